From an optimization exercise on the open Yosys and OpenROAD flow, aimed at small area, a short achievable clock period and few clock cycles per item; shortcuts taken in it are not production practice.
The RTL was checked by simulation tests, not by an equivalence proof against the original design.
Runs are listed by start time; runs that overlapped did not see each other's results, and the first one shown may already differ from the original design.
The series may have gaps, and a smaller design here may also do less where the tests do not look.
Power is estimated from default activity; no workload was simulated.

==> flow/design.v <==
package acns_pkg;
   localparam int DIM_W     = 12;
   localparam int IDX_W     = 24;
   localparam int STAT_W    = 2;
   localparam int CSR_IDX_W = 3;
   localparam int MAX_DIM   = 4096;
   localparam int FRAC_BITS = 16;
   localparam int POS_W     = 30;
   localparam int PROD_W    = 2 * DIM_W;
   localparam int DVD_W     = PROD_W + FRAC_BITS;
   localparam int CNT_W     = $clog2(DVD_W);
   localparam int ORG_W     = DVD_W + 2;
   localparam int SUM_W     = POS_W + 2;
   localparam int RC_W      = (POS_W - FRAC_BITS + 1 > DIM_W + 1) ?
                              (POS_W - FRAC_BITS + 1) : (DIM_W + 1);
   localparam int HALF      = 1 << (FRAC_BITS - 1);
   localparam int POS_MAX   = (1 << (POS_W - 1)) - 1;
   localparam logic [SUM_W-1:0] POS_MAX_S = POS_MAX;
   localparam logic [CSR_IDX_W-1:0] REG_WINDOW_LEFT   = 3'd0;
   localparam logic [CSR_IDX_W-1:0] REG_WINDOW_TOP    = 3'd1;
   localparam logic [CSR_IDX_W-1:0] REG_WINDOW_RIGHT  = 3'd2;
   localparam logic [CSR_IDX_W-1:0] REG_WINDOW_BOTTOM = 3'd3;
   localparam logic [CSR_IDX_W-1:0] REG_TARGET_WIDTH  = 3'd4;
   localparam logic [CSR_IDX_W-1:0] REG_TARGET_HEIGHT = 3'd5;
   localparam logic [CSR_IDX_W-1:0] REG_SOURCE_WIDTH  = 3'd6;
   localparam logic [CSR_IDX_W-1:0] REG_SOURCE_HEIGHT = 3'd7;
   localparam logic [STAT_W-1:0] STATUS_OK      = 2'd0;
   localparam logic [STAT_W-1:0] STATUS_CLAMPED = 2'd1;
   localparam logic [STAT_W-1:0] STATUS_EMPTY   = 2'd2;
   typedef struct packed {
      logic             clamped;
      logic [DIM_W-1:0] coord;
   } rc_type;
   function automatic logic [DIM_W-1:0] eff_dim(input logic [DIM_W-1:0] v);
      if ({20'b0, v} > MAX_DIM) begin
         eff_dim = MAX_DIM[DIM_W-1:0];
      end else begin
         eff_dim = v;
      end
   endfunction
   function automatic logic [DIM_W-1:0] nonzero_dim(input logic [DIM_W-1:0] v);
      if (v == '0) begin
         nonzero_dim = {{(DIM_W-1){1'b0}}, 1'b1};
      end else begin
         nonzero_dim = v;
      end
   endfunction
   function automatic rc_type round_clamp(input logic [POS_W-1:0] pos,
                                          input logic [DIM_W-1:0] lim);
      logic signed [RC_W-1:0] ip;
      logic signed [RC_W-1:0] top;
      rc_type r;
      ip = {{(RC_W-(POS_W-FRAC_BITS)){pos[POS_W-1]}}, pos[POS_W-1:FRAC_BITS]};
      if (pos[FRAC_BITS-1:0] > HALF[FRAC_BITS-1:0]) begin
         ip = ip + 1;
      end
      top = $signed({{(RC_W-DIM_W){1'b0}}, lim}) - 1;
      r.clamped = 1'b0;
      r.coord   = ip[DIM_W-1:0];
      if (ip < 0) begin
         r.clamped = 1'b1;
         r.coord   = '0;
      end else if (ip > top) begin
         r.clamped = 1'b1;
         r.coord   = top[DIM_W-1:0];
      end
      round_clamp = r;
   endfunction
   function automatic logic [POS_W-1:0] sat_step(input logic [DVD_W-1:0] q);
      if (|q[DVD_W-1:POS_W]) begin
         sat_step = {1'b1, {(POS_W-1){1'b1}}};
      end else begin
         sat_step = q[POS_W-1:0];
      end
   endfunction
   function automatic logic [POS_W-1:0] sat_add(input logic [POS_W-1:0] pos,
                                                input logic [POS_W-1:0] step);
      logic signed [SUM_W-1:0] s;
      s = $signed({{2{pos[POS_W-1]}}, pos}) + $signed({2'b00, step});
      if (s > $signed(POS_MAX_S)) begin
         sat_add = POS_MAX[POS_W-1:0];
      end else begin
         sat_add = s[POS_W-1:0];
      end
   endfunction
   function automatic logic [POS_W-1:0] origin_pos(input logic [DIM_W:0]   sum,
                                                   input logic [DVD_W-1:0] ext);
      logic signed [ORG_W-1:0] diff;
      logic signed [ORG_W-1:0] half_v;
      logic signed [ORG_W-1:0] hi;
      logic signed [ORG_W-1:0] lo;
      hi     = $signed({{(ORG_W-POS_W+1){1'b0}}, {(POS_W-1){1'b1}}});
      lo     = -hi - 1;
      diff   = $signed({{(ORG_W-DIM_W-1-FRAC_BITS){1'b0}}, sum, {FRAC_BITS{1'b0}}})
               - $signed({{(ORG_W-DVD_W){1'b0}}, ext});
      half_v = diff >>> 1;
      if (half_v > hi) begin
         origin_pos = hi[POS_W-1:0];
      end else if (half_v < lo) begin
         origin_pos = lo[POS_W-1:0];
      end else begin
         origin_pos = half_v[POS_W-1:0];
      end
   endfunction
endpackage
module aspect_crop_nearest_scaler (
   input  logic                             clock,
   input  logic                             reset,
   input  logic                             req_valid,
   output logic                             req_ready,
   input  logic                             req_restart,
   output logic                             rsp_valid,
   input  logic                             rsp_ready,
   output logic [acns_pkg::DIM_W-1:0]       rsp_src_col,
   output logic [acns_pkg::DIM_W-1:0]       rsp_src_row,
   output logic [acns_pkg::DIM_W-1:0]       rsp_dst_col,
   output logic [acns_pkg::DIM_W-1:0]       rsp_dst_row,
   output logic [acns_pkg::IDX_W-1:0]       rsp_src_index,
   output logic [acns_pkg::IDX_W-1:0]       rsp_dst_index,
   output logic [acns_pkg::STAT_W-1:0]      rsp_status,
   output logic                             rsp_last,
   input  logic                             csr_wr_en,
   input  logic [acns_pkg::CSR_IDX_W-1:0]   csr_index,
   input  logic [acns_pkg::DIM_W-1:0]       csr_wdata
);
   localparam int DIM_W  = acns_pkg::DIM_W;
   localparam int IDX_W  = acns_pkg::IDX_W;
   localparam int STAT_W = acns_pkg::STAT_W;
   localparam int POS_W  = acns_pkg::POS_W;
   localparam int PROD_W = acns_pkg::PROD_W;
   localparam int DVD_W  = acns_pkg::DVD_W;
   localparam int CNT_W  = acns_pkg::CNT_W;
   localparam int FRAC   = acns_pkg::FRAC_BITS;
   localparam logic [CNT_W-1:0] CNT_LAST = DVD_W - 1;
   localparam logic [DIM_W-1:0] ONE_DIM  = 1;
   localparam logic [3:0] S_IDLE    = 4'd0;
   localparam logic [3:0] S_MUL_A   = 4'd1;
   localparam logic [3:0] S_MUL_B   = 4'd2;
   localparam logic [3:0] S_SEL     = 4'd3;
   localparam logic [3:0] S_DIV     = 4'd4;
   localparam logic [3:0] S_DIV_END = 4'd5;
   localparam logic [3:0] S_LDX     = 4'd6;
   localparam logic [3:0] S_LDY     = 4'd7;
   localparam logic [3:0] S_ORIG    = 4'd8;
   localparam logic [3:0] S_PIX0    = 4'd9;
   localparam logic [3:0] S_PIX1    = 4'd10;
   localparam logic [3:0] S_PIX2    = 4'd11;
   localparam logic [3:0] S_OUT     = 4'd12;
   localparam logic [1:0] PH_ASPECT = 2'd0;
   localparam logic [1:0] PH_X      = 2'd1;
   localparam logic [1:0] PH_Y      = 2'd2;
   logic [3:0]        state_ff, state_in;
   logic [1:0]        phase_ff, phase_in;
   logic [CNT_W-1:0]  cnt_ff, cnt_in;
   logic              frame_ready_ff, frame_ready_in;
   logic              rsp_valid_ff, rsp_valid_in;
   logic [DIM_W-1:0]  window_left_ff, window_left_in;
   logic [DIM_W-1:0]  window_top_ff, window_top_in;
   logic [DIM_W-1:0]  window_right_ff, window_right_in;
   logic [DIM_W-1:0]  window_bottom_ff, window_bottom_in;
   logic [DIM_W-1:0]  target_width_ff, target_width_in;
   logic [DIM_W-1:0]  target_height_ff, target_height_in;
   logic [DIM_W-1:0]  source_width_ff, source_width_in;
   logic [DIM_W-1:0]  source_height_ff, source_height_in;
   logic [PROD_W-1:0] prod_wth_ff, prod_wth_in;
   logic [PROD_W-1:0] prod_htw_ff, prod_htw_in;
   logic              wide_ff, wide_in;
   logic [DVD_W-1:0]  wf_ff, wf_in;
   logic [DVD_W-1:0]  hf_ff, hf_in;
   logic [DVD_W-1:0]  dvd_ff, dvd_in;
   logic [DIM_W-1:0]  dvs_ff, dvs_in;
   logic [DIM_W-1:0]  rem_ff, rem_in;
   logic [POS_W-1:0]  pos_x_ff, pos_x_in;
   logic [POS_W-1:0]  pos_y_ff, pos_y_in;
   logic [POS_W-1:0]  origin_x_ff, origin_x_in;
   logic [POS_W-1:0]  step_x_ff, step_x_in;
   logic [POS_W-1:0]  step_y_ff, step_y_in;
   logic [DIM_W-1:0]  col_count_ff, col_count_in;
   logic [DIM_W-1:0]  row_count_ff, row_count_in;
   logic [DIM_W-1:0]  res_src_col_ff, res_src_col_in;
   logic [DIM_W-1:0]  res_src_row_ff, res_src_row_in;
   logic [DIM_W-1:0]  res_dst_col_ff, res_dst_col_in;
   logic [DIM_W-1:0]  res_dst_row_ff, res_dst_row_in;
   logic [IDX_W-1:0]  res_src_index_ff, res_src_index_in;
   logic [IDX_W-1:0]  res_dst_index_ff, res_dst_index_in;
   logic [STAT_W-1:0] res_status_ff, res_status_in;
   logic              res_last_ff, res_last_in;
   logic [DIM_W-1:0]  rsp_src_col_ff, rsp_src_col_in;
   logic [DIM_W-1:0]  rsp_src_row_ff, rsp_src_row_in;
   logic [DIM_W-1:0]  rsp_dst_col_ff, rsp_dst_col_in;
   logic [DIM_W-1:0]  rsp_dst_row_ff, rsp_dst_row_in;
   logic [IDX_W-1:0]  rsp_src_index_ff, rsp_src_index_in;
   logic [IDX_W-1:0]  rsp_dst_index_ff, rsp_dst_index_in;
   logic [STAT_W-1:0] rsp_status_ff, rsp_status_in;
   logic              rsp_last_ff, rsp_last_in;
   logic [DIM_W-1:0]  tw, th, sw, sh, win_w, win_h;
   logic [DIM_W-1:0]  mul_a, mul_b;
   logic [PROD_W-1:0] prod;
   logic [DIM_W+1:0]  div_diff;
   logic              div_ge;
   logic [DIM_W:0]    col_next, row_next;
   logic              col_end, is_last;
   acns_pkg::rc_type  rc_x, rc_y;
   assign tw    = acns_pkg::eff_dim(target_width_ff);
   assign th    = acns_pkg::eff_dim(target_height_ff);
   assign sw    = acns_pkg::nonzero_dim(acns_pkg::eff_dim(source_width_ff));
   assign sh    = acns_pkg::nonzero_dim(acns_pkg::eff_dim(source_height_ff));
   assign win_w = (window_right_ff > window_left_ff) ? window_right_ff - window_left_ff : '0;
   assign win_h = (window_bottom_ff > window_top_ff) ? window_bottom_ff - window_top_ff : '0;
   always_comb begin
      unique case (state_ff)
         S_MUL_A: begin
            mul_a = win_w;
            mul_b = th;
         end
         S_MUL_B: begin
            mul_a = win_h;
            mul_b = tw;
         end
         S_PIX1: begin
            mul_a = res_src_row_ff;
            mul_b = sw;
         end
         S_PIX2: begin
            mul_a = row_count_ff;
            mul_b = tw;
         end
         default: begin
            mul_a = '0;
            mul_b = '0;
         end
      endcase
   end
   assign prod = mul_a * mul_b;
   assign div_diff = {1'b0, rem_ff, dvd_ff[DVD_W-1]} - {2'b00, dvs_ff};
   assign div_ge   = ~div_diff[DIM_W+1];
   assign col_next = {1'b0, col_count_ff} + 1'b1;
   assign row_next = {1'b0, row_count_ff} + 1'b1;
   assign col_end  = col_next >= {1'b0, tw};
   assign is_last  = col_end && (row_next >= {1'b0, th});
   assign rc_x     = acns_pkg::round_clamp(pos_x_ff, sw);
   assign rc_y     = acns_pkg::round_clamp(pos_y_ff, sh);
   assign req_ready = (state_ff == S_IDLE);
   always_comb begin
      state_in         = state_ff;
      phase_in         = phase_ff;
      cnt_in           = cnt_ff;
      frame_ready_in   = frame_ready_ff;
      rsp_valid_in     = rsp_valid_ff && !rsp_ready;
      window_left_in   = window_left_ff;
      window_top_in    = window_top_ff;
      window_right_in  = window_right_ff;
      window_bottom_in = window_bottom_ff;
      target_width_in  = target_width_ff;
      target_height_in = target_height_ff;
      source_width_in  = source_width_ff;
      source_height_in = source_height_ff;
      prod_wth_in      = prod_wth_ff;
      prod_htw_in      = prod_htw_ff;
      wide_in          = wide_ff;
      wf_in            = wf_ff;
      hf_in            = hf_ff;
      dvd_in           = dvd_ff;
      dvs_in           = dvs_ff;
      rem_in           = rem_ff;
      pos_x_in         = pos_x_ff;
      pos_y_in         = pos_y_ff;
      origin_x_in      = origin_x_ff;
      step_x_in        = step_x_ff;
      step_y_in        = step_y_ff;
      col_count_in     = col_count_ff;
      row_count_in     = row_count_ff;
      res_src_col_in   = res_src_col_ff;
      res_src_row_in   = res_src_row_ff;
      res_dst_col_in   = res_dst_col_ff;
      res_dst_row_in   = res_dst_row_ff;
      res_src_index_in = res_src_index_ff;
      res_dst_index_in = res_dst_index_ff;
      res_status_in    = res_status_ff;
      res_last_in      = res_last_ff;
      rsp_src_col_in   = rsp_src_col_ff;
      rsp_src_row_in   = rsp_src_row_ff;
      rsp_dst_col_in   = rsp_dst_col_ff;
      rsp_dst_row_in   = rsp_dst_row_ff;
      rsp_src_index_in = rsp_src_index_ff;
      rsp_dst_index_in = rsp_dst_index_ff;
      rsp_status_in    = rsp_status_ff;
      rsp_last_in      = rsp_last_ff;
      if (csr_wr_en) begin
         unique case (csr_index)
            acns_pkg::REG_WINDOW_LEFT:   window_left_in   = csr_wdata;
            acns_pkg::REG_WINDOW_TOP:    window_top_in    = csr_wdata;
            acns_pkg::REG_WINDOW_RIGHT:  window_right_in  = csr_wdata;
            acns_pkg::REG_WINDOW_BOTTOM: window_bottom_in = csr_wdata;
            acns_pkg::REG_TARGET_WIDTH:  target_width_in  = csr_wdata;
            acns_pkg::REG_TARGET_HEIGHT: target_height_in = csr_wdata;
            acns_pkg::REG_SOURCE_WIDTH:  source_width_in  = csr_wdata;
            acns_pkg::REG_SOURCE_HEIGHT: source_height_in = csr_wdata;
         endcase
      end
      unique case (state_ff)
         S_IDLE: begin
            if (req_valid) begin
               if (req_restart && tw != '0 && th != '0) begin
                  state_in = S_MUL_A;
               end else begin
                  state_in = S_PIX0;
               end
            end
         end
         S_MUL_A: begin
            prod_wth_in = prod;
            state_in    = S_MUL_B;
         end
         S_MUL_B: begin
            prod_htw_in = prod;
            state_in    = S_SEL;
         end
         S_SEL: begin
            wide_in  = prod_wth_ff > prod_htw_ff;
            rem_in   = '0;
            cnt_in   = '0;
            phase_in = PH_ASPECT;
            if (prod_wth_ff > prod_htw_ff) begin
               wf_in  = {{(DVD_W-DIM_W-FRAC){1'b0}}, win_w, {FRAC{1'b0}}};
               dvd_in = {prod_wth_ff, {FRAC{1'b0}}};
               dvs_in = tw;
            end else begin
               hf_in  = {{(DVD_W-DIM_W-FRAC){1'b0}}, win_h, {FRAC{1'b0}}};
               dvd_in = {prod_htw_ff, {FRAC{1'b0}}};
               dvs_in = th;
            end
            state_in = S_DIV;
         end
         S_DIV: begin
            dvd_in = {dvd_ff[DVD_W-2:0], div_ge};
            rem_in = div_ge ? div_diff[DIM_W-1:0] : {rem_ff[DIM_W-2:0], dvd_ff[DVD_W-1]};
            cnt_in = cnt_ff + 1'b1;
            if (cnt_ff == CNT_LAST) begin
               state_in = S_DIV_END;
            end
         end
         S_DIV_END: begin
            unique case (phase_ff)
               PH_ASPECT: begin
                  if (wide_ff) begin
                     hf_in = dvd_ff;
                  end else begin
                     wf_in = dvd_ff;
                  end
                  state_in = S_LDX;
               end
               PH_X: begin
                  step_x_in = acns_pkg::sat_step(dvd_ff);
                  state_in  = S_LDY;
               end
               PH_Y: begin
                  step_y_in = acns_pkg::sat_step(dvd_ff);
                  state_in  = S_ORIG;
               end
               default: begin
                  state_in = S_IDLE;
               end
            endcase
         end
         S_LDX: begin
            if (tw > ONE_DIM) begin
               dvd_in   = wf_ff;
               dvs_in   = tw - 1'b1;
               rem_in   = '0;
               cnt_in   = '0;
               phase_in = PH_X;
               state_in = S_DIV;
            end else begin
               step_x_in = '0;
               state_in  = S_LDY;
            end
         end
         S_LDY: begin
            if (th > ONE_DIM) begin
               dvd_in   = hf_ff;
               dvs_in   = th - 1'b1;
               rem_in   = '0;
               cnt_in   = '0;
               phase_in = PH_Y;
               state_in = S_DIV;
            end else begin
               step_y_in = '0;
               state_in  = S_ORIG;
            end
         end
         S_ORIG: begin
            origin_x_in    = acns_pkg::origin_pos({1'b0, window_left_ff}
                                                  + {1'b0, window_right_ff}, wf_ff);
            pos_x_in       = origin_x_in;
            pos_y_in       = acns_pkg::origin_pos({1'b0, window_top_ff}
                                                  + {1'b0, window_bottom_ff}, hf_ff);
            col_count_in   = '0;
            row_count_in   = '0;
            frame_ready_in = 1'b1;
            state_in       = S_PIX0;
         end
         S_PIX0: begin
            if (!frame_ready_ff || tw == '0 || th == '0) begin
               frame_ready_in   = 1'b0;
               res_src_col_in   = '0;
               res_src_row_in   = '0;
               res_dst_col_in   = '0;
               res_dst_row_in   = '0;
               res_src_index_in = '0;
               res_dst_index_in = '0;
               res_status_in    = acns_pkg::STATUS_EMPTY;
               res_last_in      = 1'b0;
               state_in         = S_OUT;
            end else begin
               res_src_col_in = rc_x.coord;
               res_src_row_in = rc_y.coord;
               res_status_in  = (rc_x.clamped || rc_y.clamped) ?
                                acns_pkg::STATUS_CLAMPED : acns_pkg::STATUS_OK;
               state_in       = S_PIX1;
            end
         end
         S_PIX1: begin
            res_src_index_in = prod + {{(IDX_W-DIM_W){1'b0}}, res_src_col_ff};
            state_in         = S_PIX2;
         end
         S_PIX2: begin
            res_dst_index_in = prod + {{(IDX_W-DIM_W){1'b0}}, col_count_ff};
            res_dst_col_in   = col_count_ff;
            res_dst_row_in   = row_count_ff;
            res_last_in      = is_last;
            if (is_last) begin
               frame_ready_in = 1'b0;
            end else if (col_end) begin
               col_count_in = '0;
               row_count_in = row_next[DIM_W-1:0];
               pos_x_in     = origin_x_ff;
               pos_y_in     = acns_pkg::sat_add(pos_y_ff, step_y_ff);
            end else begin
               col_count_in = col_next[DIM_W-1:0];
               pos_x_in     = acns_pkg::sat_add(pos_x_ff, step_x_ff);
            end
            state_in = S_OUT;
         end
         S_OUT: begin
            if (!rsp_valid_ff || rsp_ready) begin
               rsp_valid_in     = 1'b1;
               rsp_src_col_in   = res_src_col_ff;
               rsp_src_row_in   = res_src_row_ff;
               rsp_dst_col_in   = res_dst_col_ff;
               rsp_dst_row_in   = res_dst_row_ff;
               rsp_src_index_in = res_src_index_ff;
               rsp_dst_index_in = res_dst_index_ff;
               rsp_status_in    = res_status_ff;
               rsp_last_in      = res_last_ff;
               state_in         = S_IDLE;
            end
         end
         default: begin
            state_in = S_IDLE;
         end
      endcase
   end
   always_ff @(posedge clock) begin
      if (reset) begin
         state_ff         <= S_IDLE;
         phase_ff         <= PH_ASPECT;
         cnt_ff           <= '0;
         frame_ready_ff   <= 1'b0;
         rsp_valid_ff     <= 1'b0;
         window_left_ff   <= '0;
         window_top_ff    <= '0;
         window_right_ff  <= '0;
         window_bottom_ff <= '0;
         target_width_ff  <= '0;
         target_height_ff <= '0;
         source_width_ff  <= ONE_DIM;
         source_height_ff <= ONE_DIM;
      end else begin
         state_ff         <= state_in;
         phase_ff         <= phase_in;
         cnt_ff           <= cnt_in;
         frame_ready_ff   <= frame_ready_in;
         rsp_valid_ff     <= rsp_valid_in;
         window_left_ff   <= window_left_in;
         window_top_ff    <= window_top_in;
         window_right_ff  <= window_right_in;
         window_bottom_ff <= window_bottom_in;
         target_width_ff  <= target_width_in;
         target_height_ff <= target_height_in;
         source_width_ff  <= source_width_in;
         source_height_ff <= source_height_in;
      end
   end
   always_ff @(posedge clock) begin
      prod_wth_ff      <= prod_wth_in;
      prod_htw_ff      <= prod_htw_in;
      wide_ff          <= wide_in;
      wf_ff            <= wf_in;
      hf_ff            <= hf_in;
      dvd_ff           <= dvd_in;
      dvs_ff           <= dvs_in;
      rem_ff           <= rem_in;
      pos_x_ff         <= pos_x_in;
      pos_y_ff         <= pos_y_in;
      origin_x_ff      <= origin_x_in;
      step_x_ff        <= step_x_in;
      step_y_ff        <= step_y_in;
      col_count_ff     <= col_count_in;
      row_count_ff     <= row_count_in;
      res_src_col_ff   <= res_src_col_in;
      res_src_row_ff   <= res_src_row_in;
      res_dst_col_ff   <= res_dst_col_in;
      res_dst_row_ff   <= res_dst_row_in;
      res_src_index_ff <= res_src_index_in;
      res_dst_index_ff <= res_dst_index_in;
      res_status_ff    <= res_status_in;
      res_last_ff      <= res_last_in;
      rsp_src_col_ff   <= rsp_src_col_in;
      rsp_src_row_ff   <= rsp_src_row_in;
      rsp_dst_col_ff   <= rsp_dst_col_in;
      rsp_dst_row_ff   <= rsp_dst_row_in;
      rsp_src_index_ff <= rsp_src_index_in;
      rsp_dst_index_ff <= rsp_dst_index_in;
      rsp_status_ff    <= rsp_status_in;
      rsp_last_ff      <= rsp_last_in;
   end
   assign rsp_valid     = rsp_valid_ff;
   assign rsp_src_col   = rsp_src_col_ff;
   assign rsp_src_row   = rsp_src_row_ff;
   assign rsp_dst_col   = rsp_dst_col_ff;
   assign rsp_dst_row   = rsp_dst_row_ff;
   assign rsp_src_index = rsp_src_index_ff;
   assign rsp_dst_index = rsp_dst_index_ff;
   assign rsp_status    = rsp_status_ff;
   assign rsp_last      = rsp_last_ff;
endmodule
==> flow/run.sh <==
#!/bin/bash
# synth_recipe.tcl (not shown) runs the flow's synth.tcl, then flattens the netlist and writes it again
# the make line also repeats each setting of config.mk as NAME=value (left out here)
make -C /OpenROAD-flow-scripts/flow DESIGN_CONFIG=/design/flow/config.mk WORK_HOME=/design/flow/orfs CLKGATE_MAP_FILE= SYNTH_SCRIPT=/design/flow/synth_recipe.tcl finish
==> flow/config.mk <==
export PLATFORM = sky130hd
export DESIGN_NAME = aspect_crop_nearest_scaler
export DESIGN_NICKNAME = aspect_crop_nearest_scaler
export VERILOG_FILES = /design/flow/design.v
export SDC_FILE = /design/flow/constraint.sdc
export NUM_CORES = 4
export LEC_CHECK = 0
export CAP_MARGIN = 20
export CORE_MARGIN = 2
export CORE_UTILIZATION = 40
export SLEW_MARGIN = 20
==> flow/constraint.sdc <==
create_clock -name core_clock -period 10.0 [get_ports {clock}]
set_input_delay 2.0000 -clock core_clock [delete_from_list [all_inputs] [get_ports {clock}]]
set_output_delay 2.0000 -clock core_clock [all_outputs]
set_load 0.01 [all_outputs]
==> results_dict.tcl, run 1 <==
set metrics [dict create \
    status "no timing/DRC/antenna violations" \
    synth_top_cell_area_share_pct 38.3 \
    io_pins 122 \
    start_kind "register" \
    avgViaCountPerCell 5.70 \
    clock_latency_ns 0.66 \
    hold_viol_final 0 \
    setup_ws_ns 0.622 \
    clock_skew_ns 0.0358 \
    core_area_mm2 0.110 \
    diodes 0 \
    drive_gt1_share_pct 6.16 \
    path_class "register to register" \
    synth_seq_area_share_pct 43.3 \
    slew_viol_final 0 \
    crit_path_start "window_top_ff[1]" \
    antenna_found_initial 4 \
    portBuffers 121 \
    rsz0062_at_grt "false" \
    grt_use_total_pct 24.0 \
    total_leakage_power_nw 19.6 \
    fin_area_mm2 0.0499 \
    avgSynthCellArea_um2 9.87 \
    finalCritPeriodShare_pct 93.8 \
    ys_warn_count 1 \
    grt_max_degree 80 \
    top_regs "dvd_ff x40, hf_ff x40, wf_ff x40" \
    die_w_um 337 \
    grt_pass1_wl_um 207000 \
    clock-root-buffer "clkbuf_16" \
    worstPathMaxFanout 9 \
    reg2reg_depth 31 \
    synth_nets 4937 \
    dieArea_mm2 0.113 \
    htreeDepth 3 \
    powerDensity_mw_per_mm2 185 \
    maxCapViolations 0 \
    r2r-start "window_top_ff[1]" \
    clk_pin_slew_ns 0.06 \
    final.min_clock_period_ns 9.38 \
    syn_to_final_growth_pct 12.7 \
    synth_common_cells "565 x edfxtp_1, 539 x nand2_1, 355 x nor2_1" \
    row_count 122 \
    hp-class "register to register" \
    vias 34800 \
    cts.path.max_buffers 3 \
    cp.required_ns 10.35 \
    synth_most_common_cell "edfxtp_1" \
    worstPathArrival_ns 9.73 \
    postSynthCellCount 4482 \
    cts.sinks 675 \
    place_area_mm2 0.0471 \
    irDropWorstVdd_mv 0.117 \
    critPathMaxStageDelay_ns 0.54 \
    synth-edff-count 565 \
    ant_nets 0 \
    yosysUniqueCellTypes 96 \
    end_kind "register" \
    syn_area_mm2 0.0442 \
    gp_congestion 0.939 \
    die_y_um 337 \
    fmax_ghz 0.107 \
    async_reset_ff_share_pct 0 \
    dp_slack_ns 0.352 \
    nNetsFinal 5005 \
    reg2reg_to "res_src_index_ff[23]" \
    dpl.hpwl_um 105000 \
    fin_util_pct 45.2 \
    crit_path_frequent_cell "fa_1" \
    r2r_setup_slack_ns 0.62 \
    yosys.area.top_type "edfxtp_1" \
    wl_um 138000 \
    wl_per_cell_um 22.6 \
    yosys-top-cells-area "edfxtp_1 38%, ha_1 9.2%, dfxtp_1 5.0%" \
    grt_pass1_vias 33100 \
    synth-main-ff-cell "edfxtp_1" \
    setup_viol 0 \
    cp-endpoint "res_src_index_ff[23]" \
    slowest_stage "fa_1" \
    tns_ns 0 \
    drt_iter0_drc 3449 \
    relSlewSlack_pct 23.0 \
    yosys_register_bits 675 \
    cts_tree "done" \
    first_pass_iters 9 \
    numCtsBuffers 79 \
    remaining_drc_errors 0 \
    start_util_pct 40.1 \
    overflow 0 \
    tightest_slew_ns 1.14 \
]
-- critical path: cells and delay by family, from the launching register on --
family | cells | cell delay, ns
AOI/OAI and AO/OA | 11 | 2.58
adders and majority gates | 7 | 3.46
xor gates and xnor gates | 1 | 0.17
buffers and inverters | 4 | 0.34
and+or+nand+nor | 8 | 2.10
DFF | 1 | 0.41
-- where the power goes --
part	leakage, nW	switching (mW)	internal, mW
Combinational	12.1	1.51	0.772
Clock	1.32	1.23	1.85
Sequential	6.20	0.319	3.55
-- repair_timing --
item / in CTS / in global routing
endpoints found under the setup margin: 0 / 8
hold buffers: 0 / 0
resized for setup: 0 / 2
setup buffers: 0 / 0
-- kinds of logic after synthesis --
| logic type | synth area share, % |
|---|---|
| AO/OA/AOI/OAI | 15.3 |
| XOR/XNOR | 5.52 |
| adder cells (fa/ha/maj) | 14.1 |
| buffers and inverters | 4.63 |
| flip-flops | 43.3 |
| multiplexers | 1.05 |
| AND/OR/NAND/NOR | 16.0 |
-- per-stage QoR --
stage                     std cells  total power [mW]  hold WS [ns]
after global placement         5956              6.15         0.402
after global routing           6102              9.62         0.423
after floorplan                4482              5.32         0.400
after CTS                      6101              9.26         0.421
after detailed placement       5956              6.17         0.405
final                          6102              9.24         0.419
-- per-layer routing --
metal / vias up / wire length [um] / track usage, %
li1: 16300 / - / -
met1: 17000 / 62200 / 34.9
met2: 1311 / 60700 / 36.7
met3: 191 / 10200 / 3.14
met4: 0 / 4810 / 8.56
met5: - / 0 / 0
-- final cells by class --
cell class | instances | area, um^2
Fill cell | 10600 | 60400
Multi-Input combinational cell | 3282 | 23200
Sequential cell | 675 | 19200
Clock buffer | 88 | 2050
Tap cell | 1488 | 1860
Timing Repair Buffer | 181 | 1660
Inverter | 331 | 1240
Clock inverter | 57 | 679
-- worst min path at each step --
stage          cells past startpoint  slack (ns)                    to                 start
2_1_floorplan                      0        0.40     rsp_dst_col_ff[0]     res_dst_col_ff[0]
6_report                           0        0.42  rsp_src_index_ff[13]  res_src_index_ff[13]
5_1_grt                            0        0.42    rsp_dst_row_ff[11]    res_dst_row_ff[11]
4_1_cts                            0        0.42           rsp_last_ff           res_last_ff
3_3_place_gp                       0        0.40           rsp_last_ff           res_last_ff
3_5_place_dp                       0        0.40           rsp_last_ff           res_last_ff
-- cell usage in the layout (no fill, tap or decap), types with 19 or more instances in the layout --
master and count:
edfxtp_1 565, nand2_1 537, nor2_1 348, inv_1 331
ha_1 325, a21oi_1 291, o21ai_0 178, xnor2_1 162
clkdlybuf4s50_1 120, xor2_1 116, dfxtp_1 110, fa_1 109
and3_1 90, nand3_1 90, and2_1 82, clkbuf_16 81
a21o_1 79, nor3_1 78, a22oi_1 60, buf_4 59
nand4_1 48, o21a_1 45, nand2b_1 44, mux2i_1 43
nor2b_1 37, a211oi_1 36, o221ai_1 33, o21bai_1 32
nor4_1 30, o21ai_1 27, a31oi_1 24, a222oi_1 24
or2_2 23, or3_1 20, o211ai_1 19
Testbench counts, summed over its fixed seeds: cycles 300,427, items 54,757.
==> run 2, diff against run 1 <==
==> flow/design.v (replaced) <==
package acns_pkg;
   localparam int DIM_W     = 12;
   localparam int IDX_W     = 24;
   localparam int STAT_W    = 2;
   localparam int CSR_IDX_W = 3;
   localparam int FRAC_BITS = 16;
   localparam int POS_W     = 30;
   localparam logic [STAT_W-1:0] STATUS_OK      = 2'd0;
   localparam logic [STAT_W-1:0] STATUS_CLAMPED = 2'd1;
   localparam logic [STAT_W-1:0] STATUS_EMPTY   = 2'd2;
endpackage
module aspect_crop_nearest_scaler (
   input  logic                             clock,
   input  logic                             reset,
   input  logic                             req_valid,
   output logic                             req_ready,
   input  logic                             req_restart,
   output logic                             rsp_valid,
   input  logic                             rsp_ready,
   output logic [acns_pkg::DIM_W-1:0]       rsp_src_col,
   output logic [acns_pkg::DIM_W-1:0]       rsp_src_row,
   output logic [acns_pkg::DIM_W-1:0]       rsp_dst_col,
   output logic [acns_pkg::DIM_W-1:0]       rsp_dst_row,
   output logic [acns_pkg::IDX_W-1:0]       rsp_src_index,
   output logic [acns_pkg::IDX_W-1:0]       rsp_dst_index,
   output logic [acns_pkg::STAT_W-1:0]      rsp_status,
   output logic                             rsp_last,
   input  logic                             csr_wr_en,
   input  logic [acns_pkg::CSR_IDX_W-1:0]   csr_index,
   input  logic [acns_pkg::DIM_W-1:0]       csr_wdata
);
   localparam logic [29:0] BIAS    = 30'h0000_7FFF;
   localparam logic [29:0] POS_TOP = 30'h1000_0000;
   localparam logic [3:0] S_IDLE = 4'd0;
   localparam logic [3:0] S_M    = 4'd1;
   localparam logic [3:0] S_INIT = 4'd2;
   localparam logic [3:0] S_DIV  = 4'd3;
   localparam logic [3:0] S_FIN  = 4'd4;
   localparam logic [3:0] S_M2   = 4'd5;
   localparam logic [3:0] S_F1   = 4'd6;
   localparam logic [3:0] S_F1A  = 4'd7;
   logic [11:0] win_l, win_t, win_r, win_b, tw, th, sw_reg, sh_reg;
   logic        fixreq;
   logic        tok0_v, tok0_r, tok1_v, tok1_r;
   logic [3:0]  st;
   logic [4:0]  cnt;
   logic        wide;
   logic        ready, first;
   logic [29:0] pos_x, pos_y, origin_x;
   logic [31:0] qx, qy;           
   logic [1:0]  qa_hi;            
   logic [23:0] rem_x, rem_y, dlong;    
   logic [11:0] rem_a;
   logic        o_valid, o_colend, o_last;
   logic [11:0] o_src_col, o_src_row, o_col, o_row;
   logic [23:0] o_src_index, o_dst_index;
   logic [1:0]  o_status;
   always_ff @(posedge clock) begin
      if (reset) begin
         win_l  <= '0;
         win_t  <= '0;
         win_r  <= '0;
         win_b  <= '0;
         tw     <= '0;
         th     <= '0;
         sw_reg <= 12'd1;
         sh_reg <= 12'd1;
      end else if (csr_wr_en) begin
         case (csr_index)
            3'd0: win_l  <= csr_wdata;
            3'd1: win_t  <= csr_wdata;
            3'd2: win_r  <= csr_wdata;
            3'd3: win_b  <= csr_wdata;
            3'd4: tw     <= csr_wdata;
            3'd5: th     <= csr_wdata;
            3'd6: sw_reg <= csr_wdata;
            default: sh_reg <= csr_wdata;
         endcase
      end
   end
   logic [11:0] sw, sh, win_w, win_h;
   assign sw    = (sw_reg == '0) ? 12'd1 : sw_reg;
   assign sh    = (sh_reg == '0) ? 12'd1 : sh_reg;
   assign win_w = (win_r > win_l) ? win_r - win_l : '0;
   assign win_h = (win_b > win_t) ? win_b - win_t : '0;
   logic out_free, p_fire, acc, setup_go, tgt_ok;
   assign tgt_ok    = (tw != '0) && (th != '0);
   assign req_ready = !tok1_v;
   assign acc       = req_valid && !tok1_v;
   assign out_free  = !o_valid || rsp_ready;
   assign setup_go  = (st == S_IDLE) && !fixreq && tok0_v && tok0_r && tgt_ok;
   assign p_fire    = (st == S_IDLE) && !fixreq && tok0_v && !(tok0_r && tgt_ok) && out_free;
   always_ff @(posedge clock) begin
      if (reset) begin
         tok0_v <= 1'b0;
         tok1_v <= 1'b0;
      end else begin
         if (p_fire) begin
            if (tok1_v) begin
               tok0_v <= 1'b1;
               tok0_r <= tok1_r;
               tok1_v <= acc;
               tok1_r <= req_restart;
            end else begin
               tok0_v <= acc;
               tok0_r <= req_restart;
            end
         end else begin
            if (!tok0_v) begin
               tok0_v <= acc;
               tok0_r <= req_restart;
            end else if (!tok1_v) begin
               tok1_v <= acc;
               tok1_r <= req_restart;
            end
            if (st == S_FIN) tok0_r <= 1'b0;    
         end
      end
   end
   logic [13:0] nx, ny;
   logic [11:0] cx, cy, cur_col, cur_row;
   logic        kx, ky, ylo, yhi, fv, col_end, is_last;
   logic [31:0] sum_x, sum_y;
   logic [29:0] adv_x, adv_y;
   logic [23:0] base, u_next;
   logic        cyc;
   assign nx = pos_x[29:16];
   assign ny = pos_y[29:16];
   always_comb begin
      kx = 1'b0;
      cx = nx[11:0];
      if (nx[13]) begin
         kx = 1'b1;
         cx = '0;
      end else if (nx[12] || nx[11:0] >= sw) begin
         kx = 1'b1;
         cx = sw - 12'd1;
      end
   end
   assign ylo = ny[13];
   assign yhi = !ny[13] && (ny[12] || ny[11:0] >= sh);
   assign ky  = ylo || yhi;
   assign cy  = ylo ? 12'd0 : (yhi ? sh - 12'd1 : ny[11:0]);
   assign base = ylo ? 24'd0 : (yhi ? dlong : rem_y);
   assign fv      = ready && tgt_ok;
   assign cur_col = (first || o_colend) ? 12'd0 : o_col + 12'd1;
   assign cur_row = first ? 12'd0 : (o_colend ? o_row + 12'd1 : o_row);
   assign col_end = ({1'b0, cur_col} + 13'd1) >= {1'b0, tw};
   assign is_last = col_end && (({1'b0, cur_row} + 13'd1) >= {1'b0, th});
   assign sum_x = {{2{pos_x[29]}}, pos_x} + {2'b00, qx[29:0]};
   assign sum_y = {{2{pos_y[29]}}, pos_y} + {2'b00, qy[29:0]};
   assign adv_x = (!sum_x[31] && (|sum_x[30:28])) ? POS_TOP : sum_x[29:0];
   assign adv_y = (!sum_y[31] && (|sum_y[30:28])) ? POS_TOP : sum_y[29:0];
   assign cyc   = sum_y[16] ^ pos_y[16] ^ qy[16];
   assign u_next = rem_y + rem_x + (cyc ? {12'd0, sw} : 24'd0);
   logic [3:0]  bsel;
   logic        bx, by, bl;
   logic [23:0] max, may, mal;
   logic [11:0] mbx, mby, mbl;
   logic [11:0] div_a;
   logic [23:0] div_x, div_y;
   logic [24:0] ax, bxo, ay, byo, al, blo;
   logic        cix, ciy, cil;
   logic [25:0] rx, ry, rl;
   logic [12:0] ta, dx_a;
   logic        ga;
   assign bsel = 4'd11 - cnt[3:0];
   always_comb begin
      if (st == S_M) begin
         may = {12'd0, win_w};  mby = th;      
         max = {12'd0, win_h};  mbx = tw;      
         mal = {12'd0, tw};     mbl = th;      
      end else if (st == S_F1) begin
         may = {12'd0, win_w};  mby = th;
         max = {12'd0, win_h};  mbx = tw;
         mal = {12'd0, o_row};  mbl = tw;      
      end else begin
         may = {{10{pos_y[29]}}, pos_y[29:16]};  mby = sw;    
         max = {10'd0, qy[29:16]};               mbx = sw;    
         mal = {12'd0, sh - 12'd1};              mbl = sw;    
      end
   end
   assign bx = mbx[bsel];
   assign by = mby[bsel];
   assign bl = mbl[bsel];
   assign div_a = wide ? tw : th;
   assign div_x = wide ? {12'd0, tw - 12'd1} : dlong;
   assign div_y = wide ? dlong : {12'd0, th - 12'd1};
   always_comb begin
      if (st == S_DIV) begin
         ax = {rem_x, qx[31]};  bxo = ~{1'b0, div_x};  cix = 1'b1;
         ay = {rem_y, qy[31]};  byo = ~{1'b0, div_y};  ciy = 1'b1;
      end else begin
         ax = {rem_x, 1'b0};    bxo = bx ? {1'b0, max} : 25'd0;  cix = 1'b0;
         ay = {rem_y, 1'b0};    byo = by ? {1'b0, may} : 25'd0;  ciy = 1'b0;
      end
      if (st == S_INIT) begin
         al = {1'b0, dlong};    blo = ~{13'd0, (rem_y > rem_x) ? tw : th};  cil = 1'b1;
      end else if (st == S_F1A) begin
         al = {1'b0, dlong};    blo = {13'd0, o_col};  cil = 1'b0;
      end else begin
         al = {dlong, 1'b0};    blo = bl ? {1'b0, mal} : 25'd0;  cil = 1'b0;
      end
   end
   assign rx = {1'b0, ax} + {1'b0, bxo} + {25'd0, cix};
   assign ry = {1'b0, ay} + {1'b0, byo} + {25'd0, ciy};
   assign rl = {1'b0, al} + {1'b0, blo} + {25'd0, cil};
   assign ta   = {rem_a, qa_hi[1]};
   assign dx_a = ta - {1'b0, div_a};
   assign ga   = ta >= {1'b0, div_a};
   logic [12:0] s_der, sum_lr, sum_tb;
   logic [33:0] diff, half;
   logic [29:0] org_der, org_dx, org_dy;
   assign sum_lr = {1'b0, win_l} + {1'b0, win_r};
   assign sum_tb = {1'b0, win_t} + {1'b0, win_b};
   assign s_der  = wide ? sum_tb : sum_lr;
   assign diff   = {5'd0, s_der, 16'd0} - {2'b00, qa_hi, pos_x};
   assign half   = {diff[33], diff[33:1]};
   always_comb begin
      if (qa_hi[1] || ($signed(half) < -34'sd536870912)) begin
         org_der = 30'h2000_0000 | BIAS;
      end else begin
         org_der = half[29:0] + BIAS;
      end
   end
   assign org_dx = ((win_r > win_l) ? {2'b00, win_l, 16'd0} : {2'b00, sum_lr, 15'd0}) | BIAS;
   assign org_dy = ((win_b > win_t) ? {2'b00, win_t, 16'd0} : {2'b00, sum_tb, 15'd0}) | BIAS;
   always_ff @(posedge clock) begin
      if (reset) begin
         st      <= S_IDLE;
         ready   <= 1'b0;
         o_valid <= 1'b0;
         fixreq  <= 1'b0;
      end else begin
         case (st)
            S_IDLE: begin
               if (fixreq)        st <= S_F1;
               else if (setup_go) st <= S_M;
            end
            S_M:    if (cnt == 5'd11) st <= S_INIT;
            S_INIT: st <= S_DIV;
            S_DIV:  if (cnt == 5'd31) st <= S_FIN;
            S_FIN:  st <= S_M2;
            S_M2:   if (cnt == 5'd11) st <= S_IDLE;
            S_F1:   if (cnt == 5'd11) st <= S_F1A;
            S_F1A:  st <= S_M2;
            default: st <= S_IDLE;
         endcase
         if (csr_wr_en && ready && (csr_index == 3'd4 || csr_index == 3'd6 || csr_index == 3'd7)) begin
            fixreq <= 1'b1;
         end else if (st == S_IDLE) begin
            fixreq <= 1'b0;
         end
         if (st == S_FIN) begin
            ready <= 1'b1;
         end else if (p_fire && (!fv || is_last)) begin
            ready <= 1'b0;
         end
         if (p_fire) begin
            o_valid <= 1'b1;
         end else if (rsp_ready) begin
            o_valid <= 1'b0;
         end
      end
   end
   always_ff @(posedge clock) begin
      case (st)
         S_IDLE: cnt <= '0;
         S_INIT: cnt <= '0;
         S_FIN:  cnt <= '0;
         S_F1A:  cnt <= '0;
         default: cnt <= cnt + 5'd1;
      endcase
      case (st)
         S_M, S_M2: begin
            rem_x <= rx[23:0];
            rem_y <= ry[23:0];
            dlong <= rl[23:0];
         end
         S_F1: begin
            dlong <= rl[23:0];
         end
         S_INIT: begin
            wide  <= rem_y > rem_x;
            dlong <= rl[23:0];                  
            if (rem_y > rem_x) begin
               rem_a <= {4'd0, rem_y[23:16]};
               {qa_hi, pos_x} <= {rem_y[15:0], 16'd0};
               rem_x <= '0;
               qx    <= {4'd0, win_w, 16'd0};
               rem_y <= {16'd0, rem_y[23:16]};
               qy    <= {rem_y[15:0], 16'd0};
            end else begin
               rem_a <= {4'd0, rem_x[23:16]};
               {qa_hi, pos_x} <= {rem_x[15:0], 16'd0};
               rem_x <= {16'd0, rem_x[23:16]};
               qx    <= {rem_x[15:0], 16'd0};
               rem_y <= '0;
               qy    <= {4'd0, win_h, 16'd0};
            end
         end
         S_DIV: begin
            rem_x <= rx[25] ? rx[23:0] : ax[23:0];
            qx    <= {qx[30:0], rx[25]};
            rem_y <= ry[25] ? ry[23:0] : ay[23:0];
            qy    <= {qy[30:0], ry[25]};
            rem_a <= ga ? dx_a[11:0] : ta[11:0];
            {qa_hi, pos_x} <= {qa_hi[0], pos_x, ga};
         end
         S_FIN: begin
            rem_x    <= '0;
            rem_y    <= '0;
            dlong    <= '0;
            first    <= 1'b1;
            origin_x <= wide ? org_dx : org_der;
            pos_x    <= wide ? org_dx : org_der;
            pos_y    <= wide ? org_der : org_dy;
            qx       <= (tw > 12'd1) ? ((qx[31] | qx[30]) ? 32'h3FFF_FFFF : {2'b00, qx[29:0]}) : '0;
            qy       <= (th > 12'd1) ? ((qy[31] | qy[30]) ? 32'h3FFF_FFFF : {2'b00, qy[29:0]}) : '0;
         end
         S_F1A: begin
            rem_x <= '0;
            rem_y <= '0;
            dlong <= '0;
         end
         S_IDLE: begin
            if (fixreq || setup_go) begin
               rem_x <= '0;
               rem_y <= '0;
               dlong <= '0;
            end
            if (p_fire && fv && !is_last) begin
               first <= 1'b0;
               if (col_end) begin
                  pos_x <= origin_x;
                  pos_y <= adv_y;
                  rem_y <= u_next;
               end else begin
                  pos_x <= adv_x;
               end
            end
         end
         default: ;
      endcase
      if (st == S_F1A) begin
         o_dst_index <= rl[23:0];
      end else if (p_fire) begin
         if (!fv) begin
            o_src_col   <= '0;
            o_src_row   <= '0;
            o_col       <= '0;
            o_row       <= '0;
            o_src_index <= '0;
            o_dst_index <= '0;
            o_status    <= acns_pkg::STATUS_EMPTY;
            o_last      <= 1'b0;
            o_colend    <= 1'b0;
         end else begin
            o_src_col   <= cx;
            o_src_row   <= cy;
            o_col       <= cur_col;
            o_row       <= cur_row;
            o_src_index <= base + {12'd0, cx};
            o_dst_index <= first ? 24'd0 :
                           (o_colend ? o_dst_index - {12'd0, o_col} + {12'd0, tw}
                                     : o_dst_index + 24'd1);
            o_status    <= (kx || ky) ? acns_pkg::STATUS_CLAMPED : acns_pkg::STATUS_OK;
            o_last      <= is_last;
            o_colend    <= col_end;
         end
      end
   end
   assign rsp_valid     = o_valid;
   assign rsp_src_col   = o_src_col;
   assign rsp_src_row   = o_src_row;
   assign rsp_dst_col   = o_col;
   assign rsp_dst_row   = o_row;
   assign rsp_src_index = o_src_index;
   assign rsp_dst_index = o_dst_index;
   assign rsp_status    = o_status;
   assign rsp_last      = o_last;
endmodule
==> results_dict.tcl, run 2 <==
set metrics [dict create \
    clock_skew_ns 0.0344 \
    synth-main-ff-cell "edfxtp_1" \
    antenna_found_initial 6 \
    synth_comb_area_leader "compound AO/OA/AOI/OAI gates" \
    reg2reg_to "rem_y[22]" \
    syn_to_final_growth_pct 10.5 \
    yosys.area.top_type "edfxtp_1" \
    remaining_drc_errors 0 \
    die_y_um 330 \
    status "no timing/DRC/antenna violations" \
    start_util_pct 40.4 \
    synth_nets 5604 \
    start_kind "register" \
    end_kind "register" \
    total_leakage_power_nw 18.6 \
    maxCapViolations 0 \
    synthAdderAreaFrac_pct 12.5 \
    wl_per_cell_um 25.5 \
    grt_use_total_pct 30.1 \
    cts_tree "done" \
    clock_latency_ns 0.68 \
    synthSimpleGateAreaFrac_pct 18.8 \
    grt_max_degree 73 \
    nFillCells 10400 \
    avgSynthCellArea_um2 8.20 \
    dieArea_mm2 0.109 \
    cp-endpoint "rem_y[22]" \
    row_count 119 \
    drive_gt1_share_pct 5.90 \
    numCtsBuffers 56 \
    syn_area_mm2 0.0425 \
    finalCritPeriodShare_pct 82.7 \
    top_regs "qx x32, qy x32" \
    yosys_register_bits 453 \
    totalPowerFinal_mw 11.1 \
    tns_ns 0 \
    fmax_ghz 0.121 \
    grt_pass1_wl_um 246000 \
    powerDensity_mw_per_mm2 236 \
    setup_viol 0 \
    nNetsFinal 5562 \
    min_from "sh_reg[6]" \
    final_cell_mix "686 x nand2_1, 495 x a21oi_1, 386 x nor2_1" \
    final.min_clock_period_ns 8.27 \
    avgViaCountPerCell 6.15 \
    crit_path_start "st[1]" \
    portBuffers 121 \
    clock-root-buffer "clkbuf_16" \
    cts_hold_buf 0 \
    clk_pin_slew_ns 0.07 \
    postSynthCellCount 5182 \
    synth_common_cells "687 x nand2_1, 500 x a21oi_1, 391 x nor2_1" \
    cts.path.max_buffers 3 \
    first_pass_iters 8 \
    layout_commonest_cell "nand2_1" \
    wl_um 168000 \
    multiInputGateArea_mm2 0.0278 \
    cts.sinks 453 \
    post_cts_buffers 0 \
    vias 40500 \
    worstPathArrival_ns 8.70 \
    dpl.hpwl_um 129000 \
    cp.required_ns 10.43 \
    drt_iter0_drc 4897 \
    overflow 0 \
    reg2reg_depth 22 \
    htreeDepth 2 \
    ant_nets 0 \
    r2r-start "st[1]" \
    synth_seq_area_share_pct 29.4 \
    io_pins 122 \
    rsz0062_at_grt "false" \
    yosys-top-cells-area "edfxtp_1 24%, ha_1 11%, nand2_1 6.1%" \
    register_area_mm2 0.0125 \
    synth-edff-count 344 \
    ys_warn_count 1 \
    path_class "register to register" \
    r2r_setup_slack_ns 1.73 \
    tightest_slew_ns 1.20 \
    synth_top_cell_area_share_pct 24.3 \
    synth_most_common_cell "nand2_1" \
    core_area_mm2 0.105 \
    async_reset_ff_share_pct 0 \
    cts_resized 0 \
    hp-class "register to register" \
    grt_pass1_vias 37500 \
    synth_xor_area_share_pct 7.17 \
    hold_viol_final 0 \
    synth_mux_area_share_pct 3.16 \
    yosysUniqueCellTypes 102 \
    relSlewSlack_pct 19.6 \
    synth_compound_area_share_pct 23.4 \
    gp_congestion 1.01 \
    irDropWorstVdd_mv 0.165 \
    worstPathMaxFanout 52 \
    slew_viol_final 0 \
    die_w_um 330 \
]
run 2: cell types whose count changed after synthesis, moves of 38 or more:
cell	before	now
fa_1	109	39
nand2_1	539	687
o22ai_1	3	77
xnor2_1	163	219
and2_1	82	44
edfxtp_1	565	344
clkbuf_1	145	258
a21oi_1	292	500
inv_1	331	284
and3_1	90	46
a21o_1	79	121
o21ai_0	183	289
a221o_1	5	55
run 2: logic make-up (layout without fill, tap and decap cells):
group,after synthesis,count (layout)
xor gates and xnor gates,347,347
AOI/OAI and AO/OA,1545,1545
buffers and inverters,598,604
DFF,453,453
other,0,2
adders and majority gates,401,401
and+or+nand+nor,1723,1723
muxes,115,115
run 2: layout make-up:
| cell class | instances | share of cell area [%] |
|---|---|---|
| Antenna cell | 2 | 0.0107 |
| Clock buffer | 73 | 3.30 |
| Clock inverter | 33 | 0.882 |
| Inverter | 288 | 2.31 |
| Multi-Input combinational cell | 4131 | 59.1 |
| Sequential cell | 453 | 26.6 |
| Tap cell | 1391 | 3.71 |
| Timing Repair Buffer | 210 | 4.04 |
run 2: worst min path at each step:
stage / to / slack, ns / depth (start not counted)
2_1_floorplan: sh_reg[6] / 0.44 / 2
3_3_place_gp: sh_reg[7] / 0.44 / 2
3_5_place_dp: sh_reg[7] / 0.45 / 2
4_1_cts: sh_reg[7] / 0.46 / 2
5_1_grt: sh_reg[6] / 0.48 / 2
6_report: sh_reg[6] / 0.46 / 2
run 2: power by group:
part	internal [mW]	total [mW]	switching [mW]
combinational	2.10	5.63	3.54
sequential	2.58	3.21	0.631
clock	1.30	2.22	0.923
total	5.97	11.1	5.09
run 2: layer usage:
| metal | share of wire (%) | global-route usage, % |
|---|---|---|
| met5 | 0.077 | 0 |
| met1 | 41 | 40.8 |
| met4 | 5.1 | 13.5 |
| met2 | 43 | 46.2 |
| met3 | 10 | 6.14 |
run 2: critical path: stages (launching register included):
cell       delay, ns
dfxtp_1         0.80
or3b_2          0.67
and2_2          0.68
buf_4           0.59
mux4_2          0.57
mux4_2          0.47
a21oi_1         0.19
buf_4           0.23
nor2_1          0.07
a21oi_1         0.14
fa_1            0.21
inv_1           0.06
fa_1            0.39
nand2_1         0.10
a21oi_1         0.10
nor4_1          0.28
o21ai_0         0.28
a41o_1          0.34
a2111oi_0       0.68
nor2_1          0.21
a21o_1          0.24
a311o_1         0.36
a221o_1         0.32
run 2: metrics by stage:
step           utilization [%]  setup slack, ns  instance area, um^2  hold slack (ns)  cells
2_1_floorplan                -             3.12                42500            0.436   5182
3_3_place_gp              42.7             2.01                45000            0.443   6472
3_5_place_dp              42.7             1.90                45000            0.452   6472
4_1_cts                   44.6             1.89                46900            0.461   6578
5_1_grt                   44.6             1.21                47000            0.477   6579
6_report                  44.6             1.73                47000            0.464   6581
Testbench counts for the RTL of run 2, summed over its fixed seeds: cycles 68,397, items 54,757.
==> run 3, diff against run 2 <==
--- a/flow/design.v
+++ b/flow/design.v
@@ -30,15 +30,16 @@
    input  logic [acns_pkg::DIM_W-1:0]       csr_wdata
 );
-   localparam logic [29:0] BIAS    = 30'h0000_7FFF;
    localparam logic [29:0] POS_TOP = 30'h1000_0000;
+   localparam logic [29:0] POS_BOT = 30'h2000_7FFF;    
    localparam logic [3:0] S_IDLE = 4'd0;
    localparam logic [3:0] S_M    = 4'd1;
-   localparam logic [3:0] S_INIT = 4'd2;
-   localparam logic [3:0] S_DIV  = 4'd3;
-   localparam logic [3:0] S_FIN  = 4'd4;
-   localparam logic [3:0] S_M2   = 4'd5;
-   localparam logic [3:0] S_F1   = 4'd6;
-   localparam logic [3:0] S_F1A  = 4'd7;
-   logic [11:0] win_l, win_t, win_r, win_b, tw, th, sw_reg, sh_reg;
+   localparam logic [3:0] S_CMP  = 4'd2;
+   localparam logic [3:0] S_INIT = 4'd3;
+   localparam logic [3:0] S_DIV  = 4'd4;
+   localparam logic [3:0] S_FIN  = 4'd5;
+   localparam logic [3:0] S_M2   = 4'd6;
+   localparam logic [3:0] S_F1   = 4'd7;
+   localparam logic [3:0] S_F1A  = 4'd8;
+   logic [11:0] win_l, win_t, win_r, win_b, tw, th, sw, sh;
    logic        fixreq;
    logic        tok0_v, tok0_r, tok1_v, tok1_r;
@@ -52,5 +53,9 @@
    logic [23:0] rem_x, rem_y, dlong;    
    logic [11:0] rem_a;
-   logic        o_valid, o_colend, o_last;
+   logic        b_valid, b_first, b_colend, b_last, b_ylo, b_yhi, b_cyc;
+   logic [11:0] b_cx, b_cy, b_col, b_row;
+   logic [12:0] b_delta;
+   logic [1:0]  b_status;
+   logic        o_valid, o_last;
    logic [11:0] o_src_col, o_src_row, o_col, o_row;
    logic [23:0] o_src_index, o_dst_index;
@@ -58,37 +63,37 @@
    always_ff @(posedge clock) begin
       if (reset) begin
-         win_l  <= '0;
-         win_t  <= '0;
-         win_r  <= '0;
-         win_b  <= '0;
-         tw     <= '0;
-         th     <= '0;
-         sw_reg <= 12'd1;
-         sh_reg <= 12'd1;
+         win_l <= '0;
+         win_t <= '0;
+         win_r <= '0;
+         win_b <= '0;
+         tw    <= '0;
+         th    <= '0;
+         sw    <= 12'd1;
+         sh    <= 12'd1;
       end else if (csr_wr_en) begin
          case (csr_index)
-            3'd0: win_l  <= csr_wdata;
-            3'd1: win_t  <= csr_wdata;
-            3'd2: win_r  <= csr_wdata;
-            3'd3: win_b  <= csr_wdata;
-            3'd4: tw     <= csr_wdata;
-            3'd5: th     <= csr_wdata;
-            3'd6: sw_reg <= csr_wdata;
-            default: sh_reg <= csr_wdata;
+            3'd0: win_l <= csr_wdata;
+            3'd1: win_t <= csr_wdata;
+            3'd2: win_r <= csr_wdata;
+            3'd3: win_b <= csr_wdata;
+            3'd4: tw    <= csr_wdata;
+            3'd5: th    <= csr_wdata;
+            3'd6: sw    <= (csr_wdata == '0) ? 12'd1 : csr_wdata;
+            default: sh <= (csr_wdata == '0) ? 12'd1 : csr_wdata;
          endcase
       end
    end
-   logic [11:0] sw, sh, win_w, win_h;
-   assign sw    = (sw_reg == '0) ? 12'd1 : sw_reg;
-   assign sh    = (sh_reg == '0) ? 12'd1 : sh_reg;
+   logic [11:0] win_w, win_h;
    assign win_w = (win_r > win_l) ? win_r - win_l : '0;
    assign win_h = (win_b > win_t) ? win_b - win_t : '0;
-   logic out_free, p_fire, acc, setup_go, tgt_ok;
+   logic out_free, b_move, p_fire, acc, setup_go, tgt_ok;
    assign tgt_ok    = (tw != '0) && (th != '0);
    assign req_ready = !tok1_v;
    assign acc       = req_valid && !tok1_v;
    assign out_free  = !o_valid || rsp_ready;
-   assign setup_go  = (st == S_IDLE) && !fixreq && tok0_v && tok0_r && tgt_ok;
-   assign p_fire    = (st == S_IDLE) && !fixreq && tok0_v && !(tok0_r && tgt_ok) && out_free;
+   assign b_move    = b_valid && out_free;
+   assign setup_go  = (st == S_IDLE) && !fixreq && tok0_v && tok0_r && tgt_ok && !b_valid;
+   assign p_fire    = (st == S_IDLE) && !fixreq && tok0_v && !(tok0_r && tgt_ok) &&
+                      (!b_valid || out_free);
    always_ff @(posedge clock) begin
       if (reset) begin
@@ -120,9 +125,8 @@
    logic [13:0] nx, ny;
    logic [11:0] cx, cy, cur_col, cur_row;
-   logic        kx, ky, ylo, yhi, fv, col_end, is_last;
+   logic        kx, ylo, yhi, fv, col_end, is_last;
    logic [31:0] sum_x, sum_y;
    logic [29:0] adv_x, adv_y;
-   logic [23:0] base, u_next;
-   logic        cyc;
+   logic [12:0] delta;
    assign nx = pos_x[29:16];
    assign ny = pos_y[29:16];
@@ -140,18 +144,21 @@
    assign ylo = ny[13];
    assign yhi = !ny[13] && (ny[12] || ny[11:0] >= sh);
-   assign ky  = ylo || yhi;
    assign cy  = ylo ? 12'd0 : (yhi ? sh - 12'd1 : ny[11:0]);
-   assign base = ylo ? 24'd0 : (yhi ? dlong : rem_y);
    assign fv      = ready && tgt_ok;
-   assign cur_col = (first || o_colend) ? 12'd0 : o_col + 12'd1;
-   assign cur_row = first ? 12'd0 : (o_colend ? o_row + 12'd1 : o_row);
+   assign cur_col = (first || b_colend) ? 12'd0 : b_col + 12'd1;
+   assign cur_row = first ? 12'd0 : (b_colend ? b_row + 12'd1 : b_row);
    assign col_end = ({1'b0, cur_col} + 13'd1) >= {1'b0, tw};
    assign is_last = col_end && (({1'b0, cur_row} + 13'd1) >= {1'b0, th});
+   assign delta   = b_colend ? {1'b0, tw} - {1'b0, b_col} : 13'd1;
    assign sum_x = {{2{pos_x[29]}}, pos_x} + {2'b00, qx[29:0]};
    assign sum_y = {{2{pos_y[29]}}, pos_y} + {2'b00, qy[29:0]};
    assign adv_x = (!sum_x[31] && (|sum_x[30:28])) ? POS_TOP : sum_x[29:0];
    assign adv_y = (!sum_y[31] && (|sum_y[30:28])) ? POS_TOP : sum_y[29:0];
-   assign cyc   = sum_y[16] ^ pos_y[16] ^ qy[16];
-   assign u_next = rem_y + rem_x + (cyc ? {12'd0, sw} : 24'd0);
+   logic [23:0] base, u_s, u_c, u_next, cyc_sw;
+   assign base   = b_ylo ? 24'd0 : (b_yhi ? dlong : rem_y);
+   assign cyc_sw = b_cyc ? {12'd0, sw} : 24'd0;
+   assign u_s    = rem_y ^ rem_x ^ cyc_sw;
+   assign u_c    = ((rem_y & rem_x) | (rem_y & cyc_sw) | (rem_x & cyc_sw)) << 1;
+   assign u_next = u_s + u_c;
    logic [3:0]  bsel;
    logic        bx, by, bl;
@@ -196,7 +203,7 @@
       end
       if (st == S_INIT) begin
-         al = {1'b0, dlong};    blo = ~{13'd0, (rem_y > rem_x) ? tw : th};  cil = 1'b1;
+         al = {1'b0, dlong};    blo = ~{13'd0, div_a};  cil = 1'b1;
       end else if (st == S_F1A) begin
-         al = {1'b0, dlong};    blo = {13'd0, o_col};  cil = 1'b0;
+         al = {1'b0, dlong};    blo = {13'd0, o_col};   cil = 1'b0;
       end else begin
          al = {dlong, 1'b0};    blo = bl ? {1'b0, mal} : 25'd0;  cil = 1'b0;
@@ -208,26 +215,20 @@
    assign ta   = {rem_a, qa_hi[1]};
    assign dx_a = ta - {1'b0, div_a};
-   assign ga   = ta >= {1'b0, div_a};
+   assign ga   = !dx_a[12] || ta[12];
    logic [12:0] s_der, sum_lr, sum_tb;
-   logic [33:0] diff, half;
+   logic [33:0] diff;
    logic [29:0] org_der, org_dx, org_dy;
    assign sum_lr = {1'b0, win_l} + {1'b0, win_r};
    assign sum_tb = {1'b0, win_t} + {1'b0, win_b};
    assign s_der  = wide ? sum_tb : sum_lr;
-   assign diff   = {5'd0, s_der, 16'd0} - {2'b00, qa_hi, pos_x};
-   assign half   = {diff[33], diff[33:1]};
-   always_comb begin
-      if (qa_hi[1] || ($signed(half) < -34'sd536870912)) begin
-         org_der = 30'h2000_0000 | BIAS;
-      end else begin
-         org_der = half[29:0] + BIAS;
-      end
-   end
-   assign org_dx = ((win_r > win_l) ? {2'b00, win_l, 16'd0} : {2'b00, sum_lr, 15'd0}) | BIAS;
-   assign org_dy = ((win_b > win_t) ? {2'b00, win_t, 16'd0} : {2'b00, sum_tb, 15'd0}) | BIAS;
+   assign diff   = {5'd0, s_der, 16'hFFFE} - {2'b00, qa_hi, pos_x};
+   assign org_der = (qa_hi[1] || ($signed(diff) < -34'sd1073676290)) ? POS_BOT : diff[30:1];
+   assign org_dx = ((win_r > win_l) ? {2'b00, win_l, 16'd0} : {2'b00, sum_lr, 15'd0}) | 30'h7FFF;
+   assign org_dy = ((win_b > win_t) ? {2'b00, win_t, 16'd0} : {2'b00, sum_tb, 15'd0}) | 30'h7FFF;
    always_ff @(posedge clock) begin
       if (reset) begin
          st      <= S_IDLE;
          ready   <= 1'b0;
+         b_valid <= 1'b0;
          o_valid <= 1'b0;
          fixreq  <= 1'b0;
@@ -238,5 +239,6 @@
                else if (setup_go) st <= S_M;
             end
-            S_M:    if (cnt == 5'd11) st <= S_INIT;
+            S_M:    if (cnt == 5'd11) st <= S_CMP;
+            S_CMP:  st <= S_INIT;
             S_INIT: st <= S_DIV;
             S_DIV:  if (cnt == 5'd31) st <= S_FIN;
@@ -258,4 +260,9 @@
          end
          if (p_fire) begin
+            b_valid <= 1'b1;
+         end else if (b_move) begin
+            b_valid <= 1'b0;
+         end
+         if (b_move) begin
             o_valid <= 1'b1;
          end else if (rsp_ready) begin
@@ -266,9 +273,6 @@
    always_ff @(posedge clock) begin
       case (st)
-         S_IDLE: cnt <= '0;
-         S_INIT: cnt <= '0;
-         S_FIN:  cnt <= '0;
-         S_F1A:  cnt <= '0;
-         default: cnt <= cnt + 5'd1;
+         S_M, S_DIV, S_M2, S_F1: cnt <= cnt + 5'd1;
+         default: cnt <= '0;
       endcase
       case (st)
@@ -281,8 +285,10 @@
             dlong <= rl[23:0];
          end
+         S_CMP: begin
+            wide <= rem_y > rem_x;
+         end
          S_INIT: begin
-            wide  <= rem_y > rem_x;
             dlong <= rl[23:0];                  
-            if (rem_y > rem_x) begin
+            if (wide) begin
                rem_a <= {4'd0, rem_y[23:16]};
                {qa_hi, pos_x} <= {rem_y[15:0], 16'd0};
@@ -335,38 +341,52 @@
                   pos_x <= origin_x;
                   pos_y <= adv_y;
-                  rem_y <= u_next;
                end else begin
                   pos_x <= adv_x;
                end
             end
+            if (b_move && b_colend && !b_last) begin
+               rem_y <= u_next;
+            end
          end
          default: ;
       endcase
-      if (st == S_F1A) begin
-         o_dst_index <= rl[23:0];
-      end else if (p_fire) begin
+      if (p_fire) begin
          if (!fv) begin
-            o_src_col   <= '0;
-            o_src_row   <= '0;
-            o_col       <= '0;
-            o_row       <= '0;
-            o_src_index <= '0;
-            o_dst_index <= '0;
-            o_status    <= acns_pkg::STATUS_EMPTY;
-            o_last      <= 1'b0;
-            o_colend    <= 1'b0;
+            b_cx     <= '0;
+            b_cy     <= '0;
+            b_col    <= '0;
+            b_row    <= '0;
+            b_status <= acns_pkg::STATUS_EMPTY;
+            b_last   <= 1'b0;
+            b_colend <= 1'b0;
+            b_first  <= 1'b1;
+            b_ylo    <= 1'b1;
+            b_yhi    <= 1'b0;
          end else begin
-            o_src_col   <= cx;
-            o_src_row   <= cy;
-            o_col       <= cur_col;
-            o_row       <= cur_row;
-            o_src_index <= base + {12'd0, cx};
-            o_dst_index <= first ? 24'd0 :
-                           (o_colend ? o_dst_index - {12'd0, o_col} + {12'd0, tw}
-                                     : o_dst_index + 24'd1);
-            o_status    <= (kx || ky) ? acns_pkg::STATUS_CLAMPED : acns_pkg::STATUS_OK;
-            o_last      <= is_last;
-            o_colend    <= col_end;
+            b_cx     <= cx;
+            b_cy     <= cy;
+            b_col    <= cur_col;
+            b_row    <= cur_row;
+            b_status <= (kx || ylo || yhi) ? acns_pkg::STATUS_CLAMPED : acns_pkg::STATUS_OK;
+            b_last   <= is_last;
+            b_colend <= col_end;
+            b_first  <= first;
+            b_ylo    <= ylo;
+            b_yhi    <= yhi;
          end
+         b_delta <= delta;
+         b_cyc   <= sum_y[16] ^ pos_y[16] ^ qy[16];
+      end
+      if (st == S_F1A) begin
+         o_dst_index <= rl[23:0];
+      end else if (b_move) begin
+         o_src_col   <= b_cx;
+         o_src_row   <= b_cy;
+         o_col       <= b_col;
+         o_row       <= b_row;
+         o_src_index <= base + {12'd0, b_cx};
+         o_dst_index <= b_first ? 24'd0 : o_dst_index + {{11{b_delta[12]}}, b_delta};
+         o_status    <= b_status;
+         o_last      <= b_last;
       end
    end
--- a/flow/config.mk
+++ b/flow/config.mk
@@ -9,3 +9,4 @@
 export CORE_MARGIN = 2
 export CORE_UTILIZATION = 40
+export SETUP_SLACK_MARGIN = 5
 export SLEW_MARGIN = 20
==> results_dict.tcl, run 3 <==
set metrics [dict create \
    status "no timing/DRC/antenna violations" \
    critPathMaxStageDelay_ns 0.48 \
    cts_hold_buf 0 \
    yosys_register_bits 523 \
    final.min_clock_period_ns 5.32 \
    wl_per_cell_um 24.6 \
    relSlewSlack_pct 24.4 \
    synth_comb_area_leader "compound AO/OA/AOI/OAI gates" \
    register_area_mm2 0.0146 \
    remaining_drc_errors 0 \
    setup_viol 0 \
    cp.required_ns 10.38 \
    hp-class "register to register" \
    r2r-start "st[2]" \
    portBuffers 121 \
    rsz0062_at_grt "true" \
    start_kind "register" \
    grt_max_degree 81 \
    multiInputGateArea_mm2 0.0279 \
    combPwrFrac_pct 53.7 \
    htreeDepth 3 \
    tightest_slew_ns 1.13 \
    synth_seq_area_share_pct 34.5 \
    synth-main-ff-cell "edfxtp_1" \
    cts.path.max_buffers 3 \
    power_switching_mw 6.13 \
    avgViaCountPerCell 6.11 \
    numCtsBuffers 66 \
    row_count 119 \
    grt_pass1_vias 36000 \
    swShare_pct 45.5 \
    nNetsFinal 5405 \
    ant_nets 0 \
    finalCritPeriodShare_pct 53.2 \
    worstPathArrival_ns 5.70 \
    synthAdderAreaFrac_pct 12.0 \
    wl_um 158000 \
    synth_most_common_cell "nand2_1" \
    layout_commonest_cell "nand2_1" \
    yosysUniqueCellTypes 95 \
    clock_skew_ns 0.0522 \
    synth_compound_area_share_pct 23.0 \
    diodes 0 \
    die_w_um 329 \
    pwr-share-clk_pct 17.8 \
    path_class "register to register" \
    synthSimpleGateAreaFrac_pct 15.9 \
    core_area_mm2 0.105 \
    crit_chain "and2_4 > o21ai_4 > buf_12 > buf_8 > mux4_2 > mux4_2 > o211ai_1 > buf_4 > nor2_2 > a21oi_2 > fa_2 > inv_2 > fa_2 > a21o_1 > a2111oi_4 > o311ai_2 > a31o_2 > nand2_2 > o21ai_4 > a221oi_2 > xnor2_1 > a222oi_1 > o21ai_1" \
    internal_power_mw 7.36 \
    fmax_ghz 0.188 \
    synth-edff-count 412 \
    grt_use_total_pct 28.0 \
    cpLargestDelayFamily "compound AO/OA/AOI/OAI gates" \
    die_y_um 329 \
    fin_util_pct 48.7 \
    clk_pin_slew_ns 0.07 \
    clock_latency_ns 0.67 \
    clock-root-buffer "clkbuf_16" \
    grt_use_met1_pct 38.1 \
    ys_warn_count 1 \
    io_pins 122 \
    busiest_layer "met2" \
    synth_common_cells "460 x nand2_1, 449 x a21oi_1, 434 x nor2_1" \
    slew_viol_final 0 \
    postSynthCellCount 4801 \
    syn_to_final_growth_pct 21.0 \
    synth_xor_area_share_pct 6.39 \
    end_kind "register" \
    total_leakage_power_nw 19.8 \
    grt_pass1_wl_um 230000 \
    nFillCells 9906 \
    overflow 0 \
    totalPowerFinal_mw 13.5 \
    drive_gt1_share_pct 16.2 \
    first_pass_iters 6 \
    seqPwrFrac_pct 28.5 \
    gp_congestion 0.980 \
    fin_area_mm2 0.0512 \
    cts.sinks 523 \
    maxCapViolations 0 \
    grtUsageMet3_pct 5.82 \
    start_util_pct 40.3 \
    vias 39300 \
    whs_ns 0.416 \
    async_reset_ff_share_pct 0 \
    worstPathMaxFanout 4 \
    dieArea_mm2 0.108 \
    tns_ns 0 \
    cts_tree "done" \
    yosys.area.top_type "edfxtp_1" \
    hold_viol_final 0 \
    min_from "b_cy[5]" \
    crit_path_start "st[2]" \
    synth_nets 5212 \
    synth_top_cell_area_share_pct 29.2 \
    synth_mux_area_share_pct 3.40 \
    avgSynthCellArea_um2 8.82 \
    drt_iter0_drc 4309 \
    grtUsageMet2_pct 43.4 \
    dpl.hpwl_um 116000 \
    top_regs "qx x32, qy x32" \
    yosys-top-cells-area "edfxtp_1 29%, ha_1 11%, a21oi_1 5.3%" \
    crit_buf_inv 4 \
    antenna_found_initial 2 \
    final_cell_mix "444 x nand2_1, 413 x nor2_1, 412 x edfxtp_1" \
    syn_area_mm2 0.0423 \
    slowest_stage "mux4_2" \
    powerDensity_mw_per_mm2 263 \
    irDropWorstVdd_mv 0.187 \
    place_area_mm2 0.0450 \
]
run 3: cell count changes in the layout (fill, tap and decap cells not counted), moves of 31 or more:
cell | previous run | this run
o21ai_0 | 289 | 199
o21ai_1 | 7 | 55
edfxtp_1 | 344 | 412
xnor2_1 | 218 | 184
buf_4 | 89 | 199
nand3_1 | 124 | 77
ha_1 | 362 | 331
a21oi_1 | 495 | 385
buf_6 | 0 | 38
nand2_1 | 686 | 444
inv_1 | 280 | 240
a221o_1 | 55 | 13
a21oi_2 | 2 | 51
run 3: per-layer routing:
layer / share of wire [%] / up-vias
li1: - / 18100
met2: 44 / 1809
met3: 8.8 / 350
met1: 43 / 19000
met4: 4.5 / 2
met5: 0.0095 / -
run 3: timing repair:
action / CTS / global route
cloned: 13 / 5
setup endpoints to repair: 243 / 218
resized for setup: 314 / 218
setup buffers: 117 / 73
pin swaps: 99 / 104
run 3: power groups by stage:
stage	registers (mW)	logic [mW]	clock network [mW]
floorplan	3.42	4.41	0
global placement	3.84	6.08	0
detailed placement	3.84	6.12	0
CTS	3.80	6.73	2.43
global route	3.86	7.80	2.51
finish	3.84	7.25	2.40
run 3: final timing paths:
check                  to  slack (ns)  depth (start not counted)
max             rem_y[22]        4.68                         23
min          o_src_row[5]        0.42                          0
max reg2reg     rem_y[22]        4.68                         23
min reg2reg  o_src_row[5]        0.42                          0
run 3: per-stage QoR:
step | cells | setup WS, ns
after floorplan | 4801 | 4.71
final | 6437 | 4.68
after CTS | 6357 | 4.73
after global routing | 6437 | 4.46
after global placement | 6107 | 2.96
after detailed placement | 6107 | 2.88
run 3: cells by family after synthesis:
| kind of cell | count (synthesis) |
|---|---|
| DFF | 523 |
| and+or+nand+nor | 1446 |
| xor gates and xnor gates | 309 |
| AOI/OAI and AO/OA | 1483 |
| adders and majority gates | 390 |
| buffers and inverters | 526 |
| muxes | 124 |
run 3: area by class of cell:
| cell class | instances | share of cell area, % |
|---|---|---|
| repair buffers | 389 | 7.41 |
| clock buffers | 81 | 3.40 |
| flip-flops and latches | 523 | 28.6 |
| well taps | 1391 | 3.40 |
| clock inverters | 39 | 0.767 |
| inverters | 255 | 1.90 |
| multi-input cells | 3759 | 54.6 |
Testbench counts for the RTL of run 3, summed over its fixed seeds: cycles 68,781, items 54,757.
==> run 4, diff against run 3 <==
--- a/flow/design.v
+++ b/flow/design.v
@@ -41,4 +41,6 @@
    localparam logic [3:0] S_F1   = 4'd7;
    localparam logic [3:0] S_F1A  = 4'd8;
+   localparam logic [3:0] S_F1B  = 4'd9;
+   localparam logic [3:0] S_FIN2 = 4'd10;
    logic [11:0] win_l, win_t, win_r, win_b, tw, th, sw, sh;
    logic        fixreq;
@@ -53,4 +55,5 @@
    logic [23:0] rem_x, rem_y, dlong;    
    logic [11:0] rem_a;
+   logic        b_nce;
    logic        b_valid, b_first, b_colend, b_last, b_ylo, b_yhi, b_cyc;
    logic [11:0] b_cx, b_cy, b_col, b_row;
@@ -85,6 +88,9 @@
    end
    logic [11:0] win_w, win_h;
-   assign win_w = (win_r > win_l) ? win_r - win_l : '0;
-   assign win_h = (win_b > win_t) ? win_b - win_t : '0;
+   logic [12:0] dwx, dwy;
+   assign dwx   = {1'b0, win_r} - {1'b0, win_l};
+   assign dwy   = {1'b0, win_b} - {1'b0, win_t};
+   assign win_w = dwx[12] ? 12'd0 : dwx[11:0];
+   assign win_h = dwy[12] ? 12'd0 : dwy[11:0];
    logic out_free, b_move, p_fire, acc, setup_go, tgt_ok;
    assign tgt_ok    = (tw != '0) && (th != '0);
@@ -119,5 +125,5 @@
                tok1_r <= req_restart;
             end
-            if (st == S_FIN) tok0_r <= 1'b0;    
+            if (st == S_FIN2) tok0_r <= 1'b0;   
          end
       end
@@ -148,5 +154,5 @@
    assign cur_col = (first || b_colend) ? 12'd0 : b_col + 12'd1;
    assign cur_row = first ? 12'd0 : (b_colend ? b_row + 12'd1 : b_row);
-   assign col_end = ({1'b0, cur_col} + 13'd1) >= {1'b0, tw};
+   assign col_end = (first || b_colend) ? (tw <= 12'd1) : b_nce;
    assign is_last = col_end && (({1'b0, cur_row} + 13'd1) >= {1'b0, th});
    assign delta   = b_colend ? {1'b0, tw} - {1'b0, b_col} : 13'd1;
@@ -161,8 +167,6 @@
    assign u_c    = ((rem_y & rem_x) | (rem_y & cyc_sw) | (rem_x & cyc_sw)) << 1;
    assign u_next = u_s + u_c;
-   logic [3:0]  bsel;
    logic        bx, by, bl;
    logic [23:0] max, may, mal;
-   logic [11:0] mbx, mby, mbl;
    logic [11:0] div_a;
    logic [23:0] div_x, div_y;
@@ -172,23 +176,30 @@
    logic [12:0] ta, dx_a;
    logic        ga;
-   assign bsel = 4'd11 - cnt[3:0];
+   logic       in_mul, nxt_m, nxt_f1;
+   logic [3:0] nsel;
+   assign in_mul = (st == S_M) || (st == S_M2) || (st == S_F1);
+   assign nsel   = in_mul ? 4'd10 - cnt[3:0] : 4'd11;
+   assign nxt_m  = (st == S_M) || ((st == S_IDLE) && !fixreq);
+   assign nxt_f1 = (st == S_F1) || ((st == S_IDLE) && fixreq);
+   always_ff @(posedge clock) begin
+      by <= nxt_m ? win_w[nsel] : sw[nsel];
+      bx <= nxt_m ? win_h[nsel] : sw[nsel];
+      bl <= nxt_m ? th[nsel] : (nxt_f1 ? tw[nsel] : sw[nsel]);
+   end
    always_comb begin
       if (st == S_M) begin
-         may = {12'd0, win_w};  mby = th;      
-         max = {12'd0, win_h};  mbx = tw;      
-         mal = {12'd0, tw};     mbl = th;      
+         may = {12'd0, th};      
+         max = {12'd0, tw};      
+         mal = {12'd0, tw};      
       end else if (st == S_F1) begin
-         may = {12'd0, win_w};  mby = th;
-         max = {12'd0, win_h};  mbx = tw;
-         mal = {12'd0, o_row};  mbl = tw;      
+         may = {12'd0, th};
+         max = {12'd0, tw};
+         mal = {12'd0, o_row};   
       end else begin
-         may = {{10{pos_y[29]}}, pos_y[29:16]};  mby = sw;    
-         max = {10'd0, qy[29:16]};               mbx = sw;    
-         mal = {12'd0, sh - 12'd1};              mbl = sw;    
+         may = {{10{pos_y[29]}}, pos_y[29:16]};   
+         max = {10'd0, qy[29:16]};                
+         mal = {12'd0, sh - 12'd1};               
       end
    end
-   assign bx = mbx[bsel];
-   assign by = mby[bsel];
-   assign bl = mbl[bsel];
    assign div_a = wide ? tw : th;
    assign div_x = wide ? {12'd0, tw - 12'd1} : dlong;
@@ -222,8 +233,8 @@
    assign sum_tb = {1'b0, win_t} + {1'b0, win_b};
    assign s_der  = wide ? sum_tb : sum_lr;
-   assign diff   = {5'd0, s_der, 16'hFFFE} - {2'b00, qa_hi, pos_x};
+   assign diff   = {5'd0, origin_x[12:0], 16'hFFFE} - {2'b00, qa_hi, pos_x};
    assign org_der = (qa_hi[1] || ($signed(diff) < -34'sd1073676290)) ? POS_BOT : diff[30:1];
-   assign org_dx = ((win_r > win_l) ? {2'b00, win_l, 16'd0} : {2'b00, sum_lr, 15'd0}) | 30'h7FFF;
-   assign org_dy = ((win_b > win_t) ? {2'b00, win_t, 16'd0} : {2'b00, sum_tb, 15'd0}) | 30'h7FFF;
+   assign org_dx = ((!dwx[12] && dwx != '0) ? {2'b00, win_l, 16'd0} : {2'b00, sum_lr, 15'd0}) | 30'h7FFF;
+   assign org_dy = ((!dwy[12] && dwy != '0) ? {2'b00, win_t, 16'd0} : {2'b00, sum_tb, 15'd0}) | 30'h7FFF;
    always_ff @(posedge clock) begin
       if (reset) begin
@@ -243,8 +254,10 @@
             S_INIT: st <= S_DIV;
             S_DIV:  if (cnt == 5'd31) st <= S_FIN;
-            S_FIN:  st <= S_M2;
+            S_FIN:  st <= S_FIN2;
+            S_FIN2: st <= S_M2;
             S_M2:   if (cnt == 5'd11) st <= S_IDLE;
             S_F1:   if (cnt == 5'd11) st <= S_F1A;
-            S_F1A:  st <= S_M2;
+            S_F1A:  st <= S_F1B;
+            S_F1B:  st <= S_M2;
             default: st <= S_IDLE;
          endcase
@@ -254,5 +267,5 @@
             fixreq <= 1'b0;
          end
-         if (st == S_FIN) begin
+         if (st == S_FIN2) begin
             ready <= 1'b1;
          end else if (p_fire && (!fv || is_last)) begin
@@ -282,5 +295,5 @@
             dlong <= rl[23:0];
          end
-         S_F1: begin
+         S_F1, S_F1A: begin
             dlong <= rl[23:0];
          end
@@ -290,4 +303,5 @@
          S_INIT: begin
             dlong <= rl[23:0];                  
+            origin_x <= {17'd0, s_der};
             if (wide) begin
                rem_a <= {4'd0, rem_y[23:16]};
@@ -315,15 +329,19 @@
          end
          S_FIN: begin
+            pos_x    <= org_der;
+         end
+         S_FIN2: begin
             rem_x    <= '0;
             rem_y    <= '0;
             dlong    <= '0;
             first    <= 1'b1;
-            origin_x <= wide ? org_dx : org_der;
-            pos_x    <= wide ? org_dx : org_der;
-            pos_y    <= wide ? org_der : org_dy;
+            origin_x <= wide ? org_dx : pos_x;
+            pos_x    <= wide ? org_dx : pos_x;
+            pos_y    <= wide ? pos_x : org_dy;
             qx       <= (tw > 12'd1) ? ((qx[31] | qx[30]) ? 32'h3FFF_FFFF : {2'b00, qx[29:0]}) : '0;
             qy       <= (th > 12'd1) ? ((qy[31] | qy[30]) ? 32'h3FFF_FFFF : {2'b00, qy[29:0]}) : '0;
          end
-         S_F1A: begin
+         S_F1B: begin
+            b_nce <= ({1'b0, b_col} + 13'd2) >= {1'b0, tw};
             rem_x <= '0;
             rem_y <= '0;
@@ -371,4 +389,5 @@
             b_last   <= is_last;
             b_colend <= col_end;
+            b_nce    <= ({1'b0, cur_col} + 13'd2) >= {1'b0, tw};
             b_first  <= first;
             b_ylo    <= ylo;
@@ -378,6 +397,6 @@
          b_cyc   <= sum_y[16] ^ pos_y[16] ^ qy[16];
       end
-      if (st == S_F1A) begin
-         o_dst_index <= rl[23:0];
+      if (st == S_F1B) begin
+         o_dst_index <= dlong;
       end else if (b_move) begin
          o_src_col   <= b_cx;
==> results_dict.tcl, run 4 <==
set metrics [dict create \
    first_pass_iters 8 \
    irDropWorstVdd_mv 0.119 \
    io_pins 122 \
    r2r_setup_slack_ns 5.14 \
    syn_to_final_growth_pct 12.2 \
    synth-main-ff-cell "edfxtp_1" \
    status "no timing/DRC/antenna violations" \
    portBuffers 121 \
    worstPathArrival_ns 5.24 \
    dieArea_mm2 0.111 \
    synth_seq_area_share_pct 33.9 \
    synth_nets 5462 \
    wl_um 163000 \
    async_reset_ff_share_pct 0 \
    drive_gt1_share_pct 6.46 \
    yosysUniqueCellTypes 96 \
    core_area_mm2 0.107 \
    seqPwrFrac_pct 35.2 \
    route.met2.wl_um 67600 \
    path_class "register to register" \
    fin_util_pct 45.2 \
    final_cell_mix "580 x nand2_1, 459 x a21oi_1, 449 x nor2_1" \
    clock-root-buffer "clkbuf_16" \
    drt_iter0_drc 4897 \
    reg2reg_depth 16 \
    syn_area_mm2 0.0432 \
    synth_mux_area_share_pct 3.12 \
    fin_area_mm2 0.0485 \
    avgSynthCellArea_um2 8.58 \
    swShare_pct 39.5 \
    slew_viol_final 0 \
    hp-class "register to register" \
    synth_compound_area_share_pct 22.1 \
    gp_congestion 0.976 \
    dp_slack_ns 3.78 \
    powerDensity_mw_per_mm2 182 \
    end_kind "register" \
    yosys_register_bits 527 \
    vias 39900 \
    place_area_mm2 0.0457 \
    synth_comb_area_leader "compound AO/OA/AOI/OAI gates" \
    layout_commonest_cell "nand2_1" \
    htreeDepth 3 \
    wl_met3_um 16800 \
    relSlewSlack_pct 26.0 \
    synthAdderAreaFrac_pct 12.2 \
    cts.sinks 527 \
    final.min_clock_period_ns 4.86 \
    grt_max_degree 97 \
    clock_skew_ns 0.0234 \
    die_y_um 333 \
    highest_layer "met5" \
    setup_viol 0 \
    synth_top_cell_area_share_pct 28.6 \
    numCtsBuffers 66 \
    worstPathMaxFanout 19 \
    start_kind "register" \
    pwr-share-clk_pct 28.3 \
    maxCapViolations 0 \
    cp.required_ns 10.38 \
    setup_ws_ns 5.14 \
    synth-edff-count 412 \
    internal_power_mw 5.35 \
    top_regs "qx x32, qy x32" \
    tightest_slew_ns 1.11 \
    cts.path.max_buffers 3 \
    remaining_drc_errors 0 \
    ys_warn_count 1 \
    antenna_found_initial 4 \
    finalCritPeriodShare_pct 48.6 \
    start_util_pct 40.3 \
    synthSimpleGateAreaFrac_pct 17.3 \
    grt_use_total_pct 28.4 \
    rsz0062_at_grt "true" \
    postSynthCellCount 5037 \
    synth_most_common_cell "nand2_1" \
    yosys.area.top_type "edfxtp_1" \
    clk_pin_slew_ns 0.06 \
    overflow 0 \
    wl_per_cell_um 25.2 \
    die_w_um 333 \
    cts_hold_buf 0 \
    grt_pass1_vias 36300 \
    dpl.hpwl_um 121000 \
    combPwrFrac_pct 36.5 \
    cts_tree "done" \
    yosys-top-cells-area "edfxtp_1 29%, ha_1 11%, a21oi_1 5.4%" \
    synth_xor_area_share_pct 6.62 \
    min_path_cells 0 \
    avgViaCountPerCell 6.14 \
    power_switching_mw 3.49 \
    tns_ns 0 \
    total_leakage_power_nw 18.9 \
    ant_nets 0 \
    fmax_ghz 0.206 \
    synth_common_cells "587 x nand2_1, 469 x a21oi_1, 453 x nor2_1" \
    hold_viol_final 0 \
    grt_pass1_wl_um 239000 \
    nNetsFinal 5468 \
    row_count 120 \
    wl_met1_um 72700 \
    clock_latency_ns 0.66 \
]
-- run 4: cell types whose count changed in the layout (fill, tap and decap cells not counted), moves of 34 or more --
| cell | before | now |
|---|---|---|
| o21ai_0 | 199 | 280 |
| a21oi_2 | 51 | 9 |
| nand2_1 | 444 | 580 |
| a21oi_1 | 385 | 459 |
| buf_6 | 38 | 4 |
| nand3_1 | 77 | 120 |
| o21ai_1 | 55 | 12 |
| ha_1 | 331 | 374 |
| nor2_1 | 413 | 449 |
| a221o_1 | 13 | 47 |
| buf_4 | 199 | 84 |
-- run 4: final timing paths --
kind	startpoint	endpoint
setup / recovery	tw[4]	rem_x[4]
hold / removal	b_status[1]	o_status[1]
setup reg to reg	tw[4]	rem_x[4]
hold reg to reg	b_status[1]	o_status[1]
-- run 4: final cells by class --
type                       instances  area, um^2
multi-input combinational       3980       26900
clock buffer                      89        1920
antenna                            1        2.50
tap                             1403        1760
fill                           10400       58700
clock inverter                    28         280
inverter                         256         970
sequential                       527       14700
timing repair buffer             212        1950
-- run 4: cell families (layout without fill, tap and decap cells) --
family	after synthesis	count (layout)
and+or+nand+nor	1636	1639
AOI/OAI and AO/OA	1478	1478
buffers and inverters	533	585
DFF	527	527
adders and majority gates	404	404
xor gates and xnor gates	327	327
muxes	132	132
other	0	1
-- run 4: per-stage QoR --
step	cells	hold slack [ns]	power, mW
4_1_cts	6474	0.422	8.73
3_3_place_gp	6341	0.404	6.17
5_1_grt	6495	0.436	9.21
3_5_place_dp	6342	0.408	6.19
2_1_floorplan	5037	0.400	5.09
6_report	6496	0.420	8.84
-- run 4: repair_timing --
item,in CTS,in global routing
setup endpoints to repair,92,102
pin swaps,5,9
gates cloned,3,0
gates resized for setup,36,51
setup buffers,12,21
-- run 4: routing by layer --
metal | vias up | GRT usage, %
met3 | 270 | 5.44
met1 | 19200 | 41.4
met2 | 2002 | 41.5
li1 | 18400 | -
met4 | 6 | 10.4
met5 | - | 0
-- run 4: power by group through the flow --
stage	sequential, mW	combinational [mW]	clock [mW]
finish	3.11	3.22	2.50
detailed placement	3.14	3.05	0
CTS	3.10	3.10	2.52
global route	3.12	3.49	2.60
floorplan	2.86	2.23	0
global placement	3.14	3.03	0
-- run 4: worst max-delay path, cell delays in order, from the launching register on --
cell	delay, ns
dfxtp_1	0.51
or4_1	0.70
nor4_1	0.33
xnor2_1	0.19
a21oi_1	0.09
o22ai_1	0.24
ha_1	0.34
a21o_1	0.20
a21o_1	0.18
a21oi_1	0.30
o21a_1	0.18
o22ai_1	0.07
a31oi_1	0.24
a21oi_2	0.14
o21ai_4	0.29
nand2_4	0.22
a221o_1	0.34
Testbench counts for the RTL of run 4, summed over its fixed seeds: cycles 68,973, items 54,757.
==> run 5, diff against run 4 <==
--- a/flow/design.v
+++ b/flow/design.v
@@ -55,10 +55,5 @@
    logic [23:0] rem_x, rem_y, dlong;    
    logic [11:0] rem_a;
-   logic        b_nce;
-   logic        b_valid, b_first, b_colend, b_last, b_ylo, b_yhi, b_cyc;
-   logic [11:0] b_cx, b_cy, b_col, b_row;
-   logic [12:0] b_delta;
-   logic [1:0]  b_status;
-   logic        o_valid, o_last;
+   logic        o_valid, o_last, o_colend, o_nce;
    logic [11:0] o_src_col, o_src_row, o_col, o_row;
    logic [23:0] o_src_index, o_dst_index;
@@ -93,13 +88,11 @@
    assign win_w = dwx[12] ? 12'd0 : dwx[11:0];
    assign win_h = dwy[12] ? 12'd0 : dwy[11:0];
-   logic out_free, b_move, p_fire, acc, setup_go, tgt_ok;
+   logic out_free, p_fire, acc, setup_go, tgt_ok;
    assign tgt_ok    = (tw != '0) && (th != '0);
    assign req_ready = !tok1_v;
    assign acc       = req_valid && !tok1_v;
    assign out_free  = !o_valid || rsp_ready;
-   assign b_move    = b_valid && out_free;
-   assign setup_go  = (st == S_IDLE) && !fixreq && tok0_v && tok0_r && tgt_ok && !b_valid;
-   assign p_fire    = (st == S_IDLE) && !fixreq && tok0_v && !(tok0_r && tgt_ok) &&
-                      (!b_valid || out_free);
+   assign setup_go  = (st == S_IDLE) && !fixreq && tok0_v && tok0_r && tgt_ok;
+   assign p_fire    = (st == S_IDLE) && !fixreq && tok0_v && !(tok0_r && tgt_ok) && out_free;
    always_ff @(posedge clock) begin
       if (reset) begin
@@ -152,9 +145,9 @@
    assign cy  = ylo ? 12'd0 : (yhi ? sh - 12'd1 : ny[11:0]);
    assign fv      = ready && tgt_ok;
-   assign cur_col = (first || b_colend) ? 12'd0 : b_col + 12'd1;
-   assign cur_row = first ? 12'd0 : (b_colend ? b_row + 12'd1 : b_row);
-   assign col_end = (first || b_colend) ? (tw <= 12'd1) : b_nce;
+   assign cur_col = (first || o_colend) ? 12'd0 : o_col + 12'd1;
+   assign cur_row = first ? 12'd0 : (o_colend ? o_row + 12'd1 : o_row);
+   assign col_end = (first || o_colend) ? (tw <= 12'd1) : o_nce;
    assign is_last = col_end && (({1'b0, cur_row} + 13'd1) >= {1'b0, th});
-   assign delta   = b_colend ? {1'b0, tw} - {1'b0, b_col} : 13'd1;
+   assign delta   = o_colend ? {1'b0, tw} - {1'b0, o_col} : 13'd1;
    assign sum_x = {{2{pos_x[29]}}, pos_x} + {2'b00, qx[29:0]};
    assign sum_y = {{2{pos_y[29]}}, pos_y} + {2'b00, qy[29:0]};
@@ -162,6 +155,10 @@
    assign adv_y = (!sum_y[31] && (|sum_y[30:28])) ? POS_TOP : sum_y[29:0];
    logic [23:0] base, u_s, u_c, u_next, cyc_sw;
-   assign base   = b_ylo ? 24'd0 : (b_yhi ? dlong : rem_y);
-   assign cyc_sw = b_cyc ? {12'd0, sw} : 24'd0;
+   assign base   = ylo ? 24'd0 : (yhi ? dlong : rem_y);
+   logic        cyc_r, cyc_nxt;
+   logic [17:0] s2;
+   assign s2      = {2'b00, pos_y[15:0]} + {1'b0, qy[15:0], 1'b0};
+   assign cyc_nxt = (s2[17:16] - {1'b0, cyc_r}) != 2'd0;
+   assign cyc_sw  = cyc_r ? {12'd0, sw} : 24'd0;
    assign u_s    = rem_y ^ rem_x ^ cyc_sw;
    assign u_c    = ((rem_y & rem_x) | (rem_y & cyc_sw) | (rem_x & cyc_sw)) << 1;
@@ -241,5 +238,4 @@
          st      <= S_IDLE;
          ready   <= 1'b0;
-         b_valid <= 1'b0;
          o_valid <= 1'b0;
          fixreq  <= 1'b0;
@@ -273,9 +269,4 @@
          end
          if (p_fire) begin
-            b_valid <= 1'b1;
-         end else if (b_move) begin
-            b_valid <= 1'b0;
-         end
-         if (b_move) begin
             o_valid <= 1'b1;
          end else if (rsp_ready) begin
@@ -291,4 +282,5 @@
       case (st)
          S_M, S_M2: begin
+            cyc_r <= sum_y[16] ^ pos_y[16] ^ qy[16];
             rem_x <= rx[23:0];
             rem_y <= ry[23:0];
@@ -343,5 +335,5 @@
          end
          S_F1B: begin
-            b_nce <= ({1'b0, b_col} + 13'd2) >= {1'b0, tw};
+            o_nce <= ({1'b0, o_col} + 13'd2) >= {1'b0, tw};
             rem_x <= '0;
             rem_y <= '0;
@@ -359,53 +351,38 @@
                   pos_x <= origin_x;
                   pos_y <= adv_y;
+                  rem_y <= u_next;
+                  cyc_r <= cyc_nxt;
                end else begin
                   pos_x <= adv_x;
                end
             end
-            if (b_move && b_colend && !b_last) begin
-               rem_y <= u_next;
-            end
          end
          default: ;
       endcase
-      if (p_fire) begin
+      if (st == S_F1B) begin
+         o_dst_index <= dlong;
+      end else if (p_fire) begin
          if (!fv) begin
-            b_cx     <= '0;
-            b_cy     <= '0;
-            b_col    <= '0;
-            b_row    <= '0;
-            b_status <= acns_pkg::STATUS_EMPTY;
-            b_last   <= 1'b0;
-            b_colend <= 1'b0;
-            b_first  <= 1'b1;
-            b_ylo    <= 1'b1;
-            b_yhi    <= 1'b0;
+            o_src_col   <= '0;
+            o_src_row   <= '0;
+            o_col       <= '0;
+            o_row       <= '0;
+            o_src_index <= '0;
+            o_dst_index <= '0;
+            o_status    <= acns_pkg::STATUS_EMPTY;
+            o_last      <= 1'b0;
+            o_colend    <= 1'b0;
          end else begin
-            b_cx     <= cx;
-            b_cy     <= cy;
-            b_col    <= cur_col;
-            b_row    <= cur_row;
-            b_status <= (kx || ylo || yhi) ? acns_pkg::STATUS_CLAMPED : acns_pkg::STATUS_OK;
-            b_last   <= is_last;
-            b_colend <= col_end;
-            b_nce    <= ({1'b0, cur_col} + 13'd2) >= {1'b0, tw};
-            b_first  <= first;
-            b_ylo    <= ylo;
-            b_yhi    <= yhi;
+            o_src_col   <= cx;
+            o_src_row   <= cy;
+            o_col       <= cur_col;
+            o_row       <= cur_row;
+            o_src_index <= base + {12'd0, cx};
+            o_dst_index <= first ? 24'd0 : o_dst_index + {{11{delta[12]}}, delta};
+            o_status    <= (kx || ylo || yhi) ? acns_pkg::STATUS_CLAMPED : acns_pkg::STATUS_OK;
+            o_last      <= is_last;
+            o_colend    <= col_end;
+            o_nce       <= ({1'b0, cur_col} + 13'd2) >= {1'b0, tw};
          end
-         b_delta <= delta;
-         b_cyc   <= sum_y[16] ^ pos_y[16] ^ qy[16];
-      end
-      if (st == S_F1B) begin
-         o_dst_index <= dlong;
-      end else if (b_move) begin
-         o_src_col   <= b_cx;
-         o_src_row   <= b_cy;
-         o_col       <= b_col;
-         o_row       <= b_row;
-         o_src_index <= base + {12'd0, b_cx};
-         o_dst_index <= b_first ? 24'd0 : o_dst_index + {{11{b_delta[12]}}, b_delta};
-         o_status    <= b_status;
-         o_last      <= b_last;
       end
    end
==> results_dict.tcl, run 5 <==
set metrics [dict create \
    die_w_um 327 \
    tightest_slew_ns 1.11 \
    portBuffers 121 \
    power_switching_mw 5.01 \
    fmax_ghz 0.196 \
    drt_iter0_drc 4928 \
    clock_skew_ns 0.0588 \
    grt_pass1_vias 37100 \
    final_cell_mix "568 x nand2_1, 454 x nor2_1, 433 x a21oi_1" \
    grt_max_degree 81 \
    irDropWorstVdd_mv 0.171 \
    clock-root-buffer "clkbuf_16" \
    ys_warn_count 1 \
    row_count 118 \
    clk_pin_slew_ns 0.06 \
    total_leakage_power_nw 19.7 \
    synth-main-ff-cell "edfxtp_1" \
    synth_top_cell_area_share_pct 24.8 \
    io_pins 122 \
    relSlewSlack_pct 25.7 \
    vias 40300 \
    status "no timing/DRC/antenna violations" \
    synth_common_cells "585 x nand2_1, 471 x nor2_1, 468 x a21oi_1" \
    gp_congestion 0.985 \
    clock_latency_ns 0.70 \
    wl_um 170000 \
    wl_per_cell_um 25.9 \
    syn_area_mm2 0.0418 \
    fin_area_mm2 0.0488 \
    maxCapViolations 0 \
    powerDensity_mw_per_mm2 228 \
    yosysUniqueCellTypes 101 \
    path_class "register to register" \
    antenna_found_initial 12 \
    syn_to_final_growth_pct 16.8 \
    top_regs "qx x32, qy x32" \
    numCtsBuffers 57 \
    first_pass_iters 6 \
    layout_commonest_cell "nand2_1" \
    hold_viol_final 0 \
    avgSynthCellArea_um2 8.34 \
    core_area_mm2 0.104 \
    worstPathArrival_ns 5.59 \
    place_inst 6311 \
    place_area_mm2 0.0444 \
    ant_nets 0 \
    swShare_pct 45.1 \
    postSynthCellCount 5011 \
    cp.required_ns 10.48 \
    synth_seq_area_share_pct 30.3 \
    cts.sinks 459 \
    avgViaCountPerCell 6.13 \
    remaining_drc_errors 0 \
    finalCritPeriodShare_pct 51.1 \
    worstPathMaxFanout 8 \
    setup_viol 0 \
    seqPwrFrac_pct 28.0 \
    start_util_pct 40.3 \
    drive_gt1_share_pct 11.5 \
    combPwrFrac_pct 51.2 \
    cts_hold_buf 0 \
    dieArea_mm2 0.107 \
    die_y_um 327 \
    overflow 0 \
    grt_pass1_wl_um 245000 \
    cts.path.max_buffers 3 \
    synth-edff-count 345 \
    final-instance-count-excl-fill 6574 \
    synth_most_common_cell "nand2_1" \
    internal_power_mw 6.10 \
    fin_util_pct 47.1 \
    async_reset_ff_share_pct 0 \
    yosys.area.top_type "edfxtp_1" \
    end_kind "register" \
    pwr-share-clk_pct 20.8 \
    final.min_clock_period_ns 5.11 \
    totalPowerFinal_mw 11.1 \
    yosys_register_bits 459 \
    tns_ns 0 \
    yosys-top-cells-area "edfxtp_1 25%, ha_1 12%, a21oi_1 5.6%" \
    synth_nets 5450 \
    start_kind "register" \
    nNetsFinal 5580 \
    cts_tree "done" \
    slew_viol_final 0 \
    grt_use_total_pct 30.2 \
    rsz0062_at_grt "true" \
    r2r_setup_slack_ns 4.89 \
    dpl.hpwl_um 125000 \
    hp-class "register to register" \
    nFillCells 10000 \
    htreeDepth 2 \
]
[run 5: cell count changes after synthesis, moves of 16 or more]
cell | previous run | this run
nor2_1 | 453 | 471
or3_1 | 43 | 24
edfxtp_1 | 412 | 345
clkbuf_1 | 221 | 244
nand2b_1 | 67 | 46
and2_1 | 26 | 45
nor2b_1 | 37 | 54
mux2i_1 | 110 | 133
a21o_1 | 106 | 131
a211oi_1 | 66 | 47
buf_2 | 23 | 7
o21ai_0 | 286 | 235
[run 5: final timing paths]
check | start | to | depth (start not counted)
hold reg to reg | sh[9] | sh[9] | 2
hold / removal | sh[9] | sh[9] | 2
setup / recovery | pos_x[16] | o_src_index[13] | 26
setup reg to reg | pos_x[16] | o_src_index[13] | 26
[run 5: cell families (layout without fill, tap and decap cells)]
logic type,Yosys count,after routing,synth area share (%)
xor gates and xnor gates,326,326,6.87
muxes,153,153,3.75
adders and majority gates,418,418,13.0
and+or+nand+nor,1641,1646,18.0
AOI/OAI and AO/OA,1476,1477,23.1
buffers and inverters,538,711,4.95
other,0,4,0
DFF,459,459,30.3
[run 5: metal layers]
metal  up-vias  routed length (um)  GRT usage (%)
li1      18600                   -              -
met2      1982               74100           46.3
met1     19300               70900           40.8
met5         -                 100         0.0887
met4        10                8820           13.5
met3       406               16500           6.52
[run 5: power by group through the flow]
stage,logic [mW],clock network [mW],registers (mW)
2_1_floorplan,3.67,0,2.83
3_3_place_gp,5.12,0,3.15
3_5_place_dp,5.15,0,3.15
4_1_cts,5.36,2.33,3.09
5_1_grt,6.15,2.39,3.12
6_report,5.69,2.31,3.11
[run 5: layout make-up]
cell class                 count  area [um^2]  area share (%)
clock buffer                  72         1630            3.34
antenna                        4         10.0          0.0205
multi-input combinational   4020        28200            57.8
tap                         1380         1730            3.54
inverter                     253          982            2.01
timing repair buffer         350         3140            6.43
clock inverter                36          424           0.869
sequential                   459        12700            26.0
[run 5: what timing repair did]
| item | 4_1_cts | 5_1_grt |
|---|---|---|
| pin swaps | 36 | 67 |
| setup buffers | 76 | 64 |
| cloned | 5 | 5 |
| gates resized for setup | 128 | 154 |
| endpoints found under the setup margin | 188 | 159 |
[run 5: worst max-delay path, cell delays in order, from the launching register on]
cell,delay [ns]
edfxtp_1,0.53
inv_2,0.14
ha_4,0.20
nand2b_4,0.13
a21o_1,0.17
a21o_1,0.18
a21o_1,0.18
a21o_1,0.18
a21oi_2,0.11
o21ai_1,0.09
a31oi_1,0.19
o21ai_1,0.09
buf_6,0.16
buf_4,0.14
mux2_4,0.34
nor2_4,0.12
ha_1,0.24
a21o_1,0.19
a21oi_2,0.16
o21bai_1,0.12
a21oi_2,0.21
o21ai_2,0.09
nand2_2,0.11
a21oi_4,0.08
o21a_4,0.33
a21o_1,0.19
a211oi_2,0.22
[run 5: stage by stage]
stage / worst slack (ns) / hold slack [ns]
finish: 4.89 / 0.456
global route: 4.69 / 0.492
CTS: 5.00 / 0.458
detailed placement: 2.71 / 0.449
global placement: 2.83 / 0.446
floorplan: 4.89 / 0.436
Testbench counts for the RTL of run 5, summed over its fixed seeds: cycles 68,781, items 54,757.
==> run 6, diff against run 5 <==
--- a/flow/design.v
+++ b/flow/design.v
@@ -51,8 +51,8 @@
    logic        ready, first;
    logic [29:0] pos_x, pos_y, origin_x;
-   logic [31:0] qx, qy;           
-   logic [1:0]  qa_hi;            
+   logic [30:0] qx, qy;           
+   logic        qa_hi;            
    logic [23:0] rem_x, rem_y, dlong;    
-   logic [11:0] rem_a;
+   logic [12:0] rem_a;
    logic        o_valid, o_last, o_colend, o_nce;
    logic [11:0] o_src_col, o_src_row, o_col, o_row;
@@ -171,5 +171,5 @@
    logic        cix, ciy, cil;
    logic [25:0] rx, ry, rl;
-   logic [12:0] ta, dx_a;
+   logic [13:0] ta, dx_a;
    logic        ga;
    logic       in_mul, nxt_m, nxt_f1;
@@ -204,6 +204,6 @@
    always_comb begin
       if (st == S_DIV) begin
-         ax = {rem_x, qx[31]};  bxo = ~{1'b0, div_x};  cix = 1'b1;
-         ay = {rem_y, qy[31]};  byo = ~{1'b0, div_y};  ciy = 1'b1;
+         ax = {rem_x, qx[30]};  bxo = ~{1'b0, div_x};  cix = 1'b1;
+         ay = {rem_y, qy[30]};  byo = ~{1'b0, div_y};  ciy = 1'b1;
       end else begin
          ax = {rem_x, 1'b0};    bxo = bx ? {1'b0, max} : 25'd0;  cix = 1'b0;
@@ -221,15 +221,15 @@
    assign ry = {1'b0, ay} + {1'b0, byo} + {25'd0, ciy};
    assign rl = {1'b0, al} + {1'b0, blo} + {25'd0, cil};
-   assign ta   = {rem_a, qa_hi[1]};
-   assign dx_a = ta - {1'b0, div_a};
-   assign ga   = !dx_a[12] || ta[12];
+   assign ta   = {rem_a, qa_hi};
+   assign dx_a = ta - {1'b0, div_a, 1'b0};
+   assign ga   = !dx_a[13] || ta[13];
    logic [12:0] s_der, sum_lr, sum_tb;
-   logic [33:0] diff;
+   logic [31:0] diff;
    logic [29:0] org_der, org_dx, org_dy;
    assign sum_lr = {1'b0, win_l} + {1'b0, win_r};
    assign sum_tb = {1'b0, win_t} + {1'b0, win_b};
    assign s_der  = wide ? sum_tb : sum_lr;
-   assign diff   = {5'd0, origin_x[12:0], 16'hFFFE} - {2'b00, qa_hi, pos_x};
-   assign org_der = (qa_hi[1] || ($signed(diff) < -34'sd1073676290)) ? POS_BOT : diff[30:1];
+   assign diff   = {4'd0, origin_x[12:0], 15'h7FFF} - {2'b00, pos_x};
+   assign org_der = (qa_hi || ($signed(diff) < -32'sd536838145)) ? POS_BOT : diff[29:0];
    assign org_dx = ((!dwx[12] && dwx != '0) ? {2'b00, win_l, 16'd0} : {2'b00, sum_lr, 15'd0}) | 30'h7FFF;
    assign org_dy = ((!dwy[12] && dwy != '0) ? {2'b00, win_t, 16'd0} : {2'b00, sum_tb, 15'd0}) | 30'h7FFF;
@@ -249,5 +249,5 @@
             S_CMP:  st <= S_INIT;
             S_INIT: st <= S_DIV;
-            S_DIV:  if (cnt == 5'd31) st <= S_FIN;
+            S_DIV:  if (cnt == 5'd30) st <= S_FIN;
             S_FIN:  st <= S_FIN2;
             S_FIN2: st <= S_M2;
@@ -297,26 +297,26 @@
             origin_x <= {17'd0, s_der};
             if (wide) begin
-               rem_a <= {4'd0, rem_y[23:16]};
-               {qa_hi, pos_x} <= {rem_y[15:0], 16'd0};
+               rem_a <= {4'd0, rem_y[23:15]};
+               {qa_hi, pos_x} <= {rem_y[14:0], 4'd0, tw};
                rem_x <= '0;
-               qx    <= {4'd0, win_w, 16'd0};
-               rem_y <= {16'd0, rem_y[23:16]};
-               qy    <= {rem_y[15:0], 16'd0};
+               qx    <= {3'd0, win_w, 16'd0};
+               rem_y <= {15'd0, rem_y[23:15]};
+               qy    <= {rem_y[14:0], 16'd0};
             end else begin
-               rem_a <= {4'd0, rem_x[23:16]};
-               {qa_hi, pos_x} <= {rem_x[15:0], 16'd0};
-               rem_x <= {16'd0, rem_x[23:16]};
-               qx    <= {rem_x[15:0], 16'd0};
+               rem_a <= {4'd0, rem_x[23:15]};
+               {qa_hi, pos_x} <= {rem_x[14:0], 4'd0, th};
+               rem_x <= {15'd0, rem_x[23:15]};
+               qx    <= {rem_x[14:0], 16'd0};
                rem_y <= '0;
-               qy    <= {4'd0, win_h, 16'd0};
+               qy    <= {3'd0, win_h, 16'd0};
             end
          end
          S_DIV: begin
             rem_x <= rx[25] ? rx[23:0] : ax[23:0];
-            qx    <= {qx[30:0], rx[25]};
+            qx    <= {qx[29:0], rx[25]};
             rem_y <= ry[25] ? ry[23:0] : ay[23:0];
-            qy    <= {qy[30:0], ry[25]};
-            rem_a <= ga ? dx_a[11:0] : ta[11:0];
-            {qa_hi, pos_x} <= {qa_hi[0], pos_x, ga};
+            qy    <= {qy[29:0], ry[25]};
+            rem_a <= ga ? dx_a[12:0] : ta[12:0];
+            {qa_hi, pos_x} <= {pos_x, ga};
          end
          S_FIN: begin
@@ -331,6 +331,6 @@
             pos_x    <= wide ? org_dx : pos_x;
             pos_y    <= wide ? pos_x : org_dy;
-            qx       <= (tw > 12'd1) ? ((qx[31] | qx[30]) ? 32'h3FFF_FFFF : {2'b00, qx[29:0]}) : '0;
-            qy       <= (th > 12'd1) ? ((qy[31] | qy[30]) ? 32'h3FFF_FFFF : {2'b00, qy[29:0]}) : '0;
+            qx       <= (tw > 12'd1) ? (qx[30] ? 31'h3FFF_FFFF : {1'b0, qx[29:0]}) : '0;
+            qy       <= (th > 12'd1) ? (qy[30] ? 31'h3FFF_FFFF : {1'b0, qy[29:0]}) : '0;
          end
          S_F1B: begin
--- a/flow/config.mk
+++ b/flow/config.mk
@@ -8,5 +8,6 @@
 export CAP_MARGIN = 20
 export CORE_MARGIN = 2
-export CORE_UTILIZATION = 40
+export CORE_UTILIZATION = 65
+export PLACE_DENSITY = 0.75
 export SETUP_SLACK_MARGIN = 5
 export SLEW_MARGIN = 20
==> results_dict.tcl, run 6 <==
set metrics [dict create \
    avgViaCountPerCell 6.94 \
    maxCapViolations 0 \
    grt_pass1_vias 36800 \
    path_class "register to register" \
    internal_power_mw 5.25 \
    cts.path.max_buffers 3 \
    die_y_um 256 \
    start_util_pct 65.6 \
    grt_use_total_pct 45.3 \
    tns_ns 0 \
    hold_viol_final 0 \
    htreeDepth 2 \
    synth-main-ff-cell "edfxtp_1" \
    postSynthCellCount 4919 \
    synth_nets 5358 \
    drt_iter0_drc 5686 \
    relSlewSlack_pct 13.6 \
    io_pins 122 \
    avgSynthCellArea_um2 8.39 \
    synth_seq_area_share_pct 30.5 \
    slew_viol_final 0 \
    drive_gt1_share_pct 9.47 \
    synth_most_common_cell "nand2_1" \
    swShare_pct 42.8 \
    end_kind "register" \
    async_reset_ff_share_pct 0 \
    cp.required_ns 10.36 \
    pwr-share-clk_pct 21.8 \
    synth-edff-count 343 \
    first_pass_iters 9 \
    remaining_drc_errors 0 \
    r2r-start "pos_x[16]" \
    vias 40700 \
    cts.sinks 457 \
    wl_um 155000 \
    gp_congestion 1.09 \
    antenna_found_initial 6 \
    fmax_ghz 0.192 \
    synth_top_cell_area_share_pct 25.0 \
    wl_per_cell_um 26.5 \
    clock_latency_ns 0.64 \
    powerDensity_mw_per_mm2 197 \
    core_area_mm2 0.0629 \
    dpl.hpwl_um 112000 \
    worstPathMaxFanout 6 \
    clock-root-buffer "clkbuf_16" \
    final_cell_mix "575 x nand2_1, 423 x nor2_1, 422 x a21oi_1" \
    top_regs "qx x31, qy x31" \
    fin_area_mm2 0.0465 \
    final.min_clock_period_ns 5.20 \
    hp-class "register to register" \
    syn_to_final_growth_pct 12.7 \
    ys_warn_count 1 \
    dieArea_mm2 0.0655 \
    yosys-top-cells-area "edfxtp_1 25%, ha_1 12%, dfxtp_1 5.5%" \
    nNetsFinal 5411 \
    clock_skew_ns 0.0317 \
    place_area_mm2 0.0430 \
    die_w_um 256 \
    layout_commonest_cell "nand2_1" \
    totalPowerFinal_mw 9.17 \
    syn_area_mm2 0.0412 \
    crit_path_start "pos_x[16]" \
    min_from "tw[6]" \
    power_switching_mw 3.92 \
    ant_nets 0 \
    clk_pin_slew_ns 0.06 \
    finalCritPeriodShare_pct 52.0 \
    grt_max_degree 127 \
    irDropWorstVdd_mv 0.161 \
    setup_viol 0 \
    total_leakage_power_nw 18.8 \
    synth_common_cells "581 x nand2_1, 440 x a21oi_1, 431 x nor2_1" \
    start_kind "register" \
    overflow 0 \
    numCtsBuffers 52 \
    portBuffers 121 \
    worstPathArrival_ns 5.56 \
    yosys_register_bits 457 \
    yosys.area.top_type "edfxtp_1" \
    status "no timing/DRC/antenna violations" \
    row_count 92 \
    seqPwrFrac_pct 31.9 \
    combPwrFrac_pct 46.4 \
    yosysUniqueCellTypes 101 \
    rsz0062_at_grt "true" \
    grt_pass1_wl_um 227000 \
    cts_tree "done" \
    tightest_slew_ns 1.26 \
]
==> run 6: layout make-up <==
class | count | area, um^2
Multi-Input combinational cell | 3941 | 27500
Clock buffer | 66 | 1450
Sequential cell | 457 | 12600
Timing Repair inverter | 1 | 11.3
Tap cell | 846 | 1060
Antenna cell | 3 | 7.51
Clock inverter | 31 | 287
Timing Repair Buffer | 277 | 2580
Inverter | 242 | 936
Fill cell | 4923 | 16400
==> run 6: what timing repair did <==
item / CTS / global route
endpoints found under the hold margin: 0 / 0
endpoints found under the setup margin: 158 / 152
gates cloned: 5 / 3
setup buffers: 47 / 47
resized for setup: 100 / 101
pin swaps: 37 / 39
hold buffers: 0 / 0
==> run 6: critical path: stages (launching register included) <==
cell,delay (ns)
edfxtp_1,0.45
inv_2,0.13
ha_4,0.20
nand2b_4,0.13
a21o_1,0.15
a21o_1,0.15
a21o_1,0.16
a21o_1,0.16
a21o_1,0.16
a211oi_2,0.17
o21ai_1,0.11
a31o_4,0.27
buf_4,0.14
buf_4,0.13
mux2i_4,0.27
nor2_1,0.11
ha_1,0.34
or3_1,0.33
o211ai_1,0.26
nor3_2,0.11
or3_4,0.43
and4_4,0.20
nor3b_4,0.16
xnor2_1,0.14
nor2_1,0.05
==> run 6: path summary, 6_finish.rpt <==
path              slack, ns         endpoint  cells after the start
setup / recovery       4.80  o_src_index[23]                     24
hold / removal         0.46            tw[6]                      2
setup reg to reg       4.80  o_src_index[23]                     24
hold reg to reg        0.46            tw[6]                      2
==> run 6: logic make-up after synthesis <==
logic type / after synthesis / share of synthesized area (%)
AND/OR/NAND/NOR: 1607 / 17.9
AO/OA/AOI/OAI: 1439 / 22.8
buffers and inverters: 524 / 4.84
flip-flops: 457 / 30.5
adder cells (fa/ha/maj): 418 / 13.2
XOR/XNOR: 306 / 6.50
multiplexers: 168 / 4.20
==> run 6: through the flow <==
step	hold slack [ns]	setup slack (ns)	utilization, %	cells
2_1_floorplan	0.436	4.97	-	4919
5_1_grt	0.487	4.69	73.9	5861
3_5_place_dp	0.449	3.56	68.4	5662
4_1_cts	0.458	4.86	72.6	5811
6_report	0.458	4.80	74.0	5864
3_3_place_gp	0.443	3.63	68.4	5662
==> run 6: power groups by stage <==
stage / logic, mW / clock network, mW / registers [mW]
floorplan: 2.87 / 0 / 2.65
global placement: 3.77 / 0 / 2.92
detailed placement: 3.83 / 0 / 2.92
CTS: 3.97 / 1.99 / 2.88
global route: 4.58 / 2.05 / 2.91
finish: 4.25 / 2.00 / 2.92
==> run 6: per-layer routing <==
layer	up-vias	track usage (%)	part of all wire (%)
li1	18100	-	-
met5	-	3.00	0.23
met1	19100	60.5	38
met3	632	15.7	15
met4	13	25.3	6.7
met2	2890	63.7	40
Testbench counts for the RTL of run 6, summed over its fixed seeds: cycles 68,589, items 54,757.
==> run 7, diff against run 6 <==
--- a/flow/design.v
+++ b/flow/design.v
@@ -44,5 +44,5 @@
    localparam logic [3:0] S_FIN2 = 4'd10;
    logic [11:0] win_l, win_t, win_r, win_b, tw, th, sw, sh;
-   logic        fixreq;
+   logic        fixreq, specreq, spec_ok, in_spec;
    logic        tok0_v, tok0_r, tok1_v, tok1_r;
    logic [3:0]  st;
@@ -55,5 +55,10 @@
    logic [23:0] rem_x, rem_y, dlong;    
    logic [12:0] rem_a;
-   logic        o_valid, o_last, o_colend, o_nce;
+   logic        b_nce;
+   logic        b_valid, b_first, b_colend, b_last, b_ylo, b_yhi, b_cyc;
+   logic [11:0] b_cx, b_cy, b_col, b_row;
+   logic [12:0] b_delta;
+   logic [1:0]  b_status;
+   logic        o_valid, o_last;
    logic [11:0] o_src_col, o_src_row, o_col, o_row;
    logic [23:0] o_src_index, o_dst_index;
@@ -88,11 +93,19 @@
    assign win_w = dwx[12] ? 12'd0 : dwx[11:0];
    assign win_h = dwy[12] ? 12'd0 : dwy[11:0];
-   logic out_free, p_fire, acc, setup_go, tgt_ok;
+   logic out_free, b_move, p_fire, acc, setup_go, tgt_ok, spec_go, adopt, rst_hd, spec_hit;
    assign tgt_ok    = (tw != '0) && (th != '0);
    assign req_ready = !tok1_v;
    assign acc       = req_valid && !tok1_v;
    assign out_free  = !o_valid || rsp_ready;
-   assign setup_go  = (st == S_IDLE) && !fixreq && tok0_v && tok0_r && tgt_ok;
-   assign p_fire    = (st == S_IDLE) && !fixreq && tok0_v && !(tok0_r && tgt_ok) && out_free;
+   assign b_move    = b_valid && out_free;
+   assign rst_hd    = tok0_v && tok0_r && tgt_ok;
+   assign setup_go  = (st == S_IDLE) && !fixreq && rst_hd && !b_valid && !spec_ok;
+   assign adopt     = (st == S_IDLE) && !fixreq && rst_hd && spec_ok;
+   assign spec_go   = (st == S_IDLE) && !fixreq && specreq && !tok0_v && !ready && !b_valid &&
+                      !(csr_wr_en && !(csr_index[2] && csr_index[1]));
+   assign spec_hit  = csr_wr_en && (!csr_index[2] || !csr_index[1] ||
+                                    (st == S_FIN2) || (st == S_M2) || spec_ok);
+   assign p_fire    = (st == S_IDLE) && !fixreq && tok0_v && !(tok0_r && tgt_ok) &&
+                      (!b_valid || out_free);
    always_ff @(posedge clock) begin
       if (reset) begin
@@ -118,5 +131,5 @@
                tok1_r <= req_restart;
             end
-            if (st == S_FIN2) tok0_r <= 1'b0;   
+            if ((st == S_FIN2 && rst_hd) || adopt) tok0_r <= 1'b0;   
          end
       end
@@ -145,9 +158,9 @@
    assign cy  = ylo ? 12'd0 : (yhi ? sh - 12'd1 : ny[11:0]);
    assign fv      = ready && tgt_ok;
-   assign cur_col = (first || o_colend) ? 12'd0 : o_col + 12'd1;
-   assign cur_row = first ? 12'd0 : (o_colend ? o_row + 12'd1 : o_row);
-   assign col_end = (first || o_colend) ? (tw <= 12'd1) : o_nce;
+   assign cur_col = (first || b_colend) ? 12'd0 : b_col + 12'd1;
+   assign cur_row = first ? 12'd0 : (b_colend ? b_row + 12'd1 : b_row);
+   assign col_end = (first || b_colend) ? (tw <= 12'd1) : b_nce;
    assign is_last = col_end && (({1'b0, cur_row} + 13'd1) >= {1'b0, th});
-   assign delta   = o_colend ? {1'b0, tw} - {1'b0, o_col} : 13'd1;
+   assign delta   = b_colend ? {1'b0, tw} - {1'b0, b_col} : 13'd1;
    assign sum_x = {{2{pos_x[29]}}, pos_x} + {2'b00, qx[29:0]};
    assign sum_y = {{2{pos_y[29]}}, pos_y} + {2'b00, qy[29:0]};
@@ -155,10 +168,6 @@
    assign adv_y = (!sum_y[31] && (|sum_y[30:28])) ? POS_TOP : sum_y[29:0];
    logic [23:0] base, u_s, u_c, u_next, cyc_sw;
-   assign base   = ylo ? 24'd0 : (yhi ? dlong : rem_y);
-   logic        cyc_r, cyc_nxt;
-   logic [17:0] s2;
-   assign s2      = {2'b00, pos_y[15:0]} + {1'b0, qy[15:0], 1'b0};
-   assign cyc_nxt = (s2[17:16] - {1'b0, cyc_r}) != 2'd0;
-   assign cyc_sw  = cyc_r ? {12'd0, sw} : 24'd0;
+   assign base   = b_ylo ? 24'd0 : (b_yhi ? dlong : rem_y);
+   assign cyc_sw = b_cyc ? {12'd0, sw} : 24'd0;
    assign u_s    = rem_y ^ rem_x ^ cyc_sw;
    assign u_c    = ((rem_y & rem_x) | (rem_y & cyc_sw) | (rem_x & cyc_sw)) << 1;
@@ -238,11 +247,15 @@
          st      <= S_IDLE;
          ready   <= 1'b0;
+         b_valid <= 1'b0;
          o_valid <= 1'b0;
          fixreq  <= 1'b0;
+         specreq <= 1'b0;
+         spec_ok <= 1'b0;
+         in_spec <= 1'b0;
       end else begin
          case (st)
             S_IDLE: begin
-               if (fixreq)        st <= S_F1;
-               else if (setup_go) st <= S_M;
+               if (fixreq)                   st <= S_F1;
+               else if (setup_go || spec_go) st <= S_M;
             end
             S_M:    if (cnt == 5'd11) st <= S_CMP;
@@ -258,4 +271,22 @@
             default: st <= S_IDLE;
          endcase
+         if (in_spec && (st != S_IDLE) && spec_hit) begin
+            st <= S_IDLE;                       
+         end
+         if (spec_go) begin
+            in_spec <= 1'b1;
+         end else if (st == S_IDLE) begin
+            in_spec <= 1'b0;
+         end
+         if (!ready && spec_hit) begin
+            specreq <= 1'b1;
+         end else if (spec_go) begin
+            specreq <= 1'b0;
+         end
+         if (csr_wr_en || adopt || spec_go || setup_go || (st == S_IDLE && fixreq)) begin
+            spec_ok <= 1'b0;
+         end else if (st == S_FIN2 && in_spec && !rst_hd) begin
+            spec_ok <= 1'b1;
+         end
          if (csr_wr_en && ready && (csr_index == 3'd4 || csr_index == 3'd6 || csr_index == 3'd7)) begin
             fixreq <= 1'b1;
@@ -263,5 +294,5 @@
             fixreq <= 1'b0;
          end
-         if (st == S_FIN2) begin
+         if ((st == S_FIN2 && (!in_spec || rst_hd)) || adopt) begin
             ready <= 1'b1;
          end else if (p_fire && (!fv || is_last)) begin
@@ -269,4 +300,9 @@
          end
          if (p_fire) begin
+            b_valid <= 1'b1;
+         end else if (b_move) begin
+            b_valid <= 1'b0;
+         end
+         if (b_move) begin
             o_valid <= 1'b1;
          end else if (rsp_ready) begin
@@ -282,5 +318,4 @@
       case (st)
          S_M, S_M2: begin
-            cyc_r <= sum_y[16] ^ pos_y[16] ^ qy[16];
             rem_x <= rx[23:0];
             rem_y <= ry[23:0];
@@ -335,5 +370,5 @@
          end
          S_F1B: begin
-            o_nce <= ({1'b0, o_col} + 13'd2) >= {1'b0, tw};
+            b_nce <= ({1'b0, b_col} + 13'd2) >= {1'b0, tw};
             rem_x <= '0;
             rem_y <= '0;
@@ -341,5 +376,5 @@
          end
          S_IDLE: begin
-            if (fixreq || setup_go) begin
+            if (fixreq || setup_go || spec_go) begin
                rem_x <= '0;
                rem_y <= '0;
@@ -351,38 +386,53 @@
                   pos_x <= origin_x;
                   pos_y <= adv_y;
-                  rem_y <= u_next;
-                  cyc_r <= cyc_nxt;
                end else begin
                   pos_x <= adv_x;
                end
             end
+            if (b_move && b_colend && !b_last) begin
+               rem_y <= u_next;
+            end
          end
          default: ;
       endcase
-      if (st == S_F1B) begin
-         o_dst_index <= dlong;
-      end else if (p_fire) begin
+      if (p_fire) begin
          if (!fv) begin
-            o_src_col   <= '0;
-            o_src_row   <= '0;
-            o_col       <= '0;
-            o_row       <= '0;
-            o_src_index <= '0;
-            o_dst_index <= '0;
-            o_status    <= acns_pkg::STATUS_EMPTY;
-            o_last      <= 1'b0;
-            o_colend    <= 1'b0;
+            b_cx     <= '0;
+            b_cy     <= '0;
+            b_col    <= '0;
+            b_row    <= '0;
+            b_status <= acns_pkg::STATUS_EMPTY;
+            b_last   <= 1'b0;
+            b_colend <= 1'b0;
+            b_first  <= 1'b1;
+            b_ylo    <= 1'b1;
+            b_yhi    <= 1'b0;
          end else begin
-            o_src_col   <= cx;
-            o_src_row   <= cy;
-            o_col       <= cur_col;
-            o_row       <= cur_row;
-            o_src_index <= base + {12'd0, cx};
-            o_dst_index <= first ? 24'd0 : o_dst_index + {{11{delta[12]}}, delta};
-            o_status    <= (kx || ylo || yhi) ? acns_pkg::STATUS_CLAMPED : acns_pkg::STATUS_OK;
-            o_last      <= is_last;
-            o_colend    <= col_end;
-            o_nce       <= ({1'b0, cur_col} + 13'd2) >= {1'b0, tw};
+            b_cx     <= cx;
+            b_cy     <= cy;
+            b_col    <= cur_col;
+            b_row    <= cur_row;
+            b_status <= (kx || ylo || yhi) ? acns_pkg::STATUS_CLAMPED : acns_pkg::STATUS_OK;
+            b_last   <= is_last;
+            b_colend <= col_end;
+            b_nce    <= ({1'b0, cur_col} + 13'd2) >= {1'b0, tw};
+            b_first  <= first;
+            b_ylo    <= ylo;
+            b_yhi    <= yhi;
          end
+         b_delta <= delta;
+         b_cyc   <= sum_y[16] ^ pos_y[16] ^ qy[16];
+      end
+      if (st == S_F1B) begin
+         o_dst_index <= dlong;
+      end else if (b_move) begin
+         o_src_col   <= b_cx;
+         o_src_row   <= b_cy;
+         o_col       <= b_col;
+         o_row       <= b_row;
+         o_src_index <= base + {12'd0, b_cx};
+         o_dst_index <= b_first ? 24'd0 : o_dst_index + {{11{b_delta[12]}}, b_delta};
+         o_status    <= b_status;
+         o_last      <= b_last;
       end
    end
--- a/flow/config.mk
+++ b/flow/config.mk
@@ -8,6 +8,5 @@
 export CAP_MARGIN = 20
 export CORE_MARGIN = 2
-export CORE_UTILIZATION = 65
-export PLACE_DENSITY = 0.75
+export CORE_UTILIZATION = 40
 export SETUP_SLACK_MARGIN = 5
 export SLEW_MARGIN = 20
==> results_dict.tcl, run 7 <==
set metrics [dict create \
    status "no timing/DRC/antenna violations" \
    avgSynthCellArea_um2 8.74 \
    row_count 120 \
    clock_latency_ns 0.67 \
    critPathMaxStageDelay_ns 0.92 \
    end_kind "register" \
    start_util_pct 40.4 \
    yosys.area.top_type "edfxtp_1" \
    crit_path_start "tw[8]" \
    grt_pass1_wl_um 244000 \
    maxCapViolations 0 \
    power_switching_mw 6.24 \
    synth_top_cell_area_share_pct 28.4 \
    nFillCells 10300 \
    wl_um 168000 \
    final_cell_mix "555 x nand2_1, 412 x a21oi_1, 410 x edfxtp_1" \
    grt_max_degree 75 \
    rsz0062_at_grt "false" \
    postSynthCellCount 4962 \
    register_area_mm2 0.0147 \
    r2r-start "tw[8]" \
    finalCritPeriodShare_pct 49.6 \
    async_reset_ff_share_pct 0 \
    synth_common_cells "562 x nand2_1, 421 x a21oi_1, 410 x edfxtp_1, 410 x nor2_1, 374 x ha_1" \
    numCtsBuffers 68 \
    crit_buf_inv 2 \
    slew_viol_final 0 \
    vias 39900 \
    avgViaCountPerCell 6.19 \
    grtUsageMet2_pct 43.2 \
    syn_area_mm2 0.0434 \
    synth_nets 5387 \
    worstPathMaxFanout 12 \
    total_leakage_power_nw 19.4 \
    syn_to_final_growth_pct 12.9 \
    powerDensity_mw_per_mm2 275 \
    cpLargestDelayFamily "compound AO/OA/AOI/OAI gates" \
    hp-class "register to register" \
    layout_commonest_cell "nand2_1" \
    antenna_found_initial 5 \
    ant_nets 0 \
    top_regs "qx x31, qy x31" \
    totalPowerFinal_mw 13.5 \
    grtUsageMet3_pct 5.40 \
    drt_iter0_drc 4910 \
    combPwrFrac_pct 51.6 \
    die_y_um 333 \
    synth-edff-count 410 \
    r2r_setup_slack_ns 5.04 \
    hold_viol_final 0 \
    gp_congestion 1.02 \
    setup_viol 0 \
    dieArea_mm2 0.111 \
    yosysUniqueCellTypes 108 \
    clk_pin_slew_ns 0.06 \
    wl_per_cell_um 26.0 \
    grt_use_met1_pct 40.9 \
    ys_warn_count 1 \
    cts.sinks 528 \
    final.min_clock_period_ns 4.96 \
    min_from "b_status[1]" \
    htreeDepth 3 \
    cp-endpoint "rem_x[23]" \
    tns_ns 0 \
    fin_util_pct 45.6 \
    nNetsFinal 5409 \
    clock_skew_ns 0.0477 \
    drive_gt1_share_pct 7.46 \
    irDropWorstVdd_mv 0.127 \
    relSlewSlack_pct 19.9 \
    start_kind "register" \
    fmax_ghz 0.202 \
    cts.path.max_buffers 3 \
    tightest_slew_ns 1.19 \
    pwr-share-clk_pct 19.1 \
    synth-main-ff-cell "edfxtp_1" \
    cp.required_ns 10.37 \
    core_area_mm2 0.107 \
    synth_most_common_cell "nand2_1" \
    die_w_um 333 \
    yosys_register_bits 528 \
    portBuffers 121 \
    io_pins 122 \
    clock-root-buffer "clkbuf_16" \
    grt_pass1_vias 36800 \
    crit_path_frequent_cell "a21o_1" \
    synth_seq_area_share_pct 33.8 \
    overflow 0 \
    dpl.hpwl_um 126000 \
    worstPathArrival_ns 5.33 \
    multiInputGateArea_mm2 0.0272 \
    crit_chain "inv_1 > nand3_1 > xnor2_1 > a21oi_1 > o22ai_1 > ha_1 > a21o_1 > a21o_1 > a2111oi_4 > o31ai_1 > a211o_1 > o211ai_2 > a21oi_2 > o311ai_4 > buf_4 > nand2_4 > a22o_1" \
    yosys-top-cells-area "edfxtp_1 28%, ha_1 11%, dfxtp_1 5.4%" \
    reg2reg_depth 17 \
    path_class "register to register" \
    busiest_layer "met2" \
    first_pass_iters 6 \
    remaining_drc_errors 0 \
    slowest_stage "dfxtp_1" \
    cp.depth 17 \
    swShare_pct 46.3 \
    grt_use_total_pct 29.2 \
    seqPwrFrac_pct 29.4 \
    reg2reg_to "rem_x[23]" \
    min_path_cells 0 \
    internal_power_mw 7.23 \
    cts_tree "done" \
    cts_hold_buf 0 \
]
[run 7: power groups by stage]
stage | Sequential (mW) | Combinational, mW | Clock, mW
after floorplan | 3.46 | 4.83 | 0
after global placement | 3.95 | 6.56 | 0
after detailed placement | 3.95 | 6.60 | 0
after CTS | 3.91 | 6.69 | 2.60
after global routing | 3.96 | 7.55 | 2.68
final | 3.96 | 6.95 | 2.57
[run 7: how the worst min path moves through the flow]
| stage | endpoint |
|---|---|
| CTS | o_status[1] |
| global route | o_status[1] |
| floorplan | o_src_row[0] |
| global placement | o_src_row[7] |
| finish | o_status[1] |
| detailed placement | o_status[1] |
[run 7: layout make-up]
type / count / area share, %
antenna: 1 / 0.00511
sequential: 528 / 30.0
inverter: 247 / 1.94
tap: 1403 / 3.58
clock buffer: 87 / 3.79
timing repair buffer: 227 / 4.43
multi-input combinational: 3912 / 55.4
clock inverter: 36 / 0.850
[run 7: per-layer routing]
layer / up-vias / share of wire, %
met2: 2040 / 42
met5: - / 0.026
met1: 19100 / 43
met4: 6 / 5.4
li1: 18400 / -
met3: 360 / 9.9
[run 7: what timing repair did]
action / in CTS / in global routing
gates cloned: 2 / 2
setup buffers: 10 / 15
endpoints found under the setup margin: 131 / 138
pin swaps: 5 / 15
resized for setup: 39 / 68
[run 7: cell families (layout without fill, tap and decap cells)]
group | after synthesis | in the layout | synth area share, %
simple gates | 1556 | 1558 | 16.4
buf+inv | 525 | 597 | 4.70
xor+xnor | 302 | 302 | 6.10
fa+ha+maj | 404 | 404 | 12.2
flops | 528 | 528 | 33.8
other cells | 0 | 1 | 0
compound gates | 1506 | 1507 | 23.4
mux | 141 | 141 | 3.34
[run 7: worst register-to-register path, cell delays in order (launching register included)]
cell and delay (ns):
dfxtp_1 0.92, inv_1 0.32, nand3_1 0.19, xnor2_1 0.08
a21oi_1 0.25, o22ai_1 0.13, ha_1 0.25, a21o_1 0.20
a21o_1 0.21, a2111oi_4 0.36, o31ai_1 0.10, a211o_1 0.39
o211ai_2 0.29, a21oi_2 0.13, o311ai_4 0.34, buf_4 0.19
nand2_4 0.12, a22o_1 0.22
[run 7: stage by stage]
| stage | setup slack, ns | cells | hold slack [ns] | instance area (um^2) |
|---|---|---|---|---|
| 4_1_cts | 4.91 | 6422 | 0.419 | 48500 |
| 2_1_floorplan | 5.10 | 4962 | 0.400 | 43400 |
| 5_1_grt | 4.92 | 6440 | 0.422 | 49000 |
| 3_3_place_gp | 3.91 | 6286 | 0.401 | 45900 |
| 6_report | 5.04 | 6441 | 0.416 | 49000 |
| 3_5_place_dp | 3.86 | 6287 | 0.405 | 46000 |
Testbench counts for the RTL of run 7, summed over its fixed seeds: cycles 68,013, items 54,757.
==> run 8, diff against run 7 <==
--- a/flow/config.mk
+++ b/flow/config.mk
@@ -8,5 +8,5 @@
 export CAP_MARGIN = 20
 export CORE_MARGIN = 2
-export CORE_UTILIZATION = 40
+export CORE_UTILIZATION = 50
 export SETUP_SLACK_MARGIN = 5
 export SLEW_MARGIN = 20
==> results_dict.tcl, run 8 <==
set metrics [dict create \
    yosys-top-cells-area "edfxtp_1 28%, ha_1 11%, dfxtp_1 5.4%" \
    yosysUniqueCellTypes 108 \
    nFillCells 7942 \
    synth_most_common_cell "nand2_1" \
    internal_power_mw 7.19 \
    power_switching_mw 6.20 \
    fmax_ghz 0.206 \
    slew_viol_final 0 \
    cts_hold_buf 0 \
    wl_um 166000 \
    yosys.area.top_type "edfxtp_1" \
    final_cell_mix "555 x nand2_1, 414 x a21oi_1, 410 x edfxtp_1" \
    setup_viol 0 \
    vias 39700 \
    top_regs "qx x31, qy x31" \
    htreeDepth 3 \
    clock_latency_ns 0.64 \
    row_count 108 \
    remaining_drc_errors 0 \
    seqPwrFrac_pct 29.7 \
    synth-main-ff-cell "edfxtp_1" \
    portBuffers 121 \
    cp.required_ns 10.47 \
    synth_nets 5387 \
    syn_to_final_growth_pct 11.9 \
    async_reset_ff_share_pct 0 \
    postSynthCellCount 4962 \
    end_kind "register" \
    gp_congestion 1.00 \
    nNetsFinal 5398 \
    start_kind "register" \
    maxCapViolations 0 \
    overflow 0 \
    finalCritPeriodShare_pct 48.7 \
    synth_common_cells "562 x nand2_1, 421 x a21oi_1, 410 x edfxtp_1, 410 x nor2_1, 374 x ha_1" \
    avgSynthCellArea_um2 8.74 \
    io_pins 122 \
    dieArea_mm2 0.0891 \
    relSlewSlack_pct 23.0 \
    synth_seq_area_share_pct 33.8 \
    antenna_found_initial 8 \
    first_pass_iters 7 \
    wl_per_cell_um 26.9 \
    yosys_register_bits 528 \
    drt_iter0_drc 4979 \
    synth-edff-count 410 \
    hp-class "register to register" \
    start_util_pct 50.2 \
    drive_gt1_share_pct 7.17 \
    syn_area_mm2 0.0434 \
    clock_skew_ns 0.0197 \
    grt_use_total_pct 36.1 \
    hold_viol_final 0 \
    clock-root-buffer "clkbuf_16" \
    ys_warn_count 1 \
    tns_ns 0 \
    clk_pin_slew_ns 0.06 \
    dpl.hpwl_um 124000 \
    powerDensity_mw_per_mm2 276 \
    worstPathMaxFanout 18 \
    numCtsBuffers 67 \
    irDropWorstVdd_mv 0.173 \
    core_area_mm2 0.0863 \
    die_y_um 299 \
    cts_tree "done" \
    grt_max_degree 78 \
    final.min_clock_period_ns 4.87 \
    layout_commonest_cell "nand2_1" \
    grt_pass1_vias 36800 \
    synth_top_cell_area_share_pct 28.4 \
    cts.sinks 528 \
    avgViaCountPerCell 6.43 \
    status "no timing/DRC/antenna violations" \
    path_class "register to register" \
    swShare_pct 46.3 \
    totalPowerFinal_mw 13.4 \
    worstPathArrival_ns 5.34 \
    die_w_um 299 \
    ant_nets 0 \
    total_leakage_power_nw 19.3 \
    grt_pass1_wl_um 242000 \
    combPwrFrac_pct 51.3 \
    tightest_slew_ns 1.15 \
    rsz0062_at_grt "true" \
    cts.path.max_buffers 3 \
    pwr-share-clk_pct 19.0 \
]
run 8: cell counts after synthesis:
Identical to the previous run, type by type.
run 8: path summary, 6_finish.rpt:
| check | start | endpoint | slack (ns) | cells past startpoint |
|---|---|---|---|---|
| max | th[1] | rem_y[23] | 5.13 | 17 |
| min | b_cy[11] | o_src_row[11] | 0.42 | 0 |
| max reg2reg | th[1] | rem_y[23] | 5.13 | 17 |
| min reg2reg | b_cy[11] | o_src_row[11] | 0.42 | 0 |
run 8: worst max-delay path: stages (launching register included):
cell and delay [ns]:
dfxtp_1 0.65, clkinvlp_4 0.30, ha_1 0.29, nand2_1 0.13, xnor2_1 0.09, mux2_2 0.29, o22ai_1 0.16, ha_1 0.32
a21o_1 0.22, a21o_1 0.21, a21oi_1 0.15, nor2_1 0.08, a211oi_4 0.38, a21oi_1 0.18, o21ai_1 0.29, o211a_1 0.60
a222oi_1 0.23, o21ai_1 0.12
run 8: layout make-up:
class / instances / area, um^2 / share of cell area [%]
tap: 1155 / 1450 / 2.98
inverter: 247 / 946 / 1.95
multi-input combinational: 3912 / 27100 / 55.8
sequential: 528 / 14700 / 30.3
clock inverter: 30 / 377 / 0.776
timing repair buffer: 217 / 2140 / 4.40
antenna: 3 / 7.51 / 0.0155
clock buffer: 86 / 1850 / 3.80
run 8: power groups by stage:
stage	combinational, mW	sequential (mW)	clock [mW]
after global routing	7.45	3.98	2.64
after floorplan	4.83	3.46	0
final	6.87	3.98	2.54
after detailed placement	6.52	3.99	0
after CTS	6.60	3.95	2.57
after global placement	6.49	3.99	0
run 8: logic make-up after synthesis:
logic type               Yosys count  share of synthesized area [%]
multiplexers                     141                           3.34
buffers and inverters            525                           4.70
XOR/XNOR                         302                           6.10
adder cells (fa/ha/maj)          404                           12.2
AND/OR/NAND/NOR                 1556                           16.4
AO/OA/AOI/OAI                   1506                           23.4
flip-flops                       528                           33.8
run 8: metal layers:
metal / global-route usage (%) / routed length (um)
met5: 0 / 48
met4: 17.8 / 9300
met3: 7.62 / 16300
met2: 54.8 / 71400
met1: 49.0 / 69000
run 8: through the flow:
step,hold WS [ns],cells,cell area (um^2),setup WS [ns],utilization [%]
4_1_cts,0.418,6156,48000,4.97,55.6
3_5_place_dp,0.405,6032,45600,4.08,52.8
3_3_place_gp,0.402,6032,45600,4.22,52.8
2_1_floorplan,0.400,4962,43400,5.10,-
6_report,0.420,6178,48500,5.13,56.2
5_1_grt,0.433,6175,48500,4.94,56.2
run 8: timing repair:
action                                 CTS  global route
pin swaps                                2             4
resized for setup                       36            58
endpoints found under the hold margin    0             0
setup buffers                            6            13
setup endpoints to repair              103           120
cloned                                   2             4
==> run 9, diff against run 8 <==
--- a/flow/design.v
+++ b/flow/design.v
@@ -58,7 +58,6 @@
    logic        b_valid, b_first, b_colend, b_last, b_ylo, b_yhi, b_cyc;
    logic [11:0] b_cx, b_cy, b_col, b_row;
-   logic [12:0] b_delta;
    logic [1:0]  b_status;
-   logic        o_valid, o_last;
+   logic        o_valid, o_last, o_colend;
    logic [11:0] o_src_col, o_src_row, o_col, o_row;
    logic [23:0] o_src_index, o_dst_index;
@@ -140,5 +139,4 @@
    logic [31:0] sum_x, sum_y;
    logic [29:0] adv_x, adv_y;
-   logic [12:0] delta;
    assign nx = pos_x[29:16];
    assign ny = pos_y[29:16];
@@ -162,9 +160,10 @@
    assign col_end = (first || b_colend) ? (tw <= 12'd1) : b_nce;
    assign is_last = col_end && (({1'b0, cur_row} + 13'd1) >= {1'b0, th});
-   assign delta   = b_colend ? {1'b0, tw} - {1'b0, b_col} : 13'd1;
    assign sum_x = {{2{pos_x[29]}}, pos_x} + {2'b00, qx[29:0]};
    assign sum_y = {{2{pos_y[29]}}, pos_y} + {2'b00, qy[29:0]};
    assign adv_x = (!sum_x[31] && (|sum_x[30:28])) ? POS_TOP : sum_x[29:0];
    assign adv_y = (!sum_y[31] && (|sum_y[30:28])) ? POS_TOP : sum_y[29:0];
+   logic [12:0] delta;
+   assign delta  = o_colend ? {1'b0, tw} - {1'b0, o_col} : 13'd1;
    logic [23:0] base, u_s, u_c, u_next, cyc_sw;
    assign base   = b_ylo ? 24'd0 : (b_yhi ? dlong : rem_y);
@@ -421,5 +420,4 @@
             b_yhi    <= yhi;
          end
-         b_delta <= delta;
          b_cyc   <= sum_y[16] ^ pos_y[16] ^ qy[16];
       end
@@ -432,5 +430,6 @@
          o_row       <= b_row;
          o_src_index <= base + {12'd0, b_cx};
-         o_dst_index <= b_first ? 24'd0 : o_dst_index + {{11{b_delta[12]}}, b_delta};
+         o_dst_index <= b_first ? 24'd0 : o_dst_index + {{11{delta[12]}}, delta};
+         o_colend    <= b_colend;
          o_status    <= b_status;
          o_last      <= b_last;
--- a/flow/config.mk
+++ b/flow/config.mk
@@ -8,5 +8,5 @@
 export CAP_MARGIN = 20
 export CORE_MARGIN = 2
-export CORE_UTILIZATION = 50
+export CORE_UTILIZATION = 40
 export SETUP_SLACK_MARGIN = 5
 export SLEW_MARGIN = 20
==> results_dict.tcl, run 9 <==
set metrics [dict create \
    status "no timing/DRC/antenna violations" \
    slew_viol_final 0 \
    syn_area_mm2 0.0427 \
    ant_nets 0 \
    synth_nets 5410 \
    total_leakage_power_nw 18.8 \
    final_cell_mix "652 x nand2_1, 447 x a21oi_1, 398 x edfxtp_1" \
    clk_pin_slew_ns 0.06 \
    avgViaCountPerCell 6.15 \
    totalPowerFinal_mw 14.3 \
    end_kind "register" \
    remaining_drc_errors 0 \
    hold_viol_final 0 \
    synth_common_cells "656 x nand2_1, 457 x a21oi_1, 404 x nor2_1" \
    first_pass_iters 6 \
    synth_xor_area_share_pct 6.61 \
    clock_latency_ns 0.65 \
    powerDensity_mw_per_mm2 296 \
    cts_tree "done" \
    die_y_um 331 \
    yosys_register_bits 516 \
    synth-main-ff-cell "edfxtp_1" \
    clock_skew_ns 0.0269 \
    finalCritPeriodShare_pct 50.0 \
    gp_congestion 1.00 \
    cts_hold_buf 0 \
    dieArea_mm2 0.109 \
    dpl.hpwl_um 124000 \
    worstPathArrival_ns 5.36 \
    drt_iter0_drc 4286 \
    cts.path.max_buffers 3 \
    cp.required_ns 10.36 \
    grt_pass1_wl_um 240000 \
    grt_pass1_vias 36700 \
    fin_area_mm2 0.0482 \
    ys_warn_count 1 \
    cts.sinks 516 \
    path_class "register to register" \
    synth_top_cell_area_share_pct 28.0 \
    nFillCells 10300 \
    core_area_mm2 0.106 \
    place_inst 6308 \
    maxCapViolations 0 \
    synth_most_common_cell "nand2_1" \
    overflow 0 \
    final-instance-count-excl-fill 6466 \
    grt_max_degree 153 \
    tightest_slew_ns 1.24 \
    start_util_pct 40.4 \
    row_count 119 \
    antenna_found_initial 11 \
    synth_compound_area_share_pct 22.8 \
    tns_ns 0 \
    wl_um 166000 \
    start_kind "register" \
    nNetsFinal 5438 \
    yosys.area.top_type "edfxtp_1" \
    rsz0062_at_grt "true" \
    synth-edff-count 398 \
    postSynthCellCount 4986 \
    synth_mux_area_share_pct 3.10 \
    portBuffers 121 \
    drive_gt1_share_pct 7.88 \
    setup_viol 0 \
    final.min_clock_period_ns 5.00 \
    synthSimpleGateAreaFrac_pct 17.0 \
    yosys-top-cells-area "edfxtp_1 28%, ha_1 11%, nand2_1 5.8%" \
    fmax_ghz 0.200 \
    whs_ns 0.416 \
    die_w_um 331 \
    avgSynthCellArea_um2 8.56 \
    clock-root-buffer "clkbuf_16" \
    place_area_mm2 0.0453 \
    syn_to_final_growth_pct 12.9 \
    grt_use_total_pct 29.4 \
    htreeDepth 3 \
    worstPathMaxFanout 152 \
    synth_comb_area_leader "compound AO/OA/AOI/OAI gates" \
    irDropWorstVdd_mv 0.165 \
    layout_commonest_cell "nand2_1" \
    async_reset_ff_share_pct 0 \
    synthAdderAreaFrac_pct 12.3 \
    yosysUniqueCellTypes 93 \
    synth_seq_area_share_pct 33.5 \
    top_regs "qx x31, qy x31" \
    hp-class "register to register" \
    relSlewSlack_pct 16.7 \
    numCtsBuffers 66 \
    wl_per_cell_um 25.6 \
    vias 39700 \
    io_pins 122 \
]
-- run 9: changes by cell type after synthesis, moves of 21 or more --
cell,previous run,this run
o21ai_0,238,286
a21oi_1,421,457
a22o_1,37,16
a211oi_1,103,63
a21o_1,148,107
nand2_1,562,656
-- run 9: logic make-up after synthesis --
| group | count (synthesis) |
|---|---|
| AND/OR/NAND/NOR | 1613 |
| flip-flops | 516 |
| adder cells (fa/ha/maj) | 403 |
| XOR/XNOR | 322 |
| buffers and inverters | 523 |
| AO/OA/AOI/OAI | 1484 |
| multiplexers | 125 |
-- run 9: timing repair --
item                       4_1_cts  5_1_grt
setup endpoints to repair       81      145
pin swaps                        6       13
cloned                           3        0
setup buffers                    8       18
resized for setup               38       53
-- run 9: routing by layer --
layer / part of all wire (%) / vias to the layer above / track usage, % / wire (um)
li1: - / 18300 / - / -
met1: 41 / 19100 / 39.0 / 68500
met2: 44 / 1946 / 45.1 / 72400
met3: 9.6 / 428 / 6.80 / 16000
met4: 5.3 / 6 / 13.9 / 8750
met5: 0.11 / - / 1.00 / 180
-- run 9: area by class of cell --
class	count	area, um^2	area share, %
timing repair buffer	237	2160	4.48
antenna	14	35.0	0.0727
tap	1391	1740	3.61
clock inverter	40	438	0.909
multi-input combinational	3949	26800	55.7
inverter	244	922	1.91
sequential	516	14300	29.7
clock buffer	75	1740	3.60
-- run 9: worst paths after layout --
check / start / end / slack, ns / depth (start not counted)
worst max-delay path: wide / dlong[23] / 5.00 / 16
worst min-delay path: b_cy[7] / o_src_row[7] / 0.42 / 0
worst max register to register: wide / dlong[23] / 5.00 / 16
worst min register to register: b_cy[7] / o_src_row[7] / 0.42 / 0
-- run 9: critical path, cell delays in order (launching register included) --
cell      delay, ns
edfxtp_1       0.40
buf_16         0.47
mux2i_4        0.58
inv_1          0.26
a21oi_1        0.33
ha_1           0.31
a211oi_1       0.35
o21ai_0        0.21
a211oi_1       0.25
o31a_1         0.26
o21ai_4        0.10
buf_4          0.14
o21ba_2        0.20
o21ai_1        0.36
a221oi_2       0.11
o221ai_1       0.19
a21oi_1        0.10
-- run 9: report_power, final --
group / internal (mW) / leakage, nW / switching (mW) / total, mW
logic: 2.89 / 13.0 / 4.83 / 7.72
registers: 3.09 / 4.69 / 0.985 / 4.08
clock network: 1.46 / 1.06 / 1.03 / 2.49
-- run 9: through the flow --
stage,util [%],setup WS (ns)
floorplan,-,5.03
global placement,43.0,3.49
detailed placement,43.0,3.47
CTS,45.3,4.93
global route,45.6,4.88
finish,45.7,5.00
Testbench counts for the RTL of run 9, summed over its fixed seeds: cycles 68,013, items 54,757.
==> run 10, diff against run 9 <==
--- a/flow/config.mk
+++ b/flow/config.mk
@@ -8,5 +8,5 @@
 export CAP_MARGIN = 20
 export CORE_MARGIN = 2
-export CORE_UTILIZATION = 40
+export CORE_UTILIZATION = 50
 export SETUP_SLACK_MARGIN = 5
 export SLEW_MARGIN = 20
==> results_dict.tcl, run 10 <==
set metrics [dict create \
    drt_iter0_drc 4763 \
    hold_viol_final 0 \
    fmax_ghz 0.206 \
    antenna_found_initial 0 \
    start_kind "register" \
    grt_max_degree 77 \
    total_leakage_power_nw 18.7 \
    final.min_clock_period_ns 4.84 \
    yosysUniqueCellTypes 93 \
    remaining_drc_errors 0 \
    cp.required_ns 10.41 \
    fin_area_mm2 0.0476 \
    synth_nets 5410 \
    drive_gt1_share_pct 7.92 \
    grt_pass1_vias 36500 \
    layout_commonest_cell "nand2_1" \
    ys_warn_count 1 \
    clock_latency_ns 0.69 \
    place_area_mm2 0.0449 \
    reg2reg_depth 20 \
    finalCritPeriodShare_pct 48.4 \
    wl_per_cell_um 26.3 \
    diodes 0 \
    syn_area_mm2 0.0427 \
    gp_congestion 1.01 \
    powerDensity_mw_per_mm2 293 \
    core_area_mm2 0.0849 \
    r2r_setup_slack_ns 5.16 \
    synth_common_cells "656 x nand2_1, 457 x a21oi_1, 404 x nor2_1" \
    tns_ns 0 \
    fin_util_pct 56.1 \
    synth_most_common_cell "nand2_1" \
    path_class "register to register" \
    dpl.hpwl_um 123000 \
    crit_chain "inv_1 > ha_1 > xnor2_1 > nand2_1 > o21ai_0 > o21ai_0 > a221oi_1 > nor2_1 > ha_1 > o21ai_0 > o21ai_0 > a211oi_1 > o31a_1 > o21ai_4 > a211o_1 > nand4_1 > buf_4 > xnor2_1 > a21oi_1 > a21oi_1" \
    grt_pass1_wl_um 238000 \
    final_cell_mix "653 x nand2_1, 447 x a21oi_1, 398 x edfxtp_1" \
    yosys_register_bits 516 \
    slew_viol_final 0 \
    reg2reg_to "dlong[21]" \
    busiest_layer "met2" \
    grtUsageMet2_pct 56.2 \
    clk_pin_slew_ns 0.07 \
    async_reset_ff_share_pct 0 \
    vias 39500 \
    end_kind "register" \
    synth-edff-count 398 \
    cpLargestDelayFamily "compound AO/OA/AOI/OAI gates" \
    top_regs "qx x31, qy x31" \
    die_w_um 296 \
    syn_to_final_growth_pct 11.5 \
    start_util_pct 50.3 \
    synth_seq_area_share_pct 33.5 \
    postSynthCellCount 4986 \
    tightest_slew_ns 1.20 \
    slowest_stage "xnor2_1" \
    synth_top_cell_area_share_pct 28.0 \
    critPathMaxStageDelay_ns 0.51 \
    hp-class "register to register" \
    die_y_um 296 \
    setup_ws_ns 5.16 \
    yosys-top-cells-area "edfxtp_1 28%, ha_1 11%, nand2_1 5.8%" \
    row_count 107 \
    r2r-start "sh[0]" \
    io_pins 122 \
    maxCapViolations 0 \
    clock_skew_ns 0.0360 \
    nFillCells 7987 \
    ant_nets 0 \
    cts.path.max_buffers 3 \
    avgViaCountPerCell 6.38 \
    yosys.area.top_type "edfxtp_1" \
    status "no timing/DRC/antenna violations" \
    clock-root-buffer "clkbuf_16" \
    synth-main-ff-cell "edfxtp_1" \
    portBuffers 121 \
    first_pass_iters 8 \
    numCtsBuffers 59 \
    worstPathArrival_ns 5.25 \
    dp_slack_ns 3.70 \
    crit_buf_inv 2 \
    avgSynthCellArea_um2 8.56 \
    crit_path_frequent_cell "o21ai_0" \
    setup_viol 0 \
    rsz0062_at_grt "true" \
    min_from "b_cy[11]" \
    min_path_cells 0 \
    dieArea_mm2 0.0877 \
    irDropWorstVdd_mv 0.181 \
    nNetsFinal 5423 \
    grt_use_total_pct 36.2 \
    hold_end "o_src_row[11]" \
    worstPathMaxFanout 5 \
    cts.sinks 516 \
    overflow 0 \
    wl_um 163000 \
    grtUsageMet3_pct 6.88 \
    htreeDepth 2 \
    cts_tree "done" \
    grt_use_met1_pct 48.3 \
    relSlewSlack_pct 17.9 \
]
run 10: cell counts after synthesis:
No cell type changed its count.
run 10: kinds of logic (layout without fill, tap and decap cells):
kind of cell	after synthesis	in the layout	share of synthesized area, %
xor+xnor	322	322	6.61
fa+ha+maj	403	403	12.3
compound gates	1484	1484	22.8
flops	516	516	33.5
buf+inv	523	586	4.62
mux	125	125	3.10
simple gates	1613	1614	17.0
run 10: where the power goes:
group | switching, mW | internal (mW) | total [mW]
logic | 4.77 | 2.88 | 7.65
registers | 0.952 | 3.09 | 4.05
clock network | 0.999 | 1.26 | 2.26
total | 6.72 | 7.23 | 14.0
run 10: final cells by class:
| cell class | count | area (um^2) | share of cell area [%] |
|---|---|---|---|
| Timing Repair Buffer | 230 | 2090 | 4.40 |
| Sequential cell | 516 | 14300 | 30.1 |
| Multi-Input combinational cell | 3948 | 26800 | 56.4 |
| Inverter | 244 | 918 | 1.93 |
| Clock buffer | 81 | 1670 | 3.52 |
| Clock inverter | 31 | 304 | 0.639 |
| Tap cell | 1144 | 1430 | 3.01 |
run 10: metrics by stage:
stage,power (mW),instances,hold slack [ns]
floorplan,8.79,4986,0.400
global route,14.7,6194,0.422
global placement,11.3,6046,0.402
CTS,13.7,6172,0.415
finish,14.0,6194,0.414
detailed placement,11.4,6046,0.406
run 10: timing repair:
| item | CTS | global route |
|---|---|---|
| hold buffers | 0 | 0 |
| gates cloned | 1 | 1 |
| setup endpoints to repair | 66 | 151 |
| pin swaps | 3 | 17 |
| gates resized for setup | 35 | 68 |
| setup buffers | 13 | 20 |
run 10: worst max-delay path by stage:
stage / start / to / depth (start not counted)
2_1_floorplan: st[2] / rem_x[3] / 21
3_3_place_gp: st[1] / rem_x[6] / 19
3_5_place_dp: st[1] / rem_x[4] / 19
4_1_cts: th[1] / rem_y[2] / 19
5_1_grt: sh[0] / dlong[23] / 20
6_report: sh[0] / dlong[21] / 20
run 10: layer usage:
metal	vias to the layer above	share of wire (%)
met4	0	5.4
met2	1954	44
li1	18200	-
met1	18900	41
met3	386	9.3
met5	-	0

afterwards: timing with drivers on the ports:
How much do the figures lean on ideal ports? The routed layouts below were timed once more, with nothing changed but the port constraints. Step 1, drivers: a clkbuf_16 drives clock and a buf_2 each remaining input, both assumed. Step 2 adds t to the input delays and takes it off the output delays; t is the mean of the earliest and latest rising clock arrival at the registers after step 1. Input paths then give back, and output paths get back, about the clock's delay inside the block. Three values: no drivers, after step 1, after step 2; two values: the first two.
| run | shift t [ns] | setup slack, ns | worst register clock-pin slew, ns |
|---|---|---|---|
| run 1 | 0.713 | 0.622 / 0.622 / 0.622 | 0.07 / 0.07 |
| run 2 | 0.740 | 1.732 / 1.732 / 1.732 | 0.07 / 0.07 |
| run 3 | 0.705 | 4.678 / 4.678 / 4.678 | 0.07 / 0.07 |
| run 4 | 0.714 | 5.144 / 5.144 / 4.959 | 0.06 / 0.06 |
| run 5 | 0.752 | 4.887 / 4.887 / 4.612 | 0.07 / 0.07 |
| run 6 | 0.696 | 4.795 / 4.795 / 4.795 | 0.07 / 0.07 |
| run 7 | 0.712 | 5.037 / 5.037 / 4.791 | 0.07 / 0.07 |
| run 8 | 0.692 | 5.134 / 5.134 / 4.945 | 0.07 / 0.07 |
| run 9 | 0.707 | 4.999 / 4.999 / 4.728 | 0.07 / 0.07 |
| run 10 | 0.742 | 5.157 / 5.157 / 4.845 | 0.07 / 0.07 |
After both steps every run listed still meets setup and hold. The setup slack of run 10, which loses most, moves by 0.000 ns with the drivers and by -0.312 ns with both steps.
